This design comes from an exercise in tuning for small area, a short achievable clock period and few clock cycles on the open sky130 flow, not from production work. Where RTL was checked, it was by simulation tests only, not by an equivalence proof against the original. Order is by start time. A run may have started before the one above it ended, and the first run may already hold edits. Not every run is shown, and edits may drop behaviour that the tests do not exercise. Only the layout flow was run in runs 2, 3, 8, 9, 13 and 15; the RTL was not checked for function there. The clock cells of runs 7 to 18 and 20 come from the design's own scripts or RTL, not from TritonCTS. The clock port is modelled as an ideal driver, which makes a skipped or thinned clock tree look cheaper than it is; a real chip needs a root buffer or a tree. No activity file was given, so power comes from the tool's default toggle rates.

==> flow/design.v <==
package img_pkg;
  localparam int COL_DFLT = 640;
  localparam int ROW_DFLT = 480;
  localparam int CNT_W    = 19;
  localparam logic [7:0] PIX_FG = 8'hFF;
  localparam logic [7:0] PIX_BG = 8'h00;
  typedef enum logic [1:0] {
    IDLE  = 2'd0,
    FILL  = 2'd1,
    RUN   = 2'd2,
    FLUSH = 2'd3
  } state_e;
endpackage
module line_buffer_1b
#(
  parameter int DEPTH = img_pkg::COL_DFLT
) (
  input  logic clk,
  input  logic rst,
  input  logic en,
  input  logic d,
  output logic q
);
  localparam int AW = (DEPTH > 1) ? $clog2(DEPTH) : 1;
  logic          mem_q [DEPTH];
  logic [AW-1:0] ptr_q;
  assign q = mem_q[ptr_q];
  always_ff @(posedge clk) begin
    if (en) mem_q[ptr_q] <= d;
  end
  always_ff @(posedge clk or posedge rst) begin
    if (rst) begin
      ptr_q <= '0;
    end else if (en) begin
      ptr_q <= (ptr_q == AW'(DEPTH - 1)) ? '0 : ptr_q + 1'b1;
    end
  end
endmodule
import img_pkg::*;
module image_dilation_3x3
#(
  parameter int COL    = COL_DFLT,
  parameter int ROW    = ROW_DFLT,
  parameter int THRESH = 128
) (
  input  logic       clk,
  input  logic       rst,
  input  logic [7:0] data_in,
  input  logic       in_valid,
  output logic       in_ready,
  output logic [7:0] data_out,
  output logic       w_en,
  output logic       frame_done
);
  localparam logic [CNT_W-1:0] LAST_PIX = CNT_W'(ROW * COL - 1);
  localparam logic [CNT_W-1:0] COL_LAST = CNT_W'(COL - 1);
  localparam logic [CNT_W-1:0] ROW_LAST = CNT_W'(ROW - 1);
  img_pkg::state_e  state_q;
  logic [CNT_W-1:0] in_cnt_q, out_cnt_q, out_col_q, out_row_q;
  logic             in_ready_q, w_en_q, frame_done_q;
  logic [7:0]       data_out_q;
  logic [2:0]       win_l_q, win_m_q;
  logic       accept, step, emit, last_out, fg_in, lb0_rd, lb1_rd, dil_d;
  logic [2:0] col_new, row_mask, win_d;
  assign accept   = in_valid && in_ready_q && (state_q != FLUSH);
  assign step     = accept || (state_q == FLUSH);
  assign emit     = (accept && (state_q == RUN)) || (state_q == FLUSH);
  assign last_out = (out_cnt_q == LAST_PIX);
  assign fg_in    = (state_q != FLUSH) && (data_in >= 8'(THRESH));
  line_buffer_1b #(.DEPTH(COL)) u_lb0 (
    .clk(clk), .rst(rst), .en(step), .d(fg_in), .q(lb0_rd)
  );
  line_buffer_1b #(.DEPTH(COL)) u_lb1 (
    .clk(clk), .rst(rst), .en(step), .d(lb0_rd), .q(lb1_rd)
  );
  assign col_new  = {fg_in, lb0_rd, lb1_rd};
  assign row_mask = {out_row_q != ROW_LAST, 1'b1, out_row_q != '0};
  assign win_d    = ((win_l_q & {3{out_col_q != '0}})
                   | win_m_q
                   | (col_new & {3{out_col_q != COL_LAST}})) & row_mask;
  assign dil_d    = |win_d;
  assign in_ready   = in_ready_q;
  assign data_out   = data_out_q;
  assign w_en       = w_en_q;
  assign frame_done = frame_done_q;
  always_ff @(posedge clk or posedge rst) begin
    if (rst) begin
      state_q      <= IDLE;
      in_cnt_q     <= '0;
      out_cnt_q    <= '0;
      out_col_q    <= '0;
      out_row_q    <= '0;
      in_ready_q   <= 1'b0;
      w_en_q       <= 1'b0;
      frame_done_q <= 1'b0;
      data_out_q   <= PIX_BG;
      win_l_q      <= '0;
      win_m_q      <= '0;
    end else begin
      w_en_q       <= emit;
      frame_done_q <= emit && last_out;
      if (emit) begin
        data_out_q <= dil_d ? PIX_FG : PIX_BG;
        if (last_out) begin
          out_cnt_q <= '0;
          out_col_q <= '0;
          out_row_q <= '0;
        end else begin
          out_cnt_q <= out_cnt_q + 1'b1;
          if (out_col_q == COL_LAST) begin
            out_col_q <= '0;
            out_row_q <= out_row_q + 1'b1;
          end else begin
            out_col_q <= out_col_q + 1'b1;
          end
        end
      end
      if (step) begin
        win_m_q <= col_new;
        win_l_q <= win_m_q;
      end
      case (state_q)
        IDLE: begin
          in_ready_q <= 1'b1;
          if (accept) begin
            in_cnt_q <= CNT_W'(1);
            state_q  <= FILL;
          end
        end
        FILL: begin
          if (accept) begin
            in_cnt_q <= in_cnt_q + 1'b1;
            if (in_cnt_q == CNT_W'(COL)) state_q <= RUN;
          end
        end
        RUN: begin
          if (accept) begin
            if (in_cnt_q == LAST_PIX) begin
              in_cnt_q   <= '0;
              in_ready_q <= 1'b0;
              state_q    <= FLUSH;
            end else begin
              in_cnt_q <= in_cnt_q + 1'b1;
            end
          end
        end
        FLUSH: begin
          if (last_out) state_q <= IDLE;
        end
        default: state_q <= IDLE;
      endcase
    end
  end
endmodule
==> flow/run.sh <==
#!/bin/bash
# synth_recipe.tcl (not shown) runs the flow's synth.tcl, then flattens the netlist and writes it again
# the make line also repeats each setting of config.mk as NAME=value (left out here)
make -C /OpenROAD-flow-scripts/flow DESIGN_CONFIG=/design/flow/config.mk WORK_HOME=/design/flow/orfs CLKGATE_MAP_FILE= SYNTH_SCRIPT=/design/flow/synth_recipe.tcl finish
==> flow/config.mk <==
export PLATFORM = sky130hd
export DESIGN_NAME = image_dilation_3x3
export DESIGN_NICKNAME = image_dilation_3x3
export VERILOG_FILES = /design/flow/design.v
export SDC_FILE = /design/flow/constraint.sdc
export NUM_CORES = 4
export LEC_CHECK = 0
export CAP_MARGIN = 20
export CORE_MARGIN = 2
export CORE_UTILIZATION = 40
export SLEW_MARGIN = 20
==> flow/constraint.sdc <==
create_clock -name core_clock -period 5.0 [get_ports {clk}]
set_input_delay 1.0000 -clock core_clock [delete_from_list [all_inputs] [get_ports {clk}]]
set_output_delay 1.0000 -clock core_clock [all_outputs]
set_load 0.01 [all_outputs]
==> results.json, run 1 <==
{
  "cts_made_buffers": 150,
  "dieHeight_um": 394.0,
  "antenna_found_initial": 1,
  "signal_arrival_time_at_the_worst_endpoint_ns": 5.14,
  "die_area_um2": 155200,
  "least_margin_pin_slew_ns": 1.089,
  "finalCriticalPeriod_ns": 4.583,
  "drt-pass1-iter-count": 6,
  "post_synthesis_compound_gate_area_fraction_pct": 3.548,
  "synth.top_cells.by_area": "edfxtp_1, nor2_1, mux2i_1, dfrtp_1, mux4_2",
  "layout.area.seq_um2": 41160,
  "timing.critical_path.required_ns": 5.56,
  "grt_setup_unrepaired": "false",
  "outcome": "timing/DRC/antenna clean",
  "worst-path-stages": 10,
  "area_delta_synth_final_pct": 13.43,
  "synth_comb_area_leader": "simple AND/OR/NAND/NOR gates",
  "post-synth-top-area-cell": "edfxtp_1",
  "max_freq_mhz": 218.2,
  "crit_fanout": 84,
  "timing.critical_path.buf_inv": 3,
  "antenna_left": 0,
  "die_w_um": 394.0,
  "ios": 22,
  "cts_hold_repair.buffers": 0,
  "finish.cell_count_without_fillers": 6859,
  "hold_viol": 0,
  "final_core_util_pct": 45.53,
  "ctsHtreeMaxLevel": 4,
  "unique_cell_type_count_in_the_yosys_netlist": 60,
  "r2r_slack_ns": 0.42,
  "post_cts.repair.setup_buffers": 0,
  "rows": 143,
  "synthXorXnorAreaFrac_pct": 0.9790,
  "synth-simple-area-share_pct": 13.24,
  "avgRoutedWirePerCell_um": 24.37,
  "critical_path.slowest_cell": "dfrtp_4",
  "track_usage_pct": 21.20,
  "commonest_non_fill_non_tap_cells_in_the_layout": "nor2_1, edfxtp_1, mux2i_1",
  "routabilityCongestion": 0.8104,
  "finalNetCount": 4740,
  "fin_worst_skew_ns": 0.05999,
  "cp-start-kind": "flop",
  "final_setup_violating_endpoints": 0,
  "grt_max_degree": 204,
  "grt_pass1_wl_mm": 245.2,
  "tritoncts_clock_tree": "built",
  "leading_cell_type_in_the_layout_fill_and_taps_excluded": "nor2_1",
  "syn_nets": 4773,
  "insertion_delay_ns": 0.81,
  "crit_path_end_kind": "flop",
  "routed_wirelength_mm": 167.2,
  "timing.critical_path.to": "u_lb1.mem_q[1]$_DFFE_PP_",
  "filler_cell_count_in_the_final_layout": 13600,
  "multi_input_area_um2": 18060,
  "crit_path_max_incr_delay_ns": 0.87,
  "synth_warnings": 2,
  "layout-drive-gt1-share_pct": 12.49,
  "cap_viol_max_count": 0,
  "viasPerCell": 5.623,
  "drt_iter0_drc": 4757,
  "timing_worst_setup_path_type": "reg2reg",
  "muxShareOfSynthArea_pct": 11.19,
  "design_area_um2": 69000,
  "diodes": 0,
  "design_power_total_w": 0.03685,
  "avgSynthCellArea_um2": 12.83,
  "floorplan_core_area_um2": 151500,
  "timing.critical_path.mode_cell": "nand4_1",
  "placedCellCount": 6586,
  "numPortBuffers": 14,
  "final-max-slew-violation-count": 0,
  "critical_path.startpoint": "u_lb0.ptr_q[0]$_DFFE_PP0P_",
  "cp_cell_sequence": "nand4_1 -> buf_4 -> o22ai_1 -> nor4_1 -> buf_4 -> nand3_1 -> nand4_1 -> nand4_1 -> or3_4 -> buf_12",
  "netlist_instances": 4743,
  "synth-edff-count": 1280,
  "r2r-end": "u_lb1.mem_q[1]$_DFFE_PP_",
  "min_path_type": "reg2reg",
  "post_cts_resized": 0,
  "worst_r2r_path_depth": 10,
  "power-per-cell-area_nw_per_um2": 534.1,
  "floorplan.initialDensity_pct": 40.14,
  "rel_slew_slack_pct": 27.24,
  "grt_overflow": 0,
  "dp_hpwl_mm": 97.20,
  "number_of_global_route_vias_before_repair": 37290,
  "area_post_placement_um2": 64270,
  "cts.sinks": 1388,
  "detailroute.via_count": 38570,
  "clk_pin_slew_worst_paths_ns": 0.06,
  "async_reset_ff_share_pct": 7.781,
  "root_buffer": "clkbuf_16",
  "synthDominantCellAreaShare_pct": 63.19,
  "final_min_period_over_clock_period_pct": 91.66,
  "post_synth_fa_ha_maj_area_fraction_pct": 0.3908,
  "synth.cell_area_um2": 60830,
  "worst_path_dominant_cell_family": "simple AND/OR/NAND/NOR gates",
  "cts-root-to-sink-buffers": 3,
  "synth_seq_cells": 1388,
  "drc_errors": 0,
  "synth-main-ff-cell": "edfxtp_1",
  "sequential_to_total_area_share_from_yosys_stat_pct": 67.63,
  "p_leak_nw": 22.15,
  "vdd_drop_max_v": 0.0004838,
  "launch_instance_of_the_worst_register_to_register_path": "u_lb0.ptr_q[0]$_DFFE_PP0P_"
}
-- worst min-delay path by stage --
stage | cells after the start | end | start | slack (ns)
floorplan | 1 | out_cnt_q[18]$_DFFE_PP0P_ | out_cnt_q[18]$_DFFE_PP0P_ | 0.44
global placement | 1 | out_cnt_q[8]$_DFFE_PP0P_ | out_cnt_q[8]$_DFFE_PP0P_ | 0.45
detailed placement | 1 | out_cnt_q[18]$_DFFE_PP0P_ | out_cnt_q[18]$_DFFE_PP0P_ | 0.46
CTS | 2 | win_l_q[1]$_DFFE_PP0P_ | win_l_q[1]$_DFFE_PP0P_ | 0.47
global route | 2 | win_l_q[1]$_DFFE_PP0P_ | win_l_q[1]$_DFFE_PP0P_ | 0.49
finish | 2 | win_l_q[1]$_DFFE_PP0P_ | win_l_q[1]$_DFFE_PP0P_ | 0.46
-- kinds of logic (layout without fill, tap and decap cells) --
family | count (synthesis) | count (layout)
DFF | 1388 | 1388
buffers and inverters | 461 | 547
AOI/OAI and AO/OA | 339 | 339
adders and majority gates | 19 | 19
and+or+nand+nor | 1915 | 1915
xor gates and xnor gates | 68 | 68
muxes | 553 | 553
-- Yosys cell counts (3+ instances only) --
library cell	n
nor2_1	1402
edfxtp_1	1280
mux2i_1	447
clkbuf_1	353
o22ai_1	201
nand2_1	183
dfrtp_1	108
mux4_2	101
nand3_1	85
nor4_1	54
o21ai_0	52
xor2_1	40
buf_2	38
nor3_1	33
buf_1	30
xnor2_1	28
inv_1	24
nand4_1	24
nor2b_1	23
ha_1	19
a21oi_1	18
a22oi_1	15
a31oi_1	13
buf_4	13
nand4bb_1	13
nor3b_1	13
or3_1	12
and3_1	11
nand4b_1	10
and2_1	9
nand2b_1	9
or4b_2	8
or4_1	7
a221oi_1	6
a22o_1	6
and4_1	6
o211ai_1	6
mux2_2	5
and3b_1	4
o31ai_1	4
or2_2	4
a211oi_1	3
a221o_1	3
-- layer usage --
metal,GRT usage [%],vias up,part of all wire [%]
li1,-,17040,-
met3,3.571,259,7.9
met4,5.939,0,2.6
met5,0,-,0
met2,33.63,1479,47
met1,30.14,19790,43
-- power by group --
group          switching [W]  total, W  internal (W)
clock                0.00469    0.0106       0.00588
combinational        0.00681   0.00996       0.00316
sequential          0.000479    0.0163        0.0158
-- worst min-delay path, stage by stage (launching register included) --
cell,delay (ns)
dfrtp_1,0.34
nand2_1,0.05
nand2_1,0.05
-- through the flow --
stage	hold WS, ns	worst slack, ns	setup TNS [ns]
floorplan	0.4369	-2.367	-1534.97
global placement	0.4542	0.5577	0
detailed placement	0.4569	0.5536	0
CTS	0.4688	0.4992	0
global route	0.4886	0.3044	0
finish	0.4637	0.4170	0
-- cell type report --
cell class | count | area share [%]
multi-input combinational | 2894 | 26.17
inverter | 25 | 0.1396
clock buffer | 186 | 5.667
timing repair buffer | 251 | 3.618
sequential | 1388 | 59.65
tap | 2030 | 3.681
clock inverter | 85 | 1.077
-- state kept, by name, summed over array words and instances (netlist names), 2 cells and up --
signal / count
out_col_q: 19
win_m_q: 3
u_lb0.ptr_q: 10
in_cnt_q: 19
u_lb1.mem_q: 640
out_cnt_q: 19
state_q: 2
out_row_q: 19
win_l_q: 3
u_lb1.ptr_q: 10
u_lb0.mem_q: 640
Testbench counts, summed over its fixed seeds: cycles 1,847,052.
==> inputs of run 2 (changes only) <==
==> flow/design.v (replaced) <==
package img_pkg;
  localparam int COL_DFLT = 640;
  localparam int ROW_DFLT = 480;
  localparam int GRP      = 5;
  localparam int WORD_W   = 7;
  localparam logic [7:0] PIX_FG = 8'hFF;
  localparam logic [7:0] PIX_BG = 8'h00;
endpackage
module line_buffer_1b
#(
  parameter int DEPTH = 128,
  parameter int W     = 8,
  parameter int WR    = 6
) (
  input  logic         clk,
  input  logic         we,
  input  logic [W-1:0] wd,
  output logic [W-1:0] rd
);
  logic [DEPTH*W-1:0] st_q;
  assign rd = st_q[(DEPTH-1)*W +: W];
  always_ff @(posedge clk) begin
    st_q <= {st_q[(DEPTH-1)*W-1:0], st_q[(DEPTH-1)*W +: W]};
    if (we) st_q[WR*W +: W] <= wd;
  end
endmodule
import img_pkg::*;
module image_dilation_3x3
#(
  parameter int COL    = COL_DFLT,
  parameter int ROW    = ROW_DFLT,
  parameter int THRESH = 128
) (
  input  logic       clk,
  input  logic       rst,
  input  logic [7:0] data_in,
  input  logic       in_valid,
  output logic       in_ready,
  output logic [7:0] data_out,
  output logic       w_en,
  output logic       frame_done
);
  localparam int NG    = COL / GRP;           
  localparam int GW    = $clog2(NG);
  localparam int RW    = $clog2(ROW);
  localparam int FD    = 16;                  
  localparam int FW    = $clog2(FD + 1);
  localparam int WRSTG = GRP + 1;             
  localparam logic [1:0] M_IDLE = 2'd0, M_RUN = 2'd1, M_FLUSH = 2'd2;
  function automatic logic [6:0] enc91(input logic [9:0] xb);
    case (xb)
      10'b00000_00000: enc91 = 7'd0;
      10'b00000_00001: enc91 = 7'd1;
      10'b00000_00011: enc91 = 7'd2;
      10'b00000_00111: enc91 = 7'd3;
      10'b00000_01110: enc91 = 7'd4;
      10'b00000_01111: enc91 = 7'd5;
      10'b00000_10000: enc91 = 7'd6;
      10'b00000_10001: enc91 = 7'd7;
      10'b00000_10011: enc91 = 7'd8;
      10'b00000_10111: enc91 = 7'd9;
      10'b00000_11000: enc91 = 7'd10;
      10'b00000_11001: enc91 = 7'd11;
      10'b00000_11011: enc91 = 7'd12;
      10'b00000_11100: enc91 = 7'd13;
      10'b00000_11101: enc91 = 7'd14;
      10'b00000_11110: enc91 = 7'd15;
      10'b00000_11111: enc91 = 7'd16;
      10'b00001_00001: enc91 = 7'd17;
      10'b00001_00011: enc91 = 7'd18;
      10'b00001_00111: enc91 = 7'd19;
      10'b00001_01111: enc91 = 7'd20;
      10'b00001_10001: enc91 = 7'd21;
      10'b00001_10011: enc91 = 7'd22;
      10'b00001_10111: enc91 = 7'd23;
      10'b00001_11001: enc91 = 7'd24;
      10'b00001_11011: enc91 = 7'd25;
      10'b00001_11101: enc91 = 7'd26;
      10'b00001_11111: enc91 = 7'd27;
      10'b00011_00011: enc91 = 7'd28;
      10'b00011_00111: enc91 = 7'd29;
      10'b00011_01111: enc91 = 7'd30;
      10'b00011_10011: enc91 = 7'd31;
      10'b00011_10111: enc91 = 7'd32;
      10'b00011_11011: enc91 = 7'd33;
      10'b00011_11111: enc91 = 7'd34;
      10'b00111_00111: enc91 = 7'd35;
      10'b00111_01111: enc91 = 7'd36;
      10'b00111_10111: enc91 = 7'd37;
      10'b00111_11111: enc91 = 7'd38;
      10'b01110_01110: enc91 = 7'd39;
      10'b01110_01111: enc91 = 7'd40;
      10'b01110_11110: enc91 = 7'd41;
      10'b01110_11111: enc91 = 7'd42;
      10'b01111_01111: enc91 = 7'd43;
      10'b01111_11111: enc91 = 7'd44;
      10'b10000_10000: enc91 = 7'd45;
      10'b10000_10001: enc91 = 7'd46;
      10'b10000_10011: enc91 = 7'd47;
      10'b10000_10111: enc91 = 7'd48;
      10'b10000_11000: enc91 = 7'd49;
      10'b10000_11001: enc91 = 7'd50;
      10'b10000_11011: enc91 = 7'd51;
      10'b10000_11100: enc91 = 7'd52;
      10'b10000_11101: enc91 = 7'd53;
      10'b10000_11110: enc91 = 7'd54;
      10'b10000_11111: enc91 = 7'd55;
      10'b10001_10001: enc91 = 7'd56;
      10'b10001_10011: enc91 = 7'd57;
      10'b10001_10111: enc91 = 7'd58;
      10'b10001_11001: enc91 = 7'd59;
      10'b10001_11011: enc91 = 7'd60;
      10'b10001_11101: enc91 = 7'd61;
      10'b10001_11111: enc91 = 7'd62;
      10'b10011_10011: enc91 = 7'd63;
      10'b10011_10111: enc91 = 7'd64;
      10'b10011_11011: enc91 = 7'd65;
      10'b10011_11111: enc91 = 7'd66;
      10'b10111_10111: enc91 = 7'd67;
      10'b10111_11111: enc91 = 7'd68;
      10'b11000_11000: enc91 = 7'd69;
      10'b11000_11001: enc91 = 7'd70;
      10'b11000_11011: enc91 = 7'd71;
      10'b11000_11100: enc91 = 7'd72;
      10'b11000_11101: enc91 = 7'd73;
      10'b11000_11110: enc91 = 7'd74;
      10'b11000_11111: enc91 = 7'd75;
      10'b11001_11001: enc91 = 7'd76;
      10'b11001_11011: enc91 = 7'd77;
      10'b11001_11101: enc91 = 7'd78;
      10'b11001_11111: enc91 = 7'd79;
      10'b11011_11011: enc91 = 7'd80;
      10'b11011_11111: enc91 = 7'd81;
      10'b11100_11100: enc91 = 7'd82;
      10'b11100_11101: enc91 = 7'd83;
      10'b11100_11110: enc91 = 7'd84;
      10'b11100_11111: enc91 = 7'd85;
      10'b11101_11101: enc91 = 7'd86;
      10'b11101_11111: enc91 = 7'd87;
      10'b11110_11110: enc91 = 7'd88;
      10'b11110_11111: enc91 = 7'd89;
      10'b11111_11111: enc91 = 7'd90;
      default: enc91 = 7'd0;
    endcase
  endfunction
  function automatic logic [9:0] dec91(input logic [6:0] w);
    case (w)
      7'd0: dec91 = 10'b00000_00000;
      7'd1: dec91 = 10'b00000_00001;
      7'd2: dec91 = 10'b00000_00011;
      7'd3: dec91 = 10'b00000_00111;
      7'd4: dec91 = 10'b00000_01110;
      7'd5: dec91 = 10'b00000_01111;
      7'd6: dec91 = 10'b00000_10000;
      7'd7: dec91 = 10'b00000_10001;
      7'd8: dec91 = 10'b00000_10011;
      7'd9: dec91 = 10'b00000_10111;
      7'd10: dec91 = 10'b00000_11000;
      7'd11: dec91 = 10'b00000_11001;
      7'd12: dec91 = 10'b00000_11011;
      7'd13: dec91 = 10'b00000_11100;
      7'd14: dec91 = 10'b00000_11101;
      7'd15: dec91 = 10'b00000_11110;
      7'd16: dec91 = 10'b00000_11111;
      7'd17: dec91 = 10'b00001_00001;
      7'd18: dec91 = 10'b00001_00011;
      7'd19: dec91 = 10'b00001_00111;
      7'd20: dec91 = 10'b00001_01111;
      7'd21: dec91 = 10'b00001_10001;
      7'd22: dec91 = 10'b00001_10011;
      7'd23: dec91 = 10'b00001_10111;
      7'd24: dec91 = 10'b00001_11001;
      7'd25: dec91 = 10'b00001_11011;
      7'd26: dec91 = 10'b00001_11101;
      7'd27: dec91 = 10'b00001_11111;
      7'd28: dec91 = 10'b00011_00011;
      7'd29: dec91 = 10'b00011_00111;
      7'd30: dec91 = 10'b00011_01111;
      7'd31: dec91 = 10'b00011_10011;
      7'd32: dec91 = 10'b00011_10111;
      7'd33: dec91 = 10'b00011_11011;
      7'd34: dec91 = 10'b00011_11111;
      7'd35: dec91 = 10'b00111_00111;
      7'd36: dec91 = 10'b00111_01111;
      7'd37: dec91 = 10'b00111_10111;
      7'd38: dec91 = 10'b00111_11111;
      7'd39: dec91 = 10'b01110_01110;
      7'd40: dec91 = 10'b01110_01111;
      7'd41: dec91 = 10'b01110_11110;
      7'd42: dec91 = 10'b01110_11111;
      7'd43: dec91 = 10'b01111_01111;
      7'd44: dec91 = 10'b01111_11111;
      7'd45: dec91 = 10'b10000_10000;
      7'd46: dec91 = 10'b10000_10001;
      7'd47: dec91 = 10'b10000_10011;
      7'd48: dec91 = 10'b10000_10111;
      7'd49: dec91 = 10'b10000_11000;
      7'd50: dec91 = 10'b10000_11001;
      7'd51: dec91 = 10'b10000_11011;
      7'd52: dec91 = 10'b10000_11100;
      7'd53: dec91 = 10'b10000_11101;
      7'd54: dec91 = 10'b10000_11110;
      7'd55: dec91 = 10'b10000_11111;
      7'd56: dec91 = 10'b10001_10001;
      7'd57: dec91 = 10'b10001_10011;
      7'd58: dec91 = 10'b10001_10111;
      7'd59: dec91 = 10'b10001_11001;
      7'd60: dec91 = 10'b10001_11011;
      7'd61: dec91 = 10'b10001_11101;
      7'd62: dec91 = 10'b10001_11111;
      7'd63: dec91 = 10'b10011_10011;
      7'd64: dec91 = 10'b10011_10111;
      7'd65: dec91 = 10'b10011_11011;
      7'd66: dec91 = 10'b10011_11111;
      7'd67: dec91 = 10'b10111_10111;
      7'd68: dec91 = 10'b10111_11111;
      7'd69: dec91 = 10'b11000_11000;
      7'd70: dec91 = 10'b11000_11001;
      7'd71: dec91 = 10'b11000_11011;
      7'd72: dec91 = 10'b11000_11100;
      7'd73: dec91 = 10'b11000_11101;
      7'd74: dec91 = 10'b11000_11110;
      7'd75: dec91 = 10'b11000_11111;
      7'd76: dec91 = 10'b11001_11001;
      7'd77: dec91 = 10'b11001_11011;
      7'd78: dec91 = 10'b11001_11101;
      7'd79: dec91 = 10'b11001_11111;
      7'd80: dec91 = 10'b11011_11011;
      7'd81: dec91 = 10'b11011_11111;
      7'd82: dec91 = 10'b11100_11100;
      7'd83: dec91 = 10'b11100_11101;
      7'd84: dec91 = 10'b11100_11110;
      7'd85: dec91 = 10'b11100_11111;
      7'd86: dec91 = 10'b11101_11101;
      7'd87: dec91 = 10'b11101_11111;
      7'd88: dec91 = 10'b11110_11110;
      7'd89: dec91 = 10'b11110_11111;
      7'd90: dec91 = 10'b11111_11111;
      default: dec91 = 10'd0;
    endcase
  endfunction
  logic [1:0]     mode_q;
  logic [6:0]     wait_q;                     
  logic           wz_q;                       
  logic [GRP-1:0] ph_q;                       
  logic [GW-1:0]  grp_q;                      
  logic           g0_q, glast_q;              
  logic [RW-1:0]  row_q;                      
  logic           r0_q, r1_q, rlast_q;        
  logic [FW-1:0]  cnt_q;                      
  logic           ne_q;                       
  logic [FD-1:0]  fifo_q;                     
  logic           in_ready_q, w_en_q, frame_done_q, dout_q;
  logic           z1_q, z2_q;                 
  logic [GRP-1:0] dx_q, db_q;                 
  logic [GRP-1:0] tx_q, tb_q;                 
  logic           wr_q;
  logic [WORD_W-1:0] st_rd;
  line_buffer_1b #(.DEPTH(NG), .W(WORD_W), .WR(WRSTG)) u_store (
    .clk(clk), .we(wr_q), .wd(enc91({tx_q, tb_q})), .rd(st_rd)
  );
  logic push, pop, step, emit, flush, idle;
  logic cs0, cslast, last_pix, last_out;
  logic z, h, xo, bo, o;
  logic [FW-1:0] cnt_d;
  logic [6:0]    wait_d;
  assign flush = (mode_q == M_FLUSH);
  assign idle  = (mode_q == M_IDLE);
  assign push  = in_valid && in_ready_q;
  assign step  = flush || (ne_q && (idle || wz_q));
  assign pop   = step && !flush;
  assign cs0      = ph_q[0] && g0_q;
  assign cslast   = ph_q[GRP-1] && glast_q;
  assign last_pix = rlast_q && glast_q && ph_q[GRP-2];   
  assign last_out = r0_q && cslast;                      
  assign z  = !flush && fifo_q[0];
  assign h  = (z && !cslast) || z1_q || (z2_q && !cs0);
  assign xo = |(dx_q & ph_q);
  assign bo = |(db_q & ph_q);
  assign o  = (r1_q ? xo : bo) || h;
  assign emit = step && !idle && (flush || !r0_q);
  assign cnt_d  = cnt_q + FW'(push) - FW'(pop);
  assign wait_d = step ? 7'd0 : wait_q + 7'd1;
  assign in_ready   = in_ready_q;
  assign data_out   = dout_q ? PIX_FG : PIX_BG;
  assign w_en       = w_en_q;
  assign frame_done = frame_done_q;
  always_ff @(posedge clk) begin
    for (int i = 0; i < FD; i = i + 1) begin
      if (pop) begin
        if (push && cnt_q == FW'(i + 1)) fifo_q[i] <= data_in >= 8'(THRESH);
        else if (i < FD - 1)             fifo_q[i] <= fifo_q[(i < FD - 1) ? i + 1 : i];
      end else if (push && cnt_q == FW'(i)) begin
        fifo_q[i] <= data_in >= 8'(THRESH);
      end
    end
  end
  always_ff @(posedge clk) begin
    dout_q <= o;
    wr_q   <= step && ph_q[GRP-1];
    if (step) begin
      z1_q <= z;
      z2_q <= z1_q;
      for (int i = 0; i < GRP; i = i + 1) begin
        if (ph_q[i]) begin
          tx_q[i] <= h;
          tb_q[i] <= h || (xo && !r0_q);
        end
      end
      if (ph_q[GRP-1]) {dx_q, db_q} <= dec91(st_rd);
    end
  end
  always_ff @(posedge clk or posedge rst) begin
    if (rst) begin
      mode_q       <= M_IDLE;
      wait_q       <= '0;
      wz_q         <= 1'b1;
      ph_q         <= GRP'(1) << (GRP - 1);
      grp_q        <= GW'(NG - 1);
      g0_q         <= 1'b0;
      glast_q      <= 1'b1;
      row_q        <= RW'(ROW - 1);
      r0_q         <= 1'b0;
      r1_q         <= 1'b0;
      rlast_q      <= 1'b1;
      cnt_q        <= '0;
      ne_q         <= 1'b0;
      in_ready_q   <= 1'b1;
      w_en_q       <= 1'b0;
      frame_done_q <= 1'b0;
    end else begin
      cnt_q        <= cnt_d;
      ne_q         <= (cnt_d != '0);
      in_ready_q   <= (cnt_d != FW'(FD));
      w_en_q       <= emit;
      frame_done_q <= emit && last_out;
      wait_q       <= wait_d;
      wz_q         <= (wait_d == '0);
      if (step) begin
        ph_q <= {ph_q[GRP-2:0], ph_q[GRP-1]};
        if (ph_q[GRP-1]) begin
          if (glast_q) begin
            grp_q   <= '0;
            g0_q    <= 1'b1;
            glast_q <= 1'b0;
            row_q   <= rlast_q ? '0 : row_q + 1'b1;
            r0_q    <= rlast_q;
            r1_q    <= r0_q;
            rlast_q <= (row_q == RW'(ROW - 2));
          end else begin
            grp_q   <= grp_q + 1'b1;
            g0_q    <= 1'b0;
            glast_q <= (grp_q == GW'(NG - 2));
          end
        end
        case (mode_q)
          M_IDLE:  mode_q <= M_RUN;
          M_RUN:   if (last_pix) mode_q <= M_FLUSH;
          default: if (last_out) begin
            mode_q  <= M_IDLE;
            ph_q    <= GRP'(1) << (GRP - 1);
            grp_q   <= GW'(NG - 1);
            g0_q    <= 1'b0;
            glast_q <= 1'b1;
            row_q   <= RW'(ROW - 1);
            r0_q    <= 1'b0;
            r1_q    <= 1'b0;
            rlast_q <= 1'b1;
          end
        endcase
      end
    end
  end
endmodule
--- a/flow/config.mk
+++ b/flow/config.mk
@@ -5,7 +5,11 @@
 export SDC_FILE = /design/flow/constraint.sdc
 export NUM_CORES = 4
 export LEC_CHECK = 0
+export ABC_CLOCK_PERIOD_IN_PS = 2000
 export CAP_MARGIN = 20
 export CORE_MARGIN = 2
-export CORE_UTILIZATION = 40
+export CORE_UTILIZATION = 60
+export CTS_BUF_LIST = sky130_fd_sc_hd__clkbuf_8
+export CTS_CLUSTER_SIZE = 30
+export PLACE_DENSITY = 0.7
 export SLEW_MARGIN = 20
==> run 2 against run 1 <==
Compared with the run above:
- largest power group unchanged
- global-route usage decreased by 3.6 points
- design area decreased by 60%
- register-to-register slack improved by 1.7 ns
- still clean
- sequential power decreased by about 50%
- fmax increased by 59%
- setup slack improved by 1.7 ns
- combinational power decreased by 93%
==> results.json, run 2 <==
{
  "drt-pass1-iter-count": 5,
  "post_cts.repair.setup_buffers": 0,
  "final_min_period_over_clock_period_pct": 57.68,
  "cts.sinks": 981,
  "cts_made_buffers": 139,
  "dp_hpwl_mm": 19.18,
  "routed_wirelength_mm": 35.88,
  "synth.cell_area_um2": 24450,
  "cts-root-to-sink-buffers": 3,
  "routabilityCongestion": 0.8811,
  "reg_top3": "u_store.st_q (896), fifo_q (16), row_q (9)",
  "diodes": 0,
  "area_delta_synth_final_pct": 13.68,
  "number_of_global_route_vias_before_repair": 11920,
  "signal_arrival_time_at_the_worst_endpoint_ns": 3.45,
  "root_buffer": "clkbuf_8",
  "post_cts_resized": 0,
  "timing.critical_path.required_ns": 5.57,
  "grt_max_degree": 35,
  "synth-edff-count": 24,
  "clk_pin_slew_worst_paths_ns": 0.07,
  "commonest_non_fill_non_tap_cells_in_the_layout": "dfxtp_1, clkbuf_8, nand2_1",
  "floorplan.initialDensity_pct": 61.12,
  "synth_warnings": 2,
  "numPortBuffers": 14,
  "final-max-slew-violation-count": 0,
  "tritoncts_clock_tree": "built",
  "detailroute.via_count": 11900,
  "max_freq_mhz": 346.7,
  "power-per-cell-area_nw_per_um2": 531.1,
  "synth-main-ff-cell": "dfxtp_1",
  "sequential_to_total_area_share_from_yosys_stat_pct": 82.33,
  "post-synth-top-area-cell": "dfxtp_1",
  "unique_cell_type_count_in_the_yosys_netlist": 86,
  "ios": 22,
  "layout-drive-gt1-share_pct": 13.97,
  "track_usage_pct": 17.62,
  "die_area_um2": 42380,
  "viasPerCell": 4.943,
  "grt_pass1_wl_mm": 59.49,
  "cap_viol_max_count": 0,
  "finalCriticalPeriod_ns": 2.884,
  "cts_hold_repair.buffers": 0,
  "synth.top_cells.by_area": "dfxtp_1, edfxtp_1, dfrtp_1, dfstp_2, mux2i_1",
  "rows": 73,
  "floorplan_core_area_um2": 40010,
  "antenna_found_initial": 0,
  "grt_overflow": 0,
  "cp-start-kind": "flop",
  "min_path_type": "reg2reg",
  "final_setup_violating_endpoints": 0,
  "outcome": "timing/DRC/antenna clean",
  "crit_path_end_kind": "flop",
  "vdd_drop_max_v": 0.0002909,
  "drt_iter0_drc": 939,
  "ctsHtreeMaxLevel": 4,
  "netlist_instances": 1675,
  "insertion_delay_ns": 0.70,
  "crit_fanout": 17,
  "p_leak_nw": 11.04,
  "leading_cell_type_in_the_layout_fill_and_taps_excluded": "dfxtp_1",
  "hold_viol": 0,
  "rel_slew_slack_pct": 38.38,
  "timing_worst_setup_path_type": "reg2reg",
  "finalNetCount": 1809,
  "drc_errors": 0,
  "synth_most_common_cell": "dfxtp_1",
  "avgRoutedWirePerCell_um": 14.90,
  "fin_setup_tns_ns": 0,
  "avgSynthCellArea_um2": 14.60,
  "least_margin_pin_slew_ns": 0.9231,
  "top_register": "u_store.st_q",
  "async_reset_ff_share_pct": 4.587,
  "dieHeight_um": 205.9,
  "antenna_left": 0,
  "fin_worst_skew_ns": 0.02506,
  "die_w_um": 205.9,
  "grt_setup_unrepaired": "false",
  "synth_common_cells": "dfxtp_1, nand2_1, nor2_1, o21ai_0, a21oi_1",
  "synth_seq_cells": 981,
  "final_core_util_pct": 69.48,
  "number_of_flip_flops_in_the_largest_register": 896,
  "synthDominantCellAreaShare_pct": 74.67,
  "syn_nets": 1709
}
-- run 2: cell families after synthesis --
group           count (synthesis)  synth area share, %
flops                         981                82.33
fa+ha+maj                      23                1.208
buf+inv                        97                2.026
compound gates                217                5.941
simple gates                  307                6.494
mux                            36                1.504
xor+xnor                       14               0.5015
-- run 2: critical path, stage by stage (launching register included) --
cell	delay, ns
dfrtp_1	0.40
inv_1	0.13
nand2_1	0.13
o211ai_2	0.09
buf_4	0.29
inv_1	0.13
ha_1	0.30
inv_1	0.05
ha_1	0.15
inv_1	0.05
fa_1	0.40
xnor2_1	0.16
nor4_1	0.38
nand2b_1	0.10
-- run 2: final cells by class --
type / instances / area, um2
inverter: 27 / 101.3
clock inverter: 72 / 392.9
fill: 2682 / 12210
timing repair buffer: 29 / 252.7
sequential: 981 / 20130
multi-input combinational: 597 / 3826
tap: 525 / 656.9
clock buffer: 177 / 2436
-- run 2: worst paths after layout --
check	startpoint	end	slack [ns]	cells past startpoint
min in group asynchronous	rst	wait_q[1]$_DFF_PP0_	0.70	2
setup / recovery	mode_q[0]$_DFFE_PP0P_	ne_q$_DFF_PP0_	2.12	13
hold / removal	u_store.st_q[406]$_DFF_P_	u_store.st_q[413]$_DFF_P_	0.31	0
hold reg to reg	u_store.st_q[406]$_DFF_P_	u_store.st_q[413]$_DFF_P_	0.31	0
setup reg to reg	mode_q[0]$_DFFE_PP0P_	ne_q$_DFF_PP0_	2.12	13
max in group asynchronous	rst	wz_q$_DFF_PP1_	3.64	3
-- run 2: per-layer routing --
layer | share of wire, % | track usage (%) | vias up
met2 | 43 | 25.05 | 357
li1 | - | - | 5869
met5 | 0 | 0 | -
met3 | 5.6 | 4.967 | 83
met4 | 2.6 | 8.776 | 0
met1 | 49 | 24.85 | 5594
-- run 2: report_power, final --
group | switching, W | leakage [nW] | internal (W)
Clock | 0.00277 | 1.62 | 0.00326
Sequential | 0.0000816 | 8.07 | 0.00800
Combinational | 0.000366 | 1.35 | 0.000284
-- run 2: through the flow --
step | area (um2) | hold WS (ns) | instances | worst slack (ns) | total power, W
finish | 27800 | 0.3077 | 2408 | 2.116 | 0.01476
floorplan | 24450 | 0.3096 | 1675 | 2.400 | 0.008752
global route | 27800 | 0.3074 | 2408 | 1.856 | 0.01539
detailed placement | 24970 | 0.3121 | 2159 | 1.734 | 0.008911
CTS | 27800 | 0.3007 | 2408 | 2.074 | 0.01498
global placement | 24970 | 0.3108 | 2159 | 1.721 | 0.008887
==> inputs of run 3 (changes only) <==
==> flow/config.mk (replaced) <==
export PLATFORM = sky130hd
export DESIGN_NAME = image_dilation_3x3
export DESIGN_NICKNAME = image_dilation_3x3
export VERILOG_FILES = /design/flow/design.v
export SDC_FILE = /design/flow/constraint.sdc
export NUM_CORES = 4
export LEC_CHECK = 0
export CAP_MARGIN = 20
export CORE_MARGIN = 2
export CORE_UTILIZATION = 40
export SLEW_MARGIN = 20
==> run 3 against run 2 <==
Compared with the run above:
- largest power group unchanged
- clock power up 15%
- area after synthesis unchanged
- non-clock buffer count down 1
- register-to-register slack worse by 0.02 ns
- fmax down 0.58%
==> results.json, run 3 <==
{
  "synth_seq_cells": 981,
  "rows": 90,
  "filler_cell_count_in_the_final_layout": 5166,
  "outcome": "timing/DRC/antenna clean",
  "final_core_util_pct": 47.04,
  "signal_arrival_time_at_the_worst_endpoint_ns": 3.38,
  "dieHeight_um": 251.2,
  "synth.top_cells.by_area": "dfxtp_1, edfxtp_1, dfrtp_1, dfstp_2, mux2i_1",
  "timing_worst_setup_path_type": "reg2reg",
  "async_reset_ff_share_pct": 4.587,
  "cap_viol_max_count": 0,
  "synth-main-ff-cell": "dfxtp_1",
  "floorplan_core_area_um2": 60360,
  "final-max-slew-violation-count": 0,
  "drc_errors": 0,
  "root_buffer": "clkbuf_16",
  "leading_cell_type_in_the_layout_fill_and_taps_excluded": "dfxtp_1",
  "p_leak_nw": 10.94,
  "timing.critical_path.required_ns": 5.47,
  "post_cts.repair.setup_buffers": 0,
  "antenna_left": 0,
  "syn_nets": 1709,
  "cts_made_buffers": 87,
  "area_delta_synth_final_pct": 16.12,
  "grt_overflow": 0,
  "crit_path_end_kind": "flop",
  "synth-edff-count": 24,
  "grt_pass1_wl_mm": 59.69,
  "routed_wirelength_mm": 34.89,
  "synth_most_common_cell": "dfxtp_1",
  "viasPerCell": 4.517,
  "unique_cell_type_count_in_the_yosys_netlist": 86,
  "number_of_global_route_vias_before_repair": 11680,
  "grt_setup_unrepaired": "false",
  "fin_worst_skew_ns": 0.01613,
  "avgSynthCellArea_um2": 14.60,
  "synth_common_cells": "dfxtp_1, nand2_1, nor2_1, o21ai_0, a21oi_1",
  "cp-start-kind": "flop",
  "avgRoutedWirePerCell_um": 13.55,
  "min_path_type": "reg2reg",
  "netlist_instances": 1675,
  "vdd_drop_max_v": 0.0002764,
  "drt_iter0_drc": 637,
  "commonest_non_fill_non_tap_cells_in_the_layout": "dfxtp_1, clkbuf_16, nand2_1",
  "finalCriticalPeriod_ns": 2.901,
  "power-per-cell-area_nw_per_um2": 551.0,
  "rel_slew_slack_pct": 30.20,
  "design_power_total_w": 0.01564,
  "diodes": 0,
  "drt-pass1-iter-count": 7,
  "dp_hpwl_mm": 19.40,
  "synth_warnings": 2,
  "track_usage_pct": 11.46,
  "routabilityCongestion": 0.8387,
  "cts-root-to-sink-buffers": 3,
  "ctsHtreeMaxLevel": 3,
  "reg_top3": "u_store.st_q (896), fifo_q (16), row_q (9)",
  "fin_setup_tns_ns": 0,
  "insertion_delay_ns": 0.61,
  "cts_hold_repair.buffers": 0,
  "floorplan.initialDensity_pct": 40.51,
  "synthDominantCellAreaShare_pct": 74.67,
  "post_cts_resized": 0,
  "layout-drive-gt1-share_pct": 11.43,
  "clk_pin_slew_worst_paths_ns": 0.06,
  "ios": 22,
  "max_freq_mhz": 344.7,
  "number_of_flip_flops_in_the_largest_register": 896,
  "hold_viol": 0,
  "die_w_um": 251.2,
  "crit_fanout": 17,
  "finalNetCount": 1756,
  "grt_max_degree": 40,
  "post-synth-top-area-cell": "dfxtp_1",
  "sequential_to_total_area_share_from_yosys_stat_pct": 82.33,
  "cts.sinks": 981,
  "detailroute.via_count": 11630,
  "tritoncts_clock_tree": "built",
  "top_register": "u_store.st_q",
  "final_min_period_over_clock_period_pct": 58.02,
  "numPortBuffers": 14,
  "least_margin_pin_slew_ns": 1.046,
  "synth.cell_area_um2": 24450,
  "hold_slack_ns": 0.3089,
  "antenna_found_initial": 0,
  "die_area_um2": 63120,
  "final_setup_violating_endpoints": 0
}
[run 3: cell counts after synthesis]
No cell type changed its count.
[run 3: layer usage]
| layer | vias to the layer above | routed length (um) | track usage, % |
|---|---|---|---|
| met2 | 276 | 14340 | 16.32 |
| met4 | 0 | 1134 | 5.391 |
| met3 | 85 | 1626 | 2.744 |
| met1 | 5520 | 17790 | 16.39 |
| met5 | - | 0 | 0 |
| li1 | 5749 | - | - |
[run 3: logic make-up after synthesis]
family	share of synthesized area [%]
xor+xnor	0.5015
flops	82.33
simple gates	6.494
buf+inv	2.026
mux	1.504
compound gates	5.941
fa+ha+maj	1.208
[run 3: final timing paths]
check	cells past startpoint	slack, ns	startpoint	end
max	13	2.10	mode_q[0]$_DFFE_PP0P_	ne_q$_DFF_PP0_
min	0	0.31	u_store.st_q[339]$_DFF_P_	u_store.st_q[346]$_DFF_P_
max reg2reg	13	2.10	mode_q[0]$_DFFE_PP0P_	ne_q$_DFF_PP0_
min reg2reg	0	0.31	u_store.st_q[339]$_DFF_P_	u_store.st_q[346]$_DFF_P_
max in group asynchronous	3	3.57	rst	in_ready_q$_DFF_PP1_
min in group asynchronous	2	0.72	rst	row_q[5]$_DFFE_PP0N_
[run 3: critical path, cell delays in order (launching register included)]
cell	delay (ns)
dfrtp_1	0.40
inv_1	0.13
nand2_1	0.13
o211ai_2	0.09
buf_4	0.28
inv_1	0.13
ha_1	0.31
inv_1	0.05
ha_1	0.15
inv_1	0.06
fa_1	0.48
inv_1	0.05
nor4_1	0.40
nand2b_1	0.10
[run 3: area by class of cell]
type,instances,area (um2),area share [%]
clock buffers,122,2561,9.021
repair buffers,28,245.2,0.8637
multi-input cells,597,3826,13.48
inverters,27,101.3,0.3570
flip-flops and latches,981,20130,70.90
clock inverters,38,550.5,1.939
well taps,782,978.4,3.446
[run 3: report_power, final]
| group | switching (W) | internal, W | leakage (nW) |
|---|---|---|---|
| Sequential | 0.0000798 | 0.00800 | 8.07 |
| Combinational | 0.000368 | 0.000284 | 1.35 |
| Clock | 0.00274 | 0.00418 | 1.52 |
[run 3: stage by stage]
step           instances  setup WS, ns  instance area, um2
6_report            2575         2.099               28390
5_1_grt             2575         1.826               28390
4_1_cts             2575         2.080               28390
3_5_place_dp        2415         1.695               25280
3_3_place_gp        2415         1.685               25280
2_1_floorplan       1675         2.400               24450
==> inputs of run 4 (changes only) <==
--- a/flow/design.v
+++ b/flow/design.v
@@ -45,7 +45,7 @@
   localparam int RW    = $clog2(ROW);
   localparam int FD    = 16;                  
   localparam int FW    = $clog2(FD + 1);
-  localparam int WRSTG = GRP + 1;             
+  localparam int WRSTG = GRP + 2;             
   localparam logic [1:0] M_IDLE = 2'd0, M_RUN = 2'd1, M_FLUSH = 2'd2;
   function automatic logic [6:0] enc91(input logic [9:0] xb);
     case (xb)
@@ -254,15 +254,17 @@
   logic           z1_q, z2_q;                 
   logic [GRP-1:0] dx_q, db_q;                 
   logic [GRP-1:0] tx_q, tb_q;                 
-  logic           wr_q;
+  logic           wr_q, wr2_q;
+  logic [WORD_W-1:0] enc_q;                   
   logic [WORD_W-1:0] st_rd;
   line_buffer_1b #(.DEPTH(NG), .W(WORD_W), .WR(WRSTG)) u_store (
-    .clk(clk), .we(wr_q), .wd(enc91({tx_q, tb_q})), .rd(st_rd)
+    .clk(clk), .we(wr2_q), .wd(enc_q), .rd(st_rd)
   );
   logic push, pop, step, emit, flush, idle;
   logic cs0, cslast, last_pix, last_out;
   logic z, h, xo, bo, o;
-  logic [FW-1:0] cnt_d;
+  logic [FW-1:0] cnt_d, cnt_inc, cnt_dec;
+  logic          ne_d, full_d;
   logic [6:0]    wait_d;
   assign flush = (mode_q == M_FLUSH);
   assign idle  = (mode_q == M_IDLE);
@@ -279,7 +281,11 @@
   assign bo = |(db_q & ph_q);
   assign o  = (r1_q ? xo : bo) || h;
   assign emit = step && !idle && (flush || !r0_q);
-  assign cnt_d  = cnt_q + FW'(push) - FW'(pop);
+  assign cnt_inc = cnt_q + 1'b1;
+  assign cnt_dec = cnt_q - 1'b1;
+  assign cnt_d   = (push && !pop) ? cnt_inc : ((pop && !push) ? cnt_dec : cnt_q);
+  assign ne_d    = push || (cnt_q > FW'(1)) || (ne_q && !pop);
+  assign full_d  = !pop && ((cnt_q == FW'(FD)) || (push && cnt_q == FW'(FD - 1)));
   assign wait_d = step ? 7'd0 : wait_q + 7'd1;
   assign in_ready   = in_ready_q;
   assign data_out   = dout_q ? PIX_FG : PIX_BG;
@@ -296,8 +302,11 @@
     end
   end
   always_ff @(posedge clk) begin
-    dout_q <= o;
+    dout_q     <= o;
+    in_ready_q <= !full_d;
     wr_q   <= step && ph_q[GRP-1];
+    wr2_q  <= wr_q;
+    enc_q  <= enc91({tx_q, tb_q});
     if (step) begin
       z1_q <= z;
       z2_q <= z1_q;
@@ -325,13 +334,11 @@
       rlast_q      <= 1'b1;
       cnt_q        <= '0;
       ne_q         <= 1'b0;
-      in_ready_q   <= 1'b1;
       w_en_q       <= 1'b0;
       frame_done_q <= 1'b0;
     end else begin
       cnt_q        <= cnt_d;
-      ne_q         <= (cnt_d != '0);
-      in_ready_q   <= (cnt_d != FW'(FD));
+      ne_q         <= ne_d;
       w_en_q       <= emit;
       frame_done_q <= emit && last_out;
       wait_q       <= wait_d;
--- a/flow/config.mk
+++ b/flow/config.mk
@@ -5,7 +5,12 @@
 export SDC_FILE = /design/flow/constraint.sdc
 export NUM_CORES = 4
 export LEC_CHECK = 0
+export ABC_CLOCK_PERIOD_IN_PS = 2000
 export CAP_MARGIN = 20
 export CORE_MARGIN = 2
-export CORE_UTILIZATION = 40
+export CORE_UTILIZATION = 60
+export CTS_BUF_LIST = sky130_fd_sc_hd__clkbuf_8
+export CTS_CLUSTER_SIZE = 30
+export PLACE_DENSITY = 0.7
+export SETUP_SLACK_MARGIN = 2.5
 export SLEW_MARGIN = 20
==> run 4 against run 3 <==
Compared with the run above:
- still clean
- sequential power up 9.0%
- flip-flop and latch count grew 8
- fmax rose by 18%
- non-clock buffer count shrank 1
- count of clock-buffer cells in the layout rose by 43
- power up 0.78%
- synthesized cell count down 0.42%
- critical path type unchanged
- highest routed layer unchanged
==> results.json, run 4 <==
{
  "grt_most_used_layer": "met1",
  "avgSynthCellArea_um2": 14.83,
  "post-synth-top-area-cell": "dfxtp_1",
  "synthDominantCellAreaShare_pct": 74.56,
  "netlist_instances": 1668,
  "crit_path_max_incr_delay_ns": 0.92,
  "final_setup_violating_endpoints": 0,
  "groute.layer.met1.usage_pct": 24.89,
  "worst_path_dominant_cell_family": "flip-flops",
  "fin_setup_tns_ns": 0,
  "synth-main-ff-cell": "dfxtp_1",
  "syn_nets": 1700,
  "hold_path_end": "u_store.st_q[42]$_DFF_P_",
  "synth.cell_area_um2": 24730,
  "area_delta_synth_final_pct": 12.86,
  "rows": 74,
  "track_usage_pct": 17.16,
  "min_path_type": "reg2reg",
  "routabilityCongestion": 0.8709,
  "launch_instance_of_the_worst_register_to_register_path": "tx_q[4]$_DFFE_PP_",
  "crit_fanout": 20,
  "vdd_drop_max_v": 0.0003145,
  "synth.top_cells.by_area": "dfxtp_1, edfxtp_1, dfrtp_1, dfstp_2, mux2i_1",
  "hold_viol": 0,
  "worst_hold_path.num_cells": 0,
  "clk_pin_slew_worst_paths_ns": 0.06,
  "worst_r2r_path_depth": 5,
  "dp_hpwl_mm": 19.16,
  "commonest_non_fill_non_tap_cells_in_the_layout": "dfxtp_1, clkbuf_8, inv_1",
  "number_of_global_route_vias_before_repair": 12140,
  "insertion_delay_ns": 0.70,
  "finalNetCount": 1797,
  "synth_most_common_cell": "dfxtp_1",
  "sequential_to_total_area_share_from_yosys_stat_pct": 82.02,
  "grt_overflow": 0,
  "r2r_slack_ns": 2.55,
  "ios": 22,
  "fin_worst_skew_ns": 0.03335,
  "drc_errors": 0,
  "cts_made_buffers": 136,
  "top_register": "u_store.st_q",
  "max_freq_mhz": 407.9,
  "die_area_um2": 42860,
  "detailroute.via_count": 11880,
  "routed_wirelength_mm": 36.16,
  "cp-start-kind": "flop",
  "grt_pass1_wl_mm": 60.60,
  "grt_max_degree": 45,
  "async_reset_ff_share_pct": 4.449,
  "cap_viol_max_count": 0,
  "diodes": 0,
  "grt_setup_unrepaired": "false",
  "drt_iter0_drc": 841,
  "cts-root-to-sink-buffers": 3,
  "drt-pass1-iter-count": 5,
  "cp_cell_sequence": "nand4b_1 -> nor3_1 -> o221a_2 -> a2111oi_0 -> nand4_1",
  "timing.critical_path.required_ns": 5.49,
  "die_w_um": 207.0,
  "outcome": "timing/DRC/antenna clean",
  "synth_warnings": 2,
  "rel_slew_slack_pct": 41.05,
  "synth_seq_cells": 989,
  "globalRouteMet2Util_pct": 23.87,
  "floorplan_core_area_um2": 40740,
  "r2r-end": "enc_q[0]$_DFF_P_",
  "timing.critical_path.buf_inv": 0,
  "unique_cell_type_count_in_the_yosys_netlist": 85,
  "signal_arrival_time_at_the_worst_endpoint_ns": 2.94,
  "numPortBuffers": 14,
  "power-per-cell-area_nw_per_um2": 564.9,
  "cts.sinks": 989,
  "p_leak_nw": 11.18,
  "viasPerCell": 4.965,
  "hold_path.startpoint": "u_store.st_q[35]$_DFF_P_",
  "synth-edff-count": 24,
  "least_margin_pin_slew_ns": 0.8843,
  "antenna_left": 0,
  "layout-drive-gt1-share_pct": 14.14,
  "tritoncts_clock_tree": "built",
  "critical_path.slowest_cell": "edfxtp_1",
  "root_buffer": "clkbuf_8",
  "synth_common_cells": "dfxtp_1, nor2_1, nand2_1, o21ai_0, mux2i_1",
  "final_min_period_over_clock_period_pct": 49.04,
  "antenna_found_initial": 0,
  "reg_top3": "u_store.st_q (896), fifo_q (16), row_q (9)",
  "ctsHtreeMaxLevel": 4,
  "leading_cell_type_in_the_layout_fill_and_taps_excluded": "dfxtp_1",
  "met3_routing_resource_usage_after_global_routing_pct": 5.094,
  "final-max-slew-violation-count": 0,
  "timing_worst_setup_path_type": "reg2reg",
  "floorplan.initialDensity_pct": 60.70,
  "dieHeight_um": 207.0,
  "number_of_flip_flops_in_the_largest_register": 896,
  "finalCriticalPeriod_ns": 2.452,
  "crit_path_end_kind": "flop",
  "hold_slack_ns": 0.3100,
  "final_core_util_pct": 68.51,
  "avgRoutedWirePerCell_um": 15.12
}
run 4: cell count changes after synthesis, moves of 6 or more:
cell      delta
buf_2        +8
a22o_1       +7
nand2_1     -18
dfxtp_1      +9
clkbuf_1     -6
mux2i_1      +6
o21ai_0     -13
mux2_2       +8
nor3b_1      +6
o21ai_1      +6
nor2_1      -10
a21oi_1     -11
run 4: worst max path at each step:
stage                                   start                    to  cells past startpoint
CTS                     mode_q[1]$_DFFE_PP0P_     db_q[2]$_DFFE_PP_                      5
detailed placement                   in_valid   fifo_q[0]$_DFFE_PP_                      6
floorplan               mode_q[1]$_DFFE_PP0P_  cnt_q[2]$_DFFE_PP0P_                     10
global route        u_store.st_q[889]$_DFF_P_     db_q[1]$_DFFE_PP_                      6
global placement    u_store.st_q[891]$_DFF_P_     db_q[1]$_DFFE_PP_                      5
finish                      tx_q[4]$_DFFE_PP_      enc_q[0]$_DFF_P_                      5
run 4: area by class of cell:
cell class	instances	area, um2
timing repair buffer	27	227.7
clock buffer	165	2271
tap	532	665.6
fill	2752	12830
multi-input combinational	585	3963
sequential	989	20290
clock inverter	68	392.9
inverter	26	103.9
run 4: worst reg2reg max path, delay by kind of cell, from the launching register on:
kind	cells	cell delay [ns]
DFF	1	0.92
AOI/OAI and AO/OA	2	0.75
and+or+nand+nor	3	0.61
run 4: power by group:
part           internal [W]  switching (W)  leakage (nW)
registers           0.00852       0.000284          8.17
clock network       0.00310        0.00271          1.51
logic              0.000455       0.000696          1.50
total                0.0121        0.00369          11.2
run 4: kinds of logic (layout without fill, tap and decap cells):
logic type | Yosys count | after routing | share of synthesized area (%)
flip-flops | 989 | 989 | 82.02
AND/OR/NAND/NOR | 294 | 294 | 6.587
AO/OA/AOI/OAI | 206 | 206 | 5.667
buffers and inverters | 94 | 286 | 2.019
multiplexers | 51 | 51 | 2.186
adder cells (fa/ha/maj) | 21 | 21 | 1.062
XOR/XNOR | 13 | 13 | 0.4604
run 4: through the flow:
stage | cell area (um2) | setup slack, ns | power (W) | cells
3_3_place_gp | 25200 | 2.303 | 0.01009 | 2155
3_5_place_dp | 25200 | 2.312 | 0.01011 | 2155
4_1_cts | 27860 | 2.518 | 0.01594 | 2389
2_1_floorplan | 24730 | 2.874 | 0.009818 | 1668
6_report | 27910 | 2.548 | 0.01577 | 2392
5_1_grt | 27910 | 2.544 | 0.01649 | 2392
run 4: layer usage:
metal  up-vias  wire (um)
met3        77       1997
met4         0        847
met5         -          0
met1      5625      18200
met2       314      15110
li1       5860          -
run 4: what timing repair did:
item | in CTS | in global routing
endpoints found under the setup margin | 29 | 28
pin swaps | 0 | 1
gates resized for setup | 14 | 8
hold buffers | 0 | 0
setup buffers | 1 | 3
Testbench counts for the RTL of run 4, summed over its fixed seeds: cycles 1,847,052.
==> inputs of run 5 (changes only) <==
--- a/flow/config.mk
+++ b/flow/config.mk
@@ -12,5 +12,5 @@
 export CTS_BUF_LIST = sky130_fd_sc_hd__clkbuf_8
 export CTS_CLUSTER_SIZE = 30
 export PLACE_DENSITY = 0.7
-export SETUP_SLACK_MARGIN = 2.5
+export SETUP_SLACK_MARGIN = 3.0
 export SLEW_MARGIN = 20
==> run 5 against run 4 <==
Compared with the run above:
- sequential power hardly changed
- global-route usage is 1.1 points higher
- area after synthesis stayed put
- count of clock-buffer cells in the layout is 10 higher
- clock power is 7.4% higher
- critical path type is now reg2out
- critical endpoint is now data_out[4]
- largest cell class unchanged
- largest power group unchanged
- highest routed layer unchanged
==> results.json, run 5 <==
{
  "signal_arrival_time_at_the_worst_endpoint_ns": 1.18,
  "dieHeight_um": 207.0,
  "grt_pass1_wl_mm": 63.49,
  "cts.sinks": 989,
  "cap_viol_max_count": 0,
  "antenna_found_initial": 1,
  "internal_power_w": 0.01257,
  "grt_max_degree": 45,
  "grt_most_used_layer": "met2",
  "timing.critical_path.required_ns": 4.00,
  "rel_slew_slack_pct": 57.77,
  "cts_made_buffers": 138,
  "drt-pass1-iter-count": 5,
  "timing_worst_setup_path_type": "reg2out",
  "cp-start-kind": "flop",
  "syn_nets": 1700,
  "outcome": "timing/DRC/antenna clean",
  "floorplan_core_area_um2": 40740,
  "layout-drive-gt1-share_pct": 20.62,
  "crit_path_max_incr_delay_ns": 0.37,
  "tritoncts_clock_tree": "built",
  "antenna_left": 0,
  "cts-root-to-sink-buffers": 3,
  "ios": 22,
  "numPortBuffers": 14,
  "leading_cell_type_in_the_layout_fill_and_taps_excluded": "dfxtp_1",
  "synth_most_common_cell": "dfxtp_1",
  "fin_worst_skew_ns": 0.03092,
  "ctsHtreeMaxLevel": 4,
  "routed_wirelength_mm": 38.77,
  "grt_setup_unrepaired": "true",
  "cts_hold_repair.buffers": 0,
  "vdd_drop_max_v": 0.0003042,
  "crit_path_end_kind": "output port",
  "critical_path.startpoint": "dout_q$_DFF_P_",
  "avgSynthCellArea_um2": 14.83,
  "area_delta_synth_final_pct": 17.20,
  "fin_setup_tns_ns": 0,
  "cp_cell_sequence": "buf_2",
  "detailroute.via_count": 12220,
  "crit_fanout": 8,
  "rows": 74,
  "clk_pin_slew_worst_paths_ns": 0.07,
  "synth_seq_cells": 989,
  "viasPerCell": 5.003,
  "met3_routing_resource_usage_after_global_routing_pct": 5.458,
  "number_of_flip_flops_in_the_largest_register": 896,
  "async_reset_ff_share_pct": 4.449,
  "launch_instance_of_the_worst_register_to_register_path": "tb_q[2]$_DFFE_PP_",
  "top_register": "u_store.st_q",
  "timing.critical_path.to": "data_out[4]",
  "final_setup_violating_endpoints": 0,
  "number_of_global_route_vias_before_repair": 12510,
  "unique_cell_type_count_in_the_yosys_netlist": 85,
  "synth-edff-count": 24,
  "timing.critical_path.buf_inv": 1,
  "least_margin_pin_slew_ns": 0.6326,
  "dp_hpwl_mm": 19.02,
  "globalRouteMet2Util_pct": 25.60,
  "insertion_delay_ns": 0.70,
  "synth_warnings": 2,
  "synth-main-ff-cell": "dfxtp_1",
  "r2r-end": "enc_q[0]$_DFF_P_",
  "synth_common_cells": "dfxtp_1, nor2_1, nand2_1, o21ai_0, mux2i_1",
  "synth.top_cells.by_area": "dfxtp_1, edfxtp_1, dfrtp_1, dfstp_2, mux2i_1",
  "min_path_type": "reg2reg",
  "diodes": 0,
  "worst-path-stages": 1,
  "p_leak_nw": 11.63,
  "drc_errors": 0,
  "sequential_to_total_area_share_from_yosys_stat_pct": 82.02,
  "synth.cell_area_um2": 24730,
  "grt_overflow": 0,
  "synthDominantCellAreaShare_pct": 74.56,
  "groute.layer.met1.usage_pct": 25.58,
  "drt_iter0_drc": 839,
  "netlist_instances": 1668,
  "power_frac_comb_pct": 8.9,
  "power.share.clock_pct": 37.8,
  "worst_path_dominant_cell_family": "flip-flops",
  "sequentialPowerShare_pct": 53.3,
  "finalNetCount": 1842,
  "post-synth-top-area-cell": "dfxtp_1",
  "track_usage_pct": 18.21,
  "hold_viol": 0,
  "r2r_slack_ns": 2.91,
  "finalCriticalPeriod_ns": 2.180,
  "sw_frac_of_total_pct": 23.82,
  "final_min_period_over_clock_period_pct": 43.60,
  "critical_path.slowest_cell": "dfxtp_4",
  "worst_r2r_path_depth": 6,
  "max_freq_mhz": 458.7,
  "root_buffer": "clkbuf_8",
  "avgRoutedWirePerCell_um": 15.87,
  "final_core_util_pct": 71.14,
  "final-max-slew-violation-count": 0,
  "power-per-cell-area_nw_per_um2": 569.2,
  "reg_top3": "u_store.st_q (896), fifo_q (16), row_q (9)",
  "commonest_non_fill_non_tap_cells_in_the_layout": "dfxtp_1, clkbuf_8, nor2_1",
  "routabilityCongestion": 0.8795,
  "net-switching-power_w": 0.003929,
  "floorplan.initialDensity_pct": 60.70,
  "die_w_um": 207.0,
  "die_area_um2": 42860
}
[run 5: cell counts after synthesis]
Identical to the previous run, type by type.
[run 5: metrics by stage]
stage | power (W) | area, um2 | std cells | setup slack (ns) | hold WS (ns)
4_1_cts | 0.01657 | 28550 | 2428 | 2.755 | 0.2865
6_report | 0.01650 | 28980 | 2443 | 2.820 | 0.2963
2_1_floorplan | 0.009823 | 24740 | 1668 | 3.000 | 0.3096
3_5_place_dp | 0.01012 | 25200 | 2155 | 2.315 | 0.3121
3_3_place_gp | 0.01010 | 25200 | 2155 | 2.308 | 0.3114
5_1_grt | 0.01723 | 28980 | 2443 | 2.746 | 0.2978
[run 5: cells by family (layout without fill, tap and decap cells)]
| group | after synthesis | count (layout) | synth area share [%] |
|---|---|---|---|
| xor gates and xnor gates | 13 | 13 | 0.4604 |
| AOI/OAI and AO/OA | 206 | 207 | 5.667 |
| DFF | 989 | 989 | 82.02 |
| and+or+nand+nor | 294 | 294 | 6.587 |
| muxes | 51 | 51 | 2.186 |
| buffers and inverters | 94 | 336 | 2.019 |
| adders and majority gates | 21 | 21 | 1.062 |
[run 5: worst min-delay path by stage]
stage	slack, ns	start	depth (start not counted)	to
final	0.30	u_store.st_q[11]$_DFF_P_	0	u_store.st_q[18]$_DFF_P_
after floorplan	0.31	u_store.st_q[93]$_DFF_P_	0	u_store.st_q[100]$_DFF_P_
after global placement	0.31	u_store.st_q[717]$_DFF_P_	0	u_store.st_q[724]$_DFF_P_
after CTS	0.29	u_store.st_q[11]$_DFF_P_	0	u_store.st_q[18]$_DFF_P_
after detailed placement	0.31	u_store.st_q[127]$_DFF_P_	0	u_store.st_q[134]$_DFF_P_
after global routing	0.30	u_store.st_q[11]$_DFF_P_	0	u_store.st_q[18]$_DFF_P_
[run 5: repair_timing]
item / CTS / global route
pin swaps: 11 / 15
gates resized for setup: 100 / 65
setup endpoints to repair: 99 / 62
cloned: 1 / 1
setup buffers: 31 / 14
[run 5: area by class of cell]
type / count / area (um2)
flip-flops and latches: 989 / 20310
fillers: 2640 / 11760
multi-input cells: 586 / 4347
clock buffers: 175 / 2409
well taps: 532 / 665.6
repair buffers: 69 / 663.1
clock inverters: 66 / 475.5
inverters: 26 / 117.6
[run 5: power groups by stage]
stage,logic (W),clock network [W],registers [W]
floorplan,0.000991,0,0.00883
global placement,0.00112,0,0.00898
detailed placement,0.00113,0,0.00899
CTS,0.00134,0.00645,0.00879
global route,0.00159,0.00679,0.00884
finish,0.00147,0.00624,0.00879
[run 5: metal layers]
metal / up-vias / share of wire [%]
li1: 5972 / -
met1: 5758 / 48
met2: 365 / 42
met3: 128 / 6.3
met4: 0 / 3.4
met5: - / 0
==> inputs of run 6 (changes only) <==
--- a/flow/config.mk
+++ b/flow/config.mk
@@ -9,8 +9,8 @@
 export CAP_MARGIN = 20
 export CORE_MARGIN = 2
 export CORE_UTILIZATION = 60
-export CTS_BUF_LIST = sky130_fd_sc_hd__clkbuf_8
-export CTS_CLUSTER_SIZE = 30
+export CTS_CLUSTER_DIAMETER = 120
+export CTS_CLUSTER_SIZE = 28
 export PLACE_DENSITY = 0.7
-export SETUP_SLACK_MARGIN = 3.0
+export SETUP_SLACK_MARGIN = 3.3
 export SLEW_MARGIN = 20
==> run 6 against run 5 <==
Compared with the run above:
- still clean on timing, DRC and antenna
- hold slack gained 0.013 ns
- routed wire length shrank 2.9%
- design area shrank 3.3%
- first-iteration DRC count grew 6.2%
- clock power shrank 41%
- via count shrank 2.0%
- power shrank 14%
- combinational power grew 14%
- synthesized cell count is the same
- utilization shrank 2.4 points
- cell count shrank 5.5%
- sequential share of layout area grew 2.4 points
- largest cell class unchanged
==> results.json, run 6 <==
{
  "root_buffer": "clkbuf_16",
  "grt_max_degree": 45,
  "leading_cell_type_in_the_layout_fill_and_taps_excluded": "dfxtp_1",
  "synth_warnings": 2,
  "unique_cell_type_count_in_the_yosys_netlist": 85,
  "insertion_delay_ns": 0.60,
  "sequentialPowerShare_pct": 61.9,
  "hold_path.startpoint": "u_store.st_q[771]$_DFF_P_",
  "cp-start-kind": "flop",
  "tritoncts_clock_tree": "built",
  "timing.critical_path.buf_inv": 1,
  "sw_frac_of_total_pct": 23.61,
  "outcome": "timing/DRC/antenna clean",
  "timing_worst_setup_path_type": "reg2out",
  "placedCellCount": 2154,
  "hold_path_end": "u_store.st_q[778]$_DFF_P_",
  "layout_setup_ws_ns": 2.876,
  "post-place-ws_ns": 2.209,
  "floorplan_core_area_um2": 40740,
  "synth.top_cells.by_area": "dfxtp_1, edfxtp_1, dfrtp_1, dfstp_2, mux2i_1",
  "sequential_to_total_area_share_from_yosys_stat_pct": 82.02,
  "finalCriticalPeriod_ns": 2.124,
  "filler_cell_count_in_the_final_layout": 2763,
  "worst_path_dominant_cell_family": "flip-flops",
  "synth-edff-count": 24,
  "signal_arrival_time_at_the_worst_endpoint_ns": 1.12,
  "routed_wirelength_mm": 37.63,
  "min_path_type": "reg2reg",
  "area_delta_synth_final_pct": 13.31,
  "avgRoutedWirePerCell_um": 16.30,
  "routabilityCongestion": 0.8778,
  "top_register": "u_store.st_q",
  "launch_instance_of_the_worst_register_to_register_path": "tx_q[2]$_DFFE_PP_",
  "cts_made_buffers": 41,
  "vdd_drop_max_v": 0.0002901,
  "net-switching-power_w": 0.003337,
  "clk_pin_slew_worst_paths_ns": 0.11,
  "viasPerCell": 5.187,
  "synth-main-ff-cell": "dfxtp_1",
  "cts.sinks": 989,
  "synth_common_cells": "dfxtp_1, nor2_1, nand2_1, o21ai_0, mux2i_1",
  "ctsHtreeMaxLevel": 2,
  "crit_path_max_incr_delay_ns": 0.39,
  "drc_errors": 0,
  "finalNetCount": 1803,
  "numPortBuffers": 14,
  "synth_most_common_cell": "dfxtp_1",
  "fin_setup_tns_ns": 0,
  "dp_hpwl_mm": 19.31,
  "p_leak_nw": 10.90,
  "critical_path.slowest_cell": "dfxtp_4",
  "synthDominantCellAreaShare_pct": 74.56,
  "least_margin_pin_slew_ns": 0.9394,
  "r2r_slack_ns": 2.91,
  "ios": 22,
  "netlist_instances": 1668,
  "final-max-slew-violation-count": 0,
  "avgSynthCellArea_um2": 14.83,
  "cp_cell_sequence": "buf_2",
  "detailroute.via_count": 11980,
  "dieHeight_um": 207.0,
  "power.share.clock_pct": 26.2,
  "r2r-end": "enc_q[0]$_DFF_P_",
  "syn_nets": 1700,
  "die_w_um": 207.0,
  "layout-drive-gt1-share_pct": 19.30,
  "timing.critical_path.required_ns": 4.00,
  "rel_slew_slack_pct": 37.24,
  "rows": 74,
  "drt-pass1-iter-count": 5,
  "grt_setup_unrepaired": "true",
  "synth.cell_area_um2": 24730,
  "async_reset_ff_share_pct": 4.449,
  "post-synth-top-area-cell": "dfxtp_1",
  "final_setup_violating_endpoints": 0,
  "final_min_period_over_clock_period_pct": 42.49,
  "worst_hold_path.num_cells": 0,
  "number_of_global_route_vias_before_repair": 11680,
  "crit_path_end_kind": "output port",
  "grt_overflow": 0,
  "synth_seq_cells": 989,
  "track_usage_pct": 17.37,
  "power-per-cell-area_nw_per_um2": 504.4,
  "max_freq_mhz": 470.7,
  "worst_r2r_path_depth": 7,
  "fin_worst_skew_ns": 0.03120,
  "power_frac_comb_pct": 11.9,
  "hold_slack_ns": 0.3089,
  "antenna_left": 0,
  "diodes": 0,
  "cap_viol_max_count": 0,
  "finish.cell_count_without_fillers": 2309,
  "crit_fanout": 8,
  "number_of_flip_flops_in_the_largest_register": 896,
  "commonest_non_fill_non_tap_cells_in_the_layout": "dfxtp_1, buf_4, nor2_1",
  "cts-root-to-sink-buffers": 3,
  "die_area_um2": 42860,
  "internal_power_w": 0.01080,
  "grt_pass1_wl_mm": 61.11,
  "final_core_util_pct": 68.78,
  "hold_viol": 0,
  "floorplan.initialDensity_pct": 60.70,
  "reg_top3": "u_store.st_q (896), fifo_q (16), row_q (9)",
  "antenna_found_initial": 0,
  "drt_iter0_drc": 891
}
## run 6: cell types whose count changed in the layout (fill, tap and decap cells not counted), moves of 9 or more
cell	before	now
nand2_1	54	45
clkbuf_16	0	43
buf_4	32	80
clkinv_2	11	0
clkbuf_8	175	0
inv_1	56	15
## run 6: power groups by stage
stage	sequential (W)	clock, W	combinational, W
2_1_floorplan	0.00883	0	0.00103
3_3_place_gp	0.00898	0	0.00113
3_5_place_dp	0.00900	0	0.00115
4_1_cts	0.00876	0.00383	0.00154
5_1_grt	0.00882	0.00409	0.00182
6_report	0.00875	0.00371	0.00168
## run 6: how the worst max path moves through the flow
stage	slack, ns	start	cells past startpoint	to
floorplan	3.02	in_valid	5	fifo_q[0]$_DFFE_PP_
global placement	2.26	in_valid	6	fifo_q[0]$_DFFE_PP_
detailed placement	2.21	in_valid	6	fifo_q[0]$_DFFE_PP_
CTS	2.84	dout_q$_DFF_P_	1	data_out[4]
global route	2.81	dout_q$_DFF_P_	1	data_out[3]
finish	2.88	dout_q$_DFF_P_	1	data_out[7]
## run 6: cell type report
type                    count  area [um2]  share of cell area, %
multi-input cells         588        4611                  16.45
clock buffers              47        1070                  3.818
repair inverters            1       8.758                0.03126
repair buffers            124        1184                  4.224
flip-flops and latches    989       20310                  72.49
well taps                 532       665.6                  2.375
clock inverters             2       36.28                 0.1295
inverters                  26       135.1                 0.4822
## run 6: kinds of logic after synthesis
| group | synth area share [%] |
|---|---|
| flops | 82.02 |
| simple gates | 6.587 |
| compound gates | 5.667 |
| buf+inv | 2.019 |
| mux | 2.186 |
| fa+ha+maj | 1.062 |
| xor+xnor | 0.4604 |
## run 6: per-stage QoR
step           area (um2)  power [W]
6_report            28020    0.01413
5_1_grt             28020    0.01472
4_1_cts             27450    0.01412
3_5_place_dp        25280    0.01014
3_3_place_gp        25280    0.01011
2_1_floorplan       24890   0.009865
## run 6: timing repair
item	4_1_cts	5_1_grt
setup buffers	69	29
endpoints found under the setup margin	121	81
hold buffers	0	0
pin swaps	18	51
cloned	6	2
resized for setup	168	74
## run 6: routing by layer
layer | track usage [%] | part of all wire [%] | up-vias | routed length (um)
li1 | - | - | 5821 | -
met5 | 0 | 0 | - | 0
met1 | 25.69 | 49 | 5724 | 18380
met3 | 3.532 | 5.7 | 106 | 2163
met4 | 6.133 | 3.0 | 0 | 1118
met2 | 25.61 | 42 | 326 | 15980
==> inputs of run 7 (changes only) <==
==> flow/flow/run.sh (new file) <==
#!/bin/bash
# Standard layout (standard.sh, all ORFS steps), except that the
# clock tree is built by flow/clock_tree.tcl: a balanced two-level tree in
# place of TritonCTS's three levels. The tree is sourced through ORFS's
# PRE_CTS_TCL hook; the CTS step's repair and legalization run as usual.
set -euo pipefail
export PRE_CTS_TCL="$PWD/flow/clock_tree.tcl"
bash standard.sh > standard_flow.log 2>&1
==> flow/flow/clock_tree.tcl (new file) <==
# Two-level clock tree built by hand in place of TritonCTS (sourced as
# PRE_CTS_TCL, before the standard CTS step runs its repair and legalizing).
# The clock port feeds NROOT root buffers; each root feeds a share of the
# leaf buffers; each leaf buffer feeds one cluster of about CL_SIZE clock
# pins found by k-means on the placed flip-flops. Every register sits two
# buffers from the port, so the tree is balanced; it is only shallower than
# TritonCTS's three levels.
set cl_size 28
set nroot   4
set buf_name sky130_fd_sc_hd__clkbuf_16

set db    [ord::get_db]
set block [ord::get_db_block]
set bufm  [$db findMaster $buf_name]
set clk   [$block findNet clk]

# clock pins of the registers
set sinks {}
foreach it [$clk getITerms] {
  set inst [$it getInst]
  set bb [$inst getBBox]
  set x [expr {([$bb xMin] + [$bb xMax]) / 2.0}]
  set y [expr {([$bb yMin] + [$bb yMax]) / 2.0}]
  lappend sinks [list $it $x $y]
}
set n [llength $sinks]
set k [expr {max(1, int(ceil(double($n) / $cl_size)))}]
puts "manual CTS: $n sinks, $k clusters"

# k-means, seeded along a sort by (x, y)
set sorted [lsort -real -index 1 $sinks]
set cx {}; set cy {}
for {set c 0} {$c < $k} {incr c} {
  set s [lindex $sorted [expr {int(($c + 0.5) * $n / $k)}]]
  lappend cx [lindex $s 1]; lappend cy [lindex $s 2]
}
for {set iter 0} {$iter < 30} {incr iter} {
  set sx [lrepeat $k 0.0]; set sy [lrepeat $k 0.0]; set sc [lrepeat $k 0]
  set asg {}
  foreach s $sinks {
    set x [lindex $s 1]; set y [lindex $s 2]
    set best 0; set bd 1e30
    for {set c 0} {$c < $k} {incr c} {
      set d [expr {abs($x - [lindex $cx $c]) + abs($y - [lindex $cy $c])}]
      if {$d < $bd} { set bd $d; set best $c }
    }
    lappend asg $best
    lset sx $best [expr {[lindex $sx $best] + $x}]
    lset sy $best [expr {[lindex $sy $best] + $y}]
    lset sc $best [expr {[lindex $sc $best] + 1}]
  }
  for {set c 0} {$c < $k} {incr c} {
    if {[lindex $sc $c] > 0} {
      lset cx $c [expr {[lindex $sx $c] / [lindex $sc $c]}]
      lset cy $c [expr {[lindex $sy $c] / [lindex $sc $c]}]
    }
  }
}

# leaf buffers
set leaves {}
for {set c 0} {$c < $k} {incr c} {
  if {[lindex $sc $c] == 0} { lappend leaves {}; continue }
  set b [odb::dbInst_create $block $bufm "clkbuf_leaf_$c"]
  $b setLocation [expr {int([lindex $cx $c])}] [expr {int([lindex $cy $c])}]
  $b setPlacementStatus PLACED
  set net [odb::dbNet_create $block "clknet_leaf_$c"]
  $net setSigType CLOCK
  [$b findITerm X] connect $net
  lappend leaves $b
}
set i 0
foreach s $sinks {
  set it [lindex $s 0]
  set c [lindex $asg $i]
  $it disconnect
  $it connect [$block findNet "clknet_leaf_$c"]
  incr i
}

# root buffers: split the leaves into nroot groups by angle around their centre
set used {}
set mx 0.0; set my 0.0
for {set c 0} {$c < $k} {incr c} {
  if {[lindex $sc $c] == 0} continue
  lappend used $c
  set mx [expr {$mx + [lindex $cx $c]}]; set my [expr {$my + [lindex $cy $c]}]
}
set nu [llength $used]
set mx [expr {$mx / $nu}]; set my [expr {$my / $nu}]
set ang {}
foreach c $used {
  lappend ang [list $c [expr {atan2([lindex $cy $c] - $my, [lindex $cx $c] - $mx)}]]
}
set ang [lsort -real -index 1 $ang]
set nr [expr {min($nroot, $nu)}]
for {set r 0} {$r < $nr} {incr r} {
  set grp {}
  for {set j [expr {$r * $nu / $nr}]} {$j < ($r + 1) * $nu / $nr} {incr j} {
    lappend grp [lindex [lindex $ang $j] 0]
  }
  set gx 0.0; set gy 0.0
  foreach c $grp { set gx [expr {$gx + [lindex $cx $c]}]; set gy [expr {$gy + [lindex $cy $c]}] }
  set gx [expr {$gx / [llength $grp]}]; set gy [expr {$gy / [llength $grp]}]
  set rb [odb::dbInst_create $block $bufm "clkbuf_root_$r"]
  $rb setLocation [expr {int($gx)}] [expr {int($gy)}]
  $rb setPlacementStatus PLACED
  set rnet [odb::dbNet_create $block "clknet_root_$r"]
  $rnet setSigType CLOCK
  [$rb findITerm X] connect $rnet
  [$rb findITerm A] connect $clk
  foreach c $grp { [[lindex $leaves $c] findITerm A] connect $rnet }
}
$clk setSigType CLOCK

# power pins of the new buffers
global_connect

# the tree is built: the standard CTS command does nothing from here on
proc clock_tree_synthesis {args} {
  puts "clock_tree_synthesis skipped: clock tree built by clock_tree.tcl"
}
==> flow/standard.sh (new file) <==
#!/bin/bash
# synth_recipe.tcl (not shown) runs the flow's synth.tcl, then flattens the netlist and writes it again
# the make line also repeats each setting of config.mk as NAME=value (left out here)
make -C /OpenROAD-flow-scripts/flow DESIGN_CONFIG=/design/flow/config.mk WORK_HOME=/design/flow/orfs CLKGATE_MAP_FILE= SYNTH_SCRIPT=/design/flow/synth_recipe.tcl "${@:-finish}"
removed: flow/run.sh
==> run 7 against run 6 <==
Compared with the run above:
- largest power group unchanged
- critical endpoint is now enc_q[4]$_DFF_P_
- highest routed layer unchanged
- combinational power rose by about 10%
- clock power fell by 6.5%
- largest cell class unchanged
- via count rose by 0.46%
==> results.json, run 7 <==
{
  "outcome": "timing/DRC/antenna clean",
  "leading_cell_type_in_the_layout_fill_and_taps_excluded": "dfxtp_1",
  "sequentialPowerShare_pct": 62.3,
  "unique_cell_type_count_in_the_yosys_netlist": 85,
  "filler_cell_count_in_the_final_layout": 2741,
  "synth_most_common_cell": "dfxtp_1",
  "muxShareOfSynthArea_pct": 2.186,
  "reg_top3": "u_store.st_q (896), fifo_q (16), row_q (9)",
  "power.share.clock_pct": 24.6,
  "grt_setup_unrepaired": "true",
  "antenna_left": 0,
  "hold_path.startpoint": "u_store.st_q[687]$_DFF_P_",
  "synth_comb_area_leader": "simple AND/OR/NAND/NOR gates",
  "rel_slew_slack_pct": 60.80,
  "clk_pin_slew_worst_paths_ns": 0.11,
  "internal_power_w": 0.01078,
  "die_w_um": 207.0,
  "commonest_non_fill_non_tap_cells_in_the_layout": "dfxtp_1, buf_4, nand2_1",
  "insertion_delay_ns": 0.41,
  "cap_viol_max_count": 0,
  "fin_worst_skew_ns": 0.04375,
  "crit_path_end_kind": "flop",
  "viasPerCell": 5.202,
  "vdd_drop_max_v": 0.0003625,
  "r2r_slack_ns": 2.93,
  "dieHeight_um": 207.0,
  "finalNetCount": 1815,
  "layout-drive-gt1-share_pct": 20.83,
  "avgRoutedWirePerCell_um": 16.77,
  "area_post_placement_um2": 25280,
  "crit_path_max_incr_delay_ns": 0.50,
  "min_path_type": "reg2reg",
  "hold_path_end": "u_store.st_q[694]$_DFF_P_",
  "async_reset_ff_share_pct": 4.449,
  "signal_arrival_time_at_the_worst_endpoint_ns": 2.32,
  "die_area_um2": 42860,
  "timing_worst_setup_path_type": "reg2reg",
  "ios": 22,
  "layout.area.seq_um2": 20320,
  "avgSynthCellArea_um2": 14.83,
  "least_margin_pin_slew_ns": 0.5828,
  "multi_input_area_um2": 4843,
  "rows": 74,
  "routed_wirelength_mm": 38.79,
  "cp_cell_sequence": "buf_4 -> buf_4 -> bufbuf_16 -> o22ai_1 -> a22oi_1 -> a21oi_1 -> or4b_1",
  "r2r-end": "enc_q[4]$_DFF_P_",
  "drc_errors": 0,
  "synth-simple-area-share_pct": 6.587,
  "diodes": 0,
  "power_frac_comb_pct": 13.1,
  "design_area_um2": 28400,
  "cts_hold_repair.buffers": 0,
  "grt_overflow": 0,
  "synthXorXnorAreaFrac_pct": 0.4604,
  "post_synthesis_compound_gate_area_fraction_pct": 5.667,
  "sequential_to_total_area_share_from_yosys_stat_pct": 82.02,
  "floorplan.initialDensity_pct": 60.70,
  "top_register": "u_store.st_q",
  "worst_r2r_path_depth": 7,
  "post_synth_fa_ha_maj_area_fraction_pct": 1.062,
  "floorplan_core_area_um2": 40740,
  "crit_fanout": 11,
  "final_min_period_over_clock_period_pct": 41.35,
  "grt_pass1_wl_mm": 61.80,
  "synth_warnings": 2,
  "p_leak_nw": 11.10,
  "hold_viol": 0,
  "grt_max_degree": 39,
  "launch_instance_of_the_worst_register_to_register_path": "tb_q[3]$_DFFE_PP_",
  "number_of_flip_flops_in_the_largest_register": 896,
  "synthDominantCellAreaShare_pct": 74.56,
  "synth.top_cells.by_area": "dfxtp_1, edfxtp_1, dfrtp_1, dfstp_2, mux2i_1",
  "number_of_global_route_vias_before_repair": 11790,
  "sw_frac_of_total_pct": 23.50,
  "timing.critical_path.buf_inv": 3,
  "syn_nets": 1700,
  "final-max-slew-violation-count": 0,
  "timing.critical_path.required_ns": 5.25,
  "post-synth-top-area-cell": "dfxtp_1",
  "final_setup_violating_endpoints": 0,
  "critical_path.slowest_cell": "or4b_1",
  "synth-edff-count": 24,
  "net-switching-power_w": 0.003312,
  "worst_path_dominant_cell_family": "buffers and inverters",
  "antenna_found_initial": 0,
  "finalCriticalPeriod_ns": 2.067,
  "cp-start-kind": "flop",
  "detailroute.via_count": 12030,
  "synth_common_cells": "dfxtp_1, nor2_1, nand2_1, o21ai_0, mux2i_1",
  "worst_hold_path.num_cells": 0,
  "netlist_instances": 1668,
  "synth-main-ff-cell": "dfxtp_1",
  "synth.cell_area_um2": 24730,
  "timing.critical_path.mode_cell": "buf_4",
  "routabilityCongestion": 0.8778,
  "max_freq_mhz": 483.7,
  "drt_iter0_drc": 892,
  "power-per-cell-area_nw_per_um2": 496.1,
  "fin_setup_tns_ns": 0,
  "area_delta_synth_final_pct": 14.86,
  "numPortBuffers": 14,
  "track_usage_pct": 17.18,
  "drt-pass1-iter-count": 5,
  "synth_seq_cells": 989,
  "dp_hpwl_mm": 19.31
}
==> run 7: cell counts after synthesis <==
No cell type changed its count.
==> run 7: cells by family (layout without fill, tap and decap cells) <==
kind of cell    count (synthesis)  in the layout
compound gates                206            207
xor+xnor                       13             13
fa+ha+maj                      21             21
buf+inv                        94            204
flops                         989            989
mux                            51             51
simple gates                  294            296
==> run 7: metrics by stage <==
step           util [%]  hold slack [ns]  total power [W]  cells  worst slack [ns]
6_report          69.72           0.2979          0.01409   2313             2.933
3_5_place_dp      62.05           0.3121          0.01014   2154             2.209
3_3_place_gp      62.05           0.3116          0.01011   2154             2.255
5_1_grt           69.72           0.3097          0.01464   2313             2.919
2_1_floorplan         -           0.3089         0.009865   1668             3.015
4_1_cts           67.75           0.3120          0.01334   2277             2.846
==> run 7: layout make-up <==
| cell class | count | share of cell area [%] |
|---|---|---|
| timing repair inverter | 5 | 0.1277 |
| buffer | 40 | 3.524 |
| timing repair buffer | 133 | 4.947 |
| sequential | 989 | 71.52 |
| tap | 532 | 2.343 |
| inverter | 26 | 0.4845 |
| multi-input combinational | 588 | 17.05 |
==> run 7: power by group through the flow <==
stage               Sequential [W]  Clock, W  Combinational (W)
CTS                        0.00895   0.00283            0.00156
global placement           0.00898         0            0.00113
finish                     0.00878   0.00347            0.00185
global route               0.00884   0.00382            0.00198
detailed placement         0.00900         0            0.00115
floorplan                  0.00883         0            0.00103
==> run 7: how the worst max path moves through the flow <==
| stage | from | endpoint | slack [ns] | depth (start not counted) |
|---|---|---|---|---|
| finish | tb_q[3]$_DFFE_PP_ | enc_q[4]$_DFF_P_ | 2.93 | 7 |
| global route | tb_q[0]$_DFFE_PP_ | enc_q[1]$_DFF_P_ | 2.92 | 7 |
| CTS | in_valid | fifo_q[0]$_DFFE_PP_ | 2.85 | 6 |
| detailed placement | in_valid | fifo_q[0]$_DFFE_PP_ | 2.21 | 6 |
| global placement | in_valid | fifo_q[0]$_DFFE_PP_ | 2.26 | 6 |
| floorplan | in_valid | fifo_q[0]$_DFFE_PP_ | 3.02 | 5 |
==> run 7: repair_timing <==
item / CTS / global route
setup buffers: 73 / 32
pin swaps: 28 / 46
resized for setup: 160 / 154
cloned: 10 / 4
setup endpoints to repair: 165 / 95
==> run 7: layer usage <==
metal / GRT usage, % / wire length, um / vias to the layer above
met2: 26.18 / 17060 / 311
met4: 5.296 / 1232 / 0
met5: 0 / 0 / -
met3: 1.925 / 1912 / 109
met1: 26.03 / 18590 / 5796
li1: - / - / 5816
==> inputs of run 8 (changes only) <==
==> flow/design.v (replaced) <==
package img_pkg;
  localparam int COL_DFLT = 640;
  localparam int ROW_DFLT = 480;
  localparam int GRP      = 5;
  localparam int WORD_W   = 7;
  localparam logic [7:0] PIX_FG = 8'hFF;
  localparam logic [7:0] PIX_BG = 8'h00;
endpackage
module line_buffer_1b
#(
  parameter int DEPTH = 128,
  parameter int W     = 8,
  parameter int WR    = 6
) (
  input  logic         clk,
  input  logic         we,
  input  logic [W-1:0] wd,
  output logic [W-1:0] rd
);
  logic [DEPTH*W-1:0] st_q;
  assign rd = st_q[(DEPTH-1)*W +: W];
  always_ff @(posedge clk) begin
    st_q <= {st_q[(DEPTH-1)*W-1:0], st_q[(DEPTH-1)*W +: W]};
    if (we) st_q[WR*W +: W] <= wd;
  end
endmodule
import img_pkg::*;
module image_dilation_3x3
#(
  parameter int COL    = COL_DFLT,
  parameter int ROW    = ROW_DFLT,
  parameter int THRESH = 128
) (
  input  logic       clk,
  input  logic       rst,
  input  logic [7:0] data_in,
  input  logic       in_valid,
  output logic       in_ready,
  output logic [7:0] data_out,
  output logic       w_en,
  output logic       frame_done
);
  localparam int NG    = COL / GRP;           
  localparam int GW    = $clog2(NG);
  localparam int RW    = $clog2(ROW);
  localparam int FD    = 16;                  
  localparam int FW    = $clog2(FD + 1);
  localparam int WRSTG = GRP + 2;             
  localparam logic [1:0] M_IDLE = 2'd0, M_RUN = 2'd1, M_FLUSH = 2'd2;
  function automatic logic [2:0] rk_next(input logic [2:0] q, input logic [1:0] s);
    case ({q, s})
      5'b000_00: rk_next = 3'd2;
      5'b000_01: rk_next = 3'd1;
      5'b000_10: rk_next = 3'd0;
      5'b001_00: rk_next = 3'd2;
      5'b001_01: rk_next = 3'd1;
      5'b001_10: rk_next = 3'd3;
      5'b010_00: rk_next = 3'd2;
      5'b010_01: rk_next = 3'd4;
      5'b010_10: rk_next = 3'd3;
      5'b011_00: rk_next = 3'd0;
      5'b011_01: rk_next = 3'd0;
      5'b011_10: rk_next = 3'd5;
      5'b100_00: rk_next = 3'd0;
      5'b100_01: rk_next = 3'd6;
      5'b100_10: rk_next = 3'd3;
      5'b101_00: rk_next = 3'd0;
      5'b101_01: rk_next = 3'd0;
      5'b101_10: rk_next = 3'd0;
      5'b110_00: rk_next = 3'd0;
      5'b110_01: rk_next = 3'd1;
      5'b110_10: rk_next = 3'd3;
      default: rk_next = 3'd0;
    endcase
  endfunction
  function automatic logic [6:0] rk_add(input logic [2:0] q, input logic [2:0] i,
                                       input logic [1:0] s);
    case ({q, i, s})
      8'b000_000_01: rk_add = 7'd18;
      8'b000_000_10: rk_add = 7'd45;
      8'b000_001_01: rk_add = 7'd10;
      8'b000_001_10: rk_add = 7'd24;
      8'b000_010_01: rk_add = 7'd6;
      8'b000_010_10: rk_add = 7'd13;
      8'b000_011_01: rk_add = 7'd3;
      8'b000_011_10: rk_add = 7'd6;
      8'b000_100_01: rk_add = 7'd1;
      8'b000_100_10: rk_add = 7'd2;
      8'b001_000_01: rk_add = 7'd18;
      8'b001_000_10: rk_add = 7'd45;
      8'b001_001_01: rk_add = 7'd10;
      8'b001_001_10: rk_add = 7'd24;
      8'b001_010_01: rk_add = 7'd6;
      8'b001_010_10: rk_add = 7'd13;
      8'b001_011_01: rk_add = 7'd3;
      8'b001_011_10: rk_add = 7'd6;
      8'b001_100_01: rk_add = 7'd1;
      8'b001_100_10: rk_add = 7'd2;
      8'b010_000_01: rk_add = 7'd18;
      8'b010_000_10: rk_add = 7'd29;
      8'b010_001_01: rk_add = 7'd10;
      8'b010_001_10: rk_add = 7'd15;
      8'b010_010_01: rk_add = 7'd6;
      8'b010_010_10: rk_add = 7'd9;
      8'b010_011_01: rk_add = 7'd3;
      8'b010_011_10: rk_add = 7'd5;
      8'b010_100_01: rk_add = 7'd1;
      8'b010_100_10: rk_add = 7'd2;
      8'b100_000_10: rk_add = 7'd17;
      8'b100_001_10: rk_add = 7'd8;
      8'b100_010_10: rk_add = 7'd4;
      8'b100_011_10: rk_add = 7'd2;
      8'b100_100_10: rk_add = 7'd1;
      8'b110_000_10: rk_add = 7'd27;
      8'b110_001_10: rk_add = 7'd14;
      8'b110_010_10: rk_add = 7'd7;
      8'b110_011_10: rk_add = 7'd3;
      8'b110_100_10: rk_add = 7'd1;
      default: rk_add = 7'd0;
    endcase
  endfunction
  function automatic logic [9:0] rk_dec(input logic [6:0] r);
    case (r)
      7'd0: rk_dec = 10'b00000_00000;
      7'd1: rk_dec = 10'b00000_10000;
      7'd2: rk_dec = 10'b10000_10000;
      7'd3: rk_dec = 10'b00000_11000;
      7'd4: rk_dec = 10'b10000_11000;
      7'd5: rk_dec = 10'b11000_11000;
      7'd6: rk_dec = 10'b00000_11100;
      7'd7: rk_dec = 10'b10000_11100;
      7'd8: rk_dec = 10'b11000_11100;
      7'd9: rk_dec = 10'b11100_11100;
      7'd10: rk_dec = 10'b00000_01110;
      7'd11: rk_dec = 10'b00000_11110;
      7'd12: rk_dec = 10'b10000_11110;
      7'd13: rk_dec = 10'b11000_11110;
      7'd14: rk_dec = 10'b11100_11110;
      7'd15: rk_dec = 10'b01110_01110;
      7'd16: rk_dec = 10'b01110_11110;
      7'd17: rk_dec = 10'b11110_11110;
      7'd18: rk_dec = 10'b00000_00001;
      7'd19: rk_dec = 10'b00000_10001;
      7'd20: rk_dec = 10'b10000_10001;
      7'd21: rk_dec = 10'b00000_11001;
      7'd22: rk_dec = 10'b10000_11001;
      7'd23: rk_dec = 10'b11000_11001;
      7'd24: rk_dec = 10'b00000_11101;
      7'd25: rk_dec = 10'b10000_11101;
      7'd26: rk_dec = 10'b11000_11101;
      7'd27: rk_dec = 10'b11100_11101;
      7'd28: rk_dec = 10'b00000_00011;
      7'd29: rk_dec = 10'b00000_10011;
      7'd30: rk_dec = 10'b10000_10011;
      7'd31: rk_dec = 10'b00000_11011;
      7'd32: rk_dec = 10'b10000_11011;
      7'd33: rk_dec = 10'b11000_11011;
      7'd34: rk_dec = 10'b00000_00111;
      7'd35: rk_dec = 10'b00000_10111;
      7'd36: rk_dec = 10'b10000_10111;
      7'd37: rk_dec = 10'b00000_01111;
      7'd38: rk_dec = 10'b00000_11111;
      7'd39: rk_dec = 10'b10000_11111;
      7'd40: rk_dec = 10'b11000_11111;
      7'd41: rk_dec = 10'b11100_11111;
      7'd42: rk_dec = 10'b01110_01111;
      7'd43: rk_dec = 10'b01110_11111;
      7'd44: rk_dec = 10'b11110_11111;
      7'd45: rk_dec = 10'b00001_00001;
      7'd46: rk_dec = 10'b00001_10001;
      7'd47: rk_dec = 10'b10001_10001;
      7'd48: rk_dec = 10'b00001_11001;
      7'd49: rk_dec = 10'b10001_11001;
      7'd50: rk_dec = 10'b11001_11001;
      7'd51: rk_dec = 10'b00001_11101;
      7'd52: rk_dec = 10'b10001_11101;
      7'd53: rk_dec = 10'b11001_11101;
      7'd54: rk_dec = 10'b11101_11101;
      7'd55: rk_dec = 10'b00001_00011;
      7'd56: rk_dec = 10'b00001_10011;
      7'd57: rk_dec = 10'b10001_10011;
      7'd58: rk_dec = 10'b00001_11011;
      7'd59: rk_dec = 10'b10001_11011;
      7'd60: rk_dec = 10'b11001_11011;
      7'd61: rk_dec = 10'b00001_00111;
      7'd62: rk_dec = 10'b00001_10111;
      7'd63: rk_dec = 10'b10001_10111;
      7'd64: rk_dec = 10'b00001_01111;
      7'd65: rk_dec = 10'b00001_11111;
      7'd66: rk_dec = 10'b10001_11111;
      7'd67: rk_dec = 10'b11001_11111;
      7'd68: rk_dec = 10'b11101_11111;
      7'd69: rk_dec = 10'b00011_00011;
      7'd70: rk_dec = 10'b00011_10011;
      7'd71: rk_dec = 10'b10011_10011;
      7'd72: rk_dec = 10'b00011_11011;
      7'd73: rk_dec = 10'b10011_11011;
      7'd74: rk_dec = 10'b11011_11011;
      7'd75: rk_dec = 10'b00011_00111;
      7'd76: rk_dec = 10'b00011_10111;
      7'd77: rk_dec = 10'b10011_10111;
      7'd78: rk_dec = 10'b00011_01111;
      7'd79: rk_dec = 10'b00011_11111;
      7'd80: rk_dec = 10'b10011_11111;
      7'd81: rk_dec = 10'b11011_11111;
      7'd82: rk_dec = 10'b00111_00111;
      7'd83: rk_dec = 10'b00111_10111;
      7'd84: rk_dec = 10'b10111_10111;
      7'd85: rk_dec = 10'b00111_01111;
      7'd86: rk_dec = 10'b00111_11111;
      7'd87: rk_dec = 10'b10111_11111;
      7'd88: rk_dec = 10'b01111_01111;
      7'd89: rk_dec = 10'b01111_11111;
      7'd90: rk_dec = 10'b11111_11111;
      default: rk_dec = 10'd0;
    endcase
  endfunction
  logic [1:0]     mode_q;
  logic [6:0]     wait_q;                     
  logic           wz_q;                       
  logic [GRP-1:0] ph_q;                       
  logic [GW-1:0]  grp_q;                      
  logic           g0_q, glast_q;              
  logic [RW-1:0]  row_q;                      
  logic           r0_q, r1_q, rlast_q;        
  logic [FW-1:0]  cnt_q;                      
  logic           ne_q;                       
  logic [FD-1:0]  fifo_q;                     
  logic           in_ready_q, w_en_q, frame_done_q, dout_q;
  logic           z1_q, z2_q;                 
  logic [GRP-1:0] dx_q, db_q;                 
  logic [1:0]     te_q;
  logic [2:0]     pe_q;
  logic [2:0]     qe_q;
  logic [WORD_W-1:0] acc_q;
  logic           wr_q;
  logic [WORD_W-1:0] st_rd;
  line_buffer_1b #(.DEPTH(NG), .W(WORD_W), .WR(WRSTG)) u_store (
    .clk(clk), .we(wr_q), .wd(acc_q), .rd(st_rd)
  );
  logic push, pop, step, emit, flush, idle;
  logic cs0, cslast, last_pix, last_out;
  logic z, h, xo, bo, o;
  logic [1:0] tn;
  logic [2:0] ph_bin, qe_b;
  logic [WORD_W-1:0] acc_b;
  logic [FW-1:0] cnt_d, cnt_inc, cnt_dec;
  logic          ne_d, full_d;
  logic [6:0]    wait_d;
  assign flush = (mode_q == M_FLUSH);
  assign idle  = (mode_q == M_IDLE);
  assign push  = in_valid && in_ready_q;
  assign step  = flush || (ne_q && (idle || wz_q));
  assign pop   = step && !flush;
  assign cs0      = ph_q[0] && g0_q;
  assign cslast   = ph_q[GRP-1] && glast_q;
  assign last_pix = rlast_q && glast_q && ph_q[GRP-2];   
  assign last_out = r0_q && cslast;                      
  assign z  = !flush && fifo_q[0];
  assign h  = (z && !cslast) || z1_q || (z2_q && !cs0);
  assign xo = |(dx_q & ph_q);
  assign bo = |(db_q & ph_q);
  assign o  = (r1_q ? xo : bo) || h;
  assign tn = h ? 2'd2 : {1'b0, xo && !r0_q};
  assign ph_bin = {ph_q[4], ph_q[3] | ph_q[2], ph_q[3] | ph_q[1]};
  assign acc_b  = (pe_q == 3'd0) ? '0 : acc_q;
  assign qe_b   = (pe_q == 3'd0) ? 3'd0 : qe_q;
  assign emit = step && !idle && (flush || !r0_q);
  assign cnt_inc = cnt_q + 1'b1;
  assign cnt_dec = cnt_q - 1'b1;
  assign cnt_d   = (push && !pop) ? cnt_inc : ((pop && !push) ? cnt_dec : cnt_q);
  assign ne_d    = push || (cnt_q > FW'(1)) || (ne_q && !pop);
  assign full_d  = !pop && ((cnt_q == FW'(FD)) || (push && cnt_q == FW'(FD - 1)));
  assign wait_d = step ? 7'd0 : wait_q + 7'd1;
  assign in_ready   = in_ready_q;
  assign data_out   = dout_q ? PIX_FG : PIX_BG;
  assign w_en       = w_en_q;
  assign frame_done = frame_done_q;
  always_ff @(posedge clk) begin
    for (int i = 0; i < FD; i = i + 1) begin
      if (pop) begin
        if (push && cnt_q == FW'(i + 1)) fifo_q[i] <= data_in >= 8'(THRESH);
        else if (i < FD - 1)             fifo_q[i] <= fifo_q[(i < FD - 1) ? i + 1 : i];
      end else if (push && cnt_q == FW'(i)) begin
        fifo_q[i] <= data_in >= 8'(THRESH);
      end
    end
  end
  always_ff @(posedge clk) begin
    dout_q     <= o;
    in_ready_q <= !full_d;
    wr_q   <= step && (pe_q == 3'(GRP - 1));
    if (step) begin
      z1_q <= z;
      z2_q <= z1_q;
      te_q  <= tn;
      pe_q  <= ph_bin;
      acc_q <= acc_b + rk_add(qe_b, pe_q, te_q);
      qe_q  <= rk_next(qe_b, te_q);
      if (ph_q[GRP-1]) {dx_q, db_q} <= rk_dec(st_rd);
    end
  end
  always_ff @(posedge clk or posedge rst) begin
    if (rst) begin
      mode_q       <= M_IDLE;
      wait_q       <= '0;
      wz_q         <= 1'b1;
      ph_q         <= GRP'(1) << (GRP - 1);
      grp_q        <= GW'(NG - 1);
      g0_q         <= 1'b0;
      glast_q      <= 1'b1;
      row_q        <= RW'(ROW - 1);
      r0_q         <= 1'b0;
      r1_q         <= 1'b0;
      rlast_q      <= 1'b1;
      cnt_q        <= '0;
      ne_q         <= 1'b0;
      w_en_q       <= 1'b0;
      frame_done_q <= 1'b0;
    end else begin
      cnt_q        <= cnt_d;
      ne_q         <= ne_d;
      w_en_q       <= emit;
      frame_done_q <= emit && last_out;
      wait_q       <= wait_d;
      wz_q         <= (wait_d == '0);
      if (step) begin
        ph_q <= {ph_q[GRP-2:0], ph_q[GRP-1]};
        if (ph_q[GRP-1]) begin
          if (glast_q) begin
            grp_q   <= '0;
            g0_q    <= 1'b1;
            glast_q <= 1'b0;
            row_q   <= rlast_q ? '0 : row_q + 1'b1;
            r0_q    <= rlast_q;
            r1_q    <= r0_q;
            rlast_q <= (row_q == RW'(ROW - 2));
          end else begin
            grp_q   <= grp_q + 1'b1;
            g0_q    <= 1'b0;
            glast_q <= (grp_q == GW'(NG - 2));
          end
        end
        case (mode_q)
          M_IDLE:  mode_q <= M_RUN;
          M_RUN:   if (last_pix) mode_q <= M_FLUSH;
          default: if (last_out) begin
            mode_q  <= M_IDLE;
            ph_q    <= GRP'(1) << (GRP - 1);
            grp_q   <= GW'(NG - 1);
            g0_q    <= 1'b0;
            glast_q <= 1'b1;
            row_q   <= RW'(ROW - 1);
            r0_q    <= 1'b0;
            r1_q    <= 1'b0;
            rlast_q <= 1'b1;
          end
        endcase
      end
    end
  end
endmodule
--- a/flow/config.mk
+++ b/flow/config.mk
@@ -12,5 +12,5 @@
 export CTS_CLUSTER_DIAMETER = 120
 export CTS_CLUSTER_SIZE = 28
 export PLACE_DENSITY = 0.7
-export SETUP_SLACK_MARGIN = 3.3
+export SETUP_SLACK_MARGIN = 3.05
 export SLEW_MARGIN = 20
==> run 8 against run 7 <==
Compared with the run above:
- via count down 13%
- cell count down 7.3%
- global-route usage down 3.2 points
- clock skew down 0.011 ns
- utilization down 3.5 points
- area after synthesis down 3.0%
- sequential share of layout area up 5.7 points
- clock power about the same
- sequential power up 2.5%
==> results.json, run 8 <==
{
  "outcome": "timing/DRC/antenna clean",
  "top_register": "u_store.st_q",
  "track_usage_pct": 13.95,
  "routabilityCongestion": 0.8127,
  "timing_worst_setup_path_type": "reg2reg",
  "drt_iter0_drc": 813,
  "min_path_type": "reg2reg",
  "sw_frac_of_total_pct": 23.26,
  "final_min_period_over_clock_period_pct": 54.45,
  "routed_wirelength_mm": 30.14,
  "internal_power_w": 0.01096,
  "post-synth-top-area-cell": "dfxtp_1",
  "critical_path.startpoint": "te_q[1]$_DFFE_PN_",
  "crit_path_end_kind": "flop",
  "hold_viol": 0,
  "dp_hpwl_mm": 15.34,
  "avgSynthCellArea_um2": 15.38,
  "synth_warnings": 2,
  "least_margin_pin_slew_ns": 0.5896,
  "hold_path.startpoint": "u_store.st_q[527]$_DFF_P_",
  "rel_slew_slack_pct": 60.64,
  "synth_seq_cells": 986,
  "drc_errors": 0,
  "fin_setup_tns_ns": 0,
  "final-max-slew-violation-count": 0,
  "critical_path.slowest_cell": "edfxtp_1",
  "synth.cell_area_um2": 23990,
  "floorplan_core_area_um2": 39640,
  "power_frac_comb_pct": 12.7,
  "grt_pass1_wl_mm": 49.07,
  "grt_overflow": 0,
  "power-per-cell-area_nw_per_um2": 543.6,
  "finalCriticalPeriod_ns": 2.722,
  "r2r_slack_ns": 2.28,
  "net-switching-power_w": 0.003321,
  "finalNetCount": 1660,
  "syn_nets": 1599,
  "insertion_delay_ns": 0.39,
  "leading_cell_type_in_the_layout_fill_and_taps_excluded": "dfxtp_1",
  "floorplan.initialDensity_pct": 60.51,
  "final_setup_violating_endpoints": 0,
  "dieHeight_um": 203.9,
  "ios": 22,
  "cp-start-kind": "flop",
  "clk_pin_slew_worst_paths_ns": 0.11,
  "number_of_global_route_vias_before_repair": 9778,
  "diodes": 0,
  "synth_common_cells": "dfxtp_1, nand2_1, nor2_1, o21ai_0, a21oi_1",
  "filler_cell_count_in_the_final_layout": 2803,
  "async_reset_ff_share_pct": 4.462,
  "signal_arrival_time_at_the_worst_endpoint_ns": 2.86,
  "area_delta_synth_final_pct": 9.515,
  "synth_most_common_cell": "dfxtp_1",
  "crit_fanout": 4,
  "avgRoutedWirePerCell_um": 14.06,
  "antenna_found_initial": 0,
  "timing.critical_path.mode_cell": "a21oi_2",
  "vdd_drop_max_v": 0.0003838,
  "antenna_left": 0,
  "synth-main-ff-cell": "dfxtp_1",
  "commonest_non_fill_non_tap_cells_in_the_layout": "dfxtp_1, nand2_1, o21ai_0",
  "timing.critical_path.required_ns": 5.14,
  "launch_instance_of_the_worst_register_to_register_path": "te_q[1]$_DFFE_PN_",
  "reg_top3": "u_store.st_q (896), fifo_q (16), row_q (9)",
  "drt-pass1-iter-count": 5,
  "numPortBuffers": 14,
  "rows": 73,
  "cp_cell_sequence": "inv_2 -> ha_4 -> mux2_4 -> a21oi_4 -> o32ai_2 -> a211o_1 -> fa_2 -> a21o_1 -> a21oi_2 -> o21bai_1 -> a21oi_2 -> xnor2_1",
  "die_area_um2": 41590,
  "viasPerCell": 4.883,
  "cap_viol_max_count": 0,
  "sequentialPowerShare_pct": 63.0,
  "power.share.clock_pct": 24.3,
  "cts_hold_repair.buffers": 0,
  "p_leak_nw": 10.34,
  "synthDominantCellAreaShare_pct": 76.20,
  "synth.top_cells.by_area": "dfxtp_1, edfxtp_1, dfrtp_1, dfstp_2, ha_1",
  "grt_setup_unrepaired": "true",
  "number_of_flip_flops_in_the_largest_register": 896,
  "unique_cell_type_count_in_the_yosys_netlist": 78,
  "sequential_to_total_area_share_from_yosys_stat_pct": 84.52,
  "crit_path_max_incr_delay_ns": 0.44,
  "final_core_util_pct": 66.26,
  "max_freq_mhz": 367.3,
  "layout-drive-gt1-share_pct": 13.59,
  "fin_worst_skew_ns": 0.03245,
  "detailroute.via_count": 10470,
  "netlist_instances": 1560,
  "grt_max_degree": 43,
  "die_w_um": 203.9,
  "synth-edff-count": 29
}
==> run 8: final cells by class <==
cell class / count / area (um2) / area share, %
plain buffers: 40 / 1001 / 3.811
inverters: 27 / 116.4 / 0.4430
multi-input cells: 499 / 3667 / 13.96
flip-flops and latches: 986 / 20290 / 77.23
well taps: 525 / 656.9 / 2.501
repair buffers: 65 / 526.8 / 2.005
repair inverters: 2 / 12.51 / 0.04763
==> run 8: critical path, delay by kind of cell (launching register included) <==
kind,cells,cell delay [ns]
adders and majority gates,2,0.53
xor gates and xnor gates,1,0.07
buffers and inverters,1,0.08
AOI/OAI and AO/OA,7,1.07
muxes,1,0.28
DFF,1,0.44
==> run 8: logic make-up after synthesis <==
kind of cell               after synthesis  synth area share, %
DFF                                    986                84.52
and+or+nand+nor                        219                4.549
AOI/OAI and AO/OA                      186                5.154
buffers and inverters                   77                1.628
muxes                                   47                2.034
adders and majority gates               28                1.492
xor gates and xnor gates                17               0.6208
==> run 8: routing by layer <==
metal  wire length, um  global-route usage (%)  part of all wire [%]  up-vias
li1                  -                       -                     -     5228
met1             16110                   22.39                    53     5007
met2             12200                   20.25                    40      187
met3              1179                   1.754                   3.9       48
met4               656                   3.157                   2.2        0
met5                 0                       0                     0        -
==> run 8: power groups by stage <==
stage               clock network [W]  registers (W)  logic, W
detailed placement                  0        0.00920   0.00130
global placement                    0        0.00919   0.00127
finish                        0.00347        0.00900   0.00181
floorplan                           0        0.00902   0.00116
CTS                           0.00283        0.00922   0.00154
global route                  0.00384        0.00908   0.00200
==> run 8: worst paths after layout <==
path,end,cells past startpoint
setup / recovery,acc_q[6]$_DFFE_PN_,12
hold / removal,u_store.st_q[534]$_DFF_P_,0
setup reg to reg,acc_q[6]$_DFFE_PN_,12
hold reg to reg,u_store.st_q[534]$_DFF_P_,0
max in group asynchronous,wz_q$_DFF_PP1_,2
min in group asynchronous,g0_q$_DFFE_PP0N_,2
==> run 8: per-stage QoR <==
step                      instance area [um2]  hold slack [ns]  setup slack (ns)  instances  power (W)
after floorplan                         24030           0.3096             2.328       1560    0.01018
final                                   26270           0.2998             2.278       2144    0.01428
after CTS                               25990           0.3120             2.226       2114    0.01358
after global routing                    26270           0.3091             2.117       2144    0.01492
after detailed placement                24550           0.3121             1.873       2053    0.01050
after global placement                  24550           0.3096             1.880       2053    0.01046
==> run 8: timing repair <==
action | 4_1_cts | 5_1_grt
gates cloned | 1 | 3
endpoints found under the setup margin | 147 | 57
resized for setup | 86 | 52
pin swaps | 19 | 10
setup buffers | 20 | 27
==> inputs of run 9 (changes only) <==
--- a/flow/design.v
+++ b/flow/design.v
@@ -226,12 +226,13 @@
   logic [FW-1:0]  cnt_q;                      
   logic           ne_q;                       
   logic [FD-1:0]  fifo_q;                     
-  logic           in_ready_q, w_en_q, frame_done_q, dout_q;
+  logic           in_ready_q, w_en_q, frame_done_q;
+  logic           dout_q, douth_q;            
   logic           z1_q, z2_q;                 
   logic [GRP-1:0] dx_q, db_q;                 
-  logic [1:0]     te_q;
-  logic [2:0]     pe_q;
   logic [2:0]     qe_q;
+  logic [WORD_W-1:0] inc_q;
+  logic [2:0]     pe_q;
   logic [WORD_W-1:0] acc_q;
   logic           wr_q;
   logic [WORD_W-1:0] st_rd;
@@ -243,7 +244,7 @@
   logic z, h, xo, bo, o;
   logic [1:0] tn;
   logic [2:0] ph_bin, qe_b;
-  logic [WORD_W-1:0] acc_b;
+  logic [WORD_W-1:0] acc_b, inc1, inc2;
   logic [FW-1:0] cnt_d, cnt_inc, cnt_dec;
   logic          ne_d, full_d;
   logic [6:0]    wait_d;
@@ -263,8 +264,10 @@
   assign o  = (r1_q ? xo : bo) || h;
   assign tn = h ? 2'd2 : {1'b0, xo && !r0_q};
   assign ph_bin = {ph_q[4], ph_q[3] | ph_q[2], ph_q[3] | ph_q[1]};
+  assign qe_b   = ph_q[0] ? 3'd0 : qe_q;
+  assign inc1   = rk_add(qe_b, ph_bin, 2'd1);
+  assign inc2   = rk_add(qe_b, ph_bin, 2'd2);
   assign acc_b  = (pe_q == 3'd0) ? '0 : acc_q;
-  assign qe_b   = (pe_q == 3'd0) ? 3'd0 : qe_q;
   assign emit = step && !idle && (flush || !r0_q);
   assign cnt_inc = cnt_q + 1'b1;
   assign cnt_dec = cnt_q - 1'b1;
@@ -273,7 +276,7 @@
   assign full_d  = !pop && ((cnt_q == FW'(FD)) || (push && cnt_q == FW'(FD - 1)));
   assign wait_d = step ? 7'd0 : wait_q + 7'd1;
   assign in_ready   = in_ready_q;
-  assign data_out   = dout_q ? PIX_FG : PIX_BG;
+  assign data_out   = {douth_q ? PIX_FG[7:4] : PIX_BG[7:4], dout_q ? PIX_FG[3:0] : PIX_BG[3:0]};
   assign w_en       = w_en_q;
   assign frame_done = frame_done_q;
   always_ff @(posedge clk) begin
@@ -291,12 +294,13 @@
     in_ready_q <= !full_d;
     wr_q   <= step && (pe_q == 3'(GRP - 1));
     if (step) begin
+      douth_q <= o;
       z1_q <= z;
       z2_q <= z1_q;
-      te_q  <= tn;
+      qe_q  <= rk_next(qe_b, tn);
+      inc_q <= h ? inc2 : ((xo && !r0_q) ? inc1 : '0);
       pe_q  <= ph_bin;
-      acc_q <= acc_b + rk_add(qe_b, pe_q, te_q);
-      qe_q  <= rk_next(qe_b, te_q);
+      acc_q <= acc_b + inc_q;
       if (ph_q[GRP-1]) {dx_q, db_q} <= rk_dec(st_rd);
     end
   end
--- a/flow/config.mk
+++ b/flow/config.mk
@@ -12,5 +12,5 @@
 export CTS_CLUSTER_DIAMETER = 120
 export CTS_CLUSTER_SIZE = 28
 export PLACE_DENSITY = 0.7
-export SETUP_SLACK_MARGIN = 3.05
+export SETUP_SLACK_MARGIN = 2.9
 export SLEW_MARGIN = 20
==> run 9 against run 8 <==
Compared with the run above:
- still clean
- clock power hardly changed
- combinational power is 33% lower
- critical path depth is 3 lower
- global-route usage is 0.65 points higher
- sequential share of layout area is 1.0 points higher
- utilization is 0.52 points lower
- via count is 0.20% lower
- fmax is 22% higher
- cell count is 0.23% lower
- die area is 0.62% higher
- highest routed layer unchanged
==> results.json, run 9 <==
{
  "outcome": "timing/DRC/antenna clean",
  "fin_setup_tns_ns": 0,
  "finalCriticalPeriod_ns": 2.232,
  "cp-start-kind": "flop",
  "grt_overflow": 0,
  "crit_path_end_kind": "flop",
  "commonest_non_fill_non_tap_cells_in_the_layout": "dfxtp_1, o21ai_0, nor2_1",
  "die_w_um": 204.6,
  "netlist_instances": 1584,
  "insertion_delay_ns": 0.42,
  "p_leak_nw": 10.16,
  "grt_pass1_wl_mm": 50.80,
  "floorplan.initialDensity_pct": 60.75,
  "clk_pin_slew_worst_paths_ns": 0.11,
  "vdd_drop_max_v": 0.0003867,
  "area_delta_synth_final_pct": 8.227,
  "avgRoutedWirePerCell_um": 14.55,
  "top_register": "u_store.st_q",
  "timing.critical_path.required_ns": 5.17,
  "max_freq_mhz": 448.0,
  "design_area_um2": 26120,
  "min_path_type": "reg2reg",
  "synth_most_common_cell": "dfxtp_1",
  "unique_cell_type_count_in_the_yosys_netlist": 76,
  "synth_warnings": 2,
  "drt_iter0_drc": 521,
  "synth.top_cells.by_area": "dfxtp_1, edfxtp_1, dfrtp_1, dfstp_2, o21ai_0",
  "post-synth-top-area-cell": "dfxtp_1",
  "final_setup_violating_endpoints": 0,
  "layout.area.seq_um2": 20440,
  "hold_viol": 0,
  "final_min_period_over_clock_period_pct": 44.64,
  "final_core_util_pct": 65.75,
  "syn_nets": 1619,
  "synth_seq_cells": 991,
  "numPortBuffers": 14,
  "layout-drive-gt1-share_pct": 10.10,
  "synthDominantCellAreaShare_pct": 75.72,
  "dp_hpwl_mm": 17.24,
  "hold_slack_ns": 0.3094,
  "floorplan_core_area_um2": 39730,
  "viasPerCell": 4.885,
  "routabilityCongestion": 0.8206,
  "rel_slew_slack_pct": 51.85,
  "antenna_left": 0,
  "sequential_to_total_area_share_from_yosys_stat_pct": 84.61,
  "reg_top3": "u_store.st_q (896), fifo_q (16), row_q (9)",
  "cap_viol_max_count": 0,
  "synth-main-ff-cell": "dfxtp_1",
  "async_reset_ff_share_pct": 4.440,
  "least_margin_pin_slew_ns": 0.7196,
  "leading_cell_type_in_the_layout_fill_and_taps_excluded": "dfxtp_1",
  "drc_errors": 0,
  "rows": 73,
  "die_area_um2": 41850,
  "number_of_global_route_vias_before_repair": 10000,
  "filler_cell_count_in_the_final_layout": 2824,
  "synth.cell_area_um2": 24140,
  "track_usage_pct": 14.60,
  "antenna_found_initial": 0,
  "avgSynthCellArea_um2": 15.24,
  "diodes": 0,
  "ios": 22,
  "area_post_placement_um2": 24710,
  "crit_fanout": 3,
  "signal_arrival_time_at_the_worst_endpoint_ns": 2.40,
  "routed_wirelength_mm": 31.12,
  "drt-pass1-iter-count": 4,
  "fin_worst_skew_ns": 0.05408,
  "synth-edff-count": 34,
  "dieHeight_um": 204.6,
  "grt_setup_unrepaired": "true",
  "grt_max_degree": 45,
  "timing_worst_setup_path_type": "reg2reg",
  "design_power_total_w": 0.01357,
  "multi_input_area_um2": 3488,
  "power-per-cell-area_nw_per_um2": 519.6,
  "synth_common_cells": "dfxtp_1, o21ai_0, nor2_1, nand2_1, a21oi_1",
  "finalNetCount": 1651,
  "number_of_flip_flops_in_the_largest_register": 896,
  "detailroute.via_count": 10450,
  "final-max-slew-violation-count": 0
}
## run 9: final timing paths
check	start	end	cells after the start	slack (ns)
max in group asynchronous	rst	ph_q[0]$_DFFE_PP0N_	3	3.53
hold reg to reg	u_store.st_q[591]$_DFF_P_	u_store.st_q[598]$_DFF_P_	0	0.31
setup reg to reg	pe_q[1]$_DFFE_PN_	acc_q[6]$_DFFE_PN_	9	2.77
hold / removal	u_store.st_q[591]$_DFF_P_	u_store.st_q[598]$_DFF_P_	0	0.31
min in group asynchronous	rst	row_q[5]$_DFFE_PP0N_	3	1.05
setup / recovery	pe_q[1]$_DFFE_PN_	acc_q[6]$_DFFE_PN_	9	2.77
## run 9: layer usage
| layer | vias to the layer above | global-route usage (%) | share of wire [%] |
|---|---|---|---|
| met5 | - | 0 | 0 |
| met4 | 0 | 2.950 | 2.0 |
| met3 | 48 | 1.829 | 4.0 |
| met2 | 169 | 22.36 | 43 |
| met1 | 4987 | 22.51 | 51 |
| li1 | 5245 | - | - |
## run 9: cells by family after synthesis
group                      after synthesis  share of synthesized area, %
DFF                                    991                         84.61
AOI/OAI and AO/OA                      201                         5.262
adders and majority gates               24                         1.275
and+or+nand+nor                        223                         4.593
buffers and inverters                   83                         1.638
muxes                                   47                         2.074
xor gates and xnor gates                15                        0.5443
## run 9: report_power, final
part	internal, W	switching [W]	total [W]
sequential	0.00862	0.000249	0.00887
combinational	0.000558	0.000663	0.00122
clock	0.00144	0.00204	0.00349
## run 9: worst max-delay path, stage by stage, from the launching register on
cell and delay (ns):
edfxtp_1 0.43, nor3_4 0.29, nor2b_1 0.09, ha_2 0.20, fa_2 0.34, a21o_1 0.18, a21oi_2 0.16, o21bai_1 0.11
a21oi_2 0.15, xnor2_1 0.07
## run 9: final cells by class
class	instances	area share (%)
Buffer	40	3.832
Inverter	28	0.4598
Multi-Input combinational cell	511	13.35
Sequential cell	991	78.26
Tap cell	525	2.515
Timing Repair Buffer	44	1.576
## run 9: repair_timing
| item | 4_1_cts | 5_1_grt |
|---|---|---|
| hold buffers | 0 | 0 |
| setup buffers | 15 | 8 |
| gates resized for setup | 46 | 43 |
| gates cloned | 1 | 1 |
| setup endpoints to repair | 100 | 39 |
| pin swaps | 12 | 3 |
## run 9: metrics by stage
stage / cells / setup slack, ns
2_1_floorplan: 1584 / 2.816
5_1_grt: 2139 / 2.673
6_report: 2139 / 2.768
3_5_place_dp: 2074 / 1.633
3_3_place_gp: 2074 / 1.757
4_1_cts: 2130 / 2.768
==> inputs of run 10 (changes only) <==
--- a/flow/design.v
+++ b/flow/design.v
@@ -73,51 +73,64 @@
       default: rk_next = 3'd0;
     endcase
   endfunction
-  function automatic logic [6:0] rk_add(input logic [2:0] q, input logic [2:0] i,
-                                       input logic [1:0] s);
-    case ({q, i, s})
-      8'b000_000_01: rk_add = 7'd18;
-      8'b000_000_10: rk_add = 7'd45;
-      8'b000_001_01: rk_add = 7'd10;
-      8'b000_001_10: rk_add = 7'd24;
-      8'b000_010_01: rk_add = 7'd6;
-      8'b000_010_10: rk_add = 7'd13;
-      8'b000_011_01: rk_add = 7'd3;
-      8'b000_011_10: rk_add = 7'd6;
-      8'b000_100_01: rk_add = 7'd1;
-      8'b000_100_10: rk_add = 7'd2;
-      8'b001_000_01: rk_add = 7'd18;
-      8'b001_000_10: rk_add = 7'd45;
-      8'b001_001_01: rk_add = 7'd10;
-      8'b001_001_10: rk_add = 7'd24;
-      8'b001_010_01: rk_add = 7'd6;
-      8'b001_010_10: rk_add = 7'd13;
-      8'b001_011_01: rk_add = 7'd3;
-      8'b001_011_10: rk_add = 7'd6;
-      8'b001_100_01: rk_add = 7'd1;
-      8'b001_100_10: rk_add = 7'd2;
-      8'b010_000_01: rk_add = 7'd18;
-      8'b010_000_10: rk_add = 7'd29;
-      8'b010_001_01: rk_add = 7'd10;
-      8'b010_001_10: rk_add = 7'd15;
-      8'b010_010_01: rk_add = 7'd6;
-      8'b010_010_10: rk_add = 7'd9;
-      8'b010_011_01: rk_add = 7'd3;
-      8'b010_011_10: rk_add = 7'd5;
-      8'b010_100_01: rk_add = 7'd1;
-      8'b010_100_10: rk_add = 7'd2;
-      8'b100_000_10: rk_add = 7'd17;
-      8'b100_001_10: rk_add = 7'd8;
-      8'b100_010_10: rk_add = 7'd4;
-      8'b100_011_10: rk_add = 7'd2;
-      8'b100_100_10: rk_add = 7'd1;
-      8'b110_000_10: rk_add = 7'd27;
-      8'b110_001_10: rk_add = 7'd14;
-      8'b110_010_10: rk_add = 7'd7;
-      8'b110_011_10: rk_add = 7'd3;
-      8'b110_100_10: rk_add = 7'd1;
-      default: rk_add = 7'd0;
+  function automatic logic [13:0] rk_parts(input logic [2:0] q, input logic [4:0] ph);
+    logic [6:0] v1, v2;
+    v1 = '0;
+    v2 = '0;
+    case (q)
+      3'd0: begin
+        if (ph[0]) v1 = v1 | 7'd18;
+        if (ph[0]) v2 = v2 | 7'd45;
+        if (ph[1]) v1 = v1 | 7'd10;
+        if (ph[1]) v2 = v2 | 7'd24;
+        if (ph[2]) v1 = v1 | 7'd6;
+        if (ph[2]) v2 = v2 | 7'd13;
+        if (ph[3]) v1 = v1 | 7'd3;
+        if (ph[3]) v2 = v2 | 7'd6;
+        if (ph[4]) v1 = v1 | 7'd1;
+        if (ph[4]) v2 = v2 | 7'd2;
+      end
+      3'd1: begin
+        if (ph[0]) v1 = v1 | 7'd18;
+        if (ph[0]) v2 = v2 | 7'd45;
+        if (ph[1]) v1 = v1 | 7'd10;
+        if (ph[1]) v2 = v2 | 7'd24;
+        if (ph[2]) v1 = v1 | 7'd6;
+        if (ph[2]) v2 = v2 | 7'd13;
+        if (ph[3]) v1 = v1 | 7'd3;
+        if (ph[3]) v2 = v2 | 7'd6;
+        if (ph[4]) v1 = v1 | 7'd1;
+        if (ph[4]) v2 = v2 | 7'd2;
+      end
+      3'd2: begin
+        if (ph[0]) v1 = v1 | 7'd18;
+        if (ph[0]) v2 = v2 | 7'd29;
+        if (ph[1]) v1 = v1 | 7'd10;
+        if (ph[1]) v2 = v2 | 7'd15;
+        if (ph[2]) v1 = v1 | 7'd6;
+        if (ph[2]) v2 = v2 | 7'd9;
+        if (ph[3]) v1 = v1 | 7'd3;
+        if (ph[3]) v2 = v2 | 7'd5;
+        if (ph[4]) v1 = v1 | 7'd1;
+        if (ph[4]) v2 = v2 | 7'd2;
+      end
+      3'd4: begin
+        if (ph[0]) v2 = v2 | 7'd17;
+        if (ph[1]) v2 = v2 | 7'd8;
+        if (ph[2]) v2 = v2 | 7'd4;
+        if (ph[3]) v2 = v2 | 7'd2;
+        if (ph[4]) v2 = v2 | 7'd1;
+      end
+      3'd6: begin
+        if (ph[0]) v2 = v2 | 7'd27;
+        if (ph[1]) v2 = v2 | 7'd14;
+        if (ph[2]) v2 = v2 | 7'd7;
+        if (ph[3]) v2 = v2 | 7'd3;
+        if (ph[4]) v2 = v2 | 7'd1;
+      end
+      default: ;
     endcase
+    rk_parts = {v2, v1};
   endfunction
   function automatic logic [9:0] rk_dec(input logic [6:0] r);
     case (r)
@@ -215,6 +228,23 @@
       default: rk_dec = 10'd0;
     endcase
   endfunction
+  function automatic logic [WORD_W-1:0] add_w(input logic [WORD_W-1:0] a,
+                                               input logic [WORD_W-1:0] b);
+    logic [WORD_W-1:0] g, p, gn, pn;
+    g = a & b;
+    p = a ^ b;
+    for (int d = 1; d < WORD_W; d = d * 2) begin
+      gn = g;
+      pn = p;
+      for (int i = d; i < WORD_W; i = i + 1) begin
+        gn[i] = g[i] | (p[i] & g[i-d]);
+        pn[i] = p[i] & p[i-d];
+      end
+      g = gn;
+      p = pn;
+    end
+    add_w = (a ^ b) ^ {g[WORD_W-2:0], 1'b0};
+  endfunction
   logic [1:0]     mode_q;
   logic [6:0]     wait_q;                     
   logic           wz_q;                       
@@ -232,7 +262,7 @@
   logic [GRP-1:0] dx_q, db_q;                 
   logic [2:0]     qe_q;
   logic [WORD_W-1:0] inc_q;
-  logic [2:0]     pe_q;
+  logic [GRP-1:0] pe_q;                       
   logic [WORD_W-1:0] acc_q;
   logic           wr_q;
   logic [WORD_W-1:0] st_rd;
@@ -243,7 +273,7 @@
   logic cs0, cslast, last_pix, last_out;
   logic z, h, xo, bo, o;
   logic [1:0] tn;
-  logic [2:0] ph_bin, qe_b;
+  logic [2:0] qe_b;
   logic [WORD_W-1:0] acc_b, inc1, inc2;
   logic [FW-1:0] cnt_d, cnt_inc, cnt_dec;
   logic          ne_d, full_d;
@@ -263,11 +293,9 @@
   assign bo = |(db_q & ph_q);
   assign o  = (r1_q ? xo : bo) || h;
   assign tn = h ? 2'd2 : {1'b0, xo && !r0_q};
-  assign ph_bin = {ph_q[4], ph_q[3] | ph_q[2], ph_q[3] | ph_q[1]};
   assign qe_b   = ph_q[0] ? 3'd0 : qe_q;
-  assign inc1   = rk_add(qe_b, ph_bin, 2'd1);
-  assign inc2   = rk_add(qe_b, ph_bin, 2'd2);
-  assign acc_b  = (pe_q == 3'd0) ? '0 : acc_q;
+  assign {inc2, inc1} = rk_parts(qe_b, ph_q);
+  assign acc_b  = pe_q[0] ? '0 : acc_q;
   assign emit = step && !idle && (flush || !r0_q);
   assign cnt_inc = cnt_q + 1'b1;
   assign cnt_dec = cnt_q - 1'b1;
@@ -292,15 +320,15 @@
   always_ff @(posedge clk) begin
     dout_q     <= o;
     in_ready_q <= !full_d;
-    wr_q   <= step && (pe_q == 3'(GRP - 1));
+    wr_q   <= step && pe_q[GRP-1];
     if (step) begin
       douth_q <= o;
       z1_q <= z;
       z2_q <= z1_q;
       qe_q  <= rk_next(qe_b, tn);
       inc_q <= h ? inc2 : ((xo && !r0_q) ? inc1 : '0);
-      pe_q  <= ph_bin;
-      acc_q <= acc_b + inc_q;
+      pe_q  <= ph_q;
+      acc_q <= add_w(acc_b, inc_q);
       if (ph_q[GRP-1]) {dx_q, db_q} <= rk_dec(st_rd);
     end
   end
--- a/flow/flow/clock_tree.tcl
+++ b/flow/flow/clock_tree.tcl
@@ -5,7 +5,7 @@
 # pins found by k-means on the placed flip-flops. Every register sits two
 # buffers from the port, so the tree is balanced; it is only shallower than
 # TritonCTS's three levels.
-set cl_size 28
+set cl_size 24
 set nroot   4
 set buf_name sky130_fd_sc_hd__clkbuf_16
 
--- a/flow/config.mk
+++ b/flow/config.mk
@@ -12,5 +12,5 @@
 export CTS_CLUSTER_DIAMETER = 120
 export CTS_CLUSTER_SIZE = 28
 export PLACE_DENSITY = 0.7
-export SETUP_SLACK_MARGIN = 2.9
+export SETUP_SLACK_MARGIN = 3.1
 export SLEW_MARGIN = 20
==> run 10 against run 9 <==
Compared with the run above:
- still clean
- design area up 1.8%
- cell count rose by 0.23%
- combinational power up 38%
- first-iteration DRC count rose by 12%
- fmax up 11%
- flip-flop and latch count down 1
- critical path depth decreased by 2
- routed wire length fell by 1.5%
- area after synthesis down 0.67%
- critical path type unchanged
- largest power group unchanged
- highest routed layer unchanged
==> results.json, run 10 <==
{
  "cap_viol_max_count": 0,
  "signal_arrival_time_at_the_worst_endpoint_ns": 2.24,
  "outcome": "timing/DRC/antenna clean",
  "final-max-slew-violation-count": 0,
  "hold_slack_ns": 0.3039,
  "placedCellCount": 2034,
  "worst-path-stages": 7,
  "synth.top_cells.by_area": "dfxtp_1, edfxtp_1, dfrtp_1, dfstp_2, mux2i_1",
  "die_area_um2": 41570,
  "filler_cell_count_in_the_final_layout": 2615,
  "power_frac_comb_pct": 11.3,
  "grt_max_degree": 45,
  "critical_path.slowest_cell": "mux4_2",
  "track_usage_pct": 14.34,
  "number_of_flip_flops_in_the_largest_register": 896,
  "cts_hold_repair.buffers": 0,
  "r2r_slack_ns": 2.98,
  "dieHeight_um": 203.9,
  "finish.cell_count_without_fillers": 2144,
  "netlist_instances": 1543,
  "number_of_global_route_vias_before_repair": 10070,
  "area_post_placement_um2": 24590,
  "power.share.clock_pct": 24.9,
  "sequential_to_total_area_share_from_yosys_stat_pct": 85.06,
  "layout-drive-gt1-share_pct": 14.95,
  "reg_top3": "u_store.st_q (896), fifo_q (16), row_q (9)",
  "timing.critical_path.required_ns": 5.22,
  "grt_setup_unrepaired": "true",
  "worst_r2r_path_depth": 7,
  "area_delta_synth_final_pct": 10.91,
  "synthDominantCellAreaShare_pct": 76.23,
  "detailroute.via_count": 10430,
  "finalNetCount": 1656,
  "finalCriticalPeriod_ns": 2.019,
  "final_setup_violating_endpoints": 0,
  "rel_slew_slack_pct": 55.00,
  "numPortBuffers": 14,
  "avgSynthCellArea_um2": 15.54,
  "synth-main-ff-cell": "dfxtp_1",
  "synth_common_cells": "dfxtp_1, nor2_1, o21ai_0, nand2_1, a21oi_1",
  "syn_nets": 1578,
  "insertion_delay_ns": 0.40,
  "diodes": 0,
  "ios": 22,
  "sw_frac_of_total_pct": 22.62,
  "grt_overflow": 0,
  "timing_worst_setup_path_type": "reg2reg",
  "post-synth-top-area-cell": "dfxtp_1",
  "min_path_type": "reg2reg",
  "design_area_um2": 26590,
  "drt_iter0_drc": 584,
  "synth.cell_area_um2": 23980,
  "unique_cell_type_count_in_the_yosys_netlist": 73,
  "timing.critical_path.mode_cell": "o21a_1",
  "floorplan.initialDensity_pct": 60.62,
  "cp_cell_sequence": "clkinvlp_4 -> ha_4 -> inv_2 -> o21a_1 -> mux4_2 -> o21a_1 -> o22ai_2",
  "top_register": "u_store.st_q",
  "least_margin_pin_slew_ns": 0.6741,
  "cp-start-kind": "flop",
  "antenna_found_initial": 0,
  "synth_warnings": 2,
  "power-per-cell-area_nw_per_um2": 561.5,
  "routabilityCongestion": 0.7994,
  "fin_worst_skew_ns": 0.03139,
  "crit_path_end_kind": "flop",
  "crit_path_max_incr_delay_ns": 0.45,
  "hold_viol": 0,
  "sequentialPowerShare_pct": 63.8,
  "rows": 73,
  "final_min_period_over_clock_period_pct": 40.38,
  "antenna_left": 0,
  "crit_fanout": 4,
  "synth_seq_cells": 990,
  "routed_wirelength_mm": 30.66,
  "avgRoutedWirePerCell_um": 14.30,
  "drt-pass1-iter-count": 6,
  "grt_pass1_wl_mm": 50.03,
  "async_reset_ff_share_pct": 4.444,
  "p_leak_nw": 10.46,
  "drc_errors": 0,
  "vdd_drop_max_v": 0.0004116,
  "commonest_non_fill_non_tap_cells_in_the_layout": "dfxtp_1, buf_4, nand2_1, o21ai_0, clkbuf_16",
  "dp_hpwl_mm": 16.05,
  "viasPerCell": 4.866,
  "worst_path_dominant_cell_family": "compound AO/OA/AOI/OAI gates",
  "fin_setup_tns_ns": 0,
  "leading_cell_type_in_the_layout_fill_and_taps_excluded": "dfxtp_1",
  "worst_hold_path.num_cells": 0,
  "synth-edff-count": 33,
  "die_w_um": 203.9,
  "clk_pin_slew_worst_paths_ns": 0.09,
  "net-switching-power_w": 0.003378,
  "floorplan_core_area_um2": 39550,
  "max_freq_mhz": 495.4,
  "synth_most_common_cell": "dfxtp_1",
  "timing.critical_path.buf_inv": 2,
  "internal_power_w": 0.01155
}
[run 10: changes by cell type in the layout (fill, tap and decap cells not counted), moves of 7 or more]
cell | previous run | this run
clkbuf_2 | 0 | 7
clkinvlp_4 | 2 | 9
o21ai_0 | 69 | 46
buf_4 | 25 | 57
nor2_1 | 53 | 41
nand3_1 | 27 | 15
inv_1 | 24 | 13
[run 10: repair_timing]
action / in CTS / in global routing
endpoints found under the setup margin: 165 / 85
endpoints found under the hold margin: 0 / 0
resized for setup: 78 / 66
gates cloned: 5 / 1
pin swaps: 19 / 18
setup buffers: 29 / 29
[run 10: cells by family (layout without fill, tap and decap cells)]
logic type,after synthesis,after routing,synth area share (%)
AO/OA/AOI/OAI,188,188,5.172
adder cells (fa/ha/maj),24,24,1.284
AND/OR/NAND/NOR,203,203,4.217
flip-flops,990,990,85.06
buffers and inverters,73,149,1.472
XOR/XNOR,16,16,0.5845
multiplexers,49,49,2.213
[run 10: worst paths after layout]
check | start | endpoint
hold reg to reg | u_store.st_q[609]$_DFF_P_ | u_store.st_q[616]$_DFF_P_
min in group asynchronous | rst | wait_q[3]$_DFF_PP0_
setup reg to reg | u_store.st_q[890]$_DFF_P_ | dx_q[4]$_DFFE_PP_
max in group asynchronous | rst | ph_q[0]$_DFFE_PP0N_
hold / removal | u_store.st_q[609]$_DFF_P_ | u_store.st_q[616]$_DFF_P_
setup / recovery | u_store.st_q[890]$_DFF_P_ | dx_q[4]$_DFFE_PP_
[run 10: per-stage QoR]
step	util, %	worst slack, ns	total power (W)
2_1_floorplan	-	3.004	0.01058
3_3_place_gp	62.17	2.399	0.01087
3_5_place_dp	62.17	2.336	0.01095
4_1_cts	66.34	2.855	0.01425
5_1_grt	67.24	2.934	0.01559
6_report	67.24	2.981	0.01493
[run 10: final cells by class]
type,instances,area (um2),share of cell area (%)
Sequential cell,990,20420,76.77
Multi-Input combinational cell,480,3590,13.50
Buffer,46,1151,4.329
Tap cell,525,656.9,2.470
Timing Repair Buffer,78,650.6,2.447
Inverter,20,90.09,0.3388
Timing Repair inverter,5,37.54,0.1412
[run 10: power groups by stage]
| stage | Clock, W | Sequential (W) | Combinational [W] |
|---|---|---|---|
| after global routing | 0.00410 | 0.00964 | 0.00184 |
| after detailed placement | 0 | 0.00970 | 0.00125 |
| after floorplan | 0 | 0.00948 | 0.00110 |
| after global placement | 0 | 0.00967 | 0.00121 |
| after CTS | 0.00307 | 0.00973 | 0.00145 |
| final | 0.00372 | 0.00952 | 0.00168 |
[run 10: layer usage]
layer,part of all wire [%],track usage [%]
met5,0,0
met4,2.8,3.650
met3,4.0,1.818
met2,43,22.00
met1,50,21.77
Testbench counts for the RTL of run 10, summed over its fixed seeds: cycles 1,847,052.
==> inputs of run 11 (changes only) <==
--- a/flow/config.mk
+++ b/flow/config.mk
@@ -12,5 +12,5 @@
 export CTS_CLUSTER_DIAMETER = 120
 export CTS_CLUSTER_SIZE = 28
 export PLACE_DENSITY = 0.7
-export SETUP_SLACK_MARGIN = 3.1
+export SETUP_SLACK_MARGIN = 3.15
 export SLEW_MARGIN = 20
==> run 11 against run 10 <==
Compared with the run above:
- global-route usage increased by 0.22 points
- sequential power is essentially flat
- highest routed layer unchanged
- cell count decreased by 0.61%
- still clean on timing, DRC and antenna
- routed wire length rose by 1.1%
- clock power about the same
- sequential share of layout area rose by 0.48 points
- largest cell class unchanged
- flip-flop and latch count is the same
- critical path depth is 5 lower
==> results.json, run 11 <==
{
  "grt_setup_unrepaired": "true",
  "grt_most_used_layer": "met2",
  "r2r_slack_ns": 3.00,
  "layout-drive-gt1-share_pct": 14.07,
  "fin_setup_tns_ns": 0,
  "floorplan.initialDensity_pct": 60.62,
  "timing_worst_setup_path_type": "reg2out",
  "synth_most_common_cell": "dfxtp_1",
  "drc_errors": 0,
  "synth_common_cells": "dfxtp_1, nor2_1, o21ai_0, nand2_1, a21oi_1",
  "worst_r2r_path_depth": 7,
  "groute.layer.met1.usage_pct": 22.09,
  "max_freq_mhz": 495.1,
  "insertion_delay_ns": 0.41,
  "viasPerCell": 4.866,
  "r2r-end": "dx_q[4]$_DFFE_PP_",
  "crit_fanout": 4,
  "drt_iter0_drc": 674,
  "net-switching-power_w": 0.003368,
  "detailroute.via_count": 10370,
  "track_usage_pct": 14.56,
  "cts_hold_repair.buffers": 0,
  "outcome": "timing/DRC/antenna clean",
  "async_reset_ff_share_pct": 4.444,
  "routabilityCongestion": 0.7944,
  "final_core_util_pct": 66.83,
  "drt-pass1-iter-count": 5,
  "rows": 73,
  "avgSynthCellArea_um2": 15.54,
  "avgRoutedWirePerCell_um": 14.54,
  "min_path_type": "reg2reg",
  "reg_top3": "u_store.st_q (896), fifo_q (16), row_q (9)",
  "synth_seq_cells": 990,
  "number_of_flip_flops_in_the_largest_register": 896,
  "top_register": "u_store.st_q",
  "grt_overflow": 0,
  "final_setup_violating_endpoints": 0,
  "sequential_to_total_area_share_from_yosys_stat_pct": 85.06,
  "critical_path.startpoint": "dout_q$_DFF_P_",
  "antenna_left": 0,
  "numPortBuffers": 14,
  "final-max-slew-violation-count": 0,
  "critical_path.slowest_cell": "dfxtp_4",
  "area_delta_synth_final_pct": 10.24,
  "grt_pass1_wl_mm": 50.56,
  "synth_warnings": 2,
  "fin_worst_skew_ns": 0.03717,
  "power_frac_comb_pct": 10.8,
  "finalNetCount": 1643,
  "launch_instance_of_the_worst_register_to_register_path": "u_store.st_q[890]$_DFF_P_",
  "ios": 22,
  "met3_routing_resource_usage_after_global_routing_pct": 1.722,
  "synth-edff-count": 33,
  "p_leak_nw": 10.38,
  "antenna_found_initial": 0,
  "multi_input_area_um2": 3535,
  "power-per-cell-area_nw_per_um2": 562.5,
  "signal_arrival_time_at_the_worst_endpoint_ns": 1.02,
  "die_area_um2": 41570,
  "syn_nets": 1578,
  "grt_max_degree": 45,
  "final_min_period_over_clock_period_pct": 40.39,
  "timing.critical_path.required_ns": 4.00,
  "synth.top_cells.by_area": "dfxtp_1, edfxtp_1, dfrtp_1, dfstp_2, mux2i_1",
  "commonest_non_fill_non_tap_cells_in_the_layout": "dfxtp_1, o21ai_0, nand2_1",
  "filler_cell_count_in_the_final_layout": 2651,
  "synthDominantCellAreaShare_pct": 76.23,
  "netlist_instances": 1543,
  "diodes": 0,
  "layout.area.seq_um2": 20420,
  "crit_path_end_kind": "output port",
  "floorplan_core_area_um2": 39550,
  "die_w_um": 203.9,
  "routed_wirelength_mm": 30.99,
  "cp-start-kind": "flop",
  "hold_path.startpoint": "u_store.st_q[112]$_DFF_P_",
  "power.share.clock_pct": 25.2,
  "dieHeight_um": 203.9,
  "leading_cell_type_in_the_layout_fill_and_taps_excluded": "dfxtp_1",
  "least_margin_pin_slew_ns": 0.6937,
  "crit_path_max_incr_delay_ns": 0.37,
  "vdd_drop_max_v": 0.0003700,
  "sequentialPowerShare_pct": 64.0,
  "number_of_global_route_vias_before_repair": 10110,
  "clk_pin_slew_worst_paths_ns": 0.10,
  "sw_frac_of_total_pct": 22.65,
  "post-synth-top-area-cell": "dfxtp_1",
  "synth-main-ff-cell": "dfxtp_1",
  "rel_slew_slack_pct": 53.75,
  "cp_cell_sequence": "buf_4 -> buf_6",
  "hold_viol": 0,
  "cap_viol_max_count": 0,
  "internal_power_w": 0.01150,
  "finalCriticalPeriod_ns": 2.020,
  "globalRouteMet2Util_pct": 22.51,
  "unique_cell_type_count_in_the_yosys_netlist": 73,
  "synth.cell_area_um2": 23980,
  "timing.critical_path.to": "data_out[1]",
  "dp_hpwl_mm": 15.99
}
==> run 11: cell counts after synthesis <==
Identical to the previous run, type by type.
==> run 11: what timing repair did <==
item,in CTS,in global routing
gates resized for setup,67,71
setup buffers,25,20
setup endpoints to repair,166,96
cloned,5,2
pin swaps,18,7
endpoints found under the hold margin,0,0
==> run 11: logic make-up (layout without fill, tap and decap cells) <==
logic type,Yosys count,in the layout,share of synthesized area [%]
compound gates,188,190,5.172
xor+xnor,16,16,0.5845
fa+ha+maj,24,24,1.284
buf+inv,73,134,1.472
flops,990,990,85.06
mux,49,49,2.213
simple gates,203,203,4.217
==> run 11: per-stage QoR <==
stage / worst slack [ns] / total power [W] / std cells / area [um2] / hold WS [ns]
2_1_floorplan: 3.004 / 0.01059 / 1543 / 24050 / 0.3095
3_3_place_gp: 2.385 / 0.01088 / 2033 / 24590 / 0.3112
3_5_place_dp: 2.316 / 0.01097 / 2033 / 24600 / 0.3121
4_1_cts: 2.867 / 0.01421 / 2109 / 26150 / 0.3121
5_1_grt: 2.945 / 0.01550 / 2131 / 26430 / 0.3093
6_report: 2.980 / 0.01487 / 2131 / 26430 / 0.2980
==> run 11: power by group through the flow <==
| stage | Sequential, W | Combinational (W) | Clock [W] |
|---|---|---|---|
| 3_5_place_dp | 0.00971 | 0.00126 | 0 |
| 5_1_grt | 0.00963 | 0.00177 | 0.00409 |
| 2_1_floorplan | 0.00948 | 0.00111 | 0 |
| 3_3_place_gp | 0.00967 | 0.00121 | 0 |
| 4_1_cts | 0.00973 | 0.00140 | 0.00307 |
| 6_report | 0.00952 | 0.00161 | 0.00374 |
==> run 11: critical path, delay by kind of cell, from the launching register on <==
family   cells  cell delay [ns]
buf+inv      2             0.24
flops        1             0.37
==> run 11: area by class of cell <==
class | count | share of cell area [%]
timing repair inverter | 5 | 0.1420
sequential | 990 | 77.26
inverter | 20 | 0.3408
tap | 525 | 2.485
buffer | 46 | 4.355
timing repair buffer | 63 | 2.045
multi-input combinational | 482 | 13.37
==> run 11: how the worst min path moves through the flow <==
stage,to,slack [ns],depth (start not counted)
after floorplan,u_store.st_q[890]$_DFF_P_,0.31,0
after global placement,u_store.st_q[260]$_DFF_P_,0.31,0
after detailed placement,u_store.st_q[184]$_DFF_P_,0.31,0
after CTS,u_store.st_q[125]$_DFF_P_,0.31,0
after global routing,u_store.st_q[119]$_DFF_P_,0.31,0
final,u_store.st_q[119]$_DFF_P_,0.30,0
==> run 11: routing by layer <==
layer,part of all wire [%],vias to the layer above
met4,2.4,0
met3,4.4,56
met5,0,-
met1,51,4919
li1,-,5190
met2,43,204
==> inputs of run 12 (changes only) <==
--- a/flow/design.v
+++ b/flow/design.v
@@ -43,7 +43,7 @@
   localparam int NG    = COL / GRP;           
   localparam int GW    = $clog2(NG);
   localparam int RW    = $clog2(ROW);
-  localparam int FD    = 16;                  
+  localparam int FD    = 8;                   
   localparam int FW    = $clog2(FD + 1);
   localparam int WRSTG = GRP + 2;             
   localparam logic [1:0] M_IDLE = 2'd0, M_RUN = 2'd1, M_FLUSH = 2'd2;
@@ -335,16 +335,6 @@
   always_ff @(posedge clk or posedge rst) begin
     if (rst) begin
       mode_q       <= M_IDLE;
-      wait_q       <= '0;
-      wz_q         <= 1'b1;
-      ph_q         <= GRP'(1) << (GRP - 1);
-      grp_q        <= GW'(NG - 1);
-      g0_q         <= 1'b0;
-      glast_q      <= 1'b1;
-      row_q        <= RW'(ROW - 1);
-      r0_q         <= 1'b0;
-      r1_q         <= 1'b0;
-      rlast_q      <= 1'b1;
       cnt_q        <= '0;
       ne_q         <= 1'b0;
       w_en_q       <= 1'b0;
@@ -354,9 +344,29 @@
       ne_q         <= ne_d;
       w_en_q       <= emit;
       frame_done_q <= emit && last_out;
-      wait_q       <= wait_d;
-      wz_q         <= (wait_d == '0);
       if (step) begin
+        case (mode_q)
+          M_IDLE:  mode_q <= M_RUN;
+          M_RUN:   if (last_pix) mode_q <= M_FLUSH;
+          default: if (last_out) mode_q <= M_IDLE;
+        endcase
+      end
+    end
+  end
+  always_ff @(posedge clk) begin
+    wait_q <= wait_d;
+    wz_q   <= (wait_d == '0);
+    if (step) begin
+      if (idle) begin
+        ph_q    <= GRP'(1);
+        grp_q   <= '0;
+        g0_q    <= 1'b1;
+        glast_q <= 1'b0;
+        row_q   <= '0;
+        r0_q    <= 1'b1;
+        r1_q    <= 1'b0;
+        rlast_q <= 1'b0;
+      end else begin
         ph_q <= {ph_q[GRP-2:0], ph_q[GRP-1]};
         if (ph_q[GRP-1]) begin
           if (glast_q) begin
@@ -373,21 +383,6 @@
             glast_q <= (grp_q == GW'(NG - 2));
           end
         end
-        case (mode_q)
-          M_IDLE:  mode_q <= M_RUN;
-          M_RUN:   if (last_pix) mode_q <= M_FLUSH;
-          default: if (last_out) begin
-            mode_q  <= M_IDLE;
-            ph_q    <= GRP'(1) << (GRP - 1);
-            grp_q   <= GW'(NG - 1);
-            g0_q    <= 1'b0;
-            glast_q <= 1'b1;
-            row_q   <= RW'(ROW - 1);
-            r0_q    <= 1'b0;
-            r1_q    <= 1'b0;
-            rlast_q <= 1'b1;
-          end
-        endcase
       end
     end
   end
--- a/flow/flow/clock_tree.tcl
+++ b/flow/flow/clock_tree.tcl
@@ -5,7 +5,7 @@
 # pins found by k-means on the placed flip-flops. Every register sits two
 # buffers from the port, so the tree is balanced; it is only shallower than
 # TritonCTS's three levels.
-set cl_size 24
+set cl_size 26
 set nroot   4
 set buf_name sky130_fd_sc_hd__clkbuf_16
 
==> run 12 against run 11 <==
Compared with the run above:
- sequential share of layout area up 1.8 points
- synthesized cell count fell by 7.6%
- still clean on timing, DRC and antenna
- utilization is 1.0 points higher
- highest routed layer unchanged
==> results.json, run 12 <==
{
  "vdd_drop_max_v": 0.0004039,
  "syn_nets": 1459,
  "rel_slew_slack_pct": 67.53,
  "hold_viol": 0,
  "dp_hpwl_mm": 14.46,
  "rows": 71,
  "cp-start-kind": "flop",
  "synthDominantCellAreaShare_pct": 78.85,
  "numPortBuffers": 14,
  "grt_max_degree": 41,
  "commonest_non_fill_non_tap_cells_in_the_layout": "dfxtp_1, edfxtp_1, nor2_1",
  "grt_pass1_wl_mm": 44.58,
  "signal_arrival_time_at_the_worst_endpoint_ns": 2.29,
  "finalCriticalPeriod_ns": 1.994,
  "layout_setup_ws_ns": 3.006,
  "filler_cell_count_in_the_final_layout": 2544,
  "drc_errors": 0,
  "routabilityCongestion": 0.7478,
  "layout-drive-gt1-share_pct": 13.92,
  "top_register": "u_store.st_q",
  "track_usage_pct": 13.04,
  "synth-main-ff-cell": "dfxtp_1",
  "final-max-slew-violation-count": 0,
  "dieHeight_um": 200.6,
  "floorplan.initialDensity_pct": 61.25,
  "internal_power_w": 0.01164,
  "crit_path_end_kind": "flop",
  "post-synth-top-area-cell": "dfxtp_1",
  "diodes": 0,
  "synth.top_cells.by_area": "dfxtp_1, edfxtp_1, ha_1, dfrtp_1, nor2_1",
  "reg_top3": "u_store.st_q (896), row_q (9), fifo_q (8)",
  "routed_wirelength_mm": 27.18,
  "synth_warnings": 2,
  "synth_seq_cells": 981,
  "synth_most_common_cell": "dfxtp_1",
  "timing.critical_path.buf_inv": 0,
  "sequential_to_total_area_share_from_yosys_stat_pct": 87.46,
  "worst-path-stages": 7,
  "floorplan_core_area_um2": 37840,
  "fin_worst_skew_ns": 0.02477,
  "timing.critical_path.required_ns": 5.30,
  "ios": 22,
  "least_margin_pin_slew_ns": 0.4870,
  "async_reset_ff_share_pct": 0.9174,
  "min_path_type": "reg2reg",
  "drt-pass1-iter-count": 5,
  "p_leak_nw": 10.07,
  "worst_hold_path.num_cells": 0,
  "unique_cell_type_count_in_the_yosys_netlist": 66,
  "synth.cell_area_um2": 23180,
  "die_area_um2": 40220,
  "outcome": "timing/DRC/antenna clean",
  "power-per-cell-area_nw_per_um2": 588.6,
  "synth-edff-count": 59,
  "power.share.clock_pct": 23.4,
  "design_power_total_w": 0.01511,
  "cap_viol_max_count": 0,
  "number_of_flip_flops_in_the_largest_register": 896,
  "synth_common_cells": "dfxtp_1, edfxtp_1, nor2_1, nand2_1, a21oi_1",
  "timing_worst_setup_path_type": "reg2reg",
  "sw_frac_of_total_pct": 23.00,
  "viasPerCell": 4.669,
  "hold_slack_ns": 0.3117,
  "final_min_period_over_clock_period_pct": 39.87,
  "netlist_instances": 1426,
  "wl_met3_mm": 1.128,
  "met2RoutedLength_mm": 10.91,
  "avgSynthCellArea_um2": 16.26,
  "sequentialPowerShare_pct": 64.0,
  "final_setup_violating_endpoints": 0,
  "cp_cell_sequence": "nor2_4 -> a21o_1 -> nand2_4 -> ha_4 -> or4_4 -> a21oi_2 -> xor2_1",
  "antenna_left": 0,
  "fin_setup_tns_ns": 0,
  "die_w_um": 200.6,
  "grt_setup_unrepaired": "true",
  "detailroute.via_count": 9394,
  "drt_iter0_drc": 533,
  "finalNetCount": 1536,
  "insertion_delay_ns": 0.41,
  "max_freq_mhz": 501.6,
  "number_of_global_route_vias_before_repair": 8946,
  "power_frac_comb_pct": 12.6,
  "grt_overflow": 0,
  "net-switching-power_w": 0.003477,
  "area_delta_synth_final_pct": 10.76,
  "antenna_found_initial": 0,
  "avgRoutedWirePerCell_um": 13.51,
  "top_layer_used": "met4",
  "worst_r2r_path_depth": 7,
  "worst_path_dominant_cell_family": "simple AND/OR/NAND/NOR gates",
  "leading_cell_type_in_the_layout_fill_and_taps_excluded": "dfxtp_1",
  "multi_input_area_um2": 2987,
  "post-place-ws_ns": 2.191,
  "clk_pin_slew_worst_paths_ns": 0.08,
  "crit_fanout": 7,
  "met1_layer_wirelength_in_the_final_routing_mm": 14.53,
  "cts_hold_repair.buffers": 0,
  "critical_path.slowest_cell": "or4_4",
  "crit_path_max_incr_delay_ns": 0.51,
  "layout.area.seq_um2": 20300
}
## run 12: cell count changes in the layout (fill, tap and decap cells not counted), sizes merged, moves of 9 or more
cell and change:
buf +9, mux2i -21, dfrtp -16, clkinvlp -9, dfstp -19, o21ai -26
edfxtp +26
## run 12: final timing paths
kind / from / endpoint / slack, ns
max: mode_q[1]$_DFFE_PP0P_ / cnt_q[3]$_DFFE_PP0P_ / 3.01
min: u_store.st_q[850]$_DFF_P_ / u_store.st_q[857]$_DFF_P_ / 0.31
max reg2reg: mode_q[1]$_DFFE_PP0P_ / cnt_q[3]$_DFFE_PP0P_ / 3.01
min reg2reg: u_store.st_q[850]$_DFF_P_ / u_store.st_q[857]$_DFF_P_ / 0.31
max in group asynchronous: rst / mode_q[0]$_DFFE_PP0P_ / 3.78
min in group asynchronous: rst / w_en_q$_DFF_PP0_ / 0.91
## run 12: cell type report
cell class,instances,area share (%)
timing repair inverter,1,0.01949
tap,511,2.490
inverter,18,0.3119
timing repair buffer,69,2.378
multi-input combinational,390,11.63
sequential,981,79.07
buffer,42,4.093
## run 12: power by group through the flow
stage          combinational [W]  clock [W]  sequential, W
2_1_floorplan            0.00122          0        0.00963
3_3_place_gp             0.00136          0        0.00984
3_5_place_dp             0.00140          0        0.00987
4_1_cts                  0.00166    0.00290        0.00987
5_1_grt                  0.00210    0.00389        0.00981
6_report                 0.00190    0.00353        0.00968
## run 12: cell families after synthesis
family                     share of synthesized area, %
DFF                                               87.46
muxes                                             1.430
adders and majority gates                         1.220
and+or+nand+nor                                   3.913
buffers and inverters                             1.214
AOI/OAI and AO/OA                                 3.778
xor gates and xnor gates                         0.9824
## run 12: what timing repair did
action,in CTS,in global routing
cloned,1,0
setup buffers,35,18
pin swaps,17,20
setup endpoints to repair,59,71
resized for setup,69,84
## run 12: stage by stage
step	utilization (%)	area [um2]	std cells
floorplan	-	23260	1426
detailed placement	62.99	23840	1916
CTS	67.01	25360	1994
global placement	62.99	23840	1916
finish	67.85	25680	2012
global route	67.85	25680	2012
## run 12: metal layers
layer	up-vias	track usage (%)
li1	4766	-
met1	4457	21.04
met2	121	18.68
met3	50	1.834
met4	0	2.989
met5	-	0
Testbench counts for the RTL of run 12, summed over its fixed seeds: cycles 1,847,052.
==> inputs of run 13 (changes only) <==
--- a/flow/design.v
+++ b/flow/design.v
@@ -79,54 +79,68 @@
     v2 = '0;
     case (q)
       3'd0: begin
-        if (ph[0]) v1 = v1 | 7'd18;
-        if (ph[0]) v2 = v2 | 7'd45;
-        if (ph[1]) v1 = v1 | 7'd10;
-        if (ph[1]) v2 = v2 | 7'd24;
-        if (ph[2]) v1 = v1 | 7'd6;
-        if (ph[2]) v2 = v2 | 7'd13;
-        if (ph[3]) v1 = v1 | 7'd3;
-        if (ph[3]) v2 = v2 | 7'd6;
-        if (ph[4]) v1 = v1 | 7'd1;
-        if (ph[4]) v2 = v2 | 7'd2;
+        if (ph[0]) v1 = v1 | 7'd64;
+        if (ph[0]) v2 = v2 | 7'd18;
+        if (ph[1]) v1 = v1 | 7'd32;
+        if (ph[1]) v2 = v2 | 7'd10;
+        if (ph[2]) v1 = v1 | 7'd15;
+        if (ph[2]) v2 = v2 | 7'd6;
+        if (ph[3]) v1 = v1 | 7'd6;
+        if (ph[3]) v2 = v2 | 7'd3;
+        if (ph[4]) v1 = v1 | 7'd2;
+        if (ph[4]) v2 = v2 | 7'd1;
       end
       3'd1: begin
-        if (ph[0]) v1 = v1 | 7'd18;
-        if (ph[0]) v2 = v2 | 7'd45;
-        if (ph[1]) v1 = v1 | 7'd10;
-        if (ph[1]) v2 = v2 | 7'd24;
-        if (ph[2]) v1 = v1 | 7'd6;
-        if (ph[2]) v2 = v2 | 7'd13;
-        if (ph[3]) v1 = v1 | 7'd3;
-        if (ph[3]) v2 = v2 | 7'd6;
-        if (ph[4]) v1 = v1 | 7'd1;
-        if (ph[4]) v2 = v2 | 7'd2;
+        if (ph[0]) v1 = v1 | 7'd27;
+        if (ph[0]) v2 = v2 | 7'd18;
+        if (ph[1]) v1 = v1 | 7'd13;
+        if (ph[1]) v2 = v2 | 7'd10;
+        if (ph[2]) v1 = v1 | 7'd7;
+        if (ph[2]) v2 = v2 | 7'd6;
+        if (ph[3]) v1 = v1 | 7'd4;
+        if (ph[3]) v2 = v2 | 7'd3;
+        if (ph[4]) v1 = v1 | 7'd2;
+        if (ph[4]) v2 = v2 | 7'd1;
       end
       3'd2: begin
-        if (ph[0]) v1 = v1 | 7'd18;
-        if (ph[0]) v2 = v2 | 7'd29;
-        if (ph[1]) v1 = v1 | 7'd10;
-        if (ph[1]) v2 = v2 | 7'd15;
-        if (ph[2]) v1 = v1 | 7'd6;
-        if (ph[2]) v2 = v2 | 7'd9;
-        if (ph[3]) v1 = v1 | 7'd3;
-        if (ph[3]) v2 = v2 | 7'd5;
+        if (ph[0]) v1 = v1 | 7'd27;
+        if (ph[0]) v2 = v2 | 7'd18;
+        if (ph[1]) v1 = v1 | 7'd13;
+        if (ph[1]) v2 = v2 | 7'd10;
+        if (ph[2]) v1 = v1 | 7'd7;
+        if (ph[2]) v2 = v2 | 7'd6;
+        if (ph[3]) v1 = v1 | 7'd4;
+        if (ph[3]) v2 = v2 | 7'd3;
+        if (ph[4]) v1 = v1 | 7'd2;
+        if (ph[4]) v2 = v2 | 7'd1;
+      end
+      3'd3: begin
+        if (ph[0]) v1 = v1 | 7'd22;
+        if (ph[1]) v1 = v1 | 7'd9;
+        if (ph[2]) v1 = v1 | 7'd3;
+        if (ph[3]) v1 = v1 | 7'd1;
         if (ph[4]) v1 = v1 | 7'd1;
-        if (ph[4]) v2 = v2 | 7'd2;
       end
       3'd4: begin
-        if (ph[0]) v2 = v2 | 7'd17;
-        if (ph[1]) v2 = v2 | 7'd8;
-        if (ph[2]) v2 = v2 | 7'd4;
-        if (ph[3]) v2 = v2 | 7'd2;
-        if (ph[4]) v2 = v2 | 7'd1;
+        if (ph[0]) v1 = v1 | 7'd9;
+        if (ph[1]) v1 = v1 | 7'd3;
+        if (ph[2]) v1 = v1 | 7'd1;
+        if (ph[3]) v1 = v1 | 7'd1;
+        if (ph[4]) v1 = v1 | 7'd1;
+      end
+      3'd5: begin
+        if (ph[0]) v1 = v1 | 7'd46;
+        if (ph[1]) v1 = v1 | 7'd22;
+        if (ph[2]) v1 = v1 | 7'd9;
+        if (ph[3]) v1 = v1 | 7'd3;
+        if (ph[4]) v1 = v1 | 7'd1;
       end
       3'd6: begin
-        if (ph[0]) v2 = v2 | 7'd27;
-        if (ph[1]) v2 = v2 | 7'd14;
-        if (ph[2]) v2 = v2 | 7'd7;
-        if (ph[3]) v2 = v2 | 7'd3;
-        if (ph[4]) v2 = v2 | 7'd1;
+        if (ph[0]) v1 = v1 | 7'd9;
+        if (ph[1]) v1 = v1 | 7'd3;
+        if (ph[2]) v1 = v1 | 7'd1;
+        if (ph[3]) v1 = v1 | 7'd1;
+        if (ph[4]) v1 = v1 | 7'd1;
       end
       default: ;
     endcase
@@ -135,96 +149,96 @@
   function automatic logic [9:0] rk_dec(input logic [6:0] r);
     case (r)
       7'd0: rk_dec = 10'b00000_00000;
-      7'd1: rk_dec = 10'b00000_10000;
-      7'd2: rk_dec = 10'b10000_10000;
-      7'd3: rk_dec = 10'b00000_11000;
+      7'd1: rk_dec = 10'b10000_10000;
+      7'd2: rk_dec = 10'b00000_10000;
+      7'd3: rk_dec = 10'b11000_11000;
       7'd4: rk_dec = 10'b10000_11000;
-      7'd5: rk_dec = 10'b11000_11000;
-      7'd6: rk_dec = 10'b00000_11100;
-      7'd7: rk_dec = 10'b10000_11100;
-      7'd8: rk_dec = 10'b11000_11100;
-      7'd9: rk_dec = 10'b11100_11100;
-      7'd10: rk_dec = 10'b00000_01110;
-      7'd11: rk_dec = 10'b00000_11110;
-      7'd12: rk_dec = 10'b10000_11110;
-      7'd13: rk_dec = 10'b11000_11110;
-      7'd14: rk_dec = 10'b11100_11110;
-      7'd15: rk_dec = 10'b01110_01110;
-      7'd16: rk_dec = 10'b01110_11110;
-      7'd17: rk_dec = 10'b11110_11110;
-      7'd18: rk_dec = 10'b00000_00001;
-      7'd19: rk_dec = 10'b00000_10001;
-      7'd20: rk_dec = 10'b10000_10001;
-      7'd21: rk_dec = 10'b00000_11001;
-      7'd22: rk_dec = 10'b10000_11001;
-      7'd23: rk_dec = 10'b11000_11001;
-      7'd24: rk_dec = 10'b00000_11101;
-      7'd25: rk_dec = 10'b10000_11101;
-      7'd26: rk_dec = 10'b11000_11101;
-      7'd27: rk_dec = 10'b11100_11101;
-      7'd28: rk_dec = 10'b00000_00011;
-      7'd29: rk_dec = 10'b00000_10011;
-      7'd30: rk_dec = 10'b10000_10011;
-      7'd31: rk_dec = 10'b00000_11011;
-      7'd32: rk_dec = 10'b10000_11011;
-      7'd33: rk_dec = 10'b11000_11011;
-      7'd34: rk_dec = 10'b00000_00111;
-      7'd35: rk_dec = 10'b00000_10111;
-      7'd36: rk_dec = 10'b10000_10111;
-      7'd37: rk_dec = 10'b00000_01111;
-      7'd38: rk_dec = 10'b00000_11111;
-      7'd39: rk_dec = 10'b10000_11111;
-      7'd40: rk_dec = 10'b11000_11111;
-      7'd41: rk_dec = 10'b11100_11111;
-      7'd42: rk_dec = 10'b01110_01111;
-      7'd43: rk_dec = 10'b01110_11111;
-      7'd44: rk_dec = 10'b11110_11111;
-      7'd45: rk_dec = 10'b00001_00001;
-      7'd46: rk_dec = 10'b00001_10001;
-      7'd47: rk_dec = 10'b10001_10001;
-      7'd48: rk_dec = 10'b00001_11001;
-      7'd49: rk_dec = 10'b10001_11001;
-      7'd50: rk_dec = 10'b11001_11001;
-      7'd51: rk_dec = 10'b00001_11101;
-      7'd52: rk_dec = 10'b10001_11101;
-      7'd53: rk_dec = 10'b11001_11101;
-      7'd54: rk_dec = 10'b11101_11101;
-      7'd55: rk_dec = 10'b00001_00011;
-      7'd56: rk_dec = 10'b00001_10011;
-      7'd57: rk_dec = 10'b10001_10011;
-      7'd58: rk_dec = 10'b00001_11011;
-      7'd59: rk_dec = 10'b10001_11011;
-      7'd60: rk_dec = 10'b11001_11011;
-      7'd61: rk_dec = 10'b00001_00111;
-      7'd62: rk_dec = 10'b00001_10111;
-      7'd63: rk_dec = 10'b10001_10111;
-      7'd64: rk_dec = 10'b00001_01111;
-      7'd65: rk_dec = 10'b00001_11111;
-      7'd66: rk_dec = 10'b10001_11111;
-      7'd67: rk_dec = 10'b11001_11111;
-      7'd68: rk_dec = 10'b11101_11111;
-      7'd69: rk_dec = 10'b00011_00011;
-      7'd70: rk_dec = 10'b00011_10011;
-      7'd71: rk_dec = 10'b10011_10011;
-      7'd72: rk_dec = 10'b00011_11011;
-      7'd73: rk_dec = 10'b10011_11011;
-      7'd74: rk_dec = 10'b11011_11011;
-      7'd75: rk_dec = 10'b00011_00111;
-      7'd76: rk_dec = 10'b00011_10111;
-      7'd77: rk_dec = 10'b10011_10111;
-      7'd78: rk_dec = 10'b00011_01111;
-      7'd79: rk_dec = 10'b00011_11111;
-      7'd80: rk_dec = 10'b10011_11111;
-      7'd81: rk_dec = 10'b11011_11111;
-      7'd82: rk_dec = 10'b00111_00111;
-      7'd83: rk_dec = 10'b00111_10111;
-      7'd84: rk_dec = 10'b10111_10111;
-      7'd85: rk_dec = 10'b00111_01111;
-      7'd86: rk_dec = 10'b00111_11111;
-      7'd87: rk_dec = 10'b10111_11111;
-      7'd88: rk_dec = 10'b01111_01111;
-      7'd89: rk_dec = 10'b01111_11111;
-      7'd90: rk_dec = 10'b11111_11111;
+      7'd5: rk_dec = 10'b00000_11000;
+      7'd6: rk_dec = 10'b11100_11100;
+      7'd7: rk_dec = 10'b11000_11100;
+      7'd8: rk_dec = 10'b10000_11100;
+      7'd9: rk_dec = 10'b00000_11100;
+      7'd10: rk_dec = 10'b01110_01110;
+      7'd11: rk_dec = 10'b11110_11110;
+      7'd12: rk_dec = 10'b01110_11110;
+      7'd13: rk_dec = 10'b11100_11110;
+      7'd14: rk_dec = 10'b11000_11110;
+      7'd15: rk_dec = 10'b00000_01110;
+      7'd16: rk_dec = 10'b10000_11110;
+      7'd17: rk_dec = 10'b00000_11110;
+      7'd18: rk_dec = 10'b00001_00001;
+      7'd19: rk_dec = 10'b10001_10001;
+      7'd20: rk_dec = 10'b00001_10001;
+      7'd21: rk_dec = 10'b11001_11001;
+      7'd22: rk_dec = 10'b10001_11001;
+      7'd23: rk_dec = 10'b00001_11001;
+      7'd24: rk_dec = 10'b11101_11101;
+      7'd25: rk_dec = 10'b11001_11101;
+      7'd26: rk_dec = 10'b10001_11101;
+      7'd27: rk_dec = 10'b00001_11101;
+      7'd28: rk_dec = 10'b00011_00011;
+      7'd29: rk_dec = 10'b10011_10011;
+      7'd30: rk_dec = 10'b00011_10011;
+      7'd31: rk_dec = 10'b11011_11011;
+      7'd32: rk_dec = 10'b10011_11011;
+      7'd33: rk_dec = 10'b00011_11011;
+      7'd34: rk_dec = 10'b00111_00111;
+      7'd35: rk_dec = 10'b10111_10111;
+      7'd36: rk_dec = 10'b00111_10111;
+      7'd37: rk_dec = 10'b01111_01111;
+      7'd38: rk_dec = 10'b11111_11111;
+      7'd39: rk_dec = 10'b01111_11111;
+      7'd40: rk_dec = 10'b00111_01111;
+      7'd41: rk_dec = 10'b10111_11111;
+      7'd42: rk_dec = 10'b00111_11111;
+      7'd43: rk_dec = 10'b00011_00111;
+      7'd44: rk_dec = 10'b10011_10111;
+      7'd45: rk_dec = 10'b00011_10111;
+      7'd46: rk_dec = 10'b11011_11111;
+      7'd47: rk_dec = 10'b00011_01111;
+      7'd48: rk_dec = 10'b10011_11111;
+      7'd49: rk_dec = 10'b00011_11111;
+      7'd50: rk_dec = 10'b00001_00011;
+      7'd51: rk_dec = 10'b10001_10011;
+      7'd52: rk_dec = 10'b00001_10011;
+      7'd53: rk_dec = 10'b11001_11011;
+      7'd54: rk_dec = 10'b10001_11011;
+      7'd55: rk_dec = 10'b00001_11011;
+      7'd56: rk_dec = 10'b11101_11111;
+      7'd57: rk_dec = 10'b00001_00111;
+      7'd58: rk_dec = 10'b10001_10111;
+      7'd59: rk_dec = 10'b00001_10111;
+      7'd60: rk_dec = 10'b11001_11111;
+      7'd61: rk_dec = 10'b00001_01111;
+      7'd62: rk_dec = 10'b10001_11111;
+      7'd63: rk_dec = 10'b00001_11111;
+      7'd64: rk_dec = 10'b00000_00001;
+      7'd65: rk_dec = 10'b10000_10001;
+      7'd66: rk_dec = 10'b00000_10001;
+      7'd67: rk_dec = 10'b11000_11001;
+      7'd68: rk_dec = 10'b10000_11001;
+      7'd69: rk_dec = 10'b00000_11001;
+      7'd70: rk_dec = 10'b11100_11101;
+      7'd71: rk_dec = 10'b11000_11101;
+      7'd72: rk_dec = 10'b10000_11101;
+      7'd73: rk_dec = 10'b00000_11101;
+      7'd74: rk_dec = 10'b01110_01111;
+      7'd75: rk_dec = 10'b11110_11111;
+      7'd76: rk_dec = 10'b01110_11111;
+      7'd77: rk_dec = 10'b00000_00011;
+      7'd78: rk_dec = 10'b10000_10011;
+      7'd79: rk_dec = 10'b00000_10011;
+      7'd80: rk_dec = 10'b11000_11011;
+      7'd81: rk_dec = 10'b10000_11011;
+      7'd82: rk_dec = 10'b00000_11011;
+      7'd83: rk_dec = 10'b11100_11111;
+      7'd84: rk_dec = 10'b00000_00111;
+      7'd85: rk_dec = 10'b10000_10111;
+      7'd86: rk_dec = 10'b00000_10111;
+      7'd87: rk_dec = 10'b11000_11111;
+      7'd88: rk_dec = 10'b00000_01111;
+      7'd89: rk_dec = 10'b10000_11111;
+      7'd90: rk_dec = 10'b00000_11111;
       default: rk_dec = 10'd0;
     endcase
   endfunction
@@ -321,8 +335,8 @@
     dout_q     <= o;
     in_ready_q <= !full_d;
     wr_q   <= step && pe_q[GRP-1];
+    douth_q    <= o && step;
     if (step) begin
-      douth_q <= o;
       z1_q <= z;
       z2_q <= z1_q;
       qe_q  <= rk_next(qe_b, tn);
==> run 13 against run 12 <==
Compared with the run above:
- combinational power down 16%
- largest power group unchanged
- hold slack improved by 0.0028 ns
- register-to-register slack lost 0.13 ns
- highest routed layer unchanged
- largest cell class unchanged
- global-route usage is essentially flat
- setup slack lost 0.13 ns
==> results.json, run 13 <==
{
  "outcome": "timing/DRC/antenna clean",
  "antenna_found_initial": 0,
  "critical_path.slowest_cell": "edfxtp_1",
  "p_leak_nw": 10.23,
  "synth_seq_cells": 982,
  "synth.cell_area_um2": 23270,
  "placedCellCount": 1938,
  "routabilityCongestion": 0.7751,
  "diodes": 0,
  "grt_pass1_wl_mm": 44.87,
  "finish.cell_count_without_fillers": 2031,
  "final-max-slew-violation-count": 0,
  "synth-edff-count": 59,
  "top_register": "u_store.st_q",
  "area_delta_synth_final_pct": 10.44,
  "rel_slew_slack_pct": 66.21,
  "power-per-cell-area_nw_per_um2": 539.9,
  "unique_cell_type_count_in_the_yosys_netlist": 74,
  "cts_hold_repair.buffers": 0,
  "cp-start-kind": "flop",
  "async_reset_ff_share_pct": 0.9165,
  "crit_path_end_kind": "flop",
  "fin_setup_tns_ns": 0,
  "design_power_total_w": 0.01388,
  "dp_hpwl_mm": 14.51,
  "rows": 72,
  "synth.top_cells.by_area": "dfxtp_1, edfxtp_1, ha_1, dfrtp_1, nor2_1",
  "timing.critical_path.required_ns": 5.21,
  "synth_most_common_cell": "dfxtp_1",
  "number_of_global_route_vias_before_repair": 9091,
  "least_margin_pin_slew_ns": 0.5050,
  "viasPerCell": 4.674,
  "drt-pass1-iter-count": 5,
  "floorplan.initialDensity_pct": 60.50,
  "routed_wirelength_mm": 27.19,
  "post-synth-top-area-cell": "dfxtp_1",
  "worst_hold_path.num_cells": 0,
  "sequential_to_total_area_share_from_yosys_stat_pct": 87.20,
  "hold_viol": 0,
  "die_area_um2": 40380,
  "area_post_placement_um2": 23970,
  "min_path_type": "reg2reg",
  "crit_fanout": 3,
  "vdd_drop_max_v": 0.0003833,
  "detailroute.via_count": 9493,
  "floorplan_core_area_um2": 38470,
  "grt_setup_unrepaired": "true",
  "hold_path.startpoint": "u_store.st_q[463]$_DFF_P_",
  "synth_warnings": 2,
  "max_freq_mhz": 471.5,
  "hold_path_end": "u_store.st_q[470]$_DFF_P_",
  "fin_worst_skew_ns": 0.04034,
  "cp_cell_sequence": "nor2b_1 -> ha_2 -> inv_2 -> fa_2 -> nor2b_2 -> o21ai_2 -> a21oi_2 -> nor4_1 -> nor4_1",
  "insertion_delay_ns": 0.40,
  "grt_max_degree": 40,
  "timing_worst_setup_path_type": "reg2reg",
  "synthDominantCellAreaShare_pct": 78.62,
  "avgSynthCellArea_um2": 16.18,
  "numPortBuffers": 14,
  "die_w_um": 200.9,
  "synth_common_cells": "dfxtp_1, edfxtp_1, nor2_1, nand2_1, a21oi_1",
  "finalCriticalPeriod_ns": 2.121,
  "dieHeight_um": 200.9,
  "worst_r2r_path_depth": 9,
  "crit_path_max_incr_delay_ns": 0.42,
  "reg_top3": "u_store.st_q (896), row_q (9), fifo_q (8)",
  "track_usage_pct": 13.02,
  "r2r-end": "acc_q[6]$_DFFE_PP_",
  "grt_overflow": 0,
  "antenna_left": 0,
  "drc_errors": 0,
  "syn_nets": 1477,
  "timing.critical_path.mode_cell": "nor4_1",
  "commonest_non_fill_non_tap_cells_in_the_layout": "dfxtp_1, edfxtp_1, nor2_1",
  "avgRoutedWirePerCell_um": 13.39,
  "r2r_slack_ns": 2.88,
  "leading_cell_type_in_the_layout_fill_and_taps_excluded": "dfxtp_1",
  "clk_pin_slew_worst_paths_ns": 0.11,
  "design_area_um2": 25700,
  "synth-main-ff-cell": "dfxtp_1",
  "netlist_instances": 1438,
  "layout-drive-gt1-share_pct": 12.82,
  "launch_instance_of_the_worst_register_to_register_path": "pe_q[0]$_DFFE_PP_",
  "final_min_period_over_clock_period_pct": 42.41,
  "finalNetCount": 1554,
  "number_of_flip_flops_in_the_largest_register": 896,
  "final_setup_violating_endpoints": 0,
  "ios": 22,
  "signal_arrival_time_at_the_worst_endpoint_ns": 2.33,
  "cap_viol_max_count": 0,
  "drt_iter0_drc": 462
}
## run 13: cell types whose count changed after synthesis, sizes merged, moves of 5 or more
cell    change
o21bai      -6
ha          +6
and3        +7
buf         -8
clkbuf      +7
nand3       +9
a21o        -5
nor2b       -5
o211ai      -7
inv         +9
## run 13: critical path, delay by kind of cell, from the launching register on
kind            cells  cell delay (ns)
compound gates      2             0.27
fa+ha+maj           2             0.55
buf+inv             1             0.04
flops               1             0.42
simple gates        4             0.67
## run 13: cell families after synthesis
logic type | after synthesis | share of synthesized area, %
buffers and inverters | 62 | 1.253
DFF | 982 | 87.20
xor gates and xnor gates | 26 | 0.9785
AOI/OAI and AO/OA | 122 | 3.554
adders and majority gates | 28 | 1.538
muxes | 31 | 1.505
and+or+nand+nor | 187 | 3.968
## run 13: area by class of cell
cell class                 count  area (um2)
fill                        2650       12770
inverter                      26       115.1
timing repair buffer          69       589.3
tap                          518       648.1
sequential                   982       20330
multi-input combinational    394        2972
buffer                        42        1051
## run 13: where the power goes
part           leakage [nW]  internal, W  switching (W)
clock                 0.518      0.00151        0.00200
sequential             8.11      0.00846       0.000296
combinational          1.60     0.000790       0.000812
total                  10.2       0.0108        0.00311
## run 13: worst max-delay path by stage
stage	slack (ns)	startpoint	depth (start not counted)	to
after floorplan	2.91	in_valid	6	cnt_q[3]$_DFFE_PP0P_
after global placement	2.28	in_valid	6	fifo_q[7]$_DFFE_PP_
after detailed placement	2.25	in_valid	6	fifo_q[7]$_DFFE_PP_
after CTS	2.84	in_valid	7	cnt_q[3]$_DFFE_PP0P_
after global routing	2.73	pe_q[0]$_DFFE_PP_	9	acc_q[6]$_DFFE_PP_
final	2.88	pe_q[0]$_DFFE_PP_	9	acc_q[6]$_DFFE_PP_
## run 13: through the flow
step                utilization (%)  setup WS, ns  hold WS [ns]
finish                        66.81         2.879        0.3144
CTS                           65.80         2.841        0.3121
floorplan                         -         2.913        0.3095
detailed placement            62.32         2.254        0.3121
global placement              62.32         2.279        0.3108
global route                  66.81         2.728        0.3209
## run 13: routing by layer
layer / vias up / GRT usage (%) / share of wire, %
met5: - / 0 / 0
met4: 0 / 2.963 / 2.6
met3: 57 / 1.981 / 3.7
met2: 118 / 18.86 / 40
met1: 4500 / 20.72 / 53
li1: 4818 / - / -
## run 13: what timing repair did
| action | in CTS | in global routing |
|---|---|---|
| pin swaps | 9 | 25 |
| resized for setup | 54 | 87 |
| setup buffers | 23 | 27 |
| setup endpoints to repair | 60 | 41 |
| cloned | 0 | 1 |
==> inputs of run 14 (changes only) <==
==> flow/design.v: back to that of run 12 <==
--- a/flow/config.mk
+++ b/flow/config.mk
@@ -12,5 +12,5 @@
 export CTS_CLUSTER_DIAMETER = 120
 export CTS_CLUSTER_SIZE = 28
 export PLACE_DENSITY = 0.7
-export SETUP_SLACK_MARGIN = 3.15
+export SETUP_SLACK_MARGIN = 3.3
 export SLEW_MARGIN = 20
==> run 14 against run 13 <==
Compared with the run above:
- design area grew 0.51%
- clock skew decreased by 0.0040 ns
- setup slack improved by 0.14 ns
- sequential share of layout area down 0.49 points
- largest power group unchanged
==> results.json, run 14 <==
{
  "fin_worst_skew_ns": 0.03630,
  "hold_path_end": "u_store.st_q[174]$_DFF_P_",
  "antenna_found_initial": 0,
  "syn_nets": 1459,
  "crit_fanout": 4,
  "outcome": "timing/DRC/antenna clean",
  "cp_cell_sequence": "buf_6 -> ha_4 -> mux4_2 -> mux4_2 -> o21ai_4",
  "fin_setup_tns_ns": 0,
  "final-max-slew-violation-count": 0,
  "routed_wirelength_mm": 28.25,
  "track_usage_pct": 13.40,
  "avgSynthCellArea_um2": 16.26,
  "area_post_placement_um2": 23910,
  "power_frac_comb_pct": 12.7,
  "synth_most_common_cell": "dfxtp_1",
  "dp_hpwl_mm": 14.36,
  "drc_errors": 0,
  "top_register": "u_store.st_q",
  "worst_hold_path.num_cells": 0,
  "post-synth-top-area-cell": "dfxtp_1",
  "vdd_drop_max_v": 0.0003872,
  "timing_worst_setup_path_type": "reg2reg",
  "number_of_global_route_vias_before_repair": 9161,
  "rel_slew_slack_pct": 69.78,
  "critical_path.slowest_cell": "mux4_2",
  "final_setup_violating_endpoints": 0,
  "launch_instance_of_the_worst_register_to_register_path": "u_store.st_q[889]$_DFF_P_",
  "layout-drive-gt1-share_pct": 14.84,
  "detailroute.via_count": 9506,
  "synth.top_cells.by_area": "dfxtp_1, edfxtp_1, ha_1, dfrtp_1, nor2_1",
  "leading_cell_type_in_the_layout_fill_and_taps_excluded": "dfxtp_1",
  "max_freq_mhz": 503.7,
  "unique_cell_type_count_in_the_yosys_netlist": 66,
  "dieHeight_um": 200.6,
  "ios": 22,
  "synth-edff-count": 59,
  "diodes": 0,
  "timing.critical_path.mode_cell": "mux4_2",
  "cap_viol_max_count": 0,
  "rows": 71,
  "finalCriticalPeriod_ns": 1.985,
  "min_path_type": "reg2reg",
  "commonest_non_fill_non_tap_cells_in_the_layout": "dfxtp_1, edfxtp_1, buf_4",
  "sequential_to_total_area_share_from_yosys_stat_pct": 87.46,
  "crit_path_end_kind": "flop",
  "timing.critical_path.buf_inv": 1,
  "avgRoutedWirePerCell_um": 13.98,
  "die_w_um": 200.6,
  "power-per-cell-area_nw_per_um2": 586.4,
  "design_area_um2": 25830,
  "synthDominantCellAreaShare_pct": 78.85,
  "synth.cell_area_um2": 23180,
  "synth_seq_cells": 981,
  "netlist_instances": 1426,
  "cp-start-kind": "flop",
  "finalNetCount": 1544,
  "cts_hold_repair.buffers": 0,
  "numPortBuffers": 14,
  "worst_path_dominant_cell_family": "multiplexers",
  "net-switching-power_w": 0.003513,
  "hold_viol": 0,
  "async_reset_ff_share_pct": 0.9174,
  "final_min_period_over_clock_period_pct": 39.71,
  "floorplan.initialDensity_pct": 61.25,
  "signal_arrival_time_at_the_worst_endpoint_ns": 2.21,
  "grt_setup_unrepaired": "true",
  "grt_pass1_wl_mm": 45.92,
  "hold_slack_ns": 0.3012,
  "hold_path.startpoint": "u_store.st_q[167]$_DFF_P_",
  "area_delta_synth_final_pct": 11.43,
  "synth_warnings": 2,
  "least_margin_pin_slew_ns": 0.4532,
  "insertion_delay_ns": 0.41,
  "sw_frac_of_total_pct": 23.19,
  "floorplan_core_area_um2": 37840,
  "drt-pass1-iter-count": 5,
  "synth_common_cells": "dfxtp_1, edfxtp_1, nor2_1, nand2_1, a21oi_1",
  "synth-main-ff-cell": "dfxtp_1",
  "power.share.clock_pct": 23.4,
  "clk_pin_slew_worst_paths_ns": 0.11,
  "r2r_slack_ns": 3.01,
  "grt_overflow": 0,
  "reg_top3": "u_store.st_q (896), row_q (9), fifo_q (8)",
  "die_area_um2": 40220,
  "viasPerCell": 4.706,
  "drt_iter0_drc": 587,
  "routabilityCongestion": 0.7527,
  "worst_r2r_path_depth": 5,
  "r2r-end": "db_q[4]$_DFFE_PP_",
  "grt_max_degree": 37,
  "crit_path_max_incr_delay_ns": 0.51,
  "internal_power_w": 0.01163,
  "number_of_flip_flops_in_the_largest_register": 896,
  "sequentialPowerShare_pct": 63.9,
  "antenna_left": 0,
  "p_leak_nw": 10.16,
  "timing.critical_path.required_ns": 5.22
}
run 14: cell count changes in the layout (fill, tap and decap cells not counted), sizes merged, moves of 4 or more:
| cell | previous run | this run |
|---|---|---|
| nand2 | 43 | 47 |
| o21bai | 1 | 7 |
| a211oi | 1 | 5 |
| a311oi | 5 | 1 |
| o211ai | 2 | 9 |
| inv | 26 | 17 |
| ha | 27 | 21 |
| nor2 | 54 | 50 |
| nor2b | 14 | 19 |
| and3 | 10 | 3 |
| a21oi | 30 | 34 |
| a21o | 4 | 9 |
| nand3 | 23 | 14 |
run 14: worst max path at each step:
stage / from / slack, ns / depth (start not counted) / to
finish: u_store.st_q[889]$_DFF_P_ / 3.01 / 5 / db_q[4]$_DFFE_PP_
global route: pe_q[0]$_DFFE_PN_ / 2.96 / 8 / acc_q[6]$_DFFE_PN_
CTS: in_valid / 2.76 / 7 / cnt_q[3]$_DFFE_PP0P_
detailed placement: mode_q[1]$_DFFE_PP0P_ / 2.09 / 7 / cnt_q[3]$_DFFE_PP0P_
global placement: mode_q[1]$_DFFE_PP0P_ / 2.13 / 7 / cnt_q[3]$_DFFE_PP0P_
floorplan: in_valid / 2.92 / 6 / cnt_q[3]$_DFFE_PP0P_
run 14: cell type report:
class	instances	area, um2
fillers	2514	12010
repair buffers	76	683.2
inverters	18	92.59
multi-input cells	391	3054
well taps	511	639.4
flip-flops and latches	981	20300
plain buffers	42	1051
repair inverters	1	8.758
run 14: timing repair:
action / CTS / global route
gates cloned: 3 / 1
resized for setup: 78 / 80
setup endpoints to repair: 101 / 57
pin swaps: 33 / 26
setup buffers: 44 / 14
run 14: routing by layer:
layer	GRT usage (%)	routed length [um]	vias to the layer above
li1	-	-	4783
met1	20.79	14570	4506
met4	2.857	723	0
met3	1.640	1074	59
met5	0	0	-
met2	20.42	11880	158
run 14: metrics by stage:
step | total power [W] | std cells | util, % | setup WS [ns]
floorplan | 0.01088 | 1426 | - | 2.920
global placement | 0.01125 | 1916 | 63.17 | 2.130
detailed placement | 0.01132 | 1916 | 63.17 | 2.088
CTS | 0.01451 | 2005 | 67.50 | 2.761
global route | 0.01582 | 2020 | 68.26 | 2.963
finish | 0.01515 | 2020 | 68.26 | 3.015
run 14: power groups by stage:
stage	clock network, W	registers [W]	logic (W)
final	0.00354	0.00968	0.00192
after floorplan	0	0.00963	0.00125
after global routing	0.00388	0.00981	0.00213
after CTS	0.00290	0.00990	0.00172
after detailed placement	0	0.00988	0.00143
after global placement	0	0.00986	0.00138
run 14: kinds of logic after synthesis:
group                    synth area share [%]
buffers and inverters                   1.214
flip-flops                              87.46
multiplexers                            1.430
XOR/XNOR                               0.9824
AO/OA/AOI/OAI                           3.778
adder cells (fa/ha/maj)                 1.220
AND/OR/NAND/NOR                         3.913
run 14: worst register-to-register path: stages (launching register included):
cell,delay (ns)
dfxtp_4,0.37
buf_6,0.13
ha_4,0.18
mux4_2,0.45
mux4_2,0.51
o21ai_4,0.17
Testbench counts for the RTL of run 14, summed over its fixed seeds: cycles 1,847,052.
==> inputs of run 15 (changes only) <==
--- a/flow/design.v
+++ b/flow/design.v
@@ -10,7 +10,8 @@
 #(
   parameter int DEPTH = 128,
   parameter int W     = 8,
-  parameter int WR    = 6
+  parameter int WR    = 6,
+  parameter int RD    = DEPTH - 1
 ) (
   input  logic         clk,
   input  logic         we,
@@ -18,7 +19,7 @@
   output logic [W-1:0] rd
 );
   logic [DEPTH*W-1:0] st_q;
-  assign rd = st_q[(DEPTH-1)*W +: W];
+  assign rd = st_q[RD*W +: W];
   always_ff @(posedge clk) begin
     st_q <= {st_q[(DEPTH-1)*W-1:0], st_q[(DEPTH-1)*W +: W]};
     if (we) st_q[WR*W +: W] <= wd;
@@ -262,19 +263,20 @@
   logic [GRP-1:0] dx_q, db_q;                 
   logic [2:0]     qe_q;
   logic [WORD_W-1:0] inc_q;
+  logic [WORD_W-1:0] accs_q, accc_q;          
   logic [GRP-1:0] pe_q;                       
-  logic [WORD_W-1:0] acc_q;
+  logic [2*GRP-1:0] pd_q;                     
   logic           wr_q;
   logic [WORD_W-1:0] st_rd;
-  line_buffer_1b #(.DEPTH(NG), .W(WORD_W), .WR(WRSTG)) u_store (
-    .clk(clk), .we(wr_q), .wd(acc_q), .rd(st_rd)
+  line_buffer_1b #(.DEPTH(NG), .W(WORD_W), .WR(WRSTG), .RD(NG - 2)) u_store (
+    .clk(clk), .we(wr_q), .wd(add_w(accs_q, accc_q)), .rd(st_rd)
   );
   logic push, pop, step, emit, flush, idle;
   logic cs0, cslast, last_pix, last_out;
   logic z, h, xo, bo, o;
   logic [1:0] tn;
   logic [2:0] qe_b;
-  logic [WORD_W-1:0] acc_b, inc1, inc2;
+  logic [WORD_W-1:0] inc1, inc2;
   logic [FW-1:0] cnt_d, cnt_inc, cnt_dec;
   logic          ne_d, full_d;
   logic [6:0]    wait_d;
@@ -295,7 +297,6 @@
   assign tn = h ? 2'd2 : {1'b0, xo && !r0_q};
   assign qe_b   = ph_q[0] ? 3'd0 : qe_q;
   assign {inc2, inc1} = rk_parts(qe_b, ph_q);
-  assign acc_b  = pe_q[0] ? '0 : acc_q;
   assign emit = step && !idle && (flush || !r0_q);
   assign cnt_inc = cnt_q + 1'b1;
   assign cnt_dec = cnt_q - 1'b1;
@@ -319,17 +320,26 @@
   end
   always_ff @(posedge clk) begin
     dout_q     <= o;
+    douth_q    <= o && step;
+    pd_q       <= rk_dec(st_rd);
     in_ready_q <= !full_d;
     wr_q   <= step && pe_q[GRP-1];
     if (step) begin
-      douth_q <= o;
       z1_q <= z;
       z2_q <= z1_q;
       qe_q  <= rk_next(qe_b, tn);
       inc_q <= h ? inc2 : ((xo && !r0_q) ? inc1 : '0);
       pe_q  <= ph_q;
-      acc_q <= add_w(acc_b, inc_q);
-      if (ph_q[GRP-1]) {dx_q, db_q} <= rk_dec(st_rd);
+      if (pe_q[0]) begin
+        accs_q <= inc_q;
+        accc_q <= '0;
+      end else begin
+        accs_q <= accs_q ^ accc_q ^ inc_q;
+        accc_q <= {(accs_q[WORD_W-2:0] & accc_q[WORD_W-2:0]) |
+                   (accs_q[WORD_W-2:0] & inc_q[WORD_W-2:0]) |
+                   (accc_q[WORD_W-2:0] & inc_q[WORD_W-2:0]), 1'b0};
+      end
+      if (ph_q[GRP-1]) {dx_q, db_q} <= pd_q;
     end
   end
   always_ff @(posedge clk or posedge rst) begin
--- a/flow/config.mk
+++ b/flow/config.mk
@@ -8,9 +8,9 @@
 export ABC_CLOCK_PERIOD_IN_PS = 2000
 export CAP_MARGIN = 20
 export CORE_MARGIN = 2
-export CORE_UTILIZATION = 60
+export CORE_UTILIZATION = 70
 export CTS_CLUSTER_DIAMETER = 120
 export CTS_CLUSTER_SIZE = 28
-export PLACE_DENSITY = 0.7
-export SETUP_SLACK_MARGIN = 3.3
+export PLACE_DENSITY = 0.8
+export SETUP_SLACK_MARGIN = 3.15
 export SLEW_MARGIN = 20
==> run 15 against run 14 <==
Compared with the run above:
- cell count shrank 1.7%
- flip-flop and latch count rose by 16
- routed wire length rose by 29%
- hold slack gained 0.0043 ns
- design area up 0.75%
- clock skew up 0.015 ns
- critical path depth decreased by 3
- die area is 12% lower
- fmax increased by 1.3%
- combinational power is 7% lower
- register-to-register slack improved by 0.03 ns
- critical path type is now reg2out
- critical endpoint is now data_out[5]
- largest power group unchanged
==> results.json, run 15 <==
{
  "synth_comb_area_leader": "simple AND/OR/NAND/NOR gates",
  "reg_top3": "u_store.st_q (896), pd_q (10), row_q (9)",
  "synthXorXnorAreaFrac_pct": 0.9944,
  "power_frac_comb_pct": 12.2,
  "drc_errors": 0,
  "avgRoutedWirePerCell_um": 18.34,
  "synthDominantCellAreaShare_pct": 77.79,
  "hold_path.startpoint": "u_store.st_q[890]$_DFF_P_",
  "syn_nets": 1513,
  "final_min_period_over_clock_period_pct": 39.19,
  "worst_hold_path.num_cells": 0,
  "insertion_delay_ns": 0.41,
  "post_synthesis_compound_gate_area_fraction_pct": 3.888,
  "finish.cell_count_without_fillers": 1985,
  "async_reset_ff_share_pct": 0.9027,
  "finalCriticalPeriod_ns": 1.959,
  "leading_cell_type_in_the_layout_fill_and_taps_excluded": "dfxtp_1",
  "ios": 22,
  "synth_most_common_cell": "dfxtp_1",
  "cp-start-kind": "flop",
  "grt_overflow": 0,
  "post_synth_fa_ha_maj_area_fraction_pct": 1.610,
  "hold_path_end": "u_store.st_q[1]$_DFF_P_",
  "floorplan_core_area_um2": 33530,
  "die_area_um2": 35460,
  "track_usage_pct": 20.24,
  "final_setup_violating_endpoints": 0,
  "launch_instance_of_the_worst_register_to_register_path": "accc_q[1]$_SDFFCE_PP0P_",
  "sequential_to_total_area_share_from_yosys_stat_pct": 86.81,
  "crit_path_end_kind": "output port",
  "cap_viol_max_count": 0,
  "synth_common_cells": "dfxtp_1, edfxtp_1, nor2_1, nand2_1, o21ai_0",
  "antenna_left": 0,
  "rel_slew_slack_pct": 58.04,
  "vdd_drop_max_v": 0.0004745,
  "viasPerCell": 5.131,
  "p_leak_nw": 10.29,
  "design_area_um2": 26020,
  "layout-drive-gt1-share_pct": 11.00,
  "area_delta_synth_final_pct": 9.434,
  "final-max-slew-violation-count": 0,
  "detailroute.via_count": 10190,
  "avgSynthCellArea_um2": 16.12,
  "sw_frac_of_total_pct": 23.98,
  "antenna_found_initial": 0,
  "synth_warnings": 2,
  "fin_setup_tns_ns": 0,
  "drt_iter0_drc": 578,
  "outcome": "timing/DRC/antenna clean",
  "filler_cell_count_in_the_final_layout": 1761,
  "sequentialPowerShare_pct": 62.4,
  "number_of_flip_flops_in_the_largest_register": 896,
  "max_freq_mhz": 510.4,
  "power-per-cell-area_nw_per_um2": 559.1,
  "die_w_um": 188.3,
  "dieHeight_um": 188.3,
  "min_path_type": "reg2reg",
  "numPortBuffers": 14,
  "clk_pin_slew_worst_paths_ns": 0.12,
  "power.share.clock_pct": 25.4,
  "drt-pass1-iter-count": 5,
  "number_of_global_route_vias_before_repair": 10460,
  "least_margin_pin_slew_ns": 0.6285,
  "crit_fanout": 4,
  "top_register": "u_store.st_q",
  "synth.top_cells.by_area": "dfxtp_1, edfxtp_1, ha_1, dfrtp_1, nor2_1",
  "internal_power_w": 0.01106,
  "synth-edff-count": 64,
  "synth-simple-area-share_pct": 3.920,
  "r2r_slack_ns": 3.04,
  "synth.cell_area_um2": 23780,
  "rows": 67,
  "unique_cell_type_count_in_the_yosys_netlist": 73,
  "timing.critical_path.required_ns": 4.00,
  "dp_hpwl_mm": 17.86,
  "grt_max_degree": 45,
  "netlist_instances": 1475,
  "hold_viol": 0,
  "diodes": 0,
  "floorplan.initialDensity_pct": 70.92,
  "net-switching-power_w": 0.003490,
  "r2r-end": "u_store.st_q[54]$_DFF_P_",
  "commonest_non_fill_non_tap_cells_in_the_layout": "dfxtp_1, edfxtp_1, nor2_1",
  "synth_seq_cells": 997,
  "worst_r2r_path_depth": 7,
  "signal_arrival_time_at_the_worst_endpoint_ns": 0.96,
  "synth-main-ff-cell": "dfxtp_1",
  "grt_pass1_wl_mm": 56.97,
  "routed_wirelength_mm": 36.40,
  "muxShareOfSynthArea_pct": 1.526,
  "placedCellCount": 1899,
  "timing_worst_setup_path_type": "reg2out",
  "area_post_placement_um2": 24360,
  "post-synth-top-area-cell": "dfxtp_1",
  "fin_worst_skew_ns": 0.05123,
  "finalNetCount": 1577,
  "grt_setup_unrepaired": "true",
  "routabilityCongestion": 0.7609
}
run 15: cell count changes after synthesis, moves of 8 or more:
cell	delta
clkbuf_1	+10
a21oi_1	-12
o21ai_1	+12
dfxtp_1	+11
nor2_1	+9
nand3_1	+8
run 15: layout make-up:
type / count / area (um2) / share of cell area (%)
inverter: 22 / 93.84 / 0.3606
multi-input combinational: 413 / 3068 / 11.79
tap: 448 / 560.5 / 2.154
timing repair buffer: 62 / 554.3 / 2.130
sequential: 997 / 20670 / 79.43
buffer: 43 / 1076 / 4.135
run 15: worst max-delay path, stage by stage (launching register included):
cell and delay, ns:
dfxtp_4 0.36, buf_4 0.13, buf_6 0.11
run 15: power by group through the flow:
stage | sequential (W) | clock [W] | combinational (W)
floorplan | 0.00904 | 0 | 0.00113
global placement | 0.00920 | 0 | 0.00124
detailed placement | 0.00924 | 0 | 0.00131
CTS | 0.00926 | 0.00296 | 0.00153
global route | 0.00913 | 0.00400 | 0.00192
finish | 0.00908 | 0.00369 | 0.00178
run 15: kinds of logic (layout without fill, tap and decap cells):
group | count (synthesis) | after routing
DFF | 997 | 997
and+or+nand+nor | 192 | 192
AOI/OAI and AO/OA | 134 | 134
buffers and inverters | 65 | 127
muxes | 33 | 33
adders and majority gates | 27 | 27
xor gates and xnor gates | 27 | 27
run 15: metal layers:
metal	wire length (um)	global-route usage, %	share of wire (%)	vias to the layer above
met5	0	0	0	-
met4	1137	5.078	3.1	0
met3	1761	2.254	4.8	91
met2	17910	35.07	49	266
met1	15590	27.65	43	4905
li1	-	-	-	4923
run 15: worst max-delay path by stage:
stage | startpoint | to | cells after the start
detailed placement | in_valid | fifo_q[7]$_DFFE_PP_ | 6
floorplan | in_valid | cnt_q[3]$_DFFE_PP0P_ | 6
finish | douth_q$_DFF_P_ | data_out[5] | 2
CTS | in_valid | cnt_q[3]$_DFFE_PP0P_ | 7
global route | accc_q[1]$_SDFFCE_PP0P_ | u_store.st_q[54]$_DFF_P_ | 7
global placement | in_valid | fifo_q[7]$_DFFE_PP_ | 6
run 15: metrics by stage:
stage          hold slack [ns]  utilization (%)  worst slack, ns  total power (W)
6_report                0.3055            77.61            3.041          0.01455
5_1_grt                 0.3149            77.61            2.991          0.01506
4_1_cts                 0.3121            76.70            2.829          0.01375
3_5_place_dp            0.3121            72.65            2.264          0.01056
3_3_place_gp            0.3099            72.65            2.275          0.01044
2_1_floorplan           0.3095                -            2.913          0.01017
run 15: repair_timing:
action	4_1_cts	5_1_grt
endpoints found under the setup margin	63	45
pin swaps	8	7
setup buffers	17	26
hold buffers	0	0
resized for setup	53	67
==> inputs of run 16 (changes only) <==
==> flow/design.v: back to that of run 12 <==
==> run 16 against run 15 <==
Compared with the run above:
- design area decreased by 2.2%
- clock skew shrank 0.017 ns
- first-iteration DRC count shrank 2.2%
- area after synthesis decreased by 2.5%
- utilization rose by 0.58 points
- global-route usage decreased by 1.6 points
- synthesized cell count down 3.3%
- critical path type unchanged
==> results.json, run 16 <==
{
  "finalCriticalPeriod_ns": 1.982,
  "hold_path.startpoint": "u_store.st_q[728]$_DFF_P_",
  "grt_setup_unrepaired": "true",
  "grt_overflow": 0,
  "hold_path_end": "u_store.st_q[735]$_DFF_P_",
  "post_synthesis_compound_gate_area_fraction_pct": 3.778,
  "final_min_period_over_clock_period_pct": 39.63,
  "max_freq_mhz": 504.6,
  "finalNetCount": 1532,
  "grt_max_degree": 37,
  "numPortBuffers": 14,
  "synth-main-ff-cell": "dfxtp_1",
  "area_delta_synth_final_pct": 9.743,
  "internal_power_w": 0.01152,
  "hold_slack_ns": 0.2926,
  "netlist_instances": 1426,
  "layout-drive-gt1-share_pct": 12.63,
  "outcome": "timing/DRC/antenna clean",
  "min_path_type": "reg2reg",
  "signal_arrival_time_at_the_worst_endpoint_ns": 0.98,
  "multi_input_area_um2": 2915,
  "sequential_to_total_area_share_from_yosys_stat_pct": 87.46,
  "number_of_global_route_vias_before_repair": 9597,
  "timing_worst_setup_path_type": "reg2out",
  "timing.critical_path.buf_inv": 1,
  "hold_viol": 0,
  "layout.area.seq_um2": 20300,
  "leading_cell_type_in_the_layout_fill_and_taps_excluded": "dfxtp_1",
  "diodes": 0,
  "synth-simple-area-share_pct": 3.913,
  "number_of_flip_flops_in_the_largest_register": 896,
  "worst_path_dominant_cell_family": "flip-flops",
  "clk_pin_slew_worst_paths_ns": 0.11,
  "crit_fanout": 4,
  "avgRoutedWirePerCell_um": 16.75,
  "die_w_um": 186.0,
  "fin_worst_skew_ns": 0.03389,
  "synth_seq_cells": 981,
  "r2r-end": "acc_q[6]$_DFFE_PN_",
  "detailroute.via_count": 9617,
  "worst-path-stages": 1,
  "syn_nets": 1459,
  "grt_pass1_wl_mm": 50.81,
  "commonest_non_fill_non_tap_cells_in_the_layout": "dfxtp_1, edfxtp_1, nor2_1, buf_4, nand2_1",
  "post-synth-top-area-cell": "dfxtp_1",
  "worst_r2r_path_depth": 8,
  "synth_comb_area_leader": "simple AND/OR/NAND/NOR gates",
  "cts_hold_repair.buffers": 0,
  "routabilityCongestion": 0.7883,
  "dp_hpwl_mm": 16.04,
  "net-switching-power_w": 0.003596,
  "cap_viol_max_count": 0,
  "antenna_found_initial": 0,
  "track_usage_pct": 18.65,
  "insertion_delay_ns": 0.41,
  "power-per-cell-area_nw_per_um2": 594.4,
  "drt-pass1-iter-count": 5,
  "unique_cell_type_count_in_the_yosys_netlist": 66,
  "top_register": "u_store.st_q",
  "launch_instance_of_the_worst_register_to_register_path": "pe_q[0]$_DFFE_PN_",
  "sequentialPowerShare_pct": 64.4,
  "synth_common_cells": "dfxtp_1, edfxtp_1, nor2_1, nand2_1, a21oi_1",
  "power.share.clock_pct": 23.7,
  "post_synth_fa_ha_maj_area_fraction_pct": 1.220,
  "muxShareOfSynthArea_pct": 1.430,
  "synthDominantCellAreaShare_pct": 78.85,
  "dieHeight_um": 186.0,
  "drt_iter0_drc": 565,
  "final_setup_violating_endpoints": 0,
  "fin_setup_tns_ns": 0,
  "floorplan.initialDensity_pct": 71.25,
  "cp-start-kind": "flop",
  "viasPerCell": 4.960,
  "synth.cell_area_um2": 23180,
  "ios": 22,
  "reg_top3": "u_store.st_q (896), row_q (9), fifo_q (8)",
  "synthXorXnorAreaFrac_pct": 0.9824,
  "antenna_left": 0,
  "least_margin_pin_slew_ns": 0.7289,
  "routed_wirelength_mm": 32.48,
  "power_frac_comb_pct": 11.9,
  "timing.critical_path.required_ns": 4.00,
  "synth_most_common_cell": "dfxtp_1",
  "sw_frac_of_total_pct": 23.78,
  "crit_path_max_incr_delay_ns": 0.43,
  "drc_errors": 0,
  "vdd_drop_max_v": 0.0004244,
  "synth-edff-count": 59,
  "rows": 66,
  "synth_warnings": 2,
  "avgSynthCellArea_um2": 16.26,
  "p_leak_nw": 10.03,
  "cp_cell_sequence": "clkbuf_2",
  "async_reset_ff_share_pct": 0.9174,
  "die_area_um2": 34590,
  "filler_cell_count_in_the_final_layout": 1767,
  "final-max-slew-violation-count": 0,
  "rel_slew_slack_pct": 51.34,
  "synth.top_cells.by_area": "dfxtp_1, edfxtp_1, ha_1, dfrtp_1, nor2_1",
  "critical_path.slowest_cell": "edfxtp_1",
  "worst_hold_path.num_cells": 0,
  "r2r_slack_ns": 3.02,
  "crit_path_end_kind": "output port",
  "floorplan_core_area_um2": 32540
}
[run 16: changes by cell type after synthesis, sizes merged, moves of 7 or more]
| cell | previous run | this run |
|---|---|---|
| a21oi | 23 | 34 |
| dfxtp | 924 | 913 |
| nand3 | 22 | 14 |
| clkbuf | 19 | 9 |
| o21ai | 38 | 29 |
| mux2 | 16 | 9 |
| nor2 | 58 | 50 |
[run 16: how the worst max path moves through the flow]
stage	startpoint	end	slack, ns
6_report	douth_q$_DFFE_PN_	data_out[6]	3.02
5_1_grt	pe_q[0]$_DFFE_PN_	acc_q[5]$_DFFE_PN_	2.94
3_3_place_gp	in_valid	fifo_q[7]$_DFFE_PP_	2.26
3_5_place_dp	in_valid	fifo_q[7]$_DFFE_PP_	2.23
2_1_floorplan	in_valid	cnt_q[3]$_DFFE_PP0P_	2.92
4_1_cts	in_valid	cnt_q[3]$_DFFE_PP0P_	2.75
[run 16: power groups by stage]
stage               Combinational, W  Clock, W  Sequential, W
finish                       0.00180   0.00359        0.00974
global route                 0.00196   0.00391        0.00986
CTS                          0.00162   0.00290        0.00994
detailed placement           0.00140         0        0.00990
global placement             0.00135         0        0.00985
floorplan                    0.00122         0        0.00963
[run 16: layout make-up]
class                           instances  share of cell area, %
Timing Repair inverter                  1                0.01967
Inverter                               18                 0.3246
Buffer                                 42                  4.131
Multi-Input combinational cell        390                  11.46
Timing Repair Buffer                   65                  2.095
Tap cell                              442                  2.174
Sequential cell                       981                  79.80
[run 16: metrics by stage]
step	setup slack [ns]	area, um2	util, %	instances	total power (W)
after floorplan	2.920	23260	-	1426	0.01085
after global placement	2.257	23750	73.00	1847	0.01120
after detailed placement	2.232	23750	73.00	1847	0.01130
after CTS	2.752	25220	77.50	1922	0.01447
after global routing	2.942	25440	78.19	1939	0.01572
final	3.018	25440	78.19	1939	0.01512
[run 16: metal layers]
layer	vias to the layer above	share of wire (%)	GRT usage, %
met1	4598	46	26.33
li1	4757	-	-
met2	199	48	31.64
met4	0	2.3	3.685
met5	-	0	0
met3	63	4.1	2.211
[run 16: logic make-up (layout without fill, tap and decap cells)]
group / Yosys count / in the layout
flip-flops: 981 / 981
AND/OR/NAND/NOR: 183 / 183
AO/OA/AOI/OAI: 132 / 132
buffers and inverters: 55 / 126
multiplexers: 27 / 27
XOR/XNOR: 26 / 26
adder cells (fa/ha/maj): 22 / 22
[run 16: worst reg2reg max path, delay by kind of cell, from the launching register on]
kind            cells  cell delay, ns
compound gates      4            0.58
fa+ha+maj           2            0.55
flops               1            0.47
simple gates        1            0.09
xor+xnor            1            0.08
[run 16: repair_timing]
item                                    CTS  global route
endpoints found under the hold margin     0             0
gates cloned                              2             0
resized for setup                        56            57
pin swaps                                18            20
setup buffers                            31            17
endpoints found under the setup margin   73            64
Testbench counts for the RTL of run 16, summed over its fixed seeds: cycles 1,847,052.
==> inputs of run 17 (changes only) <==
--- a/flow/config.mk
+++ b/flow/config.mk
@@ -5,6 +5,7 @@
 export SDC_FILE = /design/flow/constraint.sdc
 export NUM_CORES = 4
 export LEC_CHECK = 0
+export ABC_AREA = 1
 export ABC_CLOCK_PERIOD_IN_PS = 2000
 export CAP_MARGIN = 20
 export CORE_MARGIN = 2
==> run 17 against run 16 <==
Compared with the run above:
- routed wire length increased by 18%
- sequential power increased by 4%
- clock skew increased by 0.022 ns
- via count increased by 12%
- setup slack got worse by 0.21 ns
==> results.json, run 17 <==
{
  "floorplan.initialDensity_pct": 71.17,
  "avgRoutedWirePerCell_um": 18.17,
  "p_leak_nw": 10.20,
  "insertion_delay_ns": 0.42,
  "drc_errors": 0,
  "synth.cell_area_um2": 23210,
  "grt_setup_unrepaired": "true",
  "wl_met3_mm": 2.329,
  "track_usage_pct": 20.83,
  "final_min_period_over_clock_period_pct": 43.74,
  "clk_pin_slew_worst_paths_ns": 0.11,
  "power-per-cell-area_nw_per_um2": 621.4,
  "synth_common_cells": "dfxtp_1, nand2_1, nor2_1, inv_1, edfxtp_1",
  "min_path_type": "reg2reg",
  "cp-start-kind": "flop",
  "synth-edff-count": 59,
  "finalCriticalPeriod_ns": 2.187,
  "final_setup_violating_endpoints": 0,
  "avgSynthCellArea_um2": 14.73,
  "top_register": "u_store.st_q",
  "die_area_um2": 34640,
  "synth_seq_cells": 981,
  "crit_path_end_kind": "output port",
  "crit_fanout": 4,
  "post-synth-top-area-cell": "dfxtp_1",
  "unique_cell_type_count_in_the_yosys_netlist": 39,
  "rel_slew_slack_pct": 60.16,
  "detailroute.via_count": 10820,
  "leading_cell_type_in_the_layout_fill_and_taps_excluded": "dfxtp_1",
  "cts_hold_repair.buffers": 0,
  "synth_warnings": 2,
  "signal_arrival_time_at_the_worst_endpoint_ns": 1.19,
  "design_power_total_w": 0.01583,
  "synth-main-ff-cell": "dfxtp_1",
  "number_of_global_route_vias_before_repair": 10610,
  "vdd_drop_max_v": 0.0003948,
  "layout-drive-gt1-share_pct": 10.41,
  "fin_worst_skew_ns": 0.05602,
  "timing_worst_setup_path_type": "reg2out",
  "met2RoutedLength_mm": 18.31,
  "syn_nets": 1609,
  "max_freq_mhz": 457.3,
  "finalNetCount": 1697,
  "synthDominantCellAreaShare_pct": 78.73,
  "timing.critical_path.required_ns": 4.00,
  "rows": 66,
  "filler_cell_count_in_the_final_layout": 1754,
  "grt_overflow": 0,
  "async_reset_ff_share_pct": 0.9174,
  "viasPerCell": 5.142,
  "diodes": 0,
  "numPortBuffers": 14,
  "sequential_to_total_area_share_from_yosys_stat_pct": 87.33,
  "floorplan_core_area_um2": 32620,
  "netlist_instances": 1576,
  "dieHeight_um": 186.1,
  "commonest_non_fill_non_tap_cells_in_the_layout": "dfxtp_1, nand2_1, nor2_1",
  "synth.top_cells.by_area": "dfxtp_1, edfxtp_1, nand2_1, nor2_1, inv_1",
  "number_of_flip_flops_in_the_largest_register": 896,
  "reg_top3": "u_store.st_q (896), row_q (9), fifo_q (8)",
  "drt-pass1-iter-count": 6,
  "grt_pass1_wl_mm": 56.41,
  "dp_hpwl_mm": 18.79,
  "routed_wirelength_mm": 38.24,
  "synth_most_common_cell": "dfxtp_1",
  "final-max-slew-violation-count": 0,
  "top_layer_used": "met5",
  "grt_max_degree": 35,
  "outcome": "timing/DRC/antenna clean",
  "area_delta_synth_final_pct": 9.707,
  "routabilityCongestion": 0.7925,
  "drt_iter0_drc": 919,
  "ios": 22,
  "met1_layer_wirelength_in_the_final_routing_mm": 16.07,
  "cap_viol_max_count": 0,
  "least_margin_pin_slew_ns": 0.5968,
  "fin_setup_tns_ns": 0,
  "die_w_um": 186.1,
  "antenna_found_initial": 1,
  "antenna_left": 0,
  "hold_viol": 0
}
==> run 17: cell types whose count changed in the layout (fill, tap and decap cells not counted), sizes merged, moves of 7 or more <==
cell	previous run	this run
nand2	47	188
inv	17	74
nand3	14	54
nor2	50	89
nor2b	19	0
mux2i	14	0
nand4	4	14
a21o	9	0
mux2	9	0
nand2b	9	0
and2	8	0
o21ai	29	36
==> run 17: final cells by class <==
class	instances	area [um2]	area share [%]
Tap cell	442	553.0	2.171
Buffer	42	1051	4.127
Sequential cell	981	20300	79.70
Multi-Input combinational cell	492	2704	10.62
Timing Repair inverter	2	13.76	0.05404
Inverter	82	345.3	1.356
Timing Repair Buffer	63	503.0	1.975
==> run 17: power breakdown <==
group | switching (W) | internal (W)
Clock | 0.00210 | 0.00151
Combinational | 0.00137 | 0.000775
Sequential | 0.000652 | 0.00942
==> run 17: metal layers <==
metal	vias up	track usage (%)
li1	5123	-
met1	5049	27.98
met2	506	36.19
met3	139	2.563
met4	2	5.669
met5	-	0
==> run 17: kinds of logic after synthesis <==
family | count (synthesis) | synth area share [%]
flops | 981 | 87.33
simple gates | 357 | 6.667
buf+inv | 105 | 1.946
compound gates | 97 | 2.307
fa+ha+maj | 22 | 1.218
xor+xnor | 14 | 0.5282
==> run 17: critical path: stages (launching register included) <==
cell      delay (ns)
edfxtp_1        0.51
buf_6           0.17
buf_6           0.11
==> run 17: repair_timing <==
item                                    4_1_cts  5_1_grt
setup buffers                                20       29
pin swaps                                    15       13
endpoints found under the setup margin       72       66
gates resized for setup                      50       80
cloned                                        2        2
==> run 17: worst paths after layout <==
check,endpoint,from,cells after the start,slack [ns]
worst max-delay path,data_out[7],douth_q$_DFFE_PN_,2,2.81
worst min register to register,u_store.st_q[126]$_DFF_P_,u_store.st_q[119]$_DFF_P_,0,0.31
max in group asynchronous,ne_q$_DFF_PP0_,rst,2,3.77
min in group asynchronous,cnt_q[0]$_DFFE_PP0P_,rst,2,0.88
worst min-delay path,u_store.st_q[126]$_DFF_P_,u_store.st_q[119]$_DFF_P_,0,0.31
worst max register to register,inc_q[2]$_DFFE_PN_,ph_q[0]$_SDFFCE_PP1N_,8,3.00
==> run 17: through the flow <==
stage | util [%] | std cells | cell area, um2 | worst slack, ns | hold slack, ns
after floorplan | - | 1576 | 23240 | 2.943 | 0.3096
after global placement | 72.94 | 2009 | 23790 | 2.459 | 0.3105
after detailed placement | 72.94 | 2009 | 23790 | 2.441 | 0.3121
after CTS | 76.94 | 2073 | 25100 | 2.871 | 0.3121
after global routing | 78.08 | 2104 | 25470 | 2.764 | 0.3053
final | 78.08 | 2104 | 25470 | 2.813 | 0.3061
==> inputs of run 18 (changes only) <==
--- a/flow/config.mk
+++ b/flow/config.mk
@@ -5,13 +5,13 @@
 export SDC_FILE = /design/flow/constraint.sdc
 export NUM_CORES = 4
 export LEC_CHECK = 0
-export ABC_AREA = 1
 export ABC_CLOCK_PERIOD_IN_PS = 2000
 export CAP_MARGIN = 20
 export CORE_MARGIN = 2
 export CORE_UTILIZATION = 70
 export CTS_CLUSTER_DIAMETER = 120
 export CTS_CLUSTER_SIZE = 28
+export GPL_TIMING_DRIVEN = 0
 export PLACE_DENSITY = 0.8
 export SETUP_SLACK_MARGIN = 3.15
 export SLEW_MARGIN = 20
==> run 18 against run 17 <==
Compared with the run above:
- first-iteration DRC count fell by 39%
- setup slack improved by 0.0019 ns
- global-route usage fell by 0.42 points
- die area fell by 0.14%
- cell count fell by 6.1%
- via count fell by 8.4%
- hold slack got worse by 0.015 ns
- sequential share of layout area fell by 1.3 points
- clock power barely moved
- critical path type unchanged
==> results.json, run 18 <==
{
  "outcome": "timing/DRC/antenna clean",
  "sequentialPowerShare_pct": 61.9,
  "viasPerCell": 5.016,
  "post-synth-top-area-cell": "dfxtp_1",
  "max_freq_mhz": 457.7,
  "layout_setup_ws_ns": 2.815,
  "synth-main-ff-cell": "dfxtp_1",
  "synth_most_common_cell": "dfxtp_1",
  "ios": 22,
  "internal_power_w": 0.01183,
  "signal_arrival_time_at_the_worst_endpoint_ns": 1.18,
  "reg_top3": "u_store.st_q (896), row_q (9), fifo_q (8)",
  "synth_common_cells": "dfxtp_1, edfxtp_1, nor2_1, nand2_1, a21oi_1",
  "numPortBuffers": 13,
  "drc_errors": 0,
  "die_area_um2": 34590,
  "synth.top_cells.by_area": "dfxtp_1, edfxtp_1, ha_1, dfrtp_1, nor2_1",
  "finalCriticalPeriod_ns": 2.185,
  "critical_path.slowest_cell": "edfxtp_1",
  "synth.cell_area_um2": 23180,
  "grt_max_degree": 40,
  "hold_path.startpoint": "u_store.st_q[339]$_DFF_P_",
  "worst_r2r_path_depth": 8,
  "r2r_slack_ns": 2.84,
  "floorplan_core_area_um2": 32540,
  "unique_cell_type_count_in_the_yosys_netlist": 66,
  "antenna_left": 0,
  "min_path_type": "reg2reg",
  "crit_path_max_incr_delay_ns": 0.45,
  "cp_cell_sequence": "buf_6 -> buf_6 -> buf_6",
  "crit_path_end_kind": "output port",
  "final_core_util_pct": 79.56,
  "dieHeight_um": 186.0,
  "r2r-end": "acc_q[6]$_DFFE_PN_",
  "synthXorXnorAreaFrac_pct": 0.9824,
  "number_of_flip_flops_in_the_largest_register": 896,
  "design_power_total_w": 0.01578,
  "finalNetCount": 1569,
  "net-switching-power_w": 0.003955,
  "filler_cell_count_in_the_final_layout": 1695,
  "dp_hpwl_mm": 17.05,
  "diodes": 0,
  "routed_wirelength_mm": 36.12,
  "timing_worst_setup_path_type": "reg2out",
  "power_frac_comb_pct": 15.0,
  "area_delta_synth_final_pct": 11.67,
  "timing.critical_path.mode_cell": "buf_6",
  "worst_hold_path.num_cells": 0,
  "track_usage_pct": 20.41,
  "grt_pass1_wl_mm": 55.07,
  "insertion_delay_ns": 0.42,
  "leading_cell_type_in_the_layout_fill_and_taps_excluded": "dfxtp_1",
  "die_w_um": 186.0,
  "floorplan.initialDensity_pct": 71.25,
  "cap_viol_max_count": 0,
  "final_min_period_over_clock_period_pct": 43.70,
  "synth_warnings": 2,
  "syn_nets": 1459,
  "fin_worst_skew_ns": 0.04322,
  "least_margin_pin_slew_ns": 0.5550,
  "cts_hold_repair.buffers": 0,
  "sequential_to_total_area_share_from_yosys_stat_pct": 87.46,
  "antenna_found_initial": 0,
  "synthDominantCellAreaShare_pct": 78.85,
  "number_of_global_route_vias_before_repair": 9997,
  "launch_instance_of_the_worst_register_to_register_path": "pe_q[0]$_DFFE_PN_",
  "grt_overflow": 0,
  "post_synthesis_compound_gate_area_fraction_pct": 3.778,
  "power.share.clock_pct": 23.1,
  "layout-drive-gt1-share_pct": 15.58,
  "grt_setup_unrepaired": "true",
  "synth-edff-count": 59,
  "routabilityCongestion": 0.7915,
  "sw_frac_of_total_pct": 25.06,
  "rel_slew_slack_pct": 63.00,
  "avgRoutedWirePerCell_um": 18.28,
  "final_setup_violating_endpoints": 0,
  "vdd_drop_max_v": 0.0004701,
  "drt_iter0_drc": 565,
  "fin_setup_tns_ns": 0,
  "muxShareOfSynthArea_pct": 1.430,
  "commonest_non_fill_non_tap_cells_in_the_layout": "dfxtp_1, edfxtp_1, buf_4",
  "drt-pass1-iter-count": 6,
  "top_register": "u_store.st_q",
  "p_leak_nw": 10.27,
  "rows": 66,
  "crit_fanout": 3,
  "synth-simple-area-share_pct": 3.913,
  "avgSynthCellArea_um2": 16.26,
  "post-place-ws_ns": 2.239,
  "clk_pin_slew_worst_paths_ns": 0.13,
  "synth_seq_cells": 981,
  "cp-start-kind": "flop",
  "power-per-cell-area_nw_per_um2": 609.6,
  "final-max-slew-violation-count": 0,
  "async_reset_ff_share_pct": 0.9174,
  "hold_path_end": "u_store.st_q[346]$_DFF_P_",
  "post_synth_fa_ha_maj_area_fraction_pct": 1.220,
  "netlist_instances": 1426,
  "hold_viol": 0,
  "area_post_placement_um2": 23950,
  "timing.critical_path.required_ns": 4.00,
  "detailroute.via_count": 9912,
  "synth_comb_area_leader": "simple AND/OR/NAND/NOR gates",
  "design_area_um2": 25890
}
run 18: kinds of logic after synthesis:
logic type               Yosys count
flip-flops                       981
AND/OR/NAND/NOR                  183
AO/OA/AOI/OAI                    132
buffers and inverters             55
multiplexers                      27
XOR/XNOR                          26
adder cells (fa/ha/maj)           22
run 18: what timing repair did:
item | in CTS | in global routing
endpoints found under the setup margin | 69 | 67
gates cloned | 1 | 1
setup buffers | 31 | 20
resized for setup | 83 | 102
pin swaps | 27 | 25
run 18: how the worst max path moves through the flow:
stage / cells past startpoint / slack [ns] / endpoint / startpoint
global route: 8 / 2.79 / acc_q[6]$_DFFE_PN_ / acc_q[0]$_DFFE_PN_
floorplan: 6 / 2.92 / cnt_q[3]$_DFFE_PP0P_ / in_valid
finish: 3 / 2.82 / data_out[6] / douth_q$_DFFE_PN_
detailed placement: 6 / 2.24 / fifo_q[7]$_DFFE_PP_ / in_valid
CTS: 7 / 2.74 / cnt_q[3]$_DFFE_PP0P_ / in_valid
global placement: 6 / 2.28 / fifo_q[7]$_DFFE_PP_ / in_valid
run 18: stage by stage:
step                      hold slack (ns)  std cells
after floorplan                    0.3095       1426
after global placement             0.3113       1881
after detailed placement           0.3121       1881
after CTS                          0.3121       1955
after global routing               0.2899       1976
final                              0.2911       1976
run 18: layer usage:
| layer | global-route usage [%] | share of wire (%) |
|---|---|---|
| met2 | 35.06 | 49 |
| met4 | 4.693 | 2.3 |
| met5 | 0 | 0 |
| met3 | 1.917 | 3.4 |
| met1 | 28.51 | 45 |
run 18: power groups by stage:
stage	clock [W]	sequential, W	combinational (W)
2_1_floorplan	0	0.00963	0.00122
3_3_place_gp	0	0.00977	0.00152
3_5_place_dp	0	0.00982	0.00157
4_1_cts	0.00290	0.00992	0.00192
5_1_grt	0.00391	0.00985	0.00254
6_report	0.00364	0.00977	0.00237
run 18: cell type report:
cell class                 instances  area [um2]  share of cell area [%]
multi-input combinational        390        3063                   11.83
timing repair buffer              65       559.3                   2.160
inverter                          18       82.58                  0.3190
sequential                       981       20300                   78.42
buffer                            79        1324                   5.114
timing repair inverter             1       5.005                 0.01933
tap                              442       553.0                   2.136
run 18: critical path, delay by kind of cell, from the launching register on:
kind,cells,cell delay [ns]
buffers and inverters,3,0.36
DFF,1,0.45
==> inputs of run 19 (changes only) <==
--- a/flow/config.mk
+++ b/flow/config.mk
@@ -8,10 +8,9 @@
 export ABC_CLOCK_PERIOD_IN_PS = 2000
 export CAP_MARGIN = 20
 export CORE_MARGIN = 2
-export CORE_UTILIZATION = 70
+export CORE_UTILIZATION = 80
 export CTS_CLUSTER_DIAMETER = 120
 export CTS_CLUSTER_SIZE = 28
-export GPL_TIMING_DRIVEN = 0
-export PLACE_DENSITY = 0.8
+export PLACE_DENSITY = 0.88
 export SETUP_SLACK_MARGIN = 3.15
 export SLEW_MARGIN = 20
==> run 19 against run 18 <==
Compared with the run above:
- the run now fails in 3_5_place_dp
- area after synthesis unchanged
- synthesized cell count did not move
==> results.json, run 19 <==
{
  "outcome": "aborted with a tool error",
  "last-stage-reached": "3_5_place_dp",
  "error": "[ERROR DPL-0033] detailed placement checks failed during check placement.",
  "avgSynthCellArea_um2": 16.26,
  "netlist_instances": 1426,
  "synth_common_cells": "dfxtp_1, edfxtp_1, nor2_1, nand2_1, a21oi_1",
  "muxShareOfSynthArea_pct": 1.430,
  "floorplan.initialDensity_pct": 80.98,
  "synth_warnings": 2,
  "numPortBuffers": 14,
  "async_reset_ff_share_pct": 0.9174,
  "unique_cell_type_count_in_the_yosys_netlist": 66,
  "synth.cell_area_um2": 23180,
  "post_synthesis_compound_gate_area_fraction_pct": 3.778,
  "synth-edff-count": 59,
  "dp_hpwl_mm": 23.23,
  "synth_comb_area_leader": "simple AND/OR/NAND/NOR gates",
  "synth-simple-area-share_pct": 3.913,
  "routabilityCongestion": 0.8123,
  "synthDominantCellAreaShare_pct": 78.85,
  "synthXorXnorAreaFrac_pct": 0.9824,
  "rows": 62,
  "synth_most_common_cell": "dfxtp_1",
  "synth.top_cells.by_area": "dfxtp_1, edfxtp_1, ha_1, dfrtp_1, nor2_1",
  "syn_nets": 1459,
  "die_w_um": 174.2,
  "ios": 22,
  "synth_seq_cells": 981,
  "post_synth_fa_ha_maj_area_fraction_pct": 1.220,
  "post-synth-top-area-cell": "dfxtp_1",
  "synth-main-ff-cell": "dfxtp_1",
  "sequential_to_total_area_share_from_yosys_stat_pct": 87.46,
  "dieHeight_um": 174.2
}
[run 19: cell counts after synthesis]
Identical to the previous run, type by type.
[run 19: kinds of logic after synthesis]
| kind of cell | Yosys count |
|---|---|
| xor gates and xnor gates | 26 |
| and+or+nand+nor | 183 |
| buffers and inverters | 55 |
| adders and majority gates | 22 |
| muxes | 27 |
| AOI/OAI and AO/OA | 132 |
| DFF | 981 |
[run 19: worst min path at each step]
stage | from | end | slack (ns) | cells past startpoint
3_3_place_gp | u_store.st_q[421]$_DFF_P_ | u_store.st_q[428]$_DFF_P_ | 0.31 | 0
2_1_floorplan | u_store.st_q[882]$_DFF_P_ | u_store.st_q[889]$_DFF_P_ | 0.31 | 0
[run 19: power groups by stage]
stage,sequential (W),clock (W),combinational (W)
2_1_floorplan,0.00963,0,0.00122
3_3_place_gp,0.00985,0,0.00134
[run 19: metrics by stage]
stage | area, um2 | hold WS (ns) | cells | total power [W] | worst slack [ns]
global placement | 23680 | 0.3116 | 1789 | 0.01119 | 2.258
floorplan | 23260 | 0.3095 | 1426 | 0.01085 | 2.920
==> inputs of run 20 (changes only) <==
--- a/flow/flow/clock_tree.tcl
+++ b/flow/flow/clock_tree.tcl
@@ -5,7 +5,7 @@
 # pins found by k-means on the placed flip-flops. Every register sits two
 # buffers from the port, so the tree is balanced; it is only shallower than
 # TritonCTS's three levels.
-set cl_size 26
+set cl_size 20
 set nroot   4
 set buf_name sky130_fd_sc_hd__clkbuf_16
 
--- a/flow/config.mk
+++ b/flow/config.mk
@@ -8,9 +8,9 @@
 export ABC_CLOCK_PERIOD_IN_PS = 2000
 export CAP_MARGIN = 20
 export CORE_MARGIN = 2
-export CORE_UTILIZATION = 80
+export CORE_UTILIZATION = 70
 export CTS_CLUSTER_DIAMETER = 120
 export CTS_CLUSTER_SIZE = 28
-export PLACE_DENSITY = 0.88
+export PLACE_DENSITY = 0.8
 export SETUP_SLACK_MARGIN = 3.15
 export SLEW_MARGIN = 20
==> run 20 against run 19 <==
Compared with the run above:
- now clean on timing, DRC and antenna
- area after synthesis unchanged
- synthesized cell count unchanged
==> results.json, run 20 <==
{
  "synth_most_common_cell": "dfxtp_1",
  "die_w_um": 186.0,
  "fin_worst_skew_ns": 0.03892,
  "hold_viol": 0,
  "grt_max_degree": 32,
  "grt_setup_unrepaired": "true",
  "synth.top_cells.by_area": "dfxtp_1, edfxtp_1, ha_1, dfrtp_1, nor2_1",
  "layout-drive-gt1-share_pct": 14.62,
  "finalCriticalPeriod_ns": 2.034,
  "critical_path.slowest_cell": "edfxtp_1",
  "vdd_drop_max_v": 0.0004078,
  "commonest_non_fill_non_tap_cells_in_the_layout": "dfxtp_1, edfxtp_1, buf_4",
  "routed_wirelength_mm": 35.32,
  "numPortBuffers": 14,
  "netlist_instances": 1426,
  "met2RoutedLength_mm": 17.69,
  "post-synth-top-area-cell": "dfxtp_1",
  "drc_errors": 0,
  "final-max-slew-violation-count": 0,
  "syn_nets": 1459,
  "timing_worst_setup_path_type": "reg2reg",
  "leading_cell_type_in_the_layout_fill_and_taps_excluded": "dfxtp_1",
  "avgSynthCellArea_um2": 16.26,
  "timing.critical_path.buf_inv": 1,
  "cp-start-kind": "flop",
  "synth.cell_area_um2": 23180,
  "clk_pin_slew_worst_paths_ns": 0.08,
  "signal_arrival_time_at_the_worst_endpoint_ns": 2.20,
  "placedCellCount": 1847,
  "grt_pass1_wl_mm": 52.85,
  "filler_cell_count_in_the_final_layout": 1684,
  "dp_hpwl_mm": 16.04,
  "worst_path_dominant_cell_family": "compound AO/OA/AOI/OAI gates",
  "dieHeight_um": 186.0,
  "synth_warnings": 2,
  "timing.critical_path.mode_cell": "a21oi_2",
  "antenna_found_initial": 0,
  "hold_slack_ns": 0.2969,
  "die_area_um2": 34590,
  "final_min_period_over_clock_period_pct": 40.68,
  "power-per-cell-area_nw_per_um2": 611.4,
  "outcome": "timing/DRC/antenna clean",
  "cts_hold_repair.buffers": 0,
  "fin_setup_tns_ns": 0,
  "finish.cell_count_without_fillers": 1967,
  "post-place-ws_ns": 2.232,
  "grt_overflow": 0,
  "diodes": 0,
  "timing.critical_path.required_ns": 5.17,
  "insertion_delay_ns": 0.41,
  "area_delta_synth_final_pct": 11.92,
  "number_of_flip_flops_in_the_largest_register": 896,
  "least_margin_pin_slew_ns": 0.5979,
  "cp_cell_sequence": "buf_6 -> nor2b_4 -> ha_4 -> a21o_1 -> a21oi_2 -> o21bai_2 -> a21oi_2 -> xnor2_1",
  "floorplan.initialDensity_pct": 71.25,
  "top_register": "u_store.st_q",
  "drt_iter0_drc": 659,
  "sequential_to_total_area_share_from_yosys_stat_pct": 87.46,
  "drt-pass1-iter-count": 5,
  "p_leak_nw": 10.29,
  "crit_fanout": 4,
  "wl_met3_mm": 1.707,
  "floorplan_core_area_um2": 32540,
  "synth-edff-count": 59,
  "synth_common_cells": "dfxtp_1, edfxtp_1, nor2_1, nand2_1, a21oi_1",
  "synth-main-ff-cell": "dfxtp_1",
  "crit_path_max_incr_delay_ns": 0.49,
  "cap_viol_max_count": 0,
  "track_usage_pct": 19.53,
  "number_of_global_route_vias_before_repair": 9932,
  "top_layer_used": "met4",
  "max_freq_mhz": 491.6,
  "synth_seq_cells": 981,
  "async_reset_ff_share_pct": 0.9174,
  "finalNetCount": 1560,
  "antenna_left": 0,
  "final_setup_violating_endpoints": 0,
  "avgRoutedWirePerCell_um": 17.96,
  "detailroute.via_count": 9945,
  "reg_top3": "u_store.st_q (896), row_q (9), fifo_q (8)",
  "routabilityCongestion": 0.7883,
  "viasPerCell": 5.056,
  "design_power_total_w": 0.01586,
  "synthDominantCellAreaShare_pct": 78.85,
  "met1_layer_wirelength_in_the_final_routing_mm": 15.24,
  "ios": 22,
  "min_path_type": "reg2reg",
  "rel_slew_slack_pct": 60.09,
  "unique_cell_type_count_in_the_yosys_netlist": 66,
  "layout_setup_ws_ns": 2.966,
  "crit_path_end_kind": "flop",
  "rows": 66
}
-- run 20: logic make-up (layout without fill, tap and decap cells) --
kind of cell | after synthesis | count (layout) | synth area share, %
AOI/OAI and AO/OA | 132 | 132 | 3.778
xor gates and xnor gates | 26 | 26 | 0.9824
adders and majority gates | 22 | 22 | 1.220
buffers and inverters | 55 | 154 | 1.214
DFF | 981 | 981 | 87.46
muxes | 27 | 27 | 1.430
and+or+nand+nor | 183 | 183 | 3.913
-- run 20: per-layer routing --
metal / vias to the layer above / global-route usage, %
met1: 4782 / 26.49
met4: 0 / 3.748
met3: 60 / 2.485
li1: 4804 / -
met2: 299 / 34.25
met5: - / 0
-- run 20: path summary, 6_finish.rpt --
check	from	end	slack, ns	depth (start not counted)
setup / recovery	pe_q[0]$_DFFE_PN_	acc_q[5]$_DFFE_PN_	2.97	8
hold / removal	u_store.st_q[551]$_DFF_P_	u_store.st_q[558]$_DFF_P_	0.30	0
setup reg to reg	pe_q[0]$_DFFE_PN_	acc_q[5]$_DFFE_PN_	2.97	8
hold reg to reg	u_store.st_q[551]$_DFF_P_	u_store.st_q[558]$_DFF_P_	0.30	0
max in group asynchronous	rst	ne_q$_DFF_PP0_	3.86	2
min in group asynchronous	rst	cnt_q[1]$_DFFE_PP0P_	0.84	2
-- run 20: layout make-up --
type | instances | area, um2 | area share, %
plain buffers | 54 | 1351 | 5.208
inverters | 18 | 85.08 | 0.3279
multi-input cells | 390 | 2944 | 11.35
flip-flops and latches | 981 | 20300 | 78.26
well taps | 442 | 553.0 | 2.132
repair buffers | 81 | 703.2 | 2.710
repair inverters | 1 | 5.005 | 0.01929
-- run 20: worst register-to-register path: stages (launching register included) --
cell	delay (ns)
edfxtp_1	0.49
buf_6	0.18
nor2b_4	0.17
ha_4	0.22
a21o_1	0.17
a21oi_2	0.19
o21bai_2	0.10
a21oi_2	0.18
xnor2_1	0.10
-- run 20: stage by stage --
stage / util (%) / area, um2
2_1_floorplan: - / 23260
3_3_place_gp: 73.00 / 23750
3_5_place_dp: 73.00 / 23750
4_1_cts: 78.50 / 25540
5_1_grt: 79.74 / 25940
6_report: 79.74 / 25940
-- run 20: what timing repair did --
action                                  in CTS  in global routing
resized for setup                           60                 72
endpoints found under the hold margin        0                  0
setup buffers                               32                 32
pin swaps                                   16                 20
endpoints found under the setup margin      80                 67
cloned                                       2                  0
-- run 20: where the power goes --
group | internal, W | total (W) | switching (W)
Combinational | 0.000943 | 0.00199 | 0.00105
Clock | 0.00191 | 0.00410 | 0.00218
Sequential | 0.00920 | 0.00977 | 0.000570
Total | 0.0121 | 0.0159 | 0.00381

==> separate check: timing with driven ports <==
No port has a modelled driver above. Below, the same layouts with a new extraction and two added sets of constraints. Step 1 assumes that a clkbuf_16 drives the clock port and a buf_2 every other input. Step 2 also shifts input and output timing later by t, the mid clock arrival at the registers, as if the neighbouring blocks saw the same clock. Three values: no drivers, after step 1, after step 2; two values: the first two.
| run | t (ns) | setup slack, ns | worst setup path at the end | worst data-port slew with drivers (ns) | pins driven straight from the clock port |
|---|---|---|---|---|---|
| run 1 | 0.862 | 0.417 / 0.417 / 0.417 | register to register | 0.08 | 1 |
| run 2 | 0.740 | 2.116 / 2.116 / 1.712 | input to register | 0.04 | 1 |
| run 3 | 0.653 | 2.099 / 2.099 / 1.704 | input to register | 0.03 | 1 |
| run 4 | 0.726 | 2.548 / 2.548 / 2.321 | input to register | 0.03 | 1 |
| run 5 | 0.734 | 2.820 / 2.770 / 2.354 | input to register | 0.03 | 1 |
| run 6 | 0.636 | 2.876 / 2.823 / 2.735 | input to register | 0.03 | 1 |
| run 7 | 0.488 | 2.933 / 2.933 / 2.817 | input to register | 0.05 | 4 |
| run 8 | 0.483 | 2.278 / 2.278 / 2.278 | register to register | 0.04 | 4 |
| run 9 | 0.493 | 2.768 / 2.768 / 2.768 | register to register | 0.04 | 4 |
| run 10 | 0.497 | 2.981 / 2.902 / 2.832 | input to register | 0.04 | 4 |
| run 11 | 0.497 | 2.980 / 2.875 / 2.873 | input to register | 0.04 | 4 |
| run 12 | 0.487 | 3.006 / 2.950 / 2.690 | input to register | 0.05 | 4 |
| run 13 | 0.495 | 2.879 / 2.879 / 2.805 | input to register | 0.05 | 4 |
| run 14 | 0.479 | 3.015 / 2.931 / 2.719 | input to register | 0.05 | 4 |
| run 15 | 0.495 | 3.041 / 2.928 / 2.791 | input to register | 0.05 | 4 |
| run 16 | 0.489 | 3.018 / 2.914 / 2.733 | input to register | 0.05 | 4 |
| run 17 | 0.506 | 2.813 / 2.699 / 2.881 | input to register | 0.06 | 4 |
| run 18 | 0.482 | 2.815 / 2.715 / 2.671 | input to register | 0.06 | 4 |
| run 20 | 0.495 | 2.966 / 2.867 / 2.733 | input to register | 0.05 | 4 |
After both steps every run listed still meets setup and hold. The setup slack of run 5, which loses most, moves by -0.050 ns with the drivers and by -0.466 ns with both steps.
